Background: an optimization exercise with open tools, aiming at small area, a short achievable clock period and few clock cycles per item. Do not read the settings as production practice.
Where RTL was checked, it was by simulation tests only, not by an equivalence proof against the original.
The runs stand in the order in which they began. Some may have run side by side, so a run need not build on the results above it, and the first need not be the original design.
Not every run is shown, and edits may drop behaviour that the tests do not exercise.
No functional check of the RTL was part of runs 3 to 5 and 8.
The clock port is modelled as an ideal driver, which makes a skipped or thinned clock tree look cheaper than it is; a real chip needs a root buffer or a tree.

--- flow/run.sh ---
#!/bin/bash
# synth_recipe.tcl (not shown) runs the flow's synth.tcl, then flattens the netlist and writes it again
# the make line also repeats each setting of config.mk as NAME=value (left out here)
make -C /OpenROAD-flow-scripts/flow DESIGN_CONFIG=/design/flow/config.mk WORK_HOME=/design/flow/orfs CLKGATE_MAP_FILE= SYNTH_SCRIPT=/design/flow/synth_recipe.tcl finish
--- flow/config.mk ---
export PLATFORM = sky130hd
export DESIGN_NAME = conv_top
export DESIGN_NICKNAME = conv_top
export VERILOG_FILES = /design/flow/design.v
export SDC_FILE = /design/flow/constraint.sdc
export NUM_CORES = 4
export LEC_CHECK = 0
export CAP_MARGIN = 20
export CORE_MARGIN = 2
export CORE_UTILIZATION = 40
export SLEW_MARGIN = 20
--- flow/constraint.sdc ---
create_clock -name core_clock -period 28.0 [get_ports {sclk}]
set_input_delay 5.6000 -clock core_clock [delete_from_list [all_inputs] [get_ports {sclk}]]
set_output_delay 5.6000 -clock core_clock [all_outputs]
set_load 0.01 [all_outputs]
--- flow/design.v ---
package conv_pkg;
    typedef logic [4:0]                         col_addr_t;     
    typedef logic [4:0]                         band_t;
    typedef logic [4:0]                         kernel_t;
    typedef logic [8:0]                         param_addr_t;   
    typedef logic [5-1:0]                 pix_col_t;
    typedef logic signed [8-1:0]    weight_t;
    typedef logic signed [8-1:0]    bias_t;
    typedef logic signed [16-1:0]  sum_t;
    typedef logic [16-1:0]         act_t;          
    typedef enum logic [1:0] {
        SEQ_IDLE,
        SEQ_LOAD,       
        SEQ_SWEEP       
    } seq_state_t;
endpackage
module conv_decode (
    input  logic                   sclk,
    input  logic                   s_rst_n,
    input  logic                   cal_start,
    output logic                   busy,
    output conv_pkg::col_addr_t    data_rd_addr,
    output conv_pkg::band_t        row_cnt,
    output conv_pkg::param_addr_t  param_rd_addr,
    output conv_pkg::kernel_t      bias_rd_addr,
    output logic                   load_en,
    output logic [2:0]             load_col,
    output logic                   tag_vld
);
    conv_pkg::seq_state_t  state;
    conv_pkg::kernel_t     kernel;
    logic [2:0]  ld_cnt;     
    logic [2:0]  ld_col;
    assign ld_col        = (ld_cnt > 3'(5 - 1)) ? 3'(5 - 1) : ld_cnt;
    assign param_rd_addr = conv_pkg::param_addr_t'(kernel) * conv_pkg::param_addr_t'(5) + conv_pkg::param_addr_t'(ld_col);
    assign bias_rd_addr  = kernel;     
    assign busy          = (state != conv_pkg::SEQ_IDLE);
    always_ff @(posedge sclk or negedge s_rst_n) begin
        if (!s_rst_n) begin
            state        <= conv_pkg::SEQ_IDLE;
            kernel       <= '0;
            ld_cnt       <= '0;
            data_rd_addr <= '0;
            row_cnt      <= '0;
        end else begin
            case (state)
                conv_pkg::SEQ_IDLE: begin
                    if (cal_start) begin     
                        state        <= conv_pkg::SEQ_LOAD;
                        kernel       <= '0;
                        ld_cnt       <= '0;
                        data_rd_addr <= '0;
                        row_cnt      <= '0;
                    end
                end
                conv_pkg::SEQ_LOAD: begin
                    if (ld_cnt == 3'(5)) begin
                        state  <= conv_pkg::SEQ_SWEEP;
                        ld_cnt <= '0;
                    end else begin
                        ld_cnt <= ld_cnt + 3'd1;
                    end
                end
                conv_pkg::SEQ_SWEEP: begin
                    data_rd_addr <= data_rd_addr + conv_pkg::col_addr_t'(1);     
                    if (data_rd_addr == conv_pkg::col_addr_t'(32 - 1)) begin
                        if (row_cnt == conv_pkg::band_t'(8 - 1)) begin
                            row_cnt <= '0;
                            if (kernel == conv_pkg::kernel_t'(2 - 1)) begin
                                state <= conv_pkg::SEQ_IDLE;
                            end else begin
                                kernel <= kernel + conv_pkg::kernel_t'(1);
                                state  <= conv_pkg::SEQ_LOAD;
                            end
                        end else begin
                            row_cnt <= row_cnt + conv_pkg::band_t'(1);
                        end
                    end
                end
                default: state <= conv_pkg::SEQ_IDLE;
            endcase
        end
    end
    always_ff @(posedge sclk or negedge s_rst_n) begin
        if (!s_rst_n) begin
            load_en  <= 1'b0;
            load_col <= '0;
            tag_vld  <= 1'b0;
        end else begin
            load_en  <= (state == conv_pkg::SEQ_LOAD) && (ld_cnt < 3'(5));
            load_col <= ld_cnt;
            tag_vld  <= (state == conv_pkg::SEQ_SWEEP)
                        && (data_rd_addr >= conv_pkg::col_addr_t'(5 - 1))
                        && (data_rd_addr <= conv_pkg::col_addr_t'(28 - 1));
        end
    end
endmodule
module conv_execute (
    input  logic                sclk,
    input  logic                s_rst_n,
    input  conv_pkg::pix_col_t  col_data,
    input  conv_pkg::weight_t   param_w_h0,
    input  conv_pkg::weight_t   param_w_h1,
    input  conv_pkg::weight_t   param_w_h2,
    input  conv_pkg::weight_t   param_w_h3,
    input  conv_pkg::weight_t   param_w_h4,
    input  logic                load_en,
    input  logic [2:0]          load_col,
    input  logic                tag_vld,
    output conv_pkg::sum_t      sum,
    output logic                sum_vld
);
    conv_pkg::weight_t   w_in   [5];                 
    conv_pkg::weight_t   w_bank [5][5];        
    conv_pkg::pix_col_t  hist   [5-1];               
    conv_pkg::pix_col_t  win    [5];
    conv_pkg::sum_t      acc;
    assign w_in[0] = param_w_h0;
    assign w_in[1] = param_w_h1;
    assign w_in[2] = param_w_h2;
    assign w_in[3] = param_w_h3;
    assign w_in[4] = param_w_h4;
    always_ff @(posedge sclk) begin
        if (load_en) begin
            for (int r = 0; r < 5; r++) begin
                w_bank[r][load_col] <= w_in[r];
            end
        end
    end
    always_ff @(posedge sclk or negedge s_rst_n) begin
        if (!s_rst_n) begin
            for (int c = 0; c < 5 - 1; c++) begin
                hist[c] <= '0;
            end
        end else begin
            for (int c = 0; c < 5 - 2; c++) begin
                hist[c] <= hist[c+1];
            end
            hist[5-2] <= col_data;
        end
    end
    always_comb begin
        for (int c = 0; c < 5 - 1; c++) begin
            win[c] = hist[c];
        end
        win[5-1] = col_data;
    end
    always_comb begin
        acc = '0;
        for (int c = 0; c < 5; c++) begin
            for (int r = 0; r < 5; r++) begin
                if (win[c][r]) begin
                    acc = acc + conv_pkg::sum_t'(w_bank[r][c]);
                end
            end
        end
    end
    always_ff @(posedge sclk) begin
        sum <= acc;
    end
    always_ff @(posedge sclk or negedge s_rst_n) begin
        if (!s_rst_n) begin
            sum_vld <= 1'b0;
        end else begin
            sum_vld <= tag_vld;     
        end
    end
endmodule
module conv_result (
    input  logic            sclk,
    input  logic            s_rst_n,
    input  conv_pkg::sum_t  sum,
    input  logic            sum_vld,
    input  conv_pkg::bias_t param_bias,
    output conv_pkg::act_t  conv_rslt_act,
    output logic            conv_rslt_act_vld
);
    conv_pkg::sum_t  biased;
    assign biased = sum + conv_pkg::sum_t'(param_bias);
    always_ff @(posedge sclk) begin
        if (sum_vld) begin
            if (biased[16-1]) begin
                conv_rslt_act <= '0;
            end else begin
                conv_rslt_act <= conv_pkg::act_t'(biased);
            end
        end
    end
    always_ff @(posedge sclk or negedge s_rst_n) begin
        if (!s_rst_n) begin
            conv_rslt_act_vld <= 1'b0;
        end else begin
            conv_rslt_act_vld <= sum_vld;
        end
    end
endmodule
module conv_top (
    input  logic                   sclk,
    input  logic                   s_rst_n,
    input  logic                   cal_start,
    output logic                   busy,
    output conv_pkg::col_addr_t    data_rd_addr,
    output conv_pkg::band_t        row_cnt,
    input  conv_pkg::pix_col_t     col_data,
    output conv_pkg::param_addr_t  param_rd_addr,
    input  conv_pkg::weight_t      param_w_h0,
    input  conv_pkg::weight_t      param_w_h1,
    input  conv_pkg::weight_t      param_w_h2,
    input  conv_pkg::weight_t      param_w_h3,
    input  conv_pkg::weight_t      param_w_h4,
    output conv_pkg::kernel_t      bias_rd_addr,
    input  conv_pkg::bias_t        param_bias,
    output conv_pkg::act_t         conv_rslt_act,
    output logic                   conv_rslt_act_vld
);
    logic        load_en;
    logic [2:0]  load_col;
    logic        tag_vld;
    conv_pkg::sum_t        sum;
    logic        sum_vld;
    conv_decode u_decode (
        .sclk          (sclk),
        .s_rst_n       (s_rst_n),
        .cal_start     (cal_start),
        .busy          (busy),
        .data_rd_addr  (data_rd_addr),
        .row_cnt       (row_cnt),
        .param_rd_addr (param_rd_addr),
        .bias_rd_addr  (bias_rd_addr),
        .load_en       (load_en),
        .load_col      (load_col),
        .tag_vld       (tag_vld)
    );
    conv_execute u_execute (
        .sclk       (sclk),
        .s_rst_n    (s_rst_n),
        .col_data   (col_data),
        .param_w_h0 (param_w_h0),
        .param_w_h1 (param_w_h1),
        .param_w_h2 (param_w_h2),
        .param_w_h3 (param_w_h3),
        .param_w_h4 (param_w_h4),
        .load_en    (load_en),
        .load_col   (load_col),
        .tag_vld    (tag_vld),
        .sum        (sum),
        .sum_vld    (sum_vld)
    );
    conv_result u_result (
        .sclk              (sclk),
        .s_rst_n           (s_rst_n),
        .sum               (sum),
        .sum_vld           (sum_vld),
        .param_bias        (param_bias),
        .conv_rslt_act     (conv_rslt_act),
        .conv_rslt_act_vld (conv_rslt_act_vld)
    );
endmodule
==> results of run 1 <==
## cell usage after synthesis, drive strengths merged, types with 44 or more instances
cell and n:
o21a 82, dfrtp 47, nor3 66, o21ai 407, nor2b 45, a31oi 44
nand3 72, inv 240, nand2 552, nor2 345, xnor2 172, mux2i 198
ha 423, mux2 80, a21oi 351, a21o 119, clkbuf 155, xor2 110
edfxtp 215
## metrics by stage
step           setup TNS [ns]  instances
5_1_grt               -0.0571       5618
3_3_place_gp            -1.15       5524
3_5_place_dp           -0.920       5524
4_1_cts                     0       5586
6_report                    0       5618
2_1_floorplan               0       4409
## cell families after synthesis
logic type	after synthesis	synth area share, %
simple gates	1311	16.5
xor+xnor	287	7.26
fa+ha+maj	451	16.4
mux	278	8.14
compound gates	1369	24.7
buf+inv	433	4.60
other cells	1	0.0105
flops	278	22.3
## sequential cells by signal, indices dropped and copies added (netlist names), 5 cells and up
signal / count
u_decode.data_rd_addr: 5
u_decode.kernel: 5
u_decode.row_cnt: 5
u_execute.hist: 20
u_execute.sum: 16
u_execute.w_bank: 200
u_result.conv_rslt_act: 15
## final cells by class
cell class | instances | area [µm²] | share of cell area [%]
diodes | 2 | 5.00 | 0.0127
clock buffers | 46 | 957 | 2.42
clock inverters | 16 | 184 | 0.465
inverters | 246 | 923 | 2.34
multi-input cells | 3698 | 26600 | 67.3
flip-flops and latches | 278 | 7950 | 20.1
well taps | 1165 | 1460 | 3.69
repair buffers | 167 | 1460 | 3.68
## worst paths after layout
kind	to	slack (ns)	cells past startpoint	start
max	u_execute.sum[15]	1.51	131	u_execute.hist[0][0]
min	u_execute.sum_vld	0.36	0	u_decode.tag_vld
max reg2reg	u_execute.sum[15]	1.51	131	u_execute.hist[0][0]
min reg2reg	u_execute.sum_vld	0.36	0	u_decode.tag_vld
max in group asynchronous	u_execute.hist[0][0]	22.12	2	s_rst_n
min in group asynchronous	u_decode.data_rd_addr[1]	5.26	2	s_rst_n
## worst max-delay path, delay by kind of cell, from the launching register on
kind                       cells  cell delay [ns]
and+or+nand+nor               44             8.66
adders and majority gates     25             7.78
AOI/OAI and AO/OA             38             5.85
xor gates and xnor gates      14             2.12
muxes                          4             1.08
DFF                            1             0.44
buffers and inverters          6             0.40
## routing by layer
metal	track usage [%]	up-vias	share of wire [%]
met4	8.10	2	3.3
met2	40.6	1154	44
met5	0	-	0.0084
met1	35.7	15563	45
li1	-	16068	-
met3	3.10	193	6.9
## what timing repair did
item,4_1_cts,5_1_grt
hold buffers,0,0
setup buffers,0,29
resized for setup,3,136
pin swaps,0,22
setup endpoints to repair,3,5
==> results_dict.tcl, run 1 <==
set metrics [dict create \
    rows 109 \
    drcViolationCount 0 \
    pre_cts_ws_ns -0.452 \
    worst_pin_slew_ns 1.29 \
    final_common_cell "nand2_1" \
    finalClockSkew_ns 0.0281 \
    worstSetupStartpointType "register" \
    detailed_place_hpwl_mm 89.4 \
    grt-ovfl-total 0 \
    fill_cells 8832 \
    drt-initial-drc-count 2704 \
    fmax_mhz 37.7 \
    clock_sinks 278 \
    clk_pin_slew_ns 0.06 \
    port_buffers 95 \
    grt_pass1_vias 30700 \
    cts_tree "built" \
    gp_congestion 0.954 \
    grt_pass1_wl_mm 181 \
    dieArea_um2 91400 \
    ios 98 \
    stdcell_area_um2 39500 \
    mostFrequentLayoutCells "nand2_1, ha_1, o21ai_0" \
    slowest_stage "or4_1" \
    firstDrtPassIters 6 \
    finalSetupViolations 0 \
    worst_slack_ns 1.51 \
    synth_ff_type "edfxtp_1" \
    worstSkewPairLatency_ns 0.56 \
    grt_antenna_before_repair 5 \
    die_height_um 302 \
    drive_gt1_share_pct 8.60 \
    cts_buffers 34 \
    synth_top_area_share_pct 18.1 \
    required_ns 28.42 \
    arrival_ns 26.91 \
    dr_total_vias 32980 \
    finalCriticalPeriod_ns 26.49 \
    ys_seq_area_share_pct 22.3 \
    critPathMostFrequentCell "ha_1" \
    ys_seq_elements 278 \
    synthCells 4408 \
    routedWlPerCell_um 21.2 \
    fin_hold_ws_ns 0.363 \
    synthToLayoutAreaGrowth_pct 11.1 \
    utilization_pct 44.8 \
    relSlewSlack_pct 12.1 \
    layout.nets 4932 \
    slowest_delay_ns 0.53 \
    grt_start_max_net_pins 48 \
    synth_top_area_cell "edfxtp_1" \
    root_buffer "clkbuf_16" \
    core_area_um2 88200 \
    synth_area_leaders "edfxtp_1, ha_1, nand2_1" \
    status "timing/DRC/antenna clean" \
    critPathKind "reg -> reg" \
    slew_violations 0 \
    cts_max_level 2 \
    finalCritPeriodShare_pct 94.6 \
    cp_max_fo 8 \
    min_path_type "reg -> reg" \
    antenna_left 0 \
    synth_edf_count 215 \
    async_reset_ff_share_pct 16.9 \
    syn_area_per_cell_um2 8.07 \
    drv_cap 0 \
    die_w_um 302 \
    yosys_warnings 6 \
    postPlaceCellArea_um2 37600 \
    yosysUniqueCellTypes 102 \
    hold_viol 0 \
    end_kind "register" \
    via_per_inst 5.87 \
    routed_wl_mm 119 \
    track_usage_pct 25.4 \
    max-clock-path-buffers 3 \
    syn-cell-area_um2 35600 \
    start_util_pct 40.3 \
]
Testbench counts, summed over its fixed seeds: cycles 25,200, results 18,432.
Power of run 1 is not shown: default switching activity piles up to over one toggle a cycle in this logic, so the estimate is an artifact.
==> inputs of run 2 (changes only) <==
==> flow/design.v (replaced) <==
package conv_pkg;
    typedef logic [4:0]                         col_addr_t;     
    typedef logic [4:0]                         band_t;
    typedef logic [4:0]                         kernel_t;
    typedef logic [8:0]                         param_addr_t;   
    typedef logic [5-1:0]                 pix_col_t;
    typedef logic signed [8-1:0]    weight_t;
    typedef logic signed [8-1:0]    bias_t;
    typedef logic signed [16-1:0]  sum_t;
    typedef logic [16-1:0]         act_t;          
    typedef enum logic [1:0] {
        SEQ_IDLE,
        SEQ_LOAD,       
        SEQ_SWEEP       
    } seq_state_t;
endpackage
module conv_decode (
    input  logic        sclk,
    input  logic        s_rst_n,
    input  logic        cal_start,
    output logic        busy,
    output logic [4:0]  col,         
    output logic [2:0]  band,
    output logic        kern,
    output logic [3:0]  paddr,       
    output logic [4:0]  pwr,         
    output logic        tag_vld      
);
    logic        act;            
    logic        act_d;
    logic        kern_d;
    logic        start;
    logic        last_col;
    logic        t0, t1;
    logic [2:0]  psi, psi_d;
    assign start    = cal_start & ~busy;
    assign last_col = (col == 5'(28 - 1));
    assign t0       = act & (col >= 5'(5 - 1));
    assign psi_d    = (psi == 3'd0) ? 3'd4 : psi - 3'd1;
    always_comb begin
        act_d  = act;
        kern_d = kern;
        if (start) begin
            act_d = 1'b1;
        end else if (act && last_col && band == 3'(8 - 1)) begin
            kern_d = ~kern;
            if (kern)
                act_d = 1'b0;
        end
    end
    always_ff @(posedge sclk or negedge s_rst_n) begin
        if (!s_rst_n) begin
            act   <= 1'b0;
            col   <= '0;
            band  <= '0;
            kern  <= 1'b0;
            psi   <= '0;
            paddr <= '0;
        end else begin
            act   <= act_d;
            kern  <= kern_d;
            psi   <= psi_d;
            paddr <= (kern_d ? 4'd5 : 4'd0) + 4'(psi_d);
            if (start) begin
                col <= 5'd1;
            end else if (act) begin
                if (last_col) begin
                    col  <= '0;
                    band <= band + 3'd1;     
                end else begin
                    col <= col + 5'd1;
                end
            end
        end
    end
    always_ff @(posedge sclk) begin
        for (int q = 0; q < 5; q++)
            pwr[q] <= (psi == 3'(5 - 1 - q));
    end
    always_ff @(posedge sclk or negedge s_rst_n) begin
        if (!s_rst_n) begin
            t1      <= 1'b0;
            tag_vld <= 1'b0;
            busy    <= 1'b0;
        end else begin
            t1      <= t0;
            tag_vld <= t1;
            busy    <= act_d | t0 | t1 | tag_vld;
        end
    end
endmodule
module conv_execute (
    input  logic                sclk,
    input  conv_pkg::pix_col_t  col_data,
    input  conv_pkg::weight_t   param_w_h0,
    input  conv_pkg::weight_t   param_w_h1,
    input  conv_pkg::weight_t   param_w_h2,
    input  conv_pkg::weight_t   param_w_h3,
    input  conv_pkg::weight_t   param_w_h4,
    input  conv_pkg::bias_t     param_bias,
    input  logic [4:0]          pwr,         
    output logic signed [12:0]  sum
);
    logic [5-1:0][5-1:0][7:0] w;    
    logic [5-1:0][5-1:0]      p;    
    logic [7:0]  b;
    logic [12:0] ra, rb;
    always_ff @(posedge sclk) begin
        w <= {w[5-2:0], {param_w_h4, param_w_h3, param_w_h2, param_w_h1, param_w_h0}};
        b <= param_bias;
    end
    for (genvar q = 0; q < 5; q++) begin : g_slot
        always_ff @(posedge sclk) begin
            if (pwr[q])
                p[q] <= col_data;
        end
    end
    logic t1, t2, t3, t4, t5, t6, t7, t8, t9, t10, t11, t12, t13, t14, t15, t16, t17, t18, t19, t20, t21, t22, t23, t24, t25, t26, t27, t28, t29, t30, t31, t32, t33, t34, t35, t36, t37, t38, t39, t40, t41, t42, t43, t44, t45, t46, t47, t48, t49, t50, t51, t52, t53, t54, t55, t56, t57, t58, t59, t60, t61, t62, t63, t64, t65, t66, t67, t68, t69, t70, t71, t72, t73, t74, t75, t76, t77, t78, t79, t80, t81, t82, t83, t84, t85, t86, t87, t88, t89, t90, t91, t92, t93, t94, t95, t96, t97, t98, t99, t100, t101, t102, t103, t104, t105, t106, t107, t108, t109, t110, t111, t112, t113, t114, t115, t116, t117, t118, t119, t120, t121, t122, t123, t124, t125, t126, t127, t128, t129, t130, t131, t132, t133, t134, t135, t136, t137, t138, t139, t140, t141, t142, t143, t144, t145, t146, t147, t148, t149, t150, t151, t152, t153, t154, t155, t156, t157, t158, t159, t160, t161, t162, t163, t164, t165, t166, t167, t168, t169, t170, t171, t172, t173, t174, t175, t176, t177, t178, t179, t180, t181, t182, t183, t184, t185, t186, t187, t188, t189, t190, t191, t192, t193, t194, t195, t196, t197, t198, t199, t200, t201, t202, t203, t204, t205, t206, t207, t208, t209, t210, t211, t212, t213, t214, t215, t216, t217, t218, t219, t220, t221, t222, t223, t224, t225, t226, t227, t228, t229, t230, t231, t232, t233, t234, t235, t236, t237, t238, t239, t240, t241, t242, t243, t244, t245, t246, t247, t248, t249, t250, t251, t252, t253, t254, t255, t256, t257, t258, t259, t260, t261, t262, t263, t264, t265, t266, t267, t268, t269, t270, t271, t272, t273, t274, t275, t276, t277, t278, t279, t280, t281, t282, t283, t284, t285, t286, t287, t288, t289, t290, t291, t292, t293, t294, t295, t296, t297, t298, t299, t300, t301, t302, t303, t304, t305, t306, t307, t308, t309, t310, t311, t312, t313, t314, t315, t316, t317, t318, t319, t320, t321, t322, t323, t324, t325, t326, t327, t328, t329, t330, t331, t332, t333, t334, t335, t336, t337, t338, t339, t340, t341, t342, t343, t344, t345, t346, t347, t348, t349, t350, t351, t352, t353, t354, t355, t356, t357, t358, t359, t360, t361, t362, t363, t364, t365, t366, t367, t368, t369, t370, t371, t372, t373, t374, t375, t376, t377, t378, t379, t380, t381, t382, t383, t384, t385, t386, t387, t388, t389, t390, t391, t392, t393, t394, t395, t396, t397, t398;
    assign t1 = (p[0][0] & w[0][0][0]) ^ (p[0][1] & w[0][1][0]) ^ (p[0][2] & w[0][2][0]);
    assign t2 = ((p[0][0] & w[0][0][0]) & (p[0][1] & w[0][1][0])) | ((p[0][0] & w[0][0][0]) & (p[0][2] & w[0][2][0])) | ((p[0][1] & w[0][1][0]) & (p[0][2] & w[0][2][0]));
    assign t3 = (p[0][3] & w[0][3][0]) ^ (p[0][4] & w[0][4][0]) ^ (p[1][0] & w[1][0][0]);
    assign t4 = ((p[0][3] & w[0][3][0]) & (p[0][4] & w[0][4][0])) | ((p[0][3] & w[0][3][0]) & (p[1][0] & w[1][0][0])) | ((p[0][4] & w[0][4][0]) & (p[1][0] & w[1][0][0]));
    assign t5 = (p[1][1] & w[1][1][0]) ^ (p[1][2] & w[1][2][0]) ^ (p[1][3] & w[1][3][0]);
    assign t6 = ((p[1][1] & w[1][1][0]) & (p[1][2] & w[1][2][0])) | ((p[1][1] & w[1][1][0]) & (p[1][3] & w[1][3][0])) | ((p[1][2] & w[1][2][0]) & (p[1][3] & w[1][3][0]));
    assign t7 = (p[1][4] & w[1][4][0]) ^ (p[2][0] & w[2][0][0]);
    assign t8 = (p[1][4] & w[1][4][0]) & (p[2][0] & w[2][0][0]);
    assign t9 = (p[0][0] & w[0][0][1]) ^ (p[0][1] & w[0][1][1]) ^ (p[0][2] & w[0][2][1]);
    assign t10 = ((p[0][0] & w[0][0][1]) & (p[0][1] & w[0][1][1])) | ((p[0][0] & w[0][0][1]) & (p[0][2] & w[0][2][1])) | ((p[0][1] & w[0][1][1]) & (p[0][2] & w[0][2][1]));
    assign t11 = (p[0][3] & w[0][3][1]) ^ (p[0][4] & w[0][4][1]) ^ (p[1][0] & w[1][0][1]);
    assign t12 = ((p[0][3] & w[0][3][1]) & (p[0][4] & w[0][4][1])) | ((p[0][3] & w[0][3][1]) & (p[1][0] & w[1][0][1])) | ((p[0][4] & w[0][4][1]) & (p[1][0] & w[1][0][1]));
    assign t13 = (p[1][1] & w[1][1][1]) ^ (p[1][2] & w[1][2][1]) ^ (p[1][3] & w[1][3][1]);
    assign t14 = ((p[1][1] & w[1][1][1]) & (p[1][2] & w[1][2][1])) | ((p[1][1] & w[1][1][1]) & (p[1][3] & w[1][3][1])) | ((p[1][2] & w[1][2][1]) & (p[1][3] & w[1][3][1]));
    assign t15 = (p[1][4] & w[1][4][1]) ^ (p[2][0] & w[2][0][1]) ^ (p[2][1] & w[2][1][1]);
    assign t16 = ((p[1][4] & w[1][4][1]) & (p[2][0] & w[2][0][1])) | ((p[1][4] & w[1][4][1]) & (p[2][1] & w[2][1][1])) | ((p[2][0] & w[2][0][1]) & (p[2][1] & w[2][1][1]));
    assign t17 = (p[2][2] & w[2][2][1]) ^ (p[2][3] & w[2][3][1]) ^ (p[2][4] & w[2][4][1]);
    assign t18 = ((p[2][2] & w[2][2][1]) & (p[2][3] & w[2][3][1])) | ((p[2][2] & w[2][2][1]) & (p[2][4] & w[2][4][1])) | ((p[2][3] & w[2][3][1]) & (p[2][4] & w[2][4][1]));
    assign t19 = (p[3][0] & w[3][0][1]) ^ (p[3][1] & w[3][1][1]);
    assign t20 = (p[3][0] & w[3][0][1]) & (p[3][1] & w[3][1][1]);
    assign t21 = (p[0][0] & w[0][0][2]) ^ (p[0][1] & w[0][1][2]) ^ (p[0][2] & w[0][2][2]);
    assign t22 = ((p[0][0] & w[0][0][2]) & (p[0][1] & w[0][1][2])) | ((p[0][0] & w[0][0][2]) & (p[0][2] & w[0][2][2])) | ((p[0][1] & w[0][1][2]) & (p[0][2] & w[0][2][2]));
    assign t23 = (p[0][3] & w[0][3][2]) ^ (p[0][4] & w[0][4][2]) ^ (p[1][0] & w[1][0][2]);
    assign t24 = ((p[0][3] & w[0][3][2]) & (p[0][4] & w[0][4][2])) | ((p[0][3] & w[0][3][2]) & (p[1][0] & w[1][0][2])) | ((p[0][4] & w[0][4][2]) & (p[1][0] & w[1][0][2]));
    assign t25 = (p[1][1] & w[1][1][2]) ^ (p[1][2] & w[1][2][2]) ^ (p[1][3] & w[1][3][2]);
    assign t26 = ((p[1][1] & w[1][1][2]) & (p[1][2] & w[1][2][2])) | ((p[1][1] & w[1][1][2]) & (p[1][3] & w[1][3][2])) | ((p[1][2] & w[1][2][2]) & (p[1][3] & w[1][3][2]));
    assign t27 = (p[1][4] & w[1][4][2]) ^ (p[2][0] & w[2][0][2]) ^ (p[2][1] & w[2][1][2]);
    assign t28 = ((p[1][4] & w[1][4][2]) & (p[2][0] & w[2][0][2])) | ((p[1][4] & w[1][4][2]) & (p[2][1] & w[2][1][2])) | ((p[2][0] & w[2][0][2]) & (p[2][1] & w[2][1][2]));
    assign t29 = (p[2][2] & w[2][2][2]) ^ (p[2][3] & w[2][3][2]) ^ (p[2][4] & w[2][4][2]);
    assign t30 = ((p[2][2] & w[2][2][2]) & (p[2][3] & w[2][3][2])) | ((p[2][2] & w[2][2][2]) & (p[2][4] & w[2][4][2])) | ((p[2][3] & w[2][3][2]) & (p[2][4] & w[2][4][2]));
    assign t31 = (p[3][0] & w[3][0][2]) ^ (p[3][1] & w[3][1][2]) ^ (p[3][2] & w[3][2][2]);
    assign t32 = ((p[3][0] & w[3][0][2]) & (p[3][1] & w[3][1][2])) | ((p[3][0] & w[3][0][2]) & (p[3][2] & w[3][2][2])) | ((p[3][1] & w[3][1][2]) & (p[3][2] & w[3][2][2]));
    assign t33 = (p[3][3] & w[3][3][2]) ^ (p[3][4] & w[3][4][2]);
    assign t34 = (p[3][3] & w[3][3][2]) & (p[3][4] & w[3][4][2]);
    assign t35 = (p[0][0] & w[0][0][3]) ^ (p[0][1] & w[0][1][3]) ^ (p[0][2] & w[0][2][3]);
    assign t36 = ((p[0][0] & w[0][0][3]) & (p[0][1] & w[0][1][3])) | ((p[0][0] & w[0][0][3]) & (p[0][2] & w[0][2][3])) | ((p[0][1] & w[0][1][3]) & (p[0][2] & w[0][2][3]));
    assign t37 = (p[0][3] & w[0][3][3]) ^ (p[0][4] & w[0][4][3]) ^ (p[1][0] & w[1][0][3]);
    assign t38 = ((p[0][3] & w[0][3][3]) & (p[0][4] & w[0][4][3])) | ((p[0][3] & w[0][3][3]) & (p[1][0] & w[1][0][3])) | ((p[0][4] & w[0][4][3]) & (p[1][0] & w[1][0][3]));
    assign t39 = (p[1][1] & w[1][1][3]) ^ (p[1][2] & w[1][2][3]) ^ (p[1][3] & w[1][3][3]);
    assign t40 = ((p[1][1] & w[1][1][3]) & (p[1][2] & w[1][2][3])) | ((p[1][1] & w[1][1][3]) & (p[1][3] & w[1][3][3])) | ((p[1][2] & w[1][2][3]) & (p[1][3] & w[1][3][3]));
    assign t41 = (p[1][4] & w[1][4][3]) ^ (p[2][0] & w[2][0][3]) ^ (p[2][1] & w[2][1][3]);
    assign t42 = ((p[1][4] & w[1][4][3]) & (p[2][0] & w[2][0][3])) | ((p[1][4] & w[1][4][3]) & (p[2][1] & w[2][1][3])) | ((p[2][0] & w[2][0][3]) & (p[2][1] & w[2][1][3]));
    assign t43 = (p[2][2] & w[2][2][3]) ^ (p[2][3] & w[2][3][3]) ^ (p[2][4] & w[2][4][3]);
    assign t44 = ((p[2][2] & w[2][2][3]) & (p[2][3] & w[2][3][3])) | ((p[2][2] & w[2][2][3]) & (p[2][4] & w[2][4][3])) | ((p[2][3] & w[2][3][3]) & (p[2][4] & w[2][4][3]));
    assign t45 = (p[3][0] & w[3][0][3]) ^ (p[3][1] & w[3][1][3]) ^ (p[3][2] & w[3][2][3]);
    assign t46 = ((p[3][0] & w[3][0][3]) & (p[3][1] & w[3][1][3])) | ((p[3][0] & w[3][0][3]) & (p[3][2] & w[3][2][3])) | ((p[3][1] & w[3][1][3]) & (p[3][2] & w[3][2][3]));
    assign t47 = (p[3][3] & w[3][3][3]) ^ (p[3][4] & w[3][4][3]) ^ (p[4][0] & w[4][0][3]);
    assign t48 = ((p[3][3] & w[3][3][3]) & (p[3][4] & w[3][4][3])) | ((p[3][3] & w[3][3][3]) & (p[4][0] & w[4][0][3])) | ((p[3][4] & w[3][4][3]) & (p[4][0] & w[4][0][3]));
    assign t49 = (p[0][0] & w[0][0][4]) ^ (p[0][1] & w[0][1][4]) ^ (p[0][2] & w[0][2][4]);
    assign t50 = ((p[0][0] & w[0][0][4]) & (p[0][1] & w[0][1][4])) | ((p[0][0] & w[0][0][4]) & (p[0][2] & w[0][2][4])) | ((p[0][1] & w[0][1][4]) & (p[0][2] & w[0][2][4]));
    assign t51 = (p[0][3] & w[0][3][4]) ^ (p[0][4] & w[0][4][4]) ^ (p[1][0] & w[1][0][4]);
    assign t52 = ((p[0][3] & w[0][3][4]) & (p[0][4] & w[0][4][4])) | ((p[0][3] & w[0][3][4]) & (p[1][0] & w[1][0][4])) | ((p[0][4] & w[0][4][4]) & (p[1][0] & w[1][0][4]));
    assign t53 = (p[1][1] & w[1][1][4]) ^ (p[1][2] & w[1][2][4]) ^ (p[1][3] & w[1][3][4]);
    assign t54 = ((p[1][1] & w[1][1][4]) & (p[1][2] & w[1][2][4])) | ((p[1][1] & w[1][1][4]) & (p[1][3] & w[1][3][4])) | ((p[1][2] & w[1][2][4]) & (p[1][3] & w[1][3][4]));
    assign t55 = (p[1][4] & w[1][4][4]) ^ (p[2][0] & w[2][0][4]) ^ (p[2][1] & w[2][1][4]);
    assign t56 = ((p[1][4] & w[1][4][4]) & (p[2][0] & w[2][0][4])) | ((p[1][4] & w[1][4][4]) & (p[2][1] & w[2][1][4])) | ((p[2][0] & w[2][0][4]) & (p[2][1] & w[2][1][4]));
    assign t57 = (p[2][2] & w[2][2][4]) ^ (p[2][3] & w[2][3][4]) ^ (p[2][4] & w[2][4][4]);
    assign t58 = ((p[2][2] & w[2][2][4]) & (p[2][3] & w[2][3][4])) | ((p[2][2] & w[2][2][4]) & (p[2][4] & w[2][4][4])) | ((p[2][3] & w[2][3][4]) & (p[2][4] & w[2][4][4]));
    assign t59 = (p[3][0] & w[3][0][4]) ^ (p[3][1] & w[3][1][4]) ^ (p[3][2] & w[3][2][4]);
    assign t60 = ((p[3][0] & w[3][0][4]) & (p[3][1] & w[3][1][4])) | ((p[3][0] & w[3][0][4]) & (p[3][2] & w[3][2][4])) | ((p[3][1] & w[3][1][4]) & (p[3][2] & w[3][2][4]));
    assign t61 = (p[3][3] & w[3][3][4]) ^ (p[3][4] & w[3][4][4]) ^ (p[4][0] & w[4][0][4]);
    assign t62 = ((p[3][3] & w[3][3][4]) & (p[3][4] & w[3][4][4])) | ((p[3][3] & w[3][3][4]) & (p[4][0] & w[4][0][4])) | ((p[3][4] & w[3][4][4]) & (p[4][0] & w[4][0][4]));
    assign t63 = (p[0][0] & w[0][0][5]) ^ (p[0][1] & w[0][1][5]) ^ (p[0][2] & w[0][2][5]);
    assign t64 = ((p[0][0] & w[0][0][5]) & (p[0][1] & w[0][1][5])) | ((p[0][0] & w[0][0][5]) & (p[0][2] & w[0][2][5])) | ((p[0][1] & w[0][1][5]) & (p[0][2] & w[0][2][5]));
    assign t65 = (p[0][3] & w[0][3][5]) ^ (p[0][4] & w[0][4][5]) ^ (p[1][0] & w[1][0][5]);
    assign t66 = ((p[0][3] & w[0][3][5]) & (p[0][4] & w[0][4][5])) | ((p[0][3] & w[0][3][5]) & (p[1][0] & w[1][0][5])) | ((p[0][4] & w[0][4][5]) & (p[1][0] & w[1][0][5]));
    assign t67 = (p[1][1] & w[1][1][5]) ^ (p[1][2] & w[1][2][5]) ^ (p[1][3] & w[1][3][5]);
    assign t68 = ((p[1][1] & w[1][1][5]) & (p[1][2] & w[1][2][5])) | ((p[1][1] & w[1][1][5]) & (p[1][3] & w[1][3][5])) | ((p[1][2] & w[1][2][5]) & (p[1][3] & w[1][3][5]));
    assign t69 = (p[1][4] & w[1][4][5]) ^ (p[2][0] & w[2][0][5]) ^ (p[2][1] & w[2][1][5]);
    assign t70 = ((p[1][4] & w[1][4][5]) & (p[2][0] & w[2][0][5])) | ((p[1][4] & w[1][4][5]) & (p[2][1] & w[2][1][5])) | ((p[2][0] & w[2][0][5]) & (p[2][1] & w[2][1][5]));
    assign t71 = (p[2][2] & w[2][2][5]) ^ (p[2][3] & w[2][3][5]) ^ (p[2][4] & w[2][4][5]);
    assign t72 = ((p[2][2] & w[2][2][5]) & (p[2][3] & w[2][3][5])) | ((p[2][2] & w[2][2][5]) & (p[2][4] & w[2][4][5])) | ((p[2][3] & w[2][3][5]) & (p[2][4] & w[2][4][5]));
    assign t73 = (p[3][0] & w[3][0][5]) ^ (p[3][1] & w[3][1][5]) ^ (p[3][2] & w[3][2][5]);
    assign t74 = ((p[3][0] & w[3][0][5]) & (p[3][1] & w[3][1][5])) | ((p[3][0] & w[3][0][5]) & (p[3][2] & w[3][2][5])) | ((p[3][1] & w[3][1][5]) & (p[3][2] & w[3][2][5]));
    assign t75 = (p[3][3] & w[3][3][5]) ^ (p[3][4] & w[3][4][5]) ^ (p[4][0] & w[4][0][5]);
    assign t76 = ((p[3][3] & w[3][3][5]) & (p[3][4] & w[3][4][5])) | ((p[3][3] & w[3][3][5]) & (p[4][0] & w[4][0][5])) | ((p[3][4] & w[3][4][5]) & (p[4][0] & w[4][0][5]));
    assign t77 = (p[0][0] & w[0][0][6]) ^ (p[0][1] & w[0][1][6]) ^ (p[0][2] & w[0][2][6]);
    assign t78 = ((p[0][0] & w[0][0][6]) & (p[0][1] & w[0][1][6])) | ((p[0][0] & w[0][0][6]) & (p[0][2] & w[0][2][6])) | ((p[0][1] & w[0][1][6]) & (p[0][2] & w[0][2][6]));
    assign t79 = (p[0][3] & w[0][3][6]) ^ (p[0][4] & w[0][4][6]) ^ (p[1][0] & w[1][0][6]);
    assign t80 = ((p[0][3] & w[0][3][6]) & (p[0][4] & w[0][4][6])) | ((p[0][3] & w[0][3][6]) & (p[1][0] & w[1][0][6])) | ((p[0][4] & w[0][4][6]) & (p[1][0] & w[1][0][6]));
    assign t81 = (p[1][1] & w[1][1][6]) ^ (p[1][2] & w[1][2][6]) ^ (p[1][3] & w[1][3][6]);
    assign t82 = ((p[1][1] & w[1][1][6]) & (p[1][2] & w[1][2][6])) | ((p[1][1] & w[1][1][6]) & (p[1][3] & w[1][3][6])) | ((p[1][2] & w[1][2][6]) & (p[1][3] & w[1][3][6]));
    assign t83 = (p[1][4] & w[1][4][6]) ^ (p[2][0] & w[2][0][6]) ^ (p[2][1] & w[2][1][6]);
    assign t84 = ((p[1][4] & w[1][4][6]) & (p[2][0] & w[2][0][6])) | ((p[1][4] & w[1][4][6]) & (p[2][1] & w[2][1][6])) | ((p[2][0] & w[2][0][6]) & (p[2][1] & w[2][1][6]));
    assign t85 = (p[2][2] & w[2][2][6]) ^ (p[2][3] & w[2][3][6]) ^ (p[2][4] & w[2][4][6]);
    assign t86 = ((p[2][2] & w[2][2][6]) & (p[2][3] & w[2][3][6])) | ((p[2][2] & w[2][2][6]) & (p[2][4] & w[2][4][6])) | ((p[2][3] & w[2][3][6]) & (p[2][4] & w[2][4][6]));
    assign t87 = (p[3][0] & w[3][0][6]) ^ (p[3][1] & w[3][1][6]) ^ (p[3][2] & w[3][2][6]);
    assign t88 = ((p[3][0] & w[3][0][6]) & (p[3][1] & w[3][1][6])) | ((p[3][0] & w[3][0][6]) & (p[3][2] & w[3][2][6])) | ((p[3][1] & w[3][1][6]) & (p[3][2] & w[3][2][6]));
    assign t89 = (p[3][3] & w[3][3][6]) ^ (p[3][4] & w[3][4][6]) ^ (p[4][0] & w[4][0][6]);
    assign t90 = ((p[3][3] & w[3][3][6]) & (p[3][4] & w[3][4][6])) | ((p[3][3] & w[3][3][6]) & (p[4][0] & w[4][0][6])) | ((p[3][4] & w[3][4][6]) & (p[4][0] & w[4][0][6]));
    assign t91 = ~(p[0][0] & w[0][0][7]) ^ ~(p[0][1] & w[0][1][7]) ^ ~(p[0][2] & w[0][2][7]);
    assign t92 = (~(p[0][0] & w[0][0][7]) & ~(p[0][1] & w[0][1][7])) | (~(p[0][0] & w[0][0][7]) & ~(p[0][2] & w[0][2][7])) | (~(p[0][1] & w[0][1][7]) & ~(p[0][2] & w[0][2][7]));
    assign t93 = ~(p[0][3] & w[0][3][7]) ^ ~(p[0][4] & w[0][4][7]) ^ ~(p[1][0] & w[1][0][7]);
    assign t94 = (~(p[0][3] & w[0][3][7]) & ~(p[0][4] & w[0][4][7])) | (~(p[0][3] & w[0][3][7]) & ~(p[1][0] & w[1][0][7])) | (~(p[0][4] & w[0][4][7]) & ~(p[1][0] & w[1][0][7]));
    assign t95 = ~(p[1][1] & w[1][1][7]) ^ ~(p[1][2] & w[1][2][7]) ^ ~(p[1][3] & w[1][3][7]);
    assign t96 = (~(p[1][1] & w[1][1][7]) & ~(p[1][2] & w[1][2][7])) | (~(p[1][1] & w[1][1][7]) & ~(p[1][3] & w[1][3][7])) | (~(p[1][2] & w[1][2][7]) & ~(p[1][3] & w[1][3][7]));
    assign t97 = ~(p[1][4] & w[1][4][7]) ^ ~(p[2][0] & w[2][0][7]) ^ ~(p[2][1] & w[2][1][7]);
    assign t98 = (~(p[1][4] & w[1][4][7]) & ~(p[2][0] & w[2][0][7])) | (~(p[1][4] & w[1][4][7]) & ~(p[2][1] & w[2][1][7])) | (~(p[2][0] & w[2][0][7]) & ~(p[2][1] & w[2][1][7]));
    assign t99 = ~(p[2][2] & w[2][2][7]) ^ ~(p[2][3] & w[2][3][7]) ^ ~(p[2][4] & w[2][4][7]);
    assign t100 = (~(p[2][2] & w[2][2][7]) & ~(p[2][3] & w[2][3][7])) | (~(p[2][2] & w[2][2][7]) & ~(p[2][4] & w[2][4][7])) | (~(p[2][3] & w[2][3][7]) & ~(p[2][4] & w[2][4][7]));
    assign t101 = ~(p[3][0] & w[3][0][7]) ^ ~(p[3][1] & w[3][1][7]) ^ ~(p[3][2] & w[3][2][7]);
    assign t102 = (~(p[3][0] & w[3][0][7]) & ~(p[3][1] & w[3][1][7])) | (~(p[3][0] & w[3][0][7]) & ~(p[3][2] & w[3][2][7])) | (~(p[3][1] & w[3][1][7]) & ~(p[3][2] & w[3][2][7]));
    assign t103 = ~(p[3][3] & w[3][3][7]) ^ ~(p[3][4] & w[3][4][7]) ^ ~(p[4][0] & w[4][0][7]);
    assign t104 = (~(p[3][3] & w[3][3][7]) & ~(p[3][4] & w[3][4][7])) | (~(p[3][3] & w[3][3][7]) & ~(p[4][0] & w[4][0][7])) | (~(p[3][4] & w[3][4][7]) & ~(p[4][0] & w[4][0][7]));
    assign t105 = t1 ^ t3 ^ t5;
    assign t106 = (t1 & t3) | (t1 & t5) | (t3 & t5);
    assign t107 = t7 ^ (p[2][1] & w[2][1][0]) ^ (p[2][2] & w[2][2][0]);
    assign t108 = (t7 & (p[2][1] & w[2][1][0])) | (t7 & (p[2][2] & w[2][2][0])) | ((p[2][1] & w[2][1][0]) & (p[2][2] & w[2][2][0]));
    assign t109 = (p[2][3] & w[2][3][0]) ^ (p[2][4] & w[2][4][0]) ^ (p[3][0] & w[3][0][0]);
    assign t110 = ((p[2][3] & w[2][3][0]) & (p[2][4] & w[2][4][0])) | ((p[2][3] & w[2][3][0]) & (p[3][0] & w[3][0][0])) | ((p[2][4] & w[2][4][0]) & (p[3][0] & w[3][0][0]));
    assign t111 = t2 ^ t4 ^ t6;
    assign t112 = (t2 & t4) | (t2 & t6) | (t4 & t6);
    assign t113 = t8 ^ t9 ^ t11;
    assign t114 = (t8 & t9) | (t8 & t11) | (t9 & t11);
    assign t115 = t13 ^ t15 ^ t17;
    assign t116 = (t13 & t15) | (t13 & t17) | (t15 & t17);
    assign t117 = t19 ^ (p[3][2] & w[3][2][1]) ^ (p[3][3] & w[3][3][1]);
    assign t118 = (t19 & (p[3][2] & w[3][2][1])) | (t19 & (p[3][3] & w[3][3][1])) | ((p[3][2] & w[3][2][1]) & (p[3][3] & w[3][3][1]));
    assign t119 = (p[3][4] & w[3][4][1]) ^ (p[4][0] & w[4][0][1]);
    assign t120 = (p[3][4] & w[3][4][1]) & (p[4][0] & w[4][0][1]);
    assign t121 = t10 ^ t12 ^ t14;
    assign t122 = (t10 & t12) | (t10 & t14) | (t12 & t14);
    assign t123 = t16 ^ t18 ^ t20;
    assign t124 = (t16 & t18) | (t16 & t20) | (t18 & t20);
    assign t125 = t21 ^ t23 ^ t25;
    assign t126 = (t21 & t23) | (t21 & t25) | (t23 & t25);
    assign t127 = t27 ^ t29 ^ t31;
    assign t128 = (t27 & t29) | (t27 & t31) | (t29 & t31);
    assign t129 = t33 ^ (p[4][0] & w[4][0][2]) ^ (p[4][1] & w[4][1][2]);
    assign t130 = (t33 & (p[4][0] & w[4][0][2])) | (t33 & (p[4][1] & w[4][1][2])) | ((p[4][0] & w[4][0][2]) & (p[4][1] & w[4][1][2]));
    assign t131 = (p[4][2] & w[4][2][2]) ^ (p[4][3] & w[4][3][2]);
    assign t132 = (p[4][2] & w[4][2][2]) & (p[4][3] & w[4][3][2]);
    assign t133 = t22 ^ t24 ^ t26;
    assign t134 = (t22 & t24) | (t22 & t26) | (t24 & t26);
    assign t135 = t28 ^ t30 ^ t32;
    assign t136 = (t28 & t30) | (t28 & t32) | (t30 & t32);
    assign t137 = t34 ^ t35 ^ t37;
    assign t138 = (t34 & t35) | (t34 & t37) | (t35 & t37);
    assign t139 = t39 ^ t41 ^ t43;
    assign t140 = (t39 & t41) | (t39 & t43) | (t41 & t43);
    assign t141 = t45 ^ t47 ^ (p[4][1] & w[4][1][3]);
    assign t142 = (t45 & t47) | (t45 & (p[4][1] & w[4][1][3])) | (t47 & (p[4][1] & w[4][1][3]));
    assign t143 = (p[4][2] & w[4][2][3]) ^ (p[4][3] & w[4][3][3]) ^ (p[4][4] & w[4][4][3]);
    assign t144 = ((p[4][2] & w[4][2][3]) & (p[4][3] & w[4][3][3])) | ((p[4][2] & w[4][2][3]) & (p[4][4] & w[4][4][3])) | ((p[4][3] & w[4][3][3]) & (p[4][4] & w[4][4][3]));
    assign t145 = t36 ^ t38 ^ t40;
    assign t146 = (t36 & t38) | (t36 & t40) | (t38 & t40);
    assign t147 = t42 ^ t44 ^ t46;
    assign t148 = (t42 & t44) | (t42 & t46) | (t44 & t46);
    assign t149 = t48 ^ t49 ^ t51;
    assign t150 = (t48 & t49) | (t48 & t51) | (t49 & t51);
    assign t151 = t53 ^ t55 ^ t57;
    assign t152 = (t53 & t55) | (t53 & t57) | (t55 & t57);
    assign t153 = t59 ^ t61 ^ (p[4][1] & w[4][1][4]);
    assign t154 = (t59 & t61) | (t59 & (p[4][1] & w[4][1][4])) | (t61 & (p[4][1] & w[4][1][4]));
    assign t155 = (p[4][2] & w[4][2][4]) ^ (p[4][3] & w[4][3][4]) ^ (p[4][4] & w[4][4][4]);
    assign t156 = ((p[4][2] & w[4][2][4]) & (p[4][3] & w[4][3][4])) | ((p[4][2] & w[4][2][4]) & (p[4][4] & w[4][4][4])) | ((p[4][3] & w[4][3][4]) & (p[4][4] & w[4][4][4]));
    assign t157 = t50 ^ t52 ^ t54;
    assign t158 = (t50 & t52) | (t50 & t54) | (t52 & t54);
    assign t159 = t56 ^ t58 ^ t60;
    assign t160 = (t56 & t58) | (t56 & t60) | (t58 & t60);
    assign t161 = t62 ^ t63 ^ t65;
    assign t162 = (t62 & t63) | (t62 & t65) | (t63 & t65);
    assign t163 = t67 ^ t69 ^ t71;
    assign t164 = (t67 & t69) | (t67 & t71) | (t69 & t71);
    assign t165 = t73 ^ t75 ^ (p[4][1] & w[4][1][5]);
    assign t166 = (t73 & t75) | (t73 & (p[4][1] & w[4][1][5])) | (t75 & (p[4][1] & w[4][1][5]));
    assign t167 = (p[4][2] & w[4][2][5]) ^ (p[4][3] & w[4][3][5]) ^ (p[4][4] & w[4][4][5]);
    assign t168 = ((p[4][2] & w[4][2][5]) & (p[4][3] & w[4][3][5])) | ((p[4][2] & w[4][2][5]) & (p[4][4] & w[4][4][5])) | ((p[4][3] & w[4][3][5]) & (p[4][4] & w[4][4][5]));
    assign t169 = t64 ^ t66 ^ t68;
    assign t170 = (t64 & t66) | (t64 & t68) | (t66 & t68);
    assign t171 = t70 ^ t72 ^ t74;
    assign t172 = (t70 & t72) | (t70 & t74) | (t72 & t74);
    assign t173 = t76 ^ t77 ^ t79;
    assign t174 = (t76 & t77) | (t76 & t79) | (t77 & t79);
    assign t175 = t81 ^ t83 ^ t85;
    assign t176 = (t81 & t83) | (t81 & t85) | (t83 & t85);
    assign t177 = t87 ^ t89 ^ (p[4][1] & w[4][1][6]);
    assign t178 = (t87 & t89) | (t87 & (p[4][1] & w[4][1][6])) | (t89 & (p[4][1] & w[4][1][6]));
    assign t179 = (p[4][2] & w[4][2][6]) ^ (p[4][3] & w[4][3][6]) ^ (p[4][4] & w[4][4][6]);
    assign t180 = ((p[4][2] & w[4][2][6]) & (p[4][3] & w[4][3][6])) | ((p[4][2] & w[4][2][6]) & (p[4][4] & w[4][4][6])) | ((p[4][3] & w[4][3][6]) & (p[4][4] & w[4][4][6]));
    assign t181 = t78 ^ t80 ^ t82;
    assign t182 = (t78 & t80) | (t78 & t82) | (t80 & t82);
    assign t183 = t84 ^ t86 ^ t88;
    assign t184 = (t84 & t86) | (t84 & t88) | (t86 & t88);
    assign t185 = t90 ^ t91 ^ t93;
    assign t186 = (t90 & t91) | (t90 & t93) | (t91 & t93);
    assign t187 = t95 ^ t97 ^ t99;
    assign t188 = (t95 & t97) | (t95 & t99) | (t97 & t99);
    assign t189 = t101 ^ t103 ^ ~(p[4][1] & w[4][1][7]);
    assign t190 = (t101 & t103) | (t101 & ~(p[4][1] & w[4][1][7])) | (t103 & ~(p[4][1] & w[4][1][7]));
    assign t191 = ~(p[4][2] & w[4][2][7]) ^ ~(p[4][3] & w[4][3][7]) ^ ~(p[4][4] & w[4][4][7]);
    assign t192 = (~(p[4][2] & w[4][2][7]) & ~(p[4][3] & w[4][3][7])) | (~(p[4][2] & w[4][2][7]) & ~(p[4][4] & w[4][4][7])) | (~(p[4][3] & w[4][3][7]) & ~(p[4][4] & w[4][4][7]));
    assign t193 = t92 ^ t94;
    assign t194 = t92 & t94;
    assign t195 = t105 ^ t107 ^ t109;
    assign t196 = (t105 & t107) | (t105 & t109) | (t107 & t109);
    assign t197 = (p[3][1] & w[3][1][0]) ^ (p[3][2] & w[3][2][0]) ^ (p[3][3] & w[3][3][0]);
    assign t198 = ((p[3][1] & w[3][1][0]) & (p[3][2] & w[3][2][0])) | ((p[3][1] & w[3][1][0]) & (p[3][3] & w[3][3][0])) | ((p[3][2] & w[3][2][0]) & (p[3][3] & w[3][3][0]));
    assign t199 = t106 ^ t108 ^ t110;
    assign t200 = (t106 & t108) | (t106 & t110) | (t108 & t110);
    assign t201 = t111 ^ t113 ^ t115;
    assign t202 = (t111 & t113) | (t111 & t115) | (t113 & t115);
    assign t203 = t117 ^ t119 ^ (p[4][1] & w[4][1][1]);
    assign t204 = (t117 & t119) | (t117 & (p[4][1] & w[4][1][1])) | (t119 & (p[4][1] & w[4][1][1]));
    assign t205 = t112 ^ t114 ^ t116;
    assign t206 = (t112 & t114) | (t112 & t116) | (t114 & t116);
    assign t207 = t118 ^ t120 ^ t121;
    assign t208 = (t118 & t120) | (t118 & t121) | (t120 & t121);
    assign t209 = t123 ^ t125 ^ t127;
    assign t210 = (t123 & t125) | (t123 & t127) | (t125 & t127);
    assign t211 = t129 ^ t131;
    assign t212 = t129 & t131;
    assign t213 = t122 ^ t124 ^ t126;
    assign t214 = (t122 & t124) | (t122 & t126) | (t124 & t126);
    assign t215 = t128 ^ t130 ^ t132;
    assign t216 = (t128 & t130) | (t128 & t132) | (t130 & t132);
    assign t217 = t133 ^ t135 ^ t137;
    assign t218 = (t133 & t135) | (t133 & t137) | (t135 & t137);
    assign t219 = t139 ^ t141 ^ t143;
    assign t220 = (t139 & t141) | (t139 & t143) | (t141 & t143);
    assign t221 = t134 ^ t136 ^ t138;
    assign t222 = (t134 & t136) | (t134 & t138) | (t136 & t138);
    assign t223 = t140 ^ t142 ^ t144;
    assign t224 = (t140 & t142) | (t140 & t144) | (t142 & t144);
    assign t225 = t145 ^ t147 ^ t149;
    assign t226 = (t145 & t147) | (t145 & t149) | (t147 & t149);
    assign t227 = t151 ^ t153 ^ t155;
    assign t228 = (t151 & t153) | (t151 & t155) | (t153 & t155);
    assign t229 = t146 ^ t148 ^ t150;
    assign t230 = (t146 & t148) | (t146 & t150) | (t148 & t150);
    assign t231 = t152 ^ t154 ^ t156;
    assign t232 = (t152 & t154) | (t152 & t156) | (t154 & t156);
    assign t233 = t157 ^ t159 ^ t161;
    assign t234 = (t157 & t159) | (t157 & t161) | (t159 & t161);
    assign t235 = t163 ^ t165 ^ t167;
    assign t236 = (t163 & t165) | (t163 & t167) | (t165 & t167);
    assign t237 = t158 ^ t160 ^ t162;
    assign t238 = (t158 & t160) | (t158 & t162) | (t160 & t162);
    assign t239 = t164 ^ t166 ^ t168;
    assign t240 = (t164 & t166) | (t164 & t168) | (t166 & t168);
    assign t241 = t169 ^ t171 ^ t173;
    assign t242 = (t169 & t171) | (t169 & t173) | (t171 & t173);
    assign t243 = t175 ^ t177 ^ t179;
    assign t244 = (t175 & t177) | (t175 & t179) | (t177 & t179);
    assign t245 = t170 ^ t172 ^ t174;
    assign t246 = (t170 & t172) | (t170 & t174) | (t172 & t174);
    assign t247 = t176 ^ t178 ^ t180;
    assign t248 = (t176 & t178) | (t176 & t180) | (t178 & t180);
    assign t249 = t181 ^ t183 ^ t185;
    assign t250 = (t181 & t183) | (t181 & t185) | (t183 & t185);
    assign t251 = t187 ^ t189 ^ t191;
    assign t252 = (t187 & t189) | (t187 & t191) | (t189 & t191);
    assign t253 = t182 ^ t184 ^ t186;
    assign t254 = (t182 & t184) | (t182 & t186) | (t184 & t186);
    assign t255 = t188 ^ t190 ^ t192;
    assign t256 = (t188 & t190) | (t188 & t192) | (t190 & t192);
    assign t257 = t193 ^ t96 ^ t98;
    assign t258 = (t193 & t96) | (t193 & t98) | (t96 & t98);
    assign t259 = t100 ^ t102 ^ t104;
    assign t260 = (t100 & t102) | (t100 & t104) | (t102 & t104);
    assign t261 = t195 ^ t197 ^ (p[3][4] & w[3][4][0]);
    assign t262 = (t195 & t197) | (t195 & (p[3][4] & w[3][4][0])) | (t197 & (p[3][4] & w[3][4][0]));
    assign t263 = (p[4][0] & w[4][0][0]) ^ (p[4][1] & w[4][1][0]);
    assign t264 = (p[4][0] & w[4][0][0]) & (p[4][1] & w[4][1][0]);
    assign t265 = t196 ^ t198 ^ t199;
    assign t266 = (t196 & t198) | (t196 & t199) | (t198 & t199);
    assign t267 = t201 ^ t203 ^ (p[4][2] & w[4][2][1]);
    assign t268 = (t201 & t203) | (t201 & (p[4][2] & w[4][2][1])) | (t203 & (p[4][2] & w[4][2][1]));
    assign t269 = (p[4][3] & w[4][3][1]) ^ (p[4][4] & w[4][4][1]);
    assign t270 = (p[4][3] & w[4][3][1]) & (p[4][4] & w[4][4][1]);
    assign t271 = t200 ^ t202 ^ t204;
    assign t272 = (t200 & t202) | (t200 & t204) | (t202 & t204);
    assign t273 = t205 ^ t207 ^ t209;
    assign t274 = (t205 & t207) | (t205 & t209) | (t207 & t209);
    assign t275 = t211 ^ (p[4][4] & w[4][4][2]) ^ b[2];
    assign t276 = (t211 & (p[4][4] & w[4][4][2])) | (t211 & b[2]) | ((p[4][4] & w[4][4][2]) & b[2]);
    assign t277 = t206 ^ t208 ^ t210;
    assign t278 = (t206 & t208) | (t206 & t210) | (t208 & t210);
    assign t279 = t212 ^ t213 ^ t215;
    assign t280 = (t212 & t213) | (t212 & t215) | (t213 & t215);
    assign t281 = t217 ^ t219 ^ b[3];
    assign t282 = (t217 & t219) | (t217 & b[3]) | (t219 & b[3]);
    assign t283 = t214 ^ t216 ^ t218;
    assign t284 = (t214 & t216) | (t214 & t218) | (t216 & t218);
    assign t285 = t220 ^ t221 ^ t223;
    assign t286 = (t220 & t221) | (t220 & t223) | (t221 & t223);
    assign t287 = t225 ^ t227 ^ b[4];
    assign t288 = (t225 & t227) | (t225 & b[4]) | (t227 & b[4]);
    assign t289 = t222 ^ t224 ^ t226;
    assign t290 = (t222 & t224) | (t222 & t226) | (t224 & t226);
    assign t291 = t228 ^ t229 ^ t231;
    assign t292 = (t228 & t229) | (t228 & t231) | (t229 & t231);
    assign t293 = t233 ^ t235 ^ b[5];
    assign t294 = (t233 & t235) | (t233 & b[5]) | (t235 & b[5]);
    assign t295 = t230 ^ t232 ^ t234;
    assign t296 = (t230 & t232) | (t230 & t234) | (t232 & t234);
    assign t297 = t236 ^ t237 ^ t239;
    assign t298 = (t236 & t237) | (t236 & t239) | (t237 & t239);
    assign t299 = t241 ^ t243 ^ b[6];
    assign t300 = (t241 & t243) | (t241 & b[6]) | (t243 & b[6]);
    assign t301 = t238 ^ t240 ^ t242;
    assign t302 = (t238 & t240) | (t238 & t242) | (t240 & t242);
    assign t303 = t244 ^ t245 ^ t247;
    assign t304 = (t244 & t245) | (t244 & t247) | (t245 & t247);
    assign t305 = t249 ^ t251 ^ ~b[7];
    assign t306 = (t249 & t251) | (t249 & ~b[7]) | (t251 & ~b[7]);
    assign t307 = t246 ^ t248 ^ t250;
    assign t308 = (t246 & t248) | (t246 & t250) | (t248 & t250);
    assign t309 = t252 ^ t253 ^ t255;
    assign t310 = (t252 & t253) | (t252 & t255) | (t253 & t255);
    assign t311 = t257 ^ t259 ^ 1'b1;
    assign t312 = (t257 & t259) | (t257 & 1'b1) | (t259 & 1'b1);
    assign t313 = t254 ^ t256 ^ t258;
    assign t314 = (t254 & t256) | (t254 & t258) | (t256 & t258);
    assign t315 = t260 ^ t194;
    assign t316 = t260 & t194;
    assign t317 = t261 ^ t263 ^ (p[4][2] & w[4][2][0]);
    assign t318 = (t261 & t263) | (t261 & (p[4][2] & w[4][2][0])) | (t263 & (p[4][2] & w[4][2][0]));
    assign t319 = t262 ^ t264 ^ t265;
    assign t320 = (t262 & t264) | (t262 & t265) | (t264 & t265);
    assign t321 = t267 ^ t269;
    assign t322 = t267 & t269;
    assign t323 = t266 ^ t268 ^ t270;
    assign t324 = (t266 & t268) | (t266 & t270) | (t268 & t270);
    assign t325 = t271 ^ t273 ^ t275;
    assign t326 = (t271 & t273) | (t271 & t275) | (t273 & t275);
    assign t327 = t272 ^ t274 ^ t276;
    assign t328 = (t272 & t274) | (t272 & t276) | (t274 & t276);
    assign t329 = t277 ^ t279 ^ t281;
    assign t330 = (t277 & t279) | (t277 & t281) | (t279 & t281);
    assign t331 = t278 ^ t280 ^ t282;
    assign t332 = (t278 & t280) | (t278 & t282) | (t280 & t282);
    assign t333 = t283 ^ t285 ^ t287;
    assign t334 = (t283 & t285) | (t283 & t287) | (t285 & t287);
    assign t335 = t284 ^ t286 ^ t288;
    assign t336 = (t284 & t286) | (t284 & t288) | (t286 & t288);
    assign t337 = t289 ^ t291 ^ t293;
    assign t338 = (t289 & t291) | (t289 & t293) | (t291 & t293);
    assign t339 = t290 ^ t292 ^ t294;
    assign t340 = (t290 & t292) | (t290 & t294) | (t292 & t294);
    assign t341 = t295 ^ t297 ^ t299;
    assign t342 = (t295 & t297) | (t295 & t299) | (t297 & t299);
    assign t343 = t296 ^ t298 ^ t300;
    assign t344 = (t296 & t298) | (t296 & t300) | (t298 & t300);
    assign t345 = t301 ^ t303 ^ t305;
    assign t346 = (t301 & t303) | (t301 & t305) | (t303 & t305);
    assign t347 = t302 ^ t304 ^ t306;
    assign t348 = (t302 & t304) | (t302 & t306) | (t304 & t306);
    assign t349 = t307 ^ t309 ^ t311;
    assign t350 = (t307 & t309) | (t307 & t311) | (t309 & t311);
    assign t351 = t308 ^ t310 ^ t312;
    assign t352 = (t308 & t310) | (t308 & t312) | (t310 & t312);
    assign t353 = t313 ^ t315 ^ 1'b1;
    assign t354 = (t313 & t315) | (t313 & 1'b1) | (t315 & 1'b1);
    assign t355 = t317 ^ (p[4][3] & w[4][3][0]);
    assign t356 = t317 & (p[4][3] & w[4][3][0]);
    assign t357 = t318 ^ t319 ^ t321;
    assign t358 = (t318 & t319) | (t318 & t321) | (t319 & t321);
    assign t359 = t320 ^ t322 ^ t323;
    assign t360 = (t320 & t322) | (t320 & t323) | (t322 & t323);
    assign t361 = t324 ^ t326 ^ t327;
    assign t362 = (t324 & t326) | (t324 & t327) | (t326 & t327);
    assign t363 = t328 ^ t330 ^ t331;
    assign t364 = (t328 & t330) | (t328 & t331) | (t330 & t331);
    assign t365 = t332 ^ t334 ^ t335;
    assign t366 = (t332 & t334) | (t332 & t335) | (t334 & t335);
    assign t367 = t336 ^ t338 ^ t339;
    assign t368 = (t336 & t338) | (t336 & t339) | (t338 & t339);
    assign t369 = t340 ^ t342 ^ t343;
    assign t370 = (t340 & t342) | (t340 & t343) | (t342 & t343);
    assign t371 = t344 ^ t346 ^ t347;
    assign t372 = (t344 & t346) | (t344 & t347) | (t346 & t347);
    assign t373 = t348 ^ t350 ^ t351;
    assign t374 = (t348 & t350) | (t348 & t351) | (t350 & t351);
    assign t375 = t352 ^ t354 ^ t314;
    assign t376 = (t352 & t354) | (t352 & t314) | (t354 & t314);
    assign t377 = t355 ^ (p[4][4] & w[4][4][0]);
    assign t378 = t355 & (p[4][4] & w[4][4][0]);
    assign t379 = t356 ^ t357 ^ b[1];
    assign t380 = (t356 & t357) | (t356 & b[1]) | (t357 & b[1]);
    assign t381 = t358 ^ t359 ^ t325;
    assign t382 = (t358 & t359) | (t358 & t325) | (t359 & t325);
    assign t383 = t360 ^ t361 ^ t329;
    assign t384 = (t360 & t361) | (t360 & t329) | (t361 & t329);
    assign t385 = t362 ^ t363 ^ t333;
    assign t386 = (t362 & t363) | (t362 & t333) | (t363 & t333);
    assign t387 = t364 ^ t365 ^ t337;
    assign t388 = (t364 & t365) | (t364 & t337) | (t365 & t337);
    assign t389 = t366 ^ t367 ^ t341;
    assign t390 = (t366 & t367) | (t366 & t341) | (t367 & t341);
    assign t391 = t368 ^ t369 ^ t345;
    assign t392 = (t368 & t369) | (t368 & t345) | (t369 & t345);
    assign t393 = t370 ^ t371 ^ t349;
    assign t394 = (t370 & t371) | (t370 & t349) | (t371 & t349);
    assign t395 = t372 ^ t373 ^ t353;
    assign t396 = (t372 & t373) | (t372 & t353) | (t373 & t353);
    assign t397 = t374 ^ t375 ^ t316;
    assign t398 = (t374 & t375) | (t374 & t316) | (t375 & t316);
    assign ra = {1'b1, t398, t396, t394, t392, t390, t388, t386, t384, t382, t380, t378, t377};
    assign rb = {1'b0, t376, t397, t395, t393, t391, t389, t387, t385, t383, t381, t379, b[0]};
    assign sum = ra + rb;
endmodule
module conv_result (
    input  logic                sclk,
    input  logic                s_rst_n,
    input  logic signed [12:0]  sum,
    input  logic                tag_vld,
    output logic [11:0]         act,
    output logic                act_vld
);
    always_ff @(posedge sclk) begin
        act <= sum[12] ? 12'd0 : 12'(sum);
    end
    always_ff @(posedge sclk or negedge s_rst_n) begin
        if (!s_rst_n)
            act_vld <= 1'b0;
        else
            act_vld <= tag_vld;
    end
endmodule
module conv_top (
    input  logic                   sclk,
    input  logic                   s_rst_n,
    input  logic                   cal_start,
    output logic                   busy,
    output conv_pkg::col_addr_t    data_rd_addr,
    output conv_pkg::band_t        row_cnt,
    input  conv_pkg::pix_col_t     col_data,
    output conv_pkg::param_addr_t  param_rd_addr,
    input  conv_pkg::weight_t      param_w_h0,
    input  conv_pkg::weight_t      param_w_h1,
    input  conv_pkg::weight_t      param_w_h2,
    input  conv_pkg::weight_t      param_w_h3,
    input  conv_pkg::weight_t      param_w_h4,
    output conv_pkg::kernel_t      bias_rd_addr,
    input  conv_pkg::bias_t        param_bias,
    output conv_pkg::act_t         conv_rslt_act,
    output logic                   conv_rslt_act_vld
);
    logic [2:0]          band;
    logic                kern;
    logic [3:0]          paddr;
    logic [4:0]          pwr;
    logic                tag_vld;
    logic signed [12:0]  sum;
    logic [11:0]         act;
    assign row_cnt       = {2'b0, band};
    assign param_rd_addr = {5'b0, paddr};
    assign bias_rd_addr  = {4'b0, kern};
    assign conv_rslt_act = {4'b0, act};
    conv_decode u_decode (
        .sclk      (sclk),
        .s_rst_n   (s_rst_n),
        .cal_start (cal_start),
        .busy      (busy),
        .col       (data_rd_addr),
        .band      (band),
        .kern      (kern),
        .paddr     (paddr),
        .pwr       (pwr),
        .tag_vld   (tag_vld)
    );
    conv_execute u_execute (
        .sclk       (sclk),
        .col_data   (col_data),
        .param_w_h0 (param_w_h0),
        .param_w_h1 (param_w_h1),
        .param_w_h2 (param_w_h2),
        .param_w_h3 (param_w_h3),
        .param_w_h4 (param_w_h4),
        .param_bias (param_bias),
        .pwr        (pwr),
        .sum        (sum)
    );
    conv_result u_result (
        .sclk    (sclk),
        .s_rst_n (s_rst_n),
        .sum     (sum),
        .tag_vld (tag_vld),
        .act     (act),
        .act_vld (conv_rslt_act_vld)
    );
endmodule
==> run 2 against run 1 <==
Against the previous run: global-route usage decreased by 8.7 points; maximum frequency grew to 3.6 times the previous value; clock skew decreased by 0.016 ns; register-to-register slack better by 20 ns; sequential share of layout area up 19 points; still clean; critical endpoint is now u_decode.paddr[3].
==> results_dict.tcl, run 2 <==
set metrics [dict create \
    drcViolationCount 0 \
    end_kind "register" \
    core_area_um2 31400 \
    synthToLayoutAreaGrowth_pct 17.9 \
    finalCritPeriodShare_pct 26.0 \
    startpoint "cal_start" \
    cts_max_level 1 \
    fmax_mhz 137 \
    worstSetupStartpointType "input port" \
    port_buffers 82 \
    post-cts-setup-buffer-count 0 \
    min_path_type "reg -> reg" \
    worstPathCellList "clkdlybuf4s50_1 -> nor2b_1 -> or3b_2 -> inv_1 -> nand2_1 -> xnor2_1 -> ha_1 -> a31o_2" \
    critPathKind "in -> reg" \
    largest_reg_flops 200 \
    status "timing/DRC/antenna clean" \
    hold_end "u_execute.w[71]" \
    synth_top_area_cell "dfxtp_1" \
    finalSetupViolations 0 \
    fin_tns_setup_ns 0 \
    antenna_left 0 \
    worstSkewPairLatency_ns 0.55 \
    clock_sinks 271 \
    rsz0062_at_grt "no" \
    firstDrtPassIters 4 \
    arrival_ns 7.71 \
    yosysUniqueCellTypes 41 \
    path_delay_family "simple AND/OR/NAND/NOR gates" \
    cts_hold_buf 0 \
    slowest_delay_ns 0.53 \
    ys_seq_elements 271 \
    layout.nets 1423 \
    netlist_top_cells_count "dfxtp_1, inv_1, fa_1, and2_1, nand2_1" \
    regMostFlops "u_execute.w" \
    path_buf_inv 2 \
    async_reset_ff_share_pct 7.75 \
    cts_tree "built" \
    holdCritStartpoint "u_execute.w[31]" \
    synth_top_area_share_pct 35.6 \
    ff2ff_setup_slack_ns 21.46 \
    start_util_pct 40.3 \
    grt_pass1_wl_mm 41.6 \
    slowest_stage "or3b_2" \
    r2r_start "u_execute.p[0]" \
    syn_area_per_cell_um2 12.2 \
    yosysMostFrequentCell "dfxtp_1" \
    drive_gt1_share_pct 4.79 \
    clk_pin_slew_ns 0.06 \
    dieArea_um2 33100 \
    grt_antenna_before_repair 1 \
    finalCriticalPeriod_ns 7.28 \
    synth_ff_type "dfxtp_1" \
    detailed_place_hpwl_mm 19.7 \
    rows 65 \
    worst_pin_slew_ns 0.901 \
    antenna_cells 0 \
    max-clock-path-buffers 3 \
    ys_seq_area_share_pct 45.7 \
    gp_congestion 0.798 \
    reg_top3 "u_execute.w (200), u_execute.p (25), u_result.act (12)" \
    final_common_cell "dfxtp_1" \
    track_usage_pct 16.7 \
    mostFrequentLayoutCells "dfxtp_1, inv_1, fa_1" \
    die_height_um 182 \
    hold_viol 0 \
    via_per_inst 4.36 \
    syn-cell-area_um2 12700 \
    rr_worst_depth 16 \
    grt_pass1_vias 7540 \
    root_buffer "clkbuf_16" \
    rr_endpoint "u_result.act[11]" \
    cts_resized 0 \
    synthCells 1038 \
    required_ns 28.43 \
    routed_wl_mm 26.6 \
    grt_start_max_net_pins 22 \
    yosys_warnings 3 \
    slew_violations 0 \
    ios 98 \
    die_w_um 182 \
    grt-ovfl-total 0 \
    cp_max_fo 5 \
    drt-initial-drc-count 307 \
    dr_total_vias 6843 \
    finalClockSkew_ns 0.0124 \
    drv_cap 0 \
    synth_edf_count 25 \
    worstHoldPathCells 0 \
    cts_buffers 29 \
    synth_area_leaders "dfxtp_1, fa_1, and2_1" \
    relSlewSlack_pct 39.7 \
    routedWlPerCell_um 16.9 \
]
run 2: changes by cell type after synthesis, sizes merged, moves of 107 or more:
cell,delta
nand2,-466
o21ai,-400
ha,-387
a21oi,-337
nor2,-335
dfxtp,+209
mux2i,-198
edfxtp,-190
xnor2,-166
fa,+157
clkbuf,-153
a21o,-115
and2,+107
run 2: worst max path at each step:
| stage | depth (start not counted) | endpoint | slack, ns |
|---|---|---|---|
| floorplan | 7 | u_decode.paddr[3] | 20.77 |
| global placement | 8 | u_decode.paddr[3] | 20.22 |
| detailed placement | 9 | u_decode.paddr[2] | 20.15 |
| CTS | 8 | u_decode.paddr[3] | 20.74 |
| global route | 9 | u_decode.paddr[2] | 20.61 |
| finish | 8 | u_decode.paddr[3] | 20.72 |
run 2: cell families after synthesis:
kind of cell	Yosys count	synth area share, %
buffers and inverters	238	7.56
other	1	0.0296
XOR/XNOR	11	0.761
AND/OR/NAND/NOR	255	10.8
flip-flops	271	45.7
AO/OA/AOI/OAI	41	2.35
adder cells (fa/ha/maj)	221	32.8
run 2: stage by stage:
stage          cell area (µm²)  instances  worst slack, ns  utilization (%)  hold slack, ns
3_3_place_gp             13900       1517            20.22             44.3           0.328
2_1_floorplan            12700       1052            20.77                -           0.323
4_1_cts                  14900       1571            20.74             47.5           0.342
6_report                 14900       1571            20.72             47.5           0.338
3_5_place_dp             13900       1517            20.15             44.3           0.329
5_1_grt                  14900       1571            20.61             47.5           0.349
run 2: routing by layer:
metal	track usage [%]	vias to the layer above	wire length, µm
li1	-	3258	-
met1	23.2	3407	12000
met2	27.9	152	12500
met3	3.05	24	1590
met4	3.13	2	486
met5	0	-	12
run 2: layout make-up:
cell class	instances	area [µm²]
inverter	219	822
multi-input combinational	543	5970
tap	402	503
clock buffer	37	806
timing repair buffer	82	821
sequential	271	5780
clock inverter	17	219
fill	2840	16500
Testbench counts for the RTL of run 2, summed over its fixed seeds: cycles 21,648, results 18,432.
Power of run 2 is not shown: the default activity estimate is doubtful for this run.
==> inputs of run 3 (changes only) <==
==> flow/design.v (replaced) <==
package conv_pkg;
    typedef logic [4:0]                         col_addr_t;     
    typedef logic [4:0]                         band_t;
    typedef logic [4:0]                         kernel_t;
    typedef logic [8:0]                         param_addr_t;   
    typedef logic [5-1:0]                 pix_col_t;
    typedef logic signed [8-1:0]    weight_t;
    typedef logic signed [8-1:0]    bias_t;
    typedef logic signed [16-1:0]  sum_t;
    typedef logic [16-1:0]         act_t;          
    typedef enum logic [1:0] {
        SEQ_IDLE,
        SEQ_LOAD,       
        SEQ_SWEEP       
    } seq_state_t;
endpackage
module conv_decode (
    input  logic        sclk,
    input  logic        s_rst_n,
    input  logic        cal_start,
    output logic        busy,
    output logic [4:0]  col,         
    output logic [2:0]  band,
    output logic        kern,
    output logic [3:0]  paddr,       
    output logic [4:0]  pwr,         
    output logic        tag_vld      
);
    logic        act;            
    logic        act_d;
    logic        kern_d;
    logic        start;
    logic        last_col;
    logic        t0, t1;
    logic [2:0]  psi, psi_d;
    assign start    = cal_start & ~busy;
    assign last_col = (col == 5'(28 - 1));
    assign t0       = act & (col >= 5'(5 - 1));
    assign psi_d    = (psi == 3'd0) ? 3'd4 : psi - 3'd1;
    always_comb begin
        kern_d = kern;
        act_d  = act | start;
        if (act && last_col && band == 3'(8 - 1)) begin
            kern_d = ~kern;
            if (kern)
                act_d = 1'b0;
        end
    end
    always_ff @(posedge sclk or negedge s_rst_n) begin
        if (!s_rst_n) begin
            act   <= 1'b0;
            col   <= '0;
            band  <= '0;
            kern  <= 1'b0;
            psi   <= '0;
            paddr <= '0;
        end else begin
            act   <= act_d;
            kern  <= kern_d;
            psi   <= psi_d;
            paddr <= (kern_d ? 4'd5 : 4'd0) + 4'(psi_d);
            if (start) begin
                col <= 5'd1;
            end else if (act) begin
                if (last_col) begin
                    col  <= '0;
                    band <= band + 3'd1;     
                end else begin
                    col <= col + 5'd1;
                end
            end
        end
    end
    always_ff @(posedge sclk) begin
        for (int q = 0; q < 5; q++)
            pwr[q] <= (psi == 3'(5 - 1 - q));
    end
    always_ff @(posedge sclk or negedge s_rst_n) begin
        if (!s_rst_n) begin
            t1      <= 1'b0;
            tag_vld <= 1'b0;
            busy    <= 1'b0;
        end else begin
            t1      <= t0;
            tag_vld <= t1;
            busy    <= act_d | t0 | t1 | tag_vld;
        end
    end
endmodule
module conv_execute (
    input  logic                sclk,
    input  conv_pkg::pix_col_t  col_data,
    input  conv_pkg::weight_t   param_w_h0,
    input  conv_pkg::weight_t   param_w_h1,
    input  conv_pkg::weight_t   param_w_h2,
    input  conv_pkg::weight_t   param_w_h3,
    input  conv_pkg::weight_t   param_w_h4,
    input  conv_pkg::bias_t     param_bias,
    input  logic [4:0]          pwr,         
    output logic signed [12:0]  sum
);
    logic [5-1:0][5-1:0][7:0] w;    
    logic [5-1:0][5-1:0]      p;    
    logic [7:0]  b;
    logic [12:0] ra, rb;
    always_ff @(posedge sclk) begin
        w <= {w[5-2:0], {param_w_h4, param_w_h3, param_w_h2, param_w_h1, param_w_h0}};
        b <= param_bias;
    end
    for (genvar q = 0; q < 5; q++) begin : g_slot
        always_ff @(posedge sclk) begin
            if (pwr[q])
                p[q] <= col_data;
        end
    end
    logic t1, t2, t3, t4, t5, t6, t7, t8, t9, t10, t11, t12, t13, t14, t15, t16, t17, t18, t19, t20, t21, t22, t23, t24, t25, t26, t27, t28, t29, t30, t31, t32, t33, t34, t35, t36, t37, t38, t39, t40, t41, t42, t43, t44, t45, t46, t47, t48, t49, t50, t51, t52, t53, t54, t55, t56, t57, t58, t59, t60, t61, t62, t63, t64, t65, t66, t67, t68, t69, t70, t71, t72, t73, t74, t75, t76, t77, t78, t79, t80, t81, t82, t83, t84, t85, t86, t87, t88, t89, t90, t91, t92, t93, t94, t95, t96, t97, t98, t99, t100, t101, t102, t103, t104, t105, t106, t107, t108, t109, t110, t111, t112, t113, t114, t115, t116, t117, t118, t119, t120, t121, t122, t123, t124, t125, t126, t127, t128, t129, t130, t131, t132, t133, t134, t135, t136, t137, t138, t139, t140, t141, t142, t143, t144, t145, t146, t147, t148, t149, t150, t151, t152, t153, t154, t155, t156, t157, t158, t159, t160, t161, t162, t163, t164, t165, t166, t167, t168, t169, t170, t171, t172, t173, t174, t175, t176, t177, t178, t179, t180, t181, t182, t183, t184, t185, t186, t187, t188, t189, t190, t191, t192, t193, t194, t195, t196, t197, t198, t199, t200, t201, t202, t203, t204, t205, t206, t207, t208, t209, t210, t211, t212, t213, t214, t215, t216, t217, t218, t219, t220, t221, t222, t223, t224, t225, t226, t227, t228, t229, t230, t231, t232, t233, t234, t235, t236, t237, t238, t239, t240, t241, t242, t243, t244, t245, t246, t247, t248, t249, t250, t251, t252, t253, t254, t255, t256, t257, t258, t259, t260, t261, t262, t263, t264, t265, t266, t267, t268, t269, t270, t271, t272, t273, t274, t275, t276, t277, t278, t279, t280, t281, t282, t283, t284, t285, t286, t287, t288, t289, t290, t291, t292, t293, t294, t295, t296, t297, t298, t299, t300, t301, t302, t303, t304, t305, t306, t307, t308, t309, t310, t311, t312, t313, t314, t315, t316, t317, t318, t319, t320, t321, t322, t323, t324, t325, t326, t327, t328, t329, t330, t331, t332, t333, t334, t335, t336, t337, t338, t339, t340, t341, t342, t343, t344, t345, t346, t347, t348, t349, t350, t351, t352, t353, t354, t355, t356, t357, t358, t359, t360, t361, t362, t363, t364, t365, t366, t367, t368, t369, t370, t371, t372, t373, t374, t375, t376, t377, t378, t379, t380, t381, t382, t383, t384, t385, t386, t387, t388, t389, t390, t391, t392, t393, t394, t395, t396, t397, t398;
    assign {t2, t1} = {1'b0, (p[0][0] & w[0][0][0])} + {1'b0, (p[0][1] & w[0][1][0])} + {1'b0, (p[0][2] & w[0][2][0])};
    assign {t4, t3} = {1'b0, (p[0][3] & w[0][3][0])} + {1'b0, (p[0][4] & w[0][4][0])} + {1'b0, (p[1][0] & w[1][0][0])};
    assign {t6, t5} = {1'b0, (p[1][1] & w[1][1][0])} + {1'b0, (p[1][2] & w[1][2][0])} + {1'b0, (p[1][3] & w[1][3][0])};
    assign t7 = (p[1][4] & w[1][4][0]) ^ (p[2][0] & w[2][0][0]);
    assign t8 = (p[1][4] & w[1][4][0]) & (p[2][0] & w[2][0][0]);
    assign {t10, t9} = {1'b0, (p[0][0] & w[0][0][1])} + {1'b0, (p[0][1] & w[0][1][1])} + {1'b0, (p[0][2] & w[0][2][1])};
    assign {t12, t11} = {1'b0, (p[0][3] & w[0][3][1])} + {1'b0, (p[0][4] & w[0][4][1])} + {1'b0, (p[1][0] & w[1][0][1])};
    assign {t14, t13} = {1'b0, (p[1][1] & w[1][1][1])} + {1'b0, (p[1][2] & w[1][2][1])} + {1'b0, (p[1][3] & w[1][3][1])};
    assign {t16, t15} = {1'b0, (p[1][4] & w[1][4][1])} + {1'b0, (p[2][0] & w[2][0][1])} + {1'b0, (p[2][1] & w[2][1][1])};
    assign {t18, t17} = {1'b0, (p[2][2] & w[2][2][1])} + {1'b0, (p[2][3] & w[2][3][1])} + {1'b0, (p[2][4] & w[2][4][1])};
    assign t19 = (p[3][0] & w[3][0][1]) ^ (p[3][1] & w[3][1][1]);
    assign t20 = (p[3][0] & w[3][0][1]) & (p[3][1] & w[3][1][1]);
    assign {t22, t21} = {1'b0, (p[0][0] & w[0][0][2])} + {1'b0, (p[0][1] & w[0][1][2])} + {1'b0, (p[0][2] & w[0][2][2])};
    assign {t24, t23} = {1'b0, (p[0][3] & w[0][3][2])} + {1'b0, (p[0][4] & w[0][4][2])} + {1'b0, (p[1][0] & w[1][0][2])};
    assign {t26, t25} = {1'b0, (p[1][1] & w[1][1][2])} + {1'b0, (p[1][2] & w[1][2][2])} + {1'b0, (p[1][3] & w[1][3][2])};
    assign {t28, t27} = {1'b0, (p[1][4] & w[1][4][2])} + {1'b0, (p[2][0] & w[2][0][2])} + {1'b0, (p[2][1] & w[2][1][2])};
    assign {t30, t29} = {1'b0, (p[2][2] & w[2][2][2])} + {1'b0, (p[2][3] & w[2][3][2])} + {1'b0, (p[2][4] & w[2][4][2])};
    assign {t32, t31} = {1'b0, (p[3][0] & w[3][0][2])} + {1'b0, (p[3][1] & w[3][1][2])} + {1'b0, (p[3][2] & w[3][2][2])};
    assign t33 = (p[3][3] & w[3][3][2]) ^ (p[3][4] & w[3][4][2]);
    assign t34 = (p[3][3] & w[3][3][2]) & (p[3][4] & w[3][4][2]);
    assign {t36, t35} = {1'b0, (p[0][0] & w[0][0][3])} + {1'b0, (p[0][1] & w[0][1][3])} + {1'b0, (p[0][2] & w[0][2][3])};
    assign {t38, t37} = {1'b0, (p[0][3] & w[0][3][3])} + {1'b0, (p[0][4] & w[0][4][3])} + {1'b0, (p[1][0] & w[1][0][3])};
    assign {t40, t39} = {1'b0, (p[1][1] & w[1][1][3])} + {1'b0, (p[1][2] & w[1][2][3])} + {1'b0, (p[1][3] & w[1][3][3])};
    assign {t42, t41} = {1'b0, (p[1][4] & w[1][4][3])} + {1'b0, (p[2][0] & w[2][0][3])} + {1'b0, (p[2][1] & w[2][1][3])};
    assign {t44, t43} = {1'b0, (p[2][2] & w[2][2][3])} + {1'b0, (p[2][3] & w[2][3][3])} + {1'b0, (p[2][4] & w[2][4][3])};
    assign {t46, t45} = {1'b0, (p[3][0] & w[3][0][3])} + {1'b0, (p[3][1] & w[3][1][3])} + {1'b0, (p[3][2] & w[3][2][3])};
    assign {t48, t47} = {1'b0, (p[3][3] & w[3][3][3])} + {1'b0, (p[3][4] & w[3][4][3])} + {1'b0, (p[4][0] & w[4][0][3])};
    assign {t50, t49} = {1'b0, (p[0][0] & w[0][0][4])} + {1'b0, (p[0][1] & w[0][1][4])} + {1'b0, (p[0][2] & w[0][2][4])};
    assign {t52, t51} = {1'b0, (p[0][3] & w[0][3][4])} + {1'b0, (p[0][4] & w[0][4][4])} + {1'b0, (p[1][0] & w[1][0][4])};
    assign {t54, t53} = {1'b0, (p[1][1] & w[1][1][4])} + {1'b0, (p[1][2] & w[1][2][4])} + {1'b0, (p[1][3] & w[1][3][4])};
    assign {t56, t55} = {1'b0, (p[1][4] & w[1][4][4])} + {1'b0, (p[2][0] & w[2][0][4])} + {1'b0, (p[2][1] & w[2][1][4])};
    assign {t58, t57} = {1'b0, (p[2][2] & w[2][2][4])} + {1'b0, (p[2][3] & w[2][3][4])} + {1'b0, (p[2][4] & w[2][4][4])};
    assign {t60, t59} = {1'b0, (p[3][0] & w[3][0][4])} + {1'b0, (p[3][1] & w[3][1][4])} + {1'b0, (p[3][2] & w[3][2][4])};
    assign {t62, t61} = {1'b0, (p[3][3] & w[3][3][4])} + {1'b0, (p[3][4] & w[3][4][4])} + {1'b0, (p[4][0] & w[4][0][4])};
    assign {t64, t63} = {1'b0, (p[0][0] & w[0][0][5])} + {1'b0, (p[0][1] & w[0][1][5])} + {1'b0, (p[0][2] & w[0][2][5])};
    assign {t66, t65} = {1'b0, (p[0][3] & w[0][3][5])} + {1'b0, (p[0][4] & w[0][4][5])} + {1'b0, (p[1][0] & w[1][0][5])};
    assign {t68, t67} = {1'b0, (p[1][1] & w[1][1][5])} + {1'b0, (p[1][2] & w[1][2][5])} + {1'b0, (p[1][3] & w[1][3][5])};
    assign {t70, t69} = {1'b0, (p[1][4] & w[1][4][5])} + {1'b0, (p[2][0] & w[2][0][5])} + {1'b0, (p[2][1] & w[2][1][5])};
    assign {t72, t71} = {1'b0, (p[2][2] & w[2][2][5])} + {1'b0, (p[2][3] & w[2][3][5])} + {1'b0, (p[2][4] & w[2][4][5])};
    assign {t74, t73} = {1'b0, (p[3][0] & w[3][0][5])} + {1'b0, (p[3][1] & w[3][1][5])} + {1'b0, (p[3][2] & w[3][2][5])};
    assign {t76, t75} = {1'b0, (p[3][3] & w[3][3][5])} + {1'b0, (p[3][4] & w[3][4][5])} + {1'b0, (p[4][0] & w[4][0][5])};
    assign {t78, t77} = {1'b0, (p[0][0] & w[0][0][6])} + {1'b0, (p[0][1] & w[0][1][6])} + {1'b0, (p[0][2] & w[0][2][6])};
    assign {t80, t79} = {1'b0, (p[0][3] & w[0][3][6])} + {1'b0, (p[0][4] & w[0][4][6])} + {1'b0, (p[1][0] & w[1][0][6])};
    assign {t82, t81} = {1'b0, (p[1][1] & w[1][1][6])} + {1'b0, (p[1][2] & w[1][2][6])} + {1'b0, (p[1][3] & w[1][3][6])};
    assign {t84, t83} = {1'b0, (p[1][4] & w[1][4][6])} + {1'b0, (p[2][0] & w[2][0][6])} + {1'b0, (p[2][1] & w[2][1][6])};
    assign {t86, t85} = {1'b0, (p[2][2] & w[2][2][6])} + {1'b0, (p[2][3] & w[2][3][6])} + {1'b0, (p[2][4] & w[2][4][6])};
    assign {t88, t87} = {1'b0, (p[3][0] & w[3][0][6])} + {1'b0, (p[3][1] & w[3][1][6])} + {1'b0, (p[3][2] & w[3][2][6])};
    assign {t90, t89} = {1'b0, (p[3][3] & w[3][3][6])} + {1'b0, (p[3][4] & w[3][4][6])} + {1'b0, (p[4][0] & w[4][0][6])};
    assign {t92, t91} = {1'b0, ~(p[0][0] & w[0][0][7])} + {1'b0, ~(p[0][1] & w[0][1][7])} + {1'b0, ~(p[0][2] & w[0][2][7])};
    assign {t94, t93} = {1'b0, ~(p[0][3] & w[0][3][7])} + {1'b0, ~(p[0][4] & w[0][4][7])} + {1'b0, ~(p[1][0] & w[1][0][7])};
    assign {t96, t95} = {1'b0, ~(p[1][1] & w[1][1][7])} + {1'b0, ~(p[1][2] & w[1][2][7])} + {1'b0, ~(p[1][3] & w[1][3][7])};
    assign {t98, t97} = {1'b0, ~(p[1][4] & w[1][4][7])} + {1'b0, ~(p[2][0] & w[2][0][7])} + {1'b0, ~(p[2][1] & w[2][1][7])};
    assign {t100, t99} = {1'b0, ~(p[2][2] & w[2][2][7])} + {1'b0, ~(p[2][3] & w[2][3][7])} + {1'b0, ~(p[2][4] & w[2][4][7])};
    assign {t102, t101} = {1'b0, ~(p[3][0] & w[3][0][7])} + {1'b0, ~(p[3][1] & w[3][1][7])} + {1'b0, ~(p[3][2] & w[3][2][7])};
    assign {t104, t103} = {1'b0, ~(p[3][3] & w[3][3][7])} + {1'b0, ~(p[3][4] & w[3][4][7])} + {1'b0, ~(p[4][0] & w[4][0][7])};
    assign {t106, t105} = {1'b0, t1} + {1'b0, t3} + {1'b0, t5};
    assign {t108, t107} = {1'b0, t7} + {1'b0, (p[2][1] & w[2][1][0])} + {1'b0, (p[2][2] & w[2][2][0])};
    assign {t110, t109} = {1'b0, (p[2][3] & w[2][3][0])} + {1'b0, (p[2][4] & w[2][4][0])} + {1'b0, (p[3][0] & w[3][0][0])};
    assign {t112, t111} = {1'b0, t2} + {1'b0, t4} + {1'b0, t6};
    assign {t114, t113} = {1'b0, t8} + {1'b0, t9} + {1'b0, t11};
    assign {t116, t115} = {1'b0, t13} + {1'b0, t15} + {1'b0, t17};
    assign {t118, t117} = {1'b0, t19} + {1'b0, (p[3][2] & w[3][2][1])} + {1'b0, (p[3][3] & w[3][3][1])};
    assign t119 = (p[3][4] & w[3][4][1]) ^ (p[4][0] & w[4][0][1]);
    assign t120 = (p[3][4] & w[3][4][1]) & (p[4][0] & w[4][0][1]);
    assign {t122, t121} = {1'b0, t10} + {1'b0, t12} + {1'b0, t14};
    assign {t124, t123} = {1'b0, t16} + {1'b0, t18} + {1'b0, t20};
    assign {t126, t125} = {1'b0, t21} + {1'b0, t23} + {1'b0, t25};
    assign {t128, t127} = {1'b0, t27} + {1'b0, t29} + {1'b0, t31};
    assign {t130, t129} = {1'b0, t33} + {1'b0, (p[4][0] & w[4][0][2])} + {1'b0, (p[4][1] & w[4][1][2])};
    assign t131 = (p[4][2] & w[4][2][2]) ^ (p[4][3] & w[4][3][2]);
    assign t132 = (p[4][2] & w[4][2][2]) & (p[4][3] & w[4][3][2]);
    assign {t134, t133} = {1'b0, t22} + {1'b0, t24} + {1'b0, t26};
    assign {t136, t135} = {1'b0, t28} + {1'b0, t30} + {1'b0, t32};
    assign {t138, t137} = {1'b0, t34} + {1'b0, t35} + {1'b0, t37};
    assign {t140, t139} = {1'b0, t39} + {1'b0, t41} + {1'b0, t43};
    assign {t142, t141} = {1'b0, t45} + {1'b0, t47} + {1'b0, (p[4][1] & w[4][1][3])};
    assign {t144, t143} = {1'b0, (p[4][2] & w[4][2][3])} + {1'b0, (p[4][3] & w[4][3][3])} + {1'b0, (p[4][4] & w[4][4][3])};
    assign {t146, t145} = {1'b0, t36} + {1'b0, t38} + {1'b0, t40};
    assign {t148, t147} = {1'b0, t42} + {1'b0, t44} + {1'b0, t46};
    assign {t150, t149} = {1'b0, t48} + {1'b0, t49} + {1'b0, t51};
    assign {t152, t151} = {1'b0, t53} + {1'b0, t55} + {1'b0, t57};
    assign {t154, t153} = {1'b0, t59} + {1'b0, t61} + {1'b0, (p[4][1] & w[4][1][4])};
    assign {t156, t155} = {1'b0, (p[4][2] & w[4][2][4])} + {1'b0, (p[4][3] & w[4][3][4])} + {1'b0, (p[4][4] & w[4][4][4])};
    assign {t158, t157} = {1'b0, t50} + {1'b0, t52} + {1'b0, t54};
    assign {t160, t159} = {1'b0, t56} + {1'b0, t58} + {1'b0, t60};
    assign {t162, t161} = {1'b0, t62} + {1'b0, t63} + {1'b0, t65};
    assign {t164, t163} = {1'b0, t67} + {1'b0, t69} + {1'b0, t71};
    assign {t166, t165} = {1'b0, t73} + {1'b0, t75} + {1'b0, (p[4][1] & w[4][1][5])};
    assign {t168, t167} = {1'b0, (p[4][2] & w[4][2][5])} + {1'b0, (p[4][3] & w[4][3][5])} + {1'b0, (p[4][4] & w[4][4][5])};
    assign {t170, t169} = {1'b0, t64} + {1'b0, t66} + {1'b0, t68};
    assign {t172, t171} = {1'b0, t70} + {1'b0, t72} + {1'b0, t74};
    assign {t174, t173} = {1'b0, t76} + {1'b0, t77} + {1'b0, t79};
    assign {t176, t175} = {1'b0, t81} + {1'b0, t83} + {1'b0, t85};
    assign {t178, t177} = {1'b0, t87} + {1'b0, t89} + {1'b0, (p[4][1] & w[4][1][6])};
    assign {t180, t179} = {1'b0, (p[4][2] & w[4][2][6])} + {1'b0, (p[4][3] & w[4][3][6])} + {1'b0, (p[4][4] & w[4][4][6])};
    assign {t182, t181} = {1'b0, t78} + {1'b0, t80} + {1'b0, t82};
    assign {t184, t183} = {1'b0, t84} + {1'b0, t86} + {1'b0, t88};
    assign {t186, t185} = {1'b0, t90} + {1'b0, t91} + {1'b0, t93};
    assign {t188, t187} = {1'b0, t95} + {1'b0, t97} + {1'b0, t99};
    assign {t190, t189} = {1'b0, t101} + {1'b0, t103} + {1'b0, ~(p[4][1] & w[4][1][7])};
    assign {t192, t191} = {1'b0, ~(p[4][2] & w[4][2][7])} + {1'b0, ~(p[4][3] & w[4][3][7])} + {1'b0, ~(p[4][4] & w[4][4][7])};
    assign t193 = t92 ^ t94;
    assign t194 = t92 & t94;
    assign {t196, t195} = {1'b0, t105} + {1'b0, t107} + {1'b0, t109};
    assign {t198, t197} = {1'b0, (p[3][1] & w[3][1][0])} + {1'b0, (p[3][2] & w[3][2][0])} + {1'b0, (p[3][3] & w[3][3][0])};
    assign {t200, t199} = {1'b0, t106} + {1'b0, t108} + {1'b0, t110};
    assign {t202, t201} = {1'b0, t111} + {1'b0, t113} + {1'b0, t115};
    assign {t204, t203} = {1'b0, t117} + {1'b0, t119} + {1'b0, (p[4][1] & w[4][1][1])};
    assign {t206, t205} = {1'b0, t112} + {1'b0, t114} + {1'b0, t116};
    assign {t208, t207} = {1'b0, t118} + {1'b0, t120} + {1'b0, t121};
    assign {t210, t209} = {1'b0, t123} + {1'b0, t125} + {1'b0, t127};
    assign t211 = t129 ^ t131;
    assign t212 = t129 & t131;
    assign {t214, t213} = {1'b0, t122} + {1'b0, t124} + {1'b0, t126};
    assign {t216, t215} = {1'b0, t128} + {1'b0, t130} + {1'b0, t132};
    assign {t218, t217} = {1'b0, t133} + {1'b0, t135} + {1'b0, t137};
    assign {t220, t219} = {1'b0, t139} + {1'b0, t141} + {1'b0, t143};
    assign {t222, t221} = {1'b0, t134} + {1'b0, t136} + {1'b0, t138};
    assign {t224, t223} = {1'b0, t140} + {1'b0, t142} + {1'b0, t144};
    assign {t226, t225} = {1'b0, t145} + {1'b0, t147} + {1'b0, t149};
    assign {t228, t227} = {1'b0, t151} + {1'b0, t153} + {1'b0, t155};
    assign {t230, t229} = {1'b0, t146} + {1'b0, t148} + {1'b0, t150};
    assign {t232, t231} = {1'b0, t152} + {1'b0, t154} + {1'b0, t156};
    assign {t234, t233} = {1'b0, t157} + {1'b0, t159} + {1'b0, t161};
    assign {t236, t235} = {1'b0, t163} + {1'b0, t165} + {1'b0, t167};
    assign {t238, t237} = {1'b0, t158} + {1'b0, t160} + {1'b0, t162};
    assign {t240, t239} = {1'b0, t164} + {1'b0, t166} + {1'b0, t168};
    assign {t242, t241} = {1'b0, t169} + {1'b0, t171} + {1'b0, t173};
    assign {t244, t243} = {1'b0, t175} + {1'b0, t177} + {1'b0, t179};
    assign {t246, t245} = {1'b0, t170} + {1'b0, t172} + {1'b0, t174};
    assign {t248, t247} = {1'b0, t176} + {1'b0, t178} + {1'b0, t180};
    assign {t250, t249} = {1'b0, t181} + {1'b0, t183} + {1'b0, t185};
    assign {t252, t251} = {1'b0, t187} + {1'b0, t189} + {1'b0, t191};
    assign {t254, t253} = {1'b0, t182} + {1'b0, t184} + {1'b0, t186};
    assign {t256, t255} = {1'b0, t188} + {1'b0, t190} + {1'b0, t192};
    assign {t258, t257} = {1'b0, t193} + {1'b0, t96} + {1'b0, t98};
    assign {t260, t259} = {1'b0, t100} + {1'b0, t102} + {1'b0, t104};
    assign {t262, t261} = {1'b0, t195} + {1'b0, t197} + {1'b0, (p[3][4] & w[3][4][0])};
    assign t263 = (p[4][0] & w[4][0][0]) ^ (p[4][1] & w[4][1][0]);
    assign t264 = (p[4][0] & w[4][0][0]) & (p[4][1] & w[4][1][0]);
    assign {t266, t265} = {1'b0, t196} + {1'b0, t198} + {1'b0, t199};
    assign {t268, t267} = {1'b0, t201} + {1'b0, t203} + {1'b0, (p[4][2] & w[4][2][1])};
    assign t269 = (p[4][3] & w[4][3][1]) ^ (p[4][4] & w[4][4][1]);
    assign t270 = (p[4][3] & w[4][3][1]) & (p[4][4] & w[4][4][1]);
    assign {t272, t271} = {1'b0, t200} + {1'b0, t202} + {1'b0, t204};
    assign {t274, t273} = {1'b0, t205} + {1'b0, t207} + {1'b0, t209};
    assign {t276, t275} = {1'b0, t211} + {1'b0, (p[4][4] & w[4][4][2])} + {1'b0, b[2]};
    assign {t278, t277} = {1'b0, t206} + {1'b0, t208} + {1'b0, t210};
    assign {t280, t279} = {1'b0, t212} + {1'b0, t213} + {1'b0, t215};
    assign {t282, t281} = {1'b0, t217} + {1'b0, t219} + {1'b0, b[3]};
    assign {t284, t283} = {1'b0, t214} + {1'b0, t216} + {1'b0, t218};
    assign {t286, t285} = {1'b0, t220} + {1'b0, t221} + {1'b0, t223};
    assign {t288, t287} = {1'b0, t225} + {1'b0, t227} + {1'b0, b[4]};
    assign {t290, t289} = {1'b0, t222} + {1'b0, t224} + {1'b0, t226};
    assign {t292, t291} = {1'b0, t228} + {1'b0, t229} + {1'b0, t231};
    assign {t294, t293} = {1'b0, t233} + {1'b0, t235} + {1'b0, b[5]};
    assign {t296, t295} = {1'b0, t230} + {1'b0, t232} + {1'b0, t234};
    assign {t298, t297} = {1'b0, t236} + {1'b0, t237} + {1'b0, t239};
    assign {t300, t299} = {1'b0, t241} + {1'b0, t243} + {1'b0, b[6]};
    assign {t302, t301} = {1'b0, t238} + {1'b0, t240} + {1'b0, t242};
    assign {t304, t303} = {1'b0, t244} + {1'b0, t245} + {1'b0, t247};
    assign {t306, t305} = {1'b0, t249} + {1'b0, t251} + {1'b0, ~b[7]};
    assign {t308, t307} = {1'b0, t246} + {1'b0, t248} + {1'b0, t250};
    assign {t310, t309} = {1'b0, t252} + {1'b0, t253} + {1'b0, t255};
    assign {t312, t311} = {1'b0, t257} + {1'b0, t259} + {1'b0, 1'b1};
    assign {t314, t313} = {1'b0, t254} + {1'b0, t256} + {1'b0, t258};
    assign t315 = t260 ^ t194;
    assign t316 = t260 & t194;
    assign {t318, t317} = {1'b0, t261} + {1'b0, t263} + {1'b0, (p[4][2] & w[4][2][0])};
    assign {t320, t319} = {1'b0, t262} + {1'b0, t264} + {1'b0, t265};
    assign t321 = t267 ^ t269;
    assign t322 = t267 & t269;
    assign {t324, t323} = {1'b0, t266} + {1'b0, t268} + {1'b0, t270};
    assign {t326, t325} = {1'b0, t271} + {1'b0, t273} + {1'b0, t275};
    assign {t328, t327} = {1'b0, t272} + {1'b0, t274} + {1'b0, t276};
    assign {t330, t329} = {1'b0, t277} + {1'b0, t279} + {1'b0, t281};
    assign {t332, t331} = {1'b0, t278} + {1'b0, t280} + {1'b0, t282};
    assign {t334, t333} = {1'b0, t283} + {1'b0, t285} + {1'b0, t287};
    assign {t336, t335} = {1'b0, t284} + {1'b0, t286} + {1'b0, t288};
    assign {t338, t337} = {1'b0, t289} + {1'b0, t291} + {1'b0, t293};
    assign {t340, t339} = {1'b0, t290} + {1'b0, t292} + {1'b0, t294};
    assign {t342, t341} = {1'b0, t295} + {1'b0, t297} + {1'b0, t299};
    assign {t344, t343} = {1'b0, t296} + {1'b0, t298} + {1'b0, t300};
    assign {t346, t345} = {1'b0, t301} + {1'b0, t303} + {1'b0, t305};
    assign {t348, t347} = {1'b0, t302} + {1'b0, t304} + {1'b0, t306};
    assign {t350, t349} = {1'b0, t307} + {1'b0, t309} + {1'b0, t311};
    assign {t352, t351} = {1'b0, t308} + {1'b0, t310} + {1'b0, t312};
    assign {t354, t353} = {1'b0, t313} + {1'b0, t315} + {1'b0, 1'b1};
    assign t355 = t317 ^ (p[4][3] & w[4][3][0]);
    assign t356 = t317 & (p[4][3] & w[4][3][0]);
    assign {t358, t357} = {1'b0, t318} + {1'b0, t319} + {1'b0, t321};
    assign {t360, t359} = {1'b0, t320} + {1'b0, t322} + {1'b0, t323};
    assign {t362, t361} = {1'b0, t324} + {1'b0, t326} + {1'b0, t327};
    assign {t364, t363} = {1'b0, t328} + {1'b0, t330} + {1'b0, t331};
    assign {t366, t365} = {1'b0, t332} + {1'b0, t334} + {1'b0, t335};
    assign {t368, t367} = {1'b0, t336} + {1'b0, t338} + {1'b0, t339};
    assign {t370, t369} = {1'b0, t340} + {1'b0, t342} + {1'b0, t343};
    assign {t372, t371} = {1'b0, t344} + {1'b0, t346} + {1'b0, t347};
    assign {t374, t373} = {1'b0, t348} + {1'b0, t350} + {1'b0, t351};
    assign {t376, t375} = {1'b0, t352} + {1'b0, t354} + {1'b0, t314};
    assign t377 = t355 ^ (p[4][4] & w[4][4][0]);
    assign t378 = t355 & (p[4][4] & w[4][4][0]);
    assign {t380, t379} = {1'b0, t356} + {1'b0, t357} + {1'b0, b[1]};
    assign {t382, t381} = {1'b0, t358} + {1'b0, t359} + {1'b0, t325};
    assign {t384, t383} = {1'b0, t360} + {1'b0, t361} + {1'b0, t329};
    assign {t386, t385} = {1'b0, t362} + {1'b0, t363} + {1'b0, t333};
    assign {t388, t387} = {1'b0, t364} + {1'b0, t365} + {1'b0, t337};
    assign {t390, t389} = {1'b0, t366} + {1'b0, t367} + {1'b0, t341};
    assign {t392, t391} = {1'b0, t368} + {1'b0, t369} + {1'b0, t345};
    assign {t394, t393} = {1'b0, t370} + {1'b0, t371} + {1'b0, t349};
    assign {t396, t395} = {1'b0, t372} + {1'b0, t373} + {1'b0, t353};
    assign {t398, t397} = {1'b0, t374} + {1'b0, t375} + {1'b0, t316};
    assign ra = {1'b1, t398, t396, t394, t392, t390, t388, t386, t384, t382, t380, t378, t377};
    assign rb = {1'b0, t376, t397, t395, t393, t391, t389, t387, t385, t383, t381, t379, b[0]};
    assign sum = ra + rb;
endmodule
module conv_result (
    input  logic                sclk,
    input  logic                s_rst_n,
    input  logic signed [12:0]  sum,
    input  logic                tag_vld,
    output logic [11:0]         act,
    output logic                act_vld
);
    always_ff @(posedge sclk) begin
        act <= sum[12] ? 12'd0 : 12'(sum);
    end
    always_ff @(posedge sclk or negedge s_rst_n) begin
        if (!s_rst_n)
            act_vld <= 1'b0;
        else
            act_vld <= tag_vld;
    end
endmodule
module conv_top (
    input  logic                   sclk,
    input  logic                   s_rst_n,
    input  logic                   cal_start,
    output logic                   busy,
    output conv_pkg::col_addr_t    data_rd_addr,
    output conv_pkg::band_t        row_cnt,
    input  conv_pkg::pix_col_t     col_data,
    output conv_pkg::param_addr_t  param_rd_addr,
    input  conv_pkg::weight_t      param_w_h0,
    input  conv_pkg::weight_t      param_w_h1,
    input  conv_pkg::weight_t      param_w_h2,
    input  conv_pkg::weight_t      param_w_h3,
    input  conv_pkg::weight_t      param_w_h4,
    output conv_pkg::kernel_t      bias_rd_addr,
    input  conv_pkg::bias_t        param_bias,
    output conv_pkg::act_t         conv_rslt_act,
    output logic                   conv_rslt_act_vld
);
    logic [2:0]          band;
    logic                kern;
    logic [3:0]          paddr;
    logic [4:0]          pwr;
    logic                tag_vld;
    logic signed [12:0]  sum;
    logic [11:0]         act;
    assign row_cnt       = {2'b0, band};
    assign param_rd_addr = {5'b0, paddr};
    assign bias_rd_addr  = {4'b0, kern};
    assign conv_rslt_act = {4'b0, act};
    conv_decode u_decode (
        .sclk      (sclk),
        .s_rst_n   (s_rst_n),
        .cal_start (cal_start),
        .busy      (busy),
        .col       (data_rd_addr),
        .band      (band),
        .kern      (kern),
        .paddr     (paddr),
        .pwr       (pwr),
        .tag_vld   (tag_vld)
    );
    conv_execute u_execute (
        .sclk       (sclk),
        .col_data   (col_data),
        .param_w_h0 (param_w_h0),
        .param_w_h1 (param_w_h1),
        .param_w_h2 (param_w_h2),
        .param_w_h3 (param_w_h3),
        .param_w_h4 (param_w_h4),
        .param_bias (param_bias),
        .pwr        (pwr),
        .sum        (sum)
    );
    conv_result u_result (
        .sclk    (sclk),
        .s_rst_n (s_rst_n),
        .sum     (sum),
        .tag_vld (tag_vld),
        .act     (act),
        .act_vld (conv_rslt_act_vld)
    );
endmodule
==> run 3 against run 2 <==
Against the previous run: utilization rose by 0.79 points; sequential cell count did not move; clock-buffer cell count rose by 9; highest routed layer unchanged; die area fell by 1.6%; cell count fell by 4.8%; maximum frequency rose by 0.80%; synthesized area fell by 1.7%; synthesized cell count fell by 7.0%; worst hold slack improved by 0.0020 ns; sequential share of layout area rose by 0.37 points.
==> results_dict.tcl, run 3 <==
set metrics [dict create \
    detailed_place_hpwl_mm 19.4 \
    required_ns 22.40 \
    ff2ff_setup_slack_ns 21.70 \
    dr_total_vias 6567 \
    worstSetupStartpointType "register" \
    ys_seq_elements 271 \
    min_path_type "reg -> reg" \
    syn_area_per_cell_um2 12.9 \
    root_buffer "clkbuf_16" \
    fin_tns_setup_ns 0 \
    drcViolationCount 0 \
    worst_pin_slew_ns 0.898 \
    cts_buffers 30 \
    cts_tree "built" \
    fill_cells 2749 \
    cts_max_level 1 \
    async_reset_ff_share_pct 7.75 \
    reg_top3 "u_execute.w (200), u_execute.p (25), u_result.act (12)" \
    port_buffers 82 \
    max-clock-path-buffers 3 \
    worstPathCellList "clkdlybuf4s50_1" \
    yosysMostFrequentCell "dfxtp_1" \
    end_kind "output pin" \
    slowest_delay_ns 0.59 \
    holdCritStartpoint "u_execute.w[45]" \
    start_util_pct 40.7 \
    grt_pass1_wl_mm 41.2 \
    fmax_mhz 138 \
    regMostFlops "u_execute.w" \
    routed_wl_mm 26.2 \
    cts_resized 0 \
    core_area_um2 30600 \
    grt_antenna_before_repair 2 \
    synth_ff_type "dfxtp_1" \
    arrival_ns 1.62 \
    netlist_top_cells_count "dfxtp_1, fa_1, inv_1, and2_1, nand2_1" \
    worstSkewPairLatency_ns 0.55 \
    critPathKind "reg -> out" \
    antenna_left 0 \
    path_delay_family "buffers and inverters" \
    cts_hold_buf 0 \
    drive_gt1_share_pct 5.73 \
    rr_endpoint "u_result.act[10]" \
    yosys_warnings 3 \
    synthCells 965 \
    firstDrtPassIters 4 \
    rsz0062_at_grt "no" \
    multi_input_area_um2 6020 \
    grt_pass1_vias 7387 \
    layout.nets 1352 \
    synthToLayoutAreaGrowth_pct 18.7 \
    finalClockSkew_ns 0.00677 \
    rr_worst_depth 18 \
    worstHoldPathCells 0 \
    finalCritPeriodShare_pct 25.8 \
    grt_start_max_net_pins 22 \
    gp_congestion 0.805 \
    ys_seq_area_share_pct 46.4 \
    cp_max_fo 8 \
    final_common_cell "dfxtp_1" \
    syn-cell-area_um2 12400 \
    mostFrequentLayoutCells "dfxtp_1, fa_1, inv_1" \
    clock_sinks 271 \
    die_w_um 180 \
    status "timing/DRC/antenna clean" \
    routedWlPerCell_um 17.5 \
    finalSetupViolations 0 \
    final-seq-area_um2 5780 \
    dieArea_um2 32500 \
    largest_reg_flops 200 \
    path_buf_inv 1 \
    clk_pin_slew_ns 0.06 \
    relSlewSlack_pct 40.0 \
    track_usage_pct 16.8 \
    finalCriticalPeriod_ns 7.22 \
    grt-ovfl-total 0 \
    slowest_stage "clkdlybuf4s50_1" \
    r2r_start "u_execute.p[8]" \
    ios 98 \
    synth_edf_count 25 \
    synth_top_area_share_pct 36.2 \
    rows 64 \
    post-cts-setup-buffer-count 0 \
    die_height_um 180 \
    crit_cells 1 \
    drt-initial-drc-count 337 \
    slew_violations 0 \
    synth_area_leaders "dfxtp_1, fa_1, and2_1" \
    drv_cap 0 \
    via_per_inst 4.39 \
    hold_viol 0 \
    hold_end "u_execute.w[85]" \
    yosysUniqueCellTypes 45 \
    synth_top_area_cell "dfxtp_1" \
]
-- run 3: how the worst max path moves through the flow --
stage	from	endpoint	slack (ns)
floorplan	cal_start	u_decode.band[1]	21.48
global placement	cal_start	u_decode.band[1]	20.91
detailed placement	cal_start	u_decode.band[2]	20.90
CTS	u_decode.col[3]	data_rd_addr[3]	20.76
global route	u_decode.col[3]	data_rd_addr[3]	20.69
finish	u_decode.col[3]	data_rd_addr[3]	20.78
-- run 3: cells by family (layout without fill, tap and decap cells) --
logic type,after synthesis,after routing,synth area share [%]
other,1,16,0.0301
DFF,271,271,46.4
adders and majority gates,221,221,33.4
buffers and inverters,168,288,5.57
muxes,3,3,0.261
and+or+nand+nor,247,247,10.8
xor gates and xnor gates,11,11,0.774
AOI/OAI and AO/OA,43,43,2.74
-- run 3: cell type report --
class | count | area share (%)
multi-input cells | 540 | 40.8
flip-flops and latches | 271 | 39.1
clock buffers | 46 | 6.31
repair buffers | 82 | 5.55
inverters | 150 | 3.81
well taps | 396 | 3.35
clock inverters | 10 | 1.08
diodes | 1 | 0.0169
-- run 3: per-stage QoR --
step           cell area, µm²  std cells  worst slack, ns  util [%]  hold slack [ns]
2_1_floorplan           12500        979            21.48         -            0.323
3_3_place_gp            13700       1439            20.91      44.7            0.327
3_5_place_dp            13700       1439            20.90      44.7            0.329
4_1_cts                 14800       1495            20.76      48.3            0.338
5_1_grt                 14800       1495            20.69      48.3            0.345
6_report                14800       1496            20.78      48.3            0.340
-- run 3: layer usage --
metal | vias to the layer above | routed length (µm) | global-route usage, %
met3 | 41 | 1660 | 3.23
met4 | 2 | 527 | 4.00
met5 | - | 13 | 0
li1 | 3112 | - | -
met2 | 157 | 12700 | 28.5
met1 | 3255 | 11400 | 22.4
Power of run 3 is not shown: the default activity estimate is doubtful for this run.
==> inputs of run 4 (changes only) <==
--- a/flow/config.mk
+++ b/flow/config.mk
@@ -8,4 +8,5 @@
 export CAP_MARGIN = 20
 export CORE_MARGIN = 2
 export CORE_UTILIZATION = 40
+export CTS_BUF_LIST = sky130_fd_sc_hd__clkbuf_4
 export SLEW_MARGIN = 20
==> run 4 against run 3 <==
Against the previous run: still clean; die area stayed put; critical path depth unchanged; via count increased by 4.9%; utilization decreased by 0.41 points; non-clock buffer count unchanged; highest routed layer unchanged.
==> results_dict.tcl, run 4 <==
set metrics [dict create \
    cts_hold_buf 0 \
    regMostFlops "u_execute.w" \
    grt_start_max_net_pins 22 \
    worstPathCellList "clkdlybuf4s50_1" \
    yosysUniqueCellTypes 45 \
    yosys_warnings 3 \
    synthCells 965 \
    status "timing/DRC/antenna clean" \
    hold_end "u_execute.w[85]" \
    path_delay_family "buffers and inverters" \
    drcViolationCount 0 \
    finalCritPeriodShare_pct 26.4 \
    post-cts-setup-buffer-count 0 \
    min_path_type "reg -> reg" \
    fill_cells 2814 \
    drt-initial-drc-count 324 \
    synth_edf_count 25 \
    root_buffer "clkbuf_4" \
    finalCriticalPeriod_ns 7.39 \
    path_buf_inv 1 \
    grt_pass1_vias 7735 \
    required_ns 22.40 \
    die_height_um 180 \
    cts_max_level 3 \
    routedWlPerCell_um 17.1 \
    track_usage_pct 17.3 \
    r2r_start "u_execute.p[8]" \
    final-seq-area_um2 5780 \
    via_per_inst 4.38 \
    ff2ff_setup_slack_ns 21.65 \
    drv_cap 0 \
    max-clock-path-buffers 3 \
    worst_pin_slew_ns 0.904 \
    rr_worst_depth 18 \
    end_kind "output pin" \
    start_util_pct 40.7 \
    rows 64 \
    muxShareOfSynthArea_pct 0.261 \
    cp_max_fo 8 \
    synth_area_leaders "dfxtp_1, fa_1, and2_1" \
    grt_antenna_before_repair 3 \
    cts_resized 0 \
    worstHoldPathCells 0 \
    largest_reg_flops 200 \
    firstDrtPassIters 4 \
    netlist_top_cells_count "dfxtp_1, fa_1, inv_1, and2_1, nand2_1" \
    rr_endpoint "u_result.act[10]" \
    synth_ff_type "dfxtp_1" \
    synth_comb_area_leader "adder cells" \
    yosysMostFrequentCell "dfxtp_1" \
    antenna_left 0 \
    clk_pin_slew_ns 0.07 \
    port_buffers 82 \
    async_reset_ff_share_pct 7.75 \
    clock_sinks 271 \
    slowest_delay_ns 0.59 \
    drive_gt1_share_pct 11.3 \
    cts_tree "built" \
    cts_buffers 74 \
    synth_fa_ha_area_share_pct 33.4 \
    rsz0062_at_grt "no" \
    gp_congestion 0.805 \
    finalSetupViolations 0 \
    fmax_mhz 135 \
    reg_top3 "u_execute.w (200), u_execute.p (25), u_result.act (12)" \
    ys_seq_elements 271 \
    finalClockSkew_ns 0.0668 \
    fin_tns_setup_ns 0 \
    mostFrequentLayoutCells "dfxtp_1, fa_1, inv_1" \
    ios 98 \
    worstSkewPairLatency_ns 0.71 \
    dieArea_um2 32500 \
    grt-ovfl-total 0 \
    synth_top_area_cell "dfxtp_1" \
    grt_pass1_wl_mm 41.8 \
    routed_wl_mm 26.8 \
    die_w_um 180 \
    holdCritStartpoint "u_execute.w[45]" \
    hold_viol 0 \
    synthSimpleGateAreaFrac_pct 10.8 \
    syn_area_per_cell_um2 12.9 \
    arrival_ns 1.79 \
    multi_input_area_um2 6020 \
    ys_seq_area_share_pct 46.4 \
    detailed_place_hpwl_mm 19.4 \
    syn-cell-area_um2 12400 \
    dr_total_vias 6892 \
    synth_top_area_share_pct 36.2 \
    synth_xor_area_share_pct 0.774 \
    core_area_um2 30600 \
    slew_violations 0 \
    worstSetupStartpointType "register" \
    layout.nets 1396 \
    synthToLayoutAreaGrowth_pct 17.7 \
    critPathKind "reg -> out" \
    slowest_stage "clkdlybuf4s50_1" \
    relSlewSlack_pct 39.6 \
    synth_compound_area_share_pct 2.74 \
    final_common_cell "dfxtp_1" \
]
-- run 4: cells by family after synthesis --
logic type / Yosys count
flops: 271
simple gates: 247
fa+ha+maj: 221
buf+inv: 168
compound gates: 43
xor+xnor: 11
mux: 3
other cells: 1
-- run 4: worst max-delay path by stage --
stage	endpoint	slack, ns	start	cells past startpoint
floorplan	u_decode.band[1]	21.48	cal_start	3
global placement	u_decode.band[1]	20.91	cal_start	4
detailed placement	u_decode.band[2]	20.90	cal_start	4
CTS	data_rd_addr[3]	20.56	u_decode.col[3]	1
global route	data_rd_addr[3]	20.50	u_decode.col[3]	1
finish	data_rd_addr[3]	20.61	u_decode.col[3]	1
-- run 4: final cells by class --
cell class	instances	area share (%)
Clock inverter	21	0.897
Clock buffer	111	5.69
Sequential cell	271	39.4
Multi-Input combinational cell	540	41.1
Antenna cell	2	0.0342
Timing Repair Buffer	82	5.60
Inverter	150	3.84
Tap cell	396	3.38
-- run 4: routing by layer --
layer  track usage [%]  share of wire [%]
met1              22.0                 43
met4              6.06                2.1
met3              4.24                5.8
met2              28.8                 49
met5                 0              0.041
-- run 4: through the flow --
stage | utilization [%] | hold slack [ns] | area [µm²] | worst slack (ns) | cells
floorplan | - | 0.323 | 12500 | 21.48 | 979
global placement | 44.7 | 0.327 | 13700 | 20.91 | 1439
detailed placement | 44.7 | 0.329 | 13700 | 20.90 | 1439
CTS | 47.9 | 0.320 | 14600 | 20.56 | 1571
global route | 47.9 | 0.342 | 14700 | 20.50 | 1572
finish | 47.9 | 0.324 | 14700 | 20.61 | 1573
Power of run 4 is not shown: the default activity estimate is doubtful for this run.
==> inputs of run 5 (changes only) <==
==> flow/flow/run.sh (new file) <==
#!/bin/bash
# Standard layout, with port buffers of a fixed cell instead of the
# resizer's pick. Each tool's output goes to its own log under orfs/logs;
# the make output goes to standard.log here.
set -euo pipefail
bash standard.sh "BUFFER_PORTS_ARGS=-buffer_cell sky130_fd_sc_hd__buf_2" finish > standard.log 2>&1
==> flow/standard.sh (new file) <==
#!/bin/bash
# synth_recipe.tcl (not shown) runs the flow's synth.tcl, then flattens the netlist and writes it again
# the make line also repeats each setting of config.mk as NAME=value (left out here)
make -C /OpenROAD-flow-scripts/flow DESIGN_CONFIG=/design/flow/config.mk WORK_HOME=/design/flow/orfs CLKGATE_MAP_FILE= SYNTH_SCRIPT=/design/flow/synth_recipe.tcl "${@:-finish}"
removed: flow/run.sh
==> run 5 against run 4 <==
Against the previous run: clock-buffer cell count shrank 5; design area decreased by 3.2%; synthesized area is the same; highest routed layer is now met4.
==> results_dict.tcl, run 5 <==
set metrics [dict create \
    syn_area_per_cell_um2 12.9 \
    root_buffer "clkbuf_4" \
    async_reset_ff_share_pct 7.75 \
    drive_gt1_share_pct 17.8 \
    holdCritStartpoint "u_execute.w[128]" \
    hold_end "u_execute.w[168]" \
    rsz0062_at_grt "no" \
    min_path_type "reg -> reg" \
    slowest_stage "dfrtp_1" \
    finalSetupViolations 0 \
    max-clock-path-buffers 3 \
    finalCritPeriodShare_pct 24.8 \
    finalCriticalPeriod_ns 6.93 \
    ys_seq_elements 271 \
    grt_pass1_wl_mm 41.1 \
    synth_ff_type "dfxtp_1" \
    synth_area_leaders "dfxtp_1, fa_1, and2_1" \
    grt_start_max_net_pins 22 \
    layout.nets 1394 \
    grt_pass1_vias 7656 \
    die_height_um 180 \
    synth_comb_area_leader "adder cells" \
    yosysUniqueCellTypes 45 \
    cp_max_fo 8 \
    final_common_cell "dfxtp_1" \
    worstPathCellList "buf_2" \
    cts_resized 0 \
    port_buffers 82 \
    ff2ff_setup_slack_ns 21.78 \
    rr_endpoint "u_result.act[10]" \
    ios 98 \
    crit_cells 1 \
    routedWlPerCell_um 16.9 \
    yosysMostFrequentCell "dfxtp_1" \
    via_per_inst 4.37 \
    synthSimpleGateAreaFrac_pct 10.8 \
    end_kind "output pin" \
    gp_congestion 0.795 \
    worstHoldPathCells 0 \
    reg_top3 "u_execute.w (200), u_execute.p (25), u_result.act (12)" \
    dieArea_um2 32500 \
    rows 64 \
    status "timing/DRC/antenna clean" \
    required_ns 22.40 \
    synth_edf_count 25 \
    yosys_warnings 3 \
    muxShareOfSynthArea_pct 0.261 \
    regMostFlops "u_execute.w" \
    cts_max_level 3 \
    drv_cap 0 \
    worstSetupStartpointType "register" \
    finalClockSkew_ns 0.0297 \
    grt_antenna_before_repair 1 \
    path_buf_inv 1 \
    netlist_top_cells_count "dfxtp_1, fa_1, inv_1, and2_1, nand2_1" \
    synth_fa_ha_area_share_pct 33.4 \
    detailed_place_hpwl_mm 19.4 \
    syn-cell-area_um2 12400 \
    synth_top_area_share_pct 36.2 \
    synthToLayoutAreaGrowth_pct 14.0 \
    worst_pin_slew_ns 0.597 \
    cts_tree "built" \
    synthCells 965 \
    stdcell_area_um2 14200 \
    fin_tns_setup_ns 0 \
    dr_total_vias 6831 \
    r2r_start "u_execute.p[8]" \
    post-cts-setup-buffer-count 0 \
    path_delay_family "flip-flops" \
    critPathKind "reg -> out" \
    antenna_left 0 \
    relSlewSlack_pct 60.2 \
    ys_seq_area_share_pct 46.4 \
    slowest_delay_ns 0.48 \
    firstDrtPassIters 4 \
    hold_viol 0 \
    arrival_ns 1.33 \
    synth_top_area_cell "dfxtp_1" \
    core_area_um2 30600 \
    slew_violations 0 \
    cts_hold_buf 0 \
    postPlaceCellArea_um2 13300 \
    die_w_um 180 \
    worstSkewPairLatency_ns 0.67 \
    clk_pin_slew_ns 0.06 \
    routed_wl_mm 26.4 \
    fmax_mhz 144 \
    mostFrequentLayoutCells "dfxtp_1, fa_1, inv_1" \
    drt-initial-drc-count 224 \
    synth_xor_area_share_pct 0.774 \
    largest_reg_flops 200 \
    grt-ovfl-total 0 \
    track_usage_pct 16.9 \
    cts_buffers 72 \
    start_util_pct 40.7 \
    rr_worst_depth 18 \
    drcViolationCount 0 \
    clock_sinks 271 \
    synth_compound_area_share_pct 2.74 \
]
[run 5: final cells by class]
class                      count  area (µm²)
timing repair buffer          82         410
clock inverter                18         111
inverter                     150         563
antenna                        1        2.50
sequential                   271        5780
multi-input combinational    540        6020
tap                          396         495
fill                        2816       16400
clock buffer                 106         796
[run 5: logic make-up (layout without fill, tap and decap cells)]
logic type / after synthesis / in the layout
simple gates: 247 / 247
buf+inv: 168 / 356
compound gates: 43 / 43
xor+xnor: 11 / 11
flops: 271 / 271
mux: 3 / 3
fa+ha+maj: 221 / 221
other cells: 1 / 16
[run 5: metrics by stage]
| step | instances | worst slack (ns) | hold WS, ns | utilization (%) |
|---|---|---|---|---|
| 2_1_floorplan | 979 | 21.48 | 0.323 | - |
| 3_3_place_gp | 1439 | 21.29 | 0.327 | 43.4 |
| 3_5_place_dp | 1439 | 21.27 | 0.329 | 43.4 |
| 4_1_cts | 1563 | 21.00 | 0.324 | 46.4 |
| 5_1_grt | 1564 | 20.96 | 0.331 | 46.4 |
| 6_report | 1564 | 21.07 | 0.327 | 46.4 |
[run 5: worst max path at each step]
| stage | start | end | slack [ns] |
|---|---|---|---|
| final | u_decode.col[3] | data_rd_addr[3] | 21.07 |
| after global routing | u_decode.col[3] | data_rd_addr[3] | 20.96 |
| after CTS | u_decode.col[3] | data_rd_addr[3] | 21.00 |
| after detailed placement | cal_start | u_decode.band[1] | 21.27 |
| after global placement | cal_start | u_decode.band[1] | 21.29 |
| after floorplan | cal_start | u_decode.band[1] | 21.48 |
[run 5: per-layer routing]
metal | part of all wire, % | vias up | track usage, %
li1 | - | 3239 | -
met1 | 42 | 3395 | 21.3
met2 | 50 | 160 | 28.8
met3 | 5.8 | 37 | 4.04
met4 | 1.7 | 0 | 5.45
met5 | 0 | - | 0
Power of run 5 is not shown: the default activity estimate is doubtful for this run.
==> inputs of run 6 (changes only) <==
--- a/flow/design.v
+++ b/flow/design.v
@@ -59,15 +59,15 @@
             kern  <= kern_d;
             psi   <= psi_d;
             paddr <= (kern_d ? 4'd5 : 4'd0) + 4'(psi_d);
-            if (start) begin
-                col <= 5'd1;
-            end else if (act) begin
+            if (act) begin
                 if (last_col) begin
                     col  <= '0;
                     band <= band + 3'd1;     
                 end else begin
                     col <= col + 5'd1;
                 end
+            end else if (start) begin
+                col <= 5'd1;
             end
         end
     end
==> flow/flow/run.sh (replaced) <==
#!/bin/bash
# Standard synthesis, then flow/polarity.py drops the inverters that
# synthesis leaves between full adders (a full adder is self-dual, so an fa
# cell may work on inverted signals), then the standard layout from the
# edited netlist, with port buffers of a fixed cell. Make output goes to
# standard_*.log here, each tool's own log to orfs/logs.
set -euo pipefail
R=$PWD/orfs/results/sky130hd/conv_top/base
KN=("BUFFER_PORTS_ARGS=-buffer_cell sky130_fd_sc_hd__buf_2")
if [[ -f flow/knobs.txt ]]; then
  while read -r line; do [[ -n "$line" ]] && KN+=("$line"); done < flow/knobs.txt
fi
bash standard.sh "${KN[@]}" "$R/1_2_yosys.v" > standard_synth.log 2>&1
cp "$R/1_2_yosys.v" "$R/1_2_yosys_std.v"
python3 flow/polarity.py "$R/1_2_yosys_std.v" "$R/1_2_yosys.v" > polarity.log 2>&1
bash standard.sh "${KN[@]}" finish > standard.log 2>&1
==> flow/flow/polarity.py (new file) <==
#!/usr/bin/env python3
"""Removes inverters between full adders in a mapped netlist.

A full adder is self-dual: FA(~a, ~b, ~c) = (~cout, ~sum). Synthesis leaves
many inverters between sky130 fa cells; choosing for each fa cell whether it
works on inverted signals lets most of them go. Only plain inv cells whose
nets are internal are touched; everything else keeps its connections.

usage: polarity.py IN.v OUT.v
"""
import re
import sys
from collections import defaultdict

src = open(sys.argv[1]).read()
mod_start = src.index("module ")
body_start = src.index(";", mod_start) + 1
end = src.rindex("endmodule")
head, body, tail = src[:body_start], src[body_start:end], src[end:]

port_names = set()
for m in re.finditer(r"^\s*(input|output|inout)\s+(\[[^\]]*\]\s*)?(\w+)\s*;", body, re.M):
    port_names.add(m.group(3))

cell_re = re.compile(r"^\s*(sky130_fd_sc_hd__\w+)\s+(\S+)\s*\((.*?)\);\s*$", re.S | re.M)
pin_re = re.compile(r"\.(\w+)\(([^()]*)\)")

cells = []
for m in cell_re.finditer(body):
    pins = [(p, n.strip()) for p, n in pin_re.findall(m.group(3))]
    cells.append({"type": m.group(1), "name": m.group(2), "pins": pins, "span": m.span()})

OUTP = {"X", "Y", "Q", "Q_N", "SUM", "COUT", "HI", "LO"}

def is_port_net(n):
    base = n.split("[")[0].strip()
    return base in port_names

def is_inv(c):
    return re.match(r"sky130_fd_sc_hd__inv_\d+$", c["type"]) is not None

driver = {}
loads = defaultdict(list)
for i, c in enumerate(cells):
    for p, n in c["pins"]:
        if p in OUTP:
            driver[n] = (i, p)
        else:
            loads[n].append((i, p))

# inverters we may remove: internal in and out
inv_ok = set()
for i, c in enumerate(cells):
    if is_inv(c):
        d = dict(c["pins"])
        a, y = d["A"], d["Y"]
        if not is_port_net(a) and not is_port_net(y) and a in driver and not re.match(r"^1'", a):
            inv_ok.add(i)

# a logical signal is a net driven by something other than a removable
# inverter; resolve every net to (signal net, inversion)
def resolve(n):
    inv = 0
    seen = 0
    while n in driver and driver[n][0] in inv_ok and seen < 100:
        n = dict(cells[driver[n][0]]["pins"])["A"]
        inv ^= 1
        seen += 1
    return n, inv

fa_cells = [i for i, c in enumerate(cells) if re.match(r"sky130_fd_sc_hd__fa_\d+$", c["type"])]
# an and2 can become a nand2 and back: its output polarity is free
AND_CELLS = {"sky130_fd_sc_hd__and2_1": 0, "sky130_fd_sc_hd__nand2_1": 1}
AREA = {0: 6.256, 1: 3.7536}
INV_AREA = 3.7536
free_and = {}
for i, c in enumerate(cells):
    if c["type"] in AND_CELLS:
        d = dict(c["pins"])
        outp = "X" if AND_CELLS[c["type"]] == 0 else "Y"
        if set(d) == {"A", "B", outp} and not is_port_net(d[outp]):
            free_and[d[outp]] = i
fa_set = set(fa_cells)
FA_IN = ("A", "B", "CIN")
FA_OUT = ("COUT", "SUM")

# requirements: signal -> list of (load cell, pin, required polarity relative to signal)
req = defaultdict(list)
for i, c in enumerate(cells):
    if i in inv_ok:
        continue
    for p, n in c["pins"]:
        if p in OUTP:
            continue
        s, inv = resolve(n)
        if s in free_and:
            # requirements of a free AND are relative to AND(a, b)
            inv ^= AND_CELLS[cells[free_and[s]]["type"]]
        req[s].append((i, p, inv))
# nets that are ports and driven through removable inverters are excluded above,
# so port loads need no handling: a port net is never an inverter's output here.

flip = {i: 0 for i in fa_cells}

def reqs(s):
    out = set()
    for (i, p, inv) in req[s]:
        out.add(inv ^ (flip[i] if (i in fa_set and p in FA_IN) else 0))
    return out

def and_choice(s):
    rs = reqs(s)
    best = None
    for pol in (1, 0):
        a = AREA[pol] + (INV_AREA if any(r != pol for r in rs) else 0)
        if best is None or a < best[0]:
            best = (a, pol)
    return best

def sig_pol(s):
    if s in free_and:
        return and_choice(s)[1]
    if s in driver and driver[s][0] in fa_set:
        return flip[driver[s][0]]
    return 0

def sig_cost(s):
    if s in free_and:
        return and_choice(s)[0]
    pol = sig_pol(s)
    return INV_AREA if any(r != pol for r in reqs(s)) else 0

def touched(i):
    c = cells[i]
    ss = set()
    for p, n in c["pins"]:
        if p in FA_IN:
            ss.add(resolve(n)[0])
        elif p in FA_OUT:
            ss.add(n)
    return ss

total = sum(sig_cost(s) for s in list(req))
start_total = total
improved = True
rounds = 0
while improved and rounds < 50:
    improved = False
    rounds += 1
    for i in fa_cells:
        ss = touched(i)
        before = sum(sig_cost(s) for s in ss)
        flip[i] ^= 1
        after = sum(sig_cost(s) for s in ss)
        if after < before:
            total += after - before
            improved = True
        else:
            flip[i] ^= 1

def total_cost():
    return sum(sig_cost(s) for s in list(req))

# escape local minima: random restarts of the greedy search from perturbed
# states, keeping the best (deterministic seed)
import random
rng = random.Random(1)
def greedy():
    tot = sum(sig_cost(s) for s in list(req))
    imp = True
    while imp:
        imp = False
        for i in fa_cells:
            ss = touched(i)
            b = sum(sig_cost(s) for s in ss)
            flip[i] ^= 1
            a = sum(sig_cost(s) for s in ss)
            if a < b or (a == b and rng.random() < 0.3):
                tot += a - b
                imp = imp or a < b
            else:
                flip[i] ^= 1
    return tot
best = dict(flip)
best_total = sum(sig_cost(s) for s in list(req))
for it in range(int(__import__("os").environ.get("POL_ITERS", "300"))):
    flip.update(best)
    for i in rng.sample(fa_cells, max(1, len(fa_cells) // 10)):
        flip[i] ^= 1
    t = greedy()
    if t < best_total:
        best_total = t
        best = dict(flip)
flip.update(best)

# rebuild: signals needing an inverted copy get one inverter each
need_inv = {}
k = 0
for s in list(req):
    if any(r != sig_pol(s) for r in reqs(s)):
        k += 1
        need_inv[s] = f"pol_n{k}"

def esc(n):
    # escaped identifiers end at white space
    return n + " " if n.startswith("\\") else n

def net_for(s, r):
    return s if r == sig_pol(s) else need_inv[s]

new_cells_txt = []
for i, c in enumerate(cells):
    if i in inv_ok:
        continue
    pins = []
    ctype = c["type"]
    d = dict(c["pins"])
    and_out = next((n for p, n in c["pins"] if p in OUTP and n in free_and and free_and[n] == i), None)
    if and_out is not None:
        ctype = "sky130_fd_sc_hd__nand2_1" if sig_pol(and_out) else "sky130_fd_sc_hd__and2_1"
    for p, n in c["pins"]:
        if p in OUTP:
            if and_out is not None:
                p = "Y" if sig_pol(and_out) else "X"
            pins.append((p, n))
        else:
            s, inv = resolve(n)
            if s in free_and:
                inv ^= AND_CELLS[cells[free_and[s]]["type"]]
            r = inv ^ (flip[i] if (i in fa_set and p in FA_IN) else 0)
            pins.append((p, net_for(s, r)))
    txt = "  %s %s (\n%s\n  );" % (ctype, c["name"], ",\n".join(f"    .{p}({esc(n)})" for p, n in pins))
    new_cells_txt.append(txt)
for s, nn in need_inv.items():
    new_cells_txt.append("  sky130_fd_sc_hd__inv_1 pol_inv_%s (\n    .A(%s),\n    .Y(%s)\n  );" % (nn[5:], esc(s), nn))

# keep declarations, drop old cell text
decl = cell_re.sub("", body)
decl = re.sub(r"\n\s*\n+", "\n", decl)
wires = "".join(f"  wire {nn};\n" for nn in need_inv.values())
out = head + decl + wires + "\n".join(new_cells_txt) + "\n" + tail
open(sys.argv[2], "w").write(out)
print(f"polarity: {len(inv_ok)} removable inverters, {len(fa_cells)} fa cells, "
      f"{len(free_and)} and/nand cells, {sum(flip.values())} flipped, "
      f"inverters {len(inv_ok)} -> {len(need_inv)}, "
      f"nand2 {sum(1 for x in free_and if sig_pol(x))}, area of inverters and ands {start_total:.1f} -> {total_cost():.1f}")
--- a/flow/config.mk
+++ b/flow/config.mk
@@ -8,5 +8,7 @@
 export CAP_MARGIN = 20
 export CORE_MARGIN = 2
 export CORE_UTILIZATION = 40
-export CTS_BUF_LIST = sky130_fd_sc_hd__clkbuf_4
+export CTS_BUF_LIST = sky130_fd_sc_hd__clkbuf_8
+export CTS_CLUSTER_DIAMETER = 60
+export CTS_CLUSTER_SIZE = 16
 export SLEW_MARGIN = 20
==> run 6 against run 5 <==
Against the previous run: register-to-register slack improved by 0.04 ns; die area down 5.2%; sequential cell count did not move; utilization decreased by 0.72 points; design area fell by 7.1%; sequential share of layout area rose by 3.1 points; critical endpoint unchanged; largest cell class is now flip-flops and latches.
==> results_dict.tcl, run 6 <==
set metrics [dict create \
    status "timing/DRC/antenna clean" \
    finalCritPeriodShare_pct 24.4 \
    drive_gt1_share_pct 13.2 \
    cts_max_level 1 \
    path_buf_inv 1 \
    synthCells 874 \
    critPathKind "reg -> out" \
    rsz0062_at_grt "no" \
    pre_cts_ws_ns 21.26 \
    grt_start_max_net_pins 22 \
    drt-initial-drc-count 377 \
    finalSetupViolations 0 \
    yosys_warnings 3 \
    firstDrtPassIters 4 \
    antenna_cells 0 \
    layout.cells.non_filler 1381 \
    ff2ff_setup_slack_ns 21.82 \
    final_common_cell "dfxtp_1" \
    hold_viol 0 \
    slowest_delay_ns 0.49 \
    port_buffers 82 \
    dieArea_um2 30900 \
    detailed_place_hpwl_mm 18.3 \
    relSlewSlack_pct 59.3 \
    layout.nets 1256 \
    finalClockSkew_ns 0.0301 \
    stdcell_area_um2 13200 \
    clock_sinks 271 \
    rr_worst_depth 15 \
    place_inst 1336 \
    finalCriticalPeriod_ns 6.84 \
    slew_violations 0 \
    crit_cells 1 \
    cts_tree "built" \
    max-clock-path-buffers 3 \
    rows 62 \
    track_usage_pct 16.3 \
    postPlaceCellArea_um2 12600 \
    regMostFlops "u_execute.w" \
    mostFrequentLayoutCells "dfxtp_1, nand2_1, fa_1" \
    reg_top3 "u_execute.w (200), u_execute.p (25), u_result.act (12)" \
    die_height_um 176 \
    ios 98 \
    startpoint "u_decode.col[3]" \
    slowest_stage "dfrtp_1" \
    start_util_pct 40.8 \
    min_path_type "reg -> reg" \
    root_buffer "clkbuf_8" \
    fmax_mhz 146 \
    worst_pin_slew_ns 0.610 \
    cts_buffers 25 \
    gp_congestion 0.832 \
    fill_cells 2674 \
    die_w_um 176 \
    drv_cap 0 \
    syn-cell-area_um2 11800 \
    cts_resized 0 \
    required_ns 22.40 \
    cts_hold_buf 0 \
    worstSetupStartpointType "register" \
    via_per_inst 4.51 \
    path_delay_family "flip-flops" \
    grt_antenna_before_repair 0 \
    dr_total_vias 6227 \
    rr_endpoint "u_result.act[7]" \
    end_kind "output pin" \
    synthToLayoutAreaGrowth_pct 11.8 \
    fin_tns_setup_ns 0 \
    endpoint "data_rd_addr[3]" \
    grt_pass1_wl_mm 37.8 \
    antenna_left 0 \
    post-cts-setup-buffer-count 0 \
    grt_pass1_vias 6958 \
    core_area_um2 28900 \
    clk_pin_slew_ns 0.11 \
    r2r_start "u_execute.p[8]" \
    worstSkewPairLatency_ns 0.57 \
    syn_area_per_cell_um2 13.5 \
    grt-ovfl-total 0 \
    worstPathCellList "buf_2" \
    routedWlPerCell_um 17.4 \
    arrival_ns 1.24 \
    routed_wl_mm 24.1 \
    worst_slack_ns 21.16 \
    cp_max_fo 7 \
    drcViolationCount 0 \
    largest_reg_flops 200 \
]
-- run 6: changes by cell type in the layout (fill, tap and decap cells not counted), moves of 4 or more --
cell      delta
nor2_1       -8
nor3_1       +6
and2_1     -129
clkbuf_4   -106
clkbuf_8    +27
clkinv_1    -10
inv_1       -87
a21oi_1      +4
nand2_1    +133
-- run 6: per-layer routing --
| layer | global-route usage [%] | wire length, µm |
|---|---|---|
| met5 | 0 | 0 |
| met4 | 3.72 | 476 |
| met3 | 3.77 | 1980 |
| met2 | 25.9 | 11000 |
| met1 | 23.0 | 10600 |
-- run 6: metrics by stage --
step,hold WS [ns],util [%]
finish,0.341,45.7
global route,0.342,45.7
CTS,0.332,45.7
detailed placement,0.335,43.7
global placement,0.335,43.7
floorplan,0.324,-
-- run 6: worst register-to-register path, stage by stage, from the launching register on --
cell,delay (ns)
edfxtp_1,0.74
nand2_1,0.17
fa_1,0.55
fa_1,0.48
fa_1,0.51
fa_1,0.55
inv_1,0.06
fa_1,0.55
fa_1,0.44
fa_1,0.50
fa_1,0.48
a21o_1,0.20
a221oi_2,0.38
nor3b_2,0.13
nor2_4,0.24
nor3_1,0.09
-- run 6: how the worst min path moves through the flow --
stage / endpoint / start / depth (start not counted)
finish: u_execute.w[42] / u_execute.w[2] / 0
global route: u_execute.w[165] / u_execute.w[125] / 0
CTS: u_execute.w[165] / u_execute.w[125] / 0
detailed placement: u_execute.w[107] / u_execute.w[67] / 0
global placement: u_execute.w[51] / u_execute.w[11] / 0
floorplan: u_execute.w[112] / u_execute.w[72] / 0
-- run 6: layout make-up --
| type | count | area (µm²) | share of cell area (%) |
|---|---|---|---|
| clock inverters | 18 | 201 | 1.53 |
| multi-input cells | 543 | 5720 | 43.4 |
| clock buffers | 27 | 372 | 2.82 |
| well taps | 384 | 480 | 3.65 |
| repair buffers | 82 | 410 | 3.12 |
| inverters | 56 | 210 | 1.60 |
| flip-flops and latches | 271 | 5780 | 43.9 |
Testbench counts for the RTL of run 6, summed over its fixed seeds: cycles 21,648, results 18,432.
Power of run 6 is not shown: the default activity estimate is doubtful for this run.
==> inputs of run 7 (changes only) <==
--- a/flow/config.mk
+++ b/flow/config.mk
@@ -8,7 +8,7 @@
 export CAP_MARGIN = 20
 export CORE_MARGIN = 2
 export CORE_UTILIZATION = 40
-export CTS_BUF_LIST = sky130_fd_sc_hd__clkbuf_8
-export CTS_CLUSTER_DIAMETER = 60
-export CTS_CLUSTER_SIZE = 16
+export CTS_BUF_LIST = sky130_fd_sc_hd__clkbuf_16
+export CTS_CLUSTER_DIAMETER = 100
+export CTS_CLUSTER_SIZE = 30
 export SLEW_MARGIN = 20
==> run 7 against run 6 <==
Against the previous run: global-route usage shrank 0.091 points; utilization down 0.39 points; register-to-register slack is essentially flat; via count down 0.31%; critical path type unchanged; first-iteration DRC count is 17% lower; worst setup slack better by 0.044 ns; wire length decreased by 0.26%; sequential share of layout area increased by 0.37 points; sequential cell count unchanged; non-clock buffer count unchanged; highest routed layer unchanged; clock skew is 0.0050 ns lower; die area stayed put.
==> results_dict.tcl, run 7 <==
set metrics [dict create \
    cp_max_fo 7 \
    layout.nets 1245 \
    r2r_start "u_execute.p[6]" \
    root_buffer "clkbuf_16" \
    cts_tree "built" \
    status "timing/DRC/antenna clean" \
    gp_congestion 0.832 \
    ff2ff_setup_slack_ns 21.81 \
    reg_top3 "u_execute.w (200), u_execute.p (25), u_result.act (12)" \
    routedWlPerCell_um 17.7 \
    core_area_um2 28900 \
    rr_endpoint "u_result.act[7]" \
    largest_reg_flops 200 \
    path_delay_family "flip-flops" \
    finalSetupViolations 0 \
    clock_sinks 271 \
    drv_cap 0 \
    grt_start_max_net_pins 32 \
    relSlewSlack_pct 57.3 \
    rows 62 \
    finalClockSkew_ns 0.0251 \
    yosys_warnings 3 \
    holdCritStartpoint "u_execute.w[94]" \
    die_w_um 176 \
    antenna_cells 0 \
    final_common_cell "dfxtp_1" \
    slowest_stage "dfrtp_1" \
    fin_tns_setup_ns 0 \
    finalCritPeriodShare_pct 24.3 \
    drt-initial-drc-count 313 \
    drcViolationCount 0 \
    synthToLayoutAreaGrowth_pct 10.8 \
    arrival_ns 1.19 \
    cts_hold_buf 0 \
    path_buf_inv 1 \
    worstPathCellList "buf_2" \
    grt_pass1_wl_mm 37.5 \
    ios 98 \
    cts_resized 0 \
    slew_violations 0 \
    hold_viol 0 \
    slowest_delay_ns 0.50 \
    worstHoldPathCells 0 \
    mostFrequentLayoutCells "dfxtp_1, nand2_1, fa_1" \
    critPathKind "reg -> out" \
    min_path_type "reg -> reg" \
    hold_end "u_execute.w[134]" \
    drive_gt1_share_pct 11.6 \
    worst_pin_slew_ns 0.640 \
    clk_pin_slew_ns 0.11 \
    grt-ovfl-total 0 \
    finalCriticalPeriod_ns 6.79 \
    required_ns 22.40 \
    grt_pass1_vias 6802 \
    start_util_pct 40.8 \
    routed_wl_mm 24.0 \
    syn-cell-area_um2 11800 \
    worstSetupStartpointType "register" \
    via_per_inst 4.57 \
    antenna_left 0 \
    die_height_um 176 \
    port_buffers 82 \
    max-clock-path-buffers 3 \
    firstDrtPassIters 5 \
    cts_max_level 1 \
    fill_cells 2678 \
    rr_worst_depth 15 \
    cts_buffers 14 \
    detailed_place_hpwl_mm 18.3 \
    grt_antenna_before_repair 0 \
    synthCells 874 \
    syn_area_per_cell_um2 13.5 \
    rsz0062_at_grt "no" \
    fmax_mhz 147 \
    post-cts-setup-buffer-count 0 \
    end_kind "output pin" \
    dieArea_um2 30900 \
    dr_total_vias 6208 \
    regMostFlops "u_execute.w" \
    worstSkewPairLatency_ns 0.51 \
    track_usage_pct 16.2 \
]
-- run 7: layer usage --
| metal | GRT usage, % | routed length, µm |
|---|---|---|
| met3 | 3.14 | 1610 |
| met1 | 23.4 | 11100 |
| met2 | 25.7 | 10800 |
| met4 | 3.55 | 460 |
| met5 | 0 | 0 |
-- run 7: how the worst max path moves through the flow --
stage                    start         endpoint  cells past startpoint
4_1_cts        u_decode.col[3]  data_rd_addr[3]                      1
6_report       u_decode.col[3]  data_rd_addr[3]                      1
3_3_place_gp         cal_start    u_decode.busy                      5
2_1_floorplan        cal_start    u_decode.busy                      4
5_1_grt        u_decode.col[3]  data_rd_addr[3]                      1
3_5_place_dp         cal_start    u_decode.busy                      5
-- run 7: stage by stage --
step	cells	utilization, %	instance area (µm²)	hold WS (ns)	setup slack (ns)
detailed placement	1336	43.7	12600	0.335	21.26
finish	1359	45.3	13100	0.334	21.21
CTS	1359	45.3	13100	0.337	21.19
floorplan	888	-	11800	0.324	21.49
global route	1359	45.3	13100	0.342	21.16
global placement	1336	43.7	12600	0.335	21.31
-- run 7: final cells by class --
| cell class | instances | area, µm² | share of cell area, % |
|---|---|---|---|
| Sequential cell | 271 | 5780 | 44.3 |
| Inverter | 56 | 210 | 1.61 |
| Clock buffer | 15 | 375 | 2.87 |
| Multi-Input combinational cell | 543 | 5720 | 43.8 |
| Timing Repair Buffer | 82 | 410 | 3.14 |
| Clock inverter | 8 | 86.3 | 0.661 |
| Tap cell | 384 | 480 | 3.68 |
Power of run 7 is not shown: the default activity estimate is doubtful for this run.
==> inputs of run 8 (changes only) <==
--- a/flow/design.v
+++ b/flow/design.v
@@ -27,24 +27,22 @@
     output logic        tag_vld      
 );
     logic        act;            
-    logic        act_d;
-    logic        kern_d;
+    logic        go;             
     logic        start;
     logic        last_col;
+    logic        kern_d;
     logic        t0, t1;
-    logic [2:0]  psi, psi_d;
+    logic [2:0]  psi, psi_d, psi_p;
     assign start    = cal_start & ~busy;
     assign last_col = (col == 5'(28 - 1));
     assign t0       = act & (col >= 5'(5 - 1));
+    assign go       = act & ~(last_col && band == 3'(8 - 1) && kern);
+    assign kern_d   = (act && last_col && band == 3'(8 - 1)) ? ~kern : kern;
+    assign psi      = kern ? 3'(paddr - 4'd5) : 3'(paddr);
     assign psi_d    = (psi == 3'd0) ? 3'd4 : psi - 3'd1;
-    always_comb begin
-        kern_d = kern;
-        act_d  = act | start;
-        if (act && last_col && band == 3'(8 - 1)) begin
-            kern_d = ~kern;
-            if (kern)
-                act_d = 1'b0;
-        end
+    assign psi_p    = (psi == 3'd4) ? 3'd0 : psi + 3'd1;     
+    for (genvar q = 0; q < 5; q++) begin : g_pwr
+        assign pwr[q] = (psi_p == 3'(5 - 1 - q));
     end
     always_ff @(posedge sclk or negedge s_rst_n) begin
         if (!s_rst_n) begin
@@ -52,12 +50,10 @@
             col   <= '0;
             band  <= '0;
             kern  <= 1'b0;
-            psi   <= '0;
-            paddr <= '0;
+            paddr <= 4'd4;
         end else begin
-            act   <= act_d;
+            act   <= go | start;
             kern  <= kern_d;
-            psi   <= psi_d;
             paddr <= (kern_d ? 4'd5 : 4'd0) + 4'(psi_d);
             if (act) begin
                 if (last_col) begin
@@ -66,15 +62,11 @@
                 end else begin
                     col <= col + 5'd1;
                 end
-            end else if (start) begin
-                col <= 5'd1;
+            end else begin
+                col <= {4'd0, start};
             end
         end
     end
-    always_ff @(posedge sclk) begin
-        for (int q = 0; q < 5; q++)
-            pwr[q] <= (psi == 3'(5 - 1 - q));
-    end
     always_ff @(posedge sclk or negedge s_rst_n) begin
         if (!s_rst_n) begin
             t1      <= 1'b0;
@@ -83,7 +75,7 @@
         end else begin
             t1      <= t0;
             tag_vld <= t1;
-            busy    <= act_d | t0 | t1 | tag_vld;
+            busy    <= start | go | t0 | t1 | tag_vld;
         end
     end
 endmodule
==> run 8 against run 7 <==
Against the previous run: critical endpoint is now param_rd_addr[2]; critical path depth unchanged; still clean on timing, DRC and antenna; cell count decreased by 0.37%; worst setup slack got worse by 0.042 ns; global-route usage decreased by 0.11 points; sequential share of layout area decreased by 0.92 points; synthesized area decreased by 1.1%; non-clock buffer count unchanged; via count decreased by 1.9%; first-iteration DRC count increased by 21%; die area decreased by 1.0%; wire length decreased by 1.7%; register-to-register slack got worse by 0.11 ns.
==> results_dict.tcl, run 8 <==
set metrics [dict create \
    dr_total_vias 6087 \
    cts_resized 0 \
    worstPathCellList "buf_2" \
    antenna_left 0 \
    via_per_inst 4.50 \
    rr_worst_depth 15 \
    finalClockSkew_ns 0.0189 \
    synthToLayoutAreaGrowth_pct 10.9 \
    path_delay_family "flip-flops" \
    die_height_um 175 \
    mostFrequentLayoutCells "dfxtp_1, nand2_1, fa_1" \
    largest_reg_flops 200 \
    port_buffers 82 \
    layout.nets 1242 \
    reg_top3 "u_execute.w (200), u_execute.p (25), u_result.act (12)" \
    slowest_stage "dfstp_2" \
    cts_max_level 1 \
    drive_gt1_share_pct 11.9 \
    post-cts-setup-buffer-count 0 \
    syn-cell-area_um2 11700 \
    clk_pin_slew_ns 0.11 \
    ff2ff_setup_slack_ns 21.70 \
    relSlewSlack_pct 26.2 \
    grt-ovfl-total 0 \
    utilization_pct 45.1 \
    start_util_pct 40.6 \
    rsz0062_at_grt "no" \
    drv_cap 0 \
    worstSetupStartpointType "register" \
    cts_hold_buf 0 \
    finalCriticalPeriod_ns 6.83 \
    grt_antenna_before_repair 0 \
    ios 98 \
    fmax_mhz 146 \
    end_kind "output pin" \
    routed_wl_mm 23.6 \
    die_w_um 175 \
    path_buf_inv 1 \
    dieArea_um2 30500 \
    final_common_cell "dfxtp_1" \
    max-clock-path-buffers 3 \
    detailed_place_hpwl_mm 19.6 \
    gp_congestion 0.839 \
    hold_viol 0 \
    hold_end "u_execute.w[45]" \
    core_area_um2 28700 \
    yosys_warnings 3 \
    cts_tree "built" \
    routedWlPerCell_um 17.4 \
    slowest_delay_ns 0.59 \
    rr_endpoint "u_result.act[10]" \
    syn_area_per_cell_um2 13.4 \
    finalSetupViolations 0 \
    firstDrtPassIters 5 \
    critPathKind "reg -> out" \
    worst_pin_slew_ns 1.10 \
    rows 62 \
    required_ns 22.40 \
    fin_tns_setup_ns 0 \
    track_usage_pct 16.1 \
    finalCritPeriodShare_pct 24.4 \
    cts_buffers 14 \
    synthCells 870 \
    grt_pass1_vias 6668 \
    clock_sinks 263 \
    cp_max_fo 2 \
    slew_violations 0 \
    regMostFlops "u_execute.w" \
    antenna_cells 0 \
    arrival_ns 1.23 \
    min_path_type "reg -> reg" \
    root_buffer "clkbuf_16" \
    r2r_start "u_execute.p[8]" \
    worstHoldPathCells 0 \
    drcViolationCount 0 \
    worstSkewPairLatency_ns 0.50 \
    drt-initial-drc-count 380 \
    grt_start_max_net_pins 32 \
    holdCritStartpoint "u_execute.w[5]" \
    status "timing/DRC/antenna clean" \
    startpoint "u_decode.paddr[2]" \
    grt_pass1_wl_mm 37.5 \
]
run 8: cell count changes in the layout (fill, tap and decap cells not counted), sizes merged, moves of 3 or more:
cell,change
xnor2,+6
dfxtp,-5
nand2,-5
dfrtp,-4
a211oi,+3
nor3,-3
nor3b,-3
o21a,-3
run 8: metrics by stage:
stage	std cells	worst slack (ns)	hold WS, ns	cell area (µm²)
6_report	1354	21.17	0.341	12900
5_1_grt	1354	21.13	0.347	12900
4_1_cts	1354	21.14	0.345	12900
3_5_place_dp	1331	21.59	0.335	12500
3_3_place_gp	1331	21.61	0.331	12500
2_1_floorplan	884	21.75	0.324	11700
run 8: per-layer routing:
layer	vias up	global-route usage, %	part of all wire [%]
li1	2875	-	-
met4	0	3.65	1.7
met1	3013	23.0	46
met5	-	0	0
met2	170	25.3	45
met3	29	3.55	7.0
run 8: how the worst max path moves through the flow:
| stage | cells after the start | endpoint |
|---|---|---|
| after CTS | 1 | param_rd_addr[2] |
| after global routing | 1 | param_rd_addr[2] |
| after floorplan | 3 | u_decode.busy |
| final | 1 | param_rd_addr[2] |
| after detailed placement | 4 | u_decode.busy |
| after global placement | 4 | u_decode.busy |
run 8: worst register-to-register path, delay by kind of cell (launching register included):
family,cells,cell delay [ns]
fa+ha+maj,8,4.09
flops,1,0.56
simple gates,2,0.23
buf+inv,1,0.05
compound gates,4,1.23
run 8: cell type report:
type / count / area [µm²]
sequential: 263 / 5610
clock inverter: 8 / 97.6
fill: 2633 / 15800
clock buffer: 15 / 375
inverter: 59 / 221
timing repair buffer: 82 / 410
tap: 384 / 480
multi-input combinational: 543 / 5750
Power of run 8 is not shown: the default activity estimate is doubtful for this run.
==> inputs of run 9 (changes only) <==
--- a/flow/design.v
+++ b/flow/design.v
@@ -50,7 +50,7 @@
             col   <= '0;
             band  <= '0;
             kern  <= 1'b0;
-            paddr <= 4'd4;
+            paddr <= '0;
         end else begin
             act   <= go | start;
             kern  <= kern_d;
==> flow/flow/knobs.txt (new file) <==
SETUP_SLACK_MARGIN=21.6
==> run 9 against run 8 <==
Against the previous run: critical endpoint is now row_cnt[0]; still clean on timing, DRC and antenna; global-route usage rose by 0.19 points; synthesized cell count did not move; via count rose by 2.3%; synthesized area barely moved.
==> results_dict.tcl, run 9 <==
set metrics [dict create \
    dr_total_vias 6224 \
    rr_endpoint "u_result.act[3]" \
    r2r_start "u_execute.p[14]" \
    relSlewSlack_pct 22.2 \
    rr_worst_depth 15 \
    core_area_um2 28700 \
    grt_start_max_net_pins 32 \
    path_buf_inv 1 \
    detailed_place_hpwl_mm 19.6 \
    cts_max_level 1 \
    worstPathCellList "buf_6" \
    finalClockSkew_ns 0.0340 \
    mostFrequentLayoutCells "dfxtp_1, nand2_1, fa_1" \
    regMostFlops "u_execute.w" \
    worstSkewPairLatency_ns 0.52 \
    multi_input_area_um2 5760 \
    root_buffer "clkbuf_16" \
    reg_top3 "u_execute.w (200), u_execute.p (25), u_result.act (12)" \
    routed_wl_mm 24.3 \
    cts_tree "built" \
    clk_pin_slew_ns 0.11 \
    antenna_left 0 \
    drv_cap 0 \
    synthCells 870 \
    ff2ff_setup_slack_ns 21.84 \
    cts_hold_buf 0 \
    synthToLayoutAreaGrowth_pct 13.2 \
    syn-cell-area_um2 11700 \
    drt-initial-drc-count 370 \
    hold_end "u_execute.w[45]" \
    rsz0062_at_grt "yes" \
    slew_violations 0 \
    worstHoldPathCells 0 \
    syn_area_per_cell_um2 13.4 \
    grt_antenna_before_repair 0 \
    gp_congestion 0.856 \
    cts_buffers 15 \
    track_usage_pct 16.3 \
    place_inst 1331 \
    yosys_warnings 3 \
    slowest_stage "dfrtp_1" \
    ios 98 \
    firstDrtPassIters 5 \
    fin_tns_setup_ns 0 \
    largest_reg_flops 200 \
    port_buffers 82 \
    grt-ovfl-total 0 \
    slowest_delay_ns 0.43 \
    hold_viol 0 \
    final-seq-area_um2 5610 \
    drcViolationCount 0 \
    layout.nets 1265 \
    fmax_mhz 150 \
    drive_gt1_share_pct 14.2 \
    fill_cells 2603 \
    rows 62 \
    grt_pass1_vias 6802 \
    grt_pass1_wl_mm 37.9 \
    max-clock-path-buffers 3 \
    cp_max_fo 2 \
    via_per_inst 4.51 \
    worst_pin_slew_ns 1.16 \
    finalCritPeriodShare_pct 23.9 \
    antenna_cells 0 \
    finalSetupViolations 0 \
    clock_sinks 263 \
    arrival_ns 1.08 \
    worstSetupStartpointType "register" \
    start_util_pct 40.6 \
    required_ns 22.40 \
    final_common_cell "dfxtp_1" \
    die_w_um 175 \
    critPathKind "reg -> out" \
    finalCriticalPeriod_ns 6.68 \
    min_path_type "reg -> reg" \
    layout.cells.non_filler 1379 \
    die_height_um 175 \
    status "timing/DRC/antenna clean" \
    end_kind "output pin" \
    holdCritStartpoint "u_execute.w[5]" \
    dieArea_um2 30500 \
    path_delay_family "flip-flops" \
    routedWlPerCell_um 17.6 \
]
-- run 9: cell count changes in the layout (fill, tap and decap cells not counted), sizes merged --
| cell | previous run | this run |
|---|---|---|
| buf | 82 | 104 |
| inv | 65 | 67 |
| clkinv | 2 | 3 |
| dfstp | 1 | 0 |
| dfrtp | 17 | 18 |
-- run 9: routing by layer --
metal	vias to the layer above	share of wire, %	global-route usage (%)
met5	-	0	0
met4	0	1.8	3.54
met3	25	5.9	3.72
met2	149	46	26.3
met1	3137	46	22.7
li1	2913	-	-
-- run 9: worst reg2reg max path, cell delays in order (launching register included) --
cell and delay [ns]:
edfxtp_1 0.62, nand2_1 0.14, fa_1 0.54, fa_1 0.52, fa_1 0.53, fa_1 0.52, inv_1 0.05, ha_1 0.31
fa_1 0.59, fa_1 0.47, fa_1 0.51, a211oi_2 0.27, o21ai_2 0.11, a221o_2 0.41, a21oi_4 0.33, nor2_1 0.09
-- run 9: how the worst max path moves through the flow --
| stage | slack, ns | to | cells after the start | from |
|---|---|---|---|---|
| after floorplan | 21.75 | u_decode.busy | 3 | cal_start |
| after global placement | 21.62 | u_decode.busy | 4 | cal_start |
| after detailed placement | 21.59 | u_decode.busy | 4 | cal_start |
| after CTS | 21.31 | bias_rd_addr[0] | 1 | u_decode.kern |
| after global routing | 21.27 | row_cnt[0] | 1 | u_decode.band[0] |
| final | 21.32 | row_cnt[0] | 1 | u_decode.band[0] |
-- run 9: timing repair --
item,4_1_cts,5_1_grt
resized for setup,6,5
hold endpoints to repair,0,0
endpoints found under the setup margin,27,39
setup buffers,11,11
-- run 9: layout make-up --
type                       instances  area share (%)
tap                              384            3.64
inverter                          59            1.68
clock buffer                      15            2.84
multi-input combinational        543            43.6
sequential                       263            42.5
clock inverter                    11            1.09
timing repair buffer             104            4.64
-- run 9: through the flow --
stage	utilization, %	hold WS [ns]	area [µm²]	setup slack [ns]
after floorplan	-	0.324	11700	21.75
after global placement	43.4	0.331	12500	21.62
after detailed placement	43.4	0.332	12500	21.59
after CTS	45.6	0.342	13100	21.31
after global routing	46.0	0.342	13200	21.27
final	46.0	0.333	13200	21.32
Testbench counts for the RTL of run 9, summed over its fixed seeds: cycles 21,648, results 18,432.
Power of run 9 is not shown: the default activity estimate is doubtful for this run.
==> inputs of run 10 (changes only) <==
--- a/flow/config.mk
+++ b/flow/config.mk
@@ -5,6 +5,7 @@
 export SDC_FILE = /design/flow/constraint.sdc
 export NUM_CORES = 4
 export LEC_CHECK = 0
+export ABC_AREA = 1
 export CAP_MARGIN = 20
 export CORE_MARGIN = 2
 export CORE_UTILIZATION = 40
removed: flow/flow/knobs.txt
==> run 10 against run 9 <==
Against the previous run: still clean; synthesized area grew 2.7%; critical path depth unchanged; register-to-register slack improved by 0.29 ns; worst hold slack worse by 0.0021 ns; sequential cell count is the same; sequential share of layout area rose by 0.23 points; cell count rose by 5.4%; die area is 2.6% higher; clock-buffer cell count is 1 lower; critical path type unchanged.
==> results_dict.tcl, run 10 <==
set metrics [dict create \
    worstSkewPairLatency_ns 0.51 \
    routedWlPerCell_um 16.8 \
    rows 63 \
    cts_tree "built" \
    critPathKind "reg -> out" \
    hold_viol 0 \
    finalClockSkew_ns 0.0296 \
    detailed_place_hpwl_mm 18.6 \
    ios 98 \
    worst_pin_slew_ns 0.805 \
    firstDrtPassIters 5 \
    slowest_delay_ns 0.45 \
    via_per_inst 4.54 \
    track_usage_pct 16.5 \
    required_ns 22.40 \
    place_inst 1432 \
    grt_antenna_before_repair 1 \
    fin_tns_setup_ns 0 \
    drcViolationCount 0 \
    min_path_type "reg -> reg" \
    routed_wl_mm 24.4 \
    cts_buffers 13 \
    relSlewSlack_pct 45.9 \
    drt-initial-drc-count 378 \
    regMostFlops "u_execute.w" \
    arrival_ns 1.11 \
    mostFrequentLayoutCells "nand2_1, dfxtp_1, fa_1" \
    end_kind "output pin" \
    layout.cells.non_filler 1453 \
    path_buf_inv 1 \
    finalSetupViolations 0 \
    gp_congestion 0.854 \
    max-clock-path-buffers 3 \
    clk_pin_slew_ns 0.11 \
    finalCriticalPeriod_ns 6.71 \
    die_height_um 177 \
    dr_total_vias 6603 \
    grt_pass1_wl_mm 38.7 \
    start_util_pct 40.5 \
    drv_cap 0 \
    syn_area_per_cell_um2 12.1 \
    antenna_left 0 \
    core_area_um2 29600 \
    cts_resized 0 \
    cts_hold_buf 0 \
    grt_start_max_net_pins 32 \
    dieArea_um2 31300 \
    clock_sinks 263 \
    antenna_cells 0 \
    rsz0062_at_grt "no" \
    path_delay_family "flip-flops" \
    syn-cell-area_um2 12000 \
    finalCritPeriodShare_pct 23.9 \
    final_common_cell "nand2_1" \
    grt-ovfl-total 0 \
    root_buffer "clkbuf_16" \
    slowest_stage "dfrtp_1" \
    reg_top3 "u_execute.w (200), u_execute.p (25), u_result.act (12)" \
    post-cts-setup-buffer-count 0 \
    largest_reg_flops 200 \
    port_buffers 82 \
    synthToLayoutAreaGrowth_pct 9.57 \
    yosys_warnings 3 \
    slew_violations 0 \
    status "timing/DRC/antenna clean" \
    worstSetupStartpointType "register" \
    worstPathCellList "buf_2" \
    cp_max_fo 5 \
    layout.nets 1336 \
    synthCells 987 \
    fmax_mhz 149 \
    cts_max_level 1 \
    grt_pass1_vias 7080 \
    drive_gt1_share_pct 10.9 \
    die_w_um 177 \
]
## run 10: metrics by stage
stage	util [%]	worst slack [ns]	hold slack, ns	area [µm²]
floorplan	-	21.87	0.324	12000
global placement	43.0	21.82	0.333	12700
detailed placement	43.0	21.80	0.335	12700
CTS	44.4	21.27	0.338	13100
global route	44.4	21.23	0.342	13100
finish	44.4	21.29	0.331	13100
## run 10: final timing paths
path                       depth (start not counted)  slack [ns]           endpoint       startpoint
setup / recovery                                   1       21.29    data_rd_addr[2]  u_decode.col[2]
hold / removal                                     0        0.33    u_execute.w[40]   u_execute.w[0]
setup reg to reg                                  17       22.13    u_result.act[6]   u_execute.p[8]
hold reg to reg                                    0        0.33    u_execute.w[40]   u_execute.w[0]
max in group asynchronous                          1       22.70    u_decode.col[2]          s_rst_n
min in group asynchronous                          1        4.99  u_decode.paddr[1]          s_rst_n
## run 10: per-layer routing
layer	GRT usage [%]	share of wire, %	wire length, µm
met1	22.9	45	11000
met2	26.8	46	11200
met4	3.37	1.5	377
met3	3.41	7.2	1760
met5	0	0.045	11
## run 10: area by class of cell
| class | count | area, µm² |
|---|---|---|
| fill | 2763 | 16400 |
| multi-input combinational | 604 | 5860 |
| sequential | 263 | 5610 |
| tap | 390 | 488 |
| timing repair buffer | 82 | 410 |
| clock buffer | 14 | 350 |
| inverter | 93 | 349 |
| clock inverter | 7 | 58.8 |
Power of run 10 is not shown: the default activity estimate is doubtful for this run.
==> inputs of run 11 (changes only) <==
==> flow/flow/knobs.txt (new file) <==
SETUP_SLACK_MARGIN=21.4
==> run 11 against run 10 <==
Against the previous run: critical endpoint is now row_cnt[1]; wire length increased by 1.1%; sequential cell count did not move; synthesized area is the same; synthesized cell count is the same; maximum frequency is 0.58% higher; via count up 1.4%; die area is the same; worst setup slack better by 0.039 ns; still clean; largest cell class unchanged; sequential share of layout area is 0.41 points lower; critical path type unchanged; non-clock buffer count up 15; utilization rose by 0.45 points.
==> results_dict.tcl, run 11 <==
set metrics [dict create \
    multi_input_area_um2 5860 \
    final_common_cell "nand2_1" \
    slew_violations 0 \
    drcViolationCount 0 \
    yosys_warnings 3 \
    arrival_ns 1.07 \
    port_buffers 82 \
    grt_pass1_vias 7158 \
    synthCells 987 \
    regMostFlops "u_execute.w" \
    end_kind "output pin" \
    cp_max_fo 3 \
    mostFrequentLayoutCells "nand2_1, dfxtp_1, fa_1" \
    worst_pin_slew_ns 0.809 \
    crit_cells 1 \
    clk_pin_slew_ns 0.11 \
    fill_cells 2756 \
    max-clock-path-buffers 3 \
    die_w_um 177 \
    status "timing/DRC/antenna clean" \
    grt-ovfl-total 0 \
    largest_reg_flops 200 \
    finalCritPeriodShare_pct 23.8 \
    via_per_inst 4.56 \
    drv_cap 0 \
    start_util_pct 40.5 \
    root_buffer "clkbuf_16" \
    worstSetupStartpointType "register" \
    core_area_um2 29600 \
    ff2ff_setup_slack_ns 22.12 \
    synthToLayoutAreaGrowth_pct 10.7 \
    path_delay_family "flip-flops" \
    track_usage_pct 16.6 \
    grt_pass1_wl_mm 39.0 \
    routedWlPerCell_um 16.8 \
    finalSetupViolations 0 \
    postPlaceCellArea_um2 12700 \
    grt_antenna_before_repair 1 \
    dr_total_vias 6693 \
    drive_gt1_share_pct 12.3 \
    rsz0062_at_grt "yes" \
    utilization_pct 44.8 \
    routed_wl_mm 24.7 \
    grt_start_max_net_pins 32 \
    syn-cell-area_um2 12000 \
    rows 63 \
    ios 98 \
    syn_area_per_cell_um2 12.1 \
    path_buf_inv 1 \
    worstSkewPairLatency_ns 0.51 \
    required_ns 22.40 \
    cts_buffers 13 \
    finalCriticalPeriod_ns 6.67 \
    rr_worst_depth 17 \
    fmax_mhz 150 \
    die_height_um 177 \
    cts_max_level 1 \
    antenna_cells 0 \
    detailed_place_hpwl_mm 18.6 \
    gp_congestion 0.854 \
    fin_tns_setup_ns 0 \
    relSlewSlack_pct 45.6 \
    dieArea_um2 31300 \
    firstDrtPassIters 7 \
    stdcell_area_um2 13300 \
    reg_top3 "u_execute.w (200), u_execute.p (25), u_result.act (12)" \
    hold_viol 0 \
    finalClockSkew_ns 0.0295 \
    cts_tree "built" \
    layout.nets 1351 \
    slowest_delay_ns 0.41 \
    clock_sinks 263 \
    drt-initial-drc-count 411 \
    min_path_type "reg -> reg" \
    worstHoldPathCells 0 \
    antenna_left 0 \
    final-seq-area_um2 5610 \
    slowest_stage "dfrtp_1" \
    worstPathCellList "buf_2" \
    cts_hold_buf 0 \
    critPathKind "reg -> out" \
]
## run 11: layer usage
metal	routed length, µm	vias to the layer above	GRT usage [%]
li1	-	3105	-
met1	11100	3360	23.0
met2	11400	202	27.2
met3	1770	24	3.33
met4	381	2	3.37
met5	11	-	0
## run 11: area by class of cell
class / count / area share (%)
clock buffers: 14 / 2.64
flip-flops and latches: 263 / 42.3
inverters: 93 / 2.63
multi-input cells: 604 / 44.2
clock inverters: 7 / 0.444
repair buffers: 97 / 4.09
well taps: 390 / 3.68
## run 11: through the flow
step                worst slack, ns  cells  hold WS [ns]
floorplan                     21.87   1001         0.324
global placement              21.82   1432         0.333
detailed placement            21.80   1432         0.335
CTS                           21.31   1464         0.338
global route                  21.30   1468         0.342
finish                        21.33   1468         0.331
## run 11: timing repair
action                                  CTS  global route
resized for setup                         0             5
endpoints found under the hold margin     0             0
gates cloned                              0             0
setup buffers                            11             4
endpoints found under the setup margin   15            17
## run 11: final timing paths
check                            startpoint                end
setup / recovery           u_decode.band[1]         row_cnt[1]
hold / removal               u_execute.w[0]    u_execute.w[40]
setup reg to reg             u_execute.p[8]    u_result.act[6]
hold reg to reg              u_execute.w[0]    u_execute.w[40]
max in group asynchronous           s_rst_n    u_decode.col[2]
min in group asynchronous           s_rst_n  u_decode.paddr[1]
Power of run 11 is not shown: the default activity estimate is doubtful for this run.
==> inputs of run 12 (changes only) <==
--- a/flow/config.mk
+++ b/flow/config.mk
@@ -5,7 +5,6 @@
 export SDC_FILE = /design/flow/constraint.sdc
 export NUM_CORES = 4
 export LEC_CHECK = 0
-export ABC_AREA = 1
 export CAP_MARGIN = 20
 export CORE_MARGIN = 2
 export CORE_UTILIZATION = 40
==> run 12 against run 11 <==
Against the previous run: utilization up 0.95 points; clock-buffer cell count up 1; non-clock buffer count unchanged; sequential share of layout area up 0.37 points; synthesized area down 2.6%; clock skew up 0.0047 ns; die area down 2.5%; wire length down 2.1%; largest cell class unchanged; cell count down 6.5%.
==> results_dict.tcl, run 12 <==
set metrics [dict create \
    status "timing/DRC/antenna clean" \
    grt_start_max_net_pins 32 \
    grt_pass1_vias 6802 \
    finalClockSkew_ns 0.0343 \
    top_layer_used "met4" \
    arrival_ns 1.08 \
    cts_hold_buf 0 \
    clk_pin_slew_ns 0.11 \
    postPlaceCellArea_um2 12500 \
    routed_wl_mm 24.2 \
    worstPathCellList "buf_6" \
    start_util_pct 40.6 \
    wl_met3_mm 1.63 \
    fin_tns_setup_ns 0 \
    firstDrtPassIters 4 \
    slowest_delay_ns 0.43 \
    cts_buffers 15 \
    place_inst 1331 \
    cp_max_fo 2 \
    port_buffers 82 \
    routed-wl-met2_mm 11.0 \
    regMostFlops "u_execute.w" \
    cts_max_level 1 \
    routedWlPerCell_um 17.6 \
    dieArea_um2 30500 \
    synthCells 870 \
    finalCritPeriodShare_pct 23.8 \
    worstHoldPathCells 0 \
    drive_gt1_share_pct 13.5 \
    fmax_mhz 150 \
    max-clock-path-buffers 3 \
    end_kind "output pin" \
    mostFrequentLayoutCells "dfxtp_1, nand2_1, fa_1" \
    syn-cell-area_um2 11700 \
    antenna_cells 0 \
    dr_total_vias 6210 \
    relSlewSlack_pct 22.3 \
    gp_congestion 0.856 \
    via_per_inst 4.53 \
    synthToLayoutAreaGrowth_pct 12.7 \
    min_path_type "reg -> reg" \
    syn_area_per_cell_um2 13.4 \
    worstSkewPairLatency_ns 0.52 \
    worstSetupStartpointType "register" \
    final_common_cell "dfxtp_1" \
    grt_antenna_before_repair 0 \
    die_w_um 175 \
    antenna_left 0 \
    yosys_warnings 3 \
    die_height_um 175 \
    grt_pass1_wl_mm 37.9 \
    detailed_place_hpwl_mm 19.6 \
    path_delay_family "flip-flops" \
    critPathKind "reg -> out" \
    finalSetupViolations 0 \
    slew_violations 0 \
    rr_worst_depth 15 \
    required_ns 22.40 \
    hold_viol 0 \
    finalCriticalPeriod_ns 6.68 \
    cts_tree "built" \
    path_buf_inv 1 \
    drv_cap 0 \
    track_usage_pct 16.3 \
    clock_sinks 263 \
    stdcell_area_um2 13100 \
    reg_top3 "u_execute.w (200), u_execute.p (25), u_result.act (12)" \
    rows 62 \
    drcViolationCount 0 \
    wl_met1_mm 11.1 \
    pre_cts_ws_ns 21.59 \
    core_area_um2 28700 \
    crit_cells 1 \
    worst_slack_ns 21.32 \
    grt-ovfl-total 0 \
    ios 98 \
    largest_reg_flops 200 \
    drt-initial-drc-count 394 \
    layout.cells.non_filler 1372 \
    worst_pin_slew_ns 1.16 \
    rsz0062_at_grt "yes" \
    layout.nets 1258 \
    root_buffer "clkbuf_16" \
    slowest_stage "dfrtp_1" \
]
-- run 12: layer usage --
| layer | vias to the layer above | global-route usage [%] |
|---|---|---|
| met4 | 0 | 3.54 |
| met5 | - | 0 |
| met1 | 3117 | 22.7 |
| met2 | 166 | 26.3 |
| met3 | 28 | 3.72 |
| li1 | 2899 | - |
-- run 12: metrics by stage --
step | util [%] | hold WS, ns
after floorplan | - | 0.324
final | 45.8 | 0.330
after global placement | 43.4 | 0.331
after global routing | 45.8 | 0.342
after CTS | 45.6 | 0.342
after detailed placement | 43.4 | 0.332
-- run 12: repair_timing --
item / in CTS / in global routing
gates resized for setup: 6 / 3
setup buffers: 11 / 4
setup endpoints to repair: 15 / 18
-- run 12: worst paths after layout --
kind                                  start              end  slack (ns)
setup reg to reg             u_execute.p[8]  u_result.act[3]       21.83
hold / removal               u_execute.w[5]  u_execute.w[45]        0.33
min in group asynchronous           s_rst_n    u_decode.busy        4.99
max in group asynchronous           s_rst_n  u_decode.col[2]       22.67
setup / recovery           u_decode.band[0]       row_cnt[0]       21.32
hold reg to reg              u_execute.w[5]  u_execute.w[45]        0.33
-- run 12: area by class of cell --
type / count / area, µm²
tap: 384 / 480
fill: 2606 / 15600
inverter: 59 / 221
timing repair buffer: 97 / 554
clock inverter: 11 / 144
multi-input combinational: 543 / 5760
clock buffer: 15 / 375
sequential: 263 / 5610
Power of run 12 is not shown: the default activity estimate is doubtful for this run.
==> inputs of run 13 (changes only) <==
--- a/flow/flow/run.sh
+++ b/flow/flow/run.sh
@@ -2,11 +2,12 @@
 # Standard synthesis, then flow/polarity.py drops the inverters that
 # synthesis leaves between full adders (a full adder is self-dual, so an fa
 # cell may work on inverted signals), then the standard layout from the
-# edited netlist, with port buffers of a fixed cell. Make output goes to
+# edited netlist, with port buffers of fixed cells (flow/pre_resize.tcl) and
+# one level less in the clock tree (flow/post_cts.tcl). Make output goes to
 # standard_*.log here, each tool's own log to orfs/logs.
 set -euo pipefail
 R=$PWD/orfs/results/sky130hd/conv_top/base
-KN=("BUFFER_PORTS_ARGS=-buffer_cell sky130_fd_sc_hd__buf_2")
+KN=("BUFFER_PORTS_ARGS=-outputs -buffer_cell sky130_fd_sc_hd__buf_2" "PRE_RESIZE_TCL=$PWD/flow/pre_resize.tcl" "POST_CTS_TCL=$PWD/flow/post_cts.tcl")
 if [[ -f flow/knobs.txt ]]; then
   while read -r line; do [[ -n "$line" ]] && KN+=("$line"); done < flow/knobs.txt
 fi
==> flow/flow/knobs.txt (replaced) <==
SETUP_SLACK_MARGIN=21.6
==> flow/flow/post_cts.tcl (new file) <==
# Runs at the end of the CTS step (POST_CTS_TCL). Takes out the middle level
# of the clock tree: the leaf buffers are driven by the root buffer itself,
# which cuts one buffer delay from every register's clock. The tree stays
# balanced: every register is still two buffers from the clock port.
set block [ord::get_db_block]
set port_net [$block findNet sclk]
proc is_clkbuf {inst} {
  return [string match "sky130_fd_sc_hd__clkbuf_*" [[$inst getMaster] getName]]
}
proc out_net {inst} {
  foreach it [$inst getITerms] {
    if {[$it isOutputSignal]} { return [$it getNet] }
  }
  return "NULL"
}
set roots {}
foreach it [$port_net getITerms] {
  set inst [$it getInst]
  if {[is_clkbuf $inst]} { lappend roots $inst }
}
if {[llength $roots] == 1} {
  set root [lindex $roots 0]
  set rnet [out_net $root]
  set mids {}
  set others 0
  foreach it [$rnet getITerms] {
    set inst [$it getInst]
    if {$inst eq $root} { continue }
    if {[is_clkbuf $inst]} { lappend mids $inst } else { incr others }
  }
  puts "post_cts: root [$root getName], [llength $mids] middle buffers, $others other loads"
  foreach mid $mids {
    set mnet [out_net $mid]
    set ok 1
    foreach it [$mnet getITerms] {
      set inst [$it getInst]
      if {$inst eq $mid} { continue }
      if {![is_clkbuf $inst]} { set ok 0 }
    }
    if {!$ok} { puts "post_cts: [$mid getName] drives registers, kept"; continue }
    foreach it [$mnet getITerms] {
      set inst [$it getInst]
      if {$inst eq $mid} { continue }
      $it disconnect
      $it connect $rnet
    }
    puts "post_cts: removed [$mid getName]"
    odb::dbInst_destroy $mid
    odb::dbNet_destroy $mnet
  }
  estimate_parasitics -placement
  report_clock_skew
} else {
  puts "post_cts: [llength $roots] root buffers, tree kept"
}
==> flow/flow/pre_resize.tcl (new file) <==
# Runs before the resize step (PRE_RESIZE_TCL). Global placement gave every
# output port a buf_2 (BUFFER_PORTS_ARGS); each input port gets a buf_1 here,
# which the step's repair and the detailed placement then handle as usual.
buffer_ports -inputs -buffer_cell sky130_fd_sc_hd__buf_1
==> run 13 against run 12 <==
Against the previous run: still clean; register-to-register slack better by 0.06 ns; first-iteration DRC count is 6.3% higher; clock-buffer cell count decreased by 2; synthesized cell count unchanged.
==> results_dict.tcl, run 13 <==
set metrics [dict create \
    syn-cell-area_um2 11700 \
    relSlewSlack_pct 22.4 \
    antenna_left 0 \
    gp_congestion 0.853 \
    final_common_cell "dfxtp_1" \
    wl_met1_mm 11.3 \
    core_area_um2 28700 \
    slew_violations 0 \
    grt-ovfl-total 0 \
    finalCritPeriodShare_pct 23.6 \
    detailed_place_hpwl_mm 19.8 \
    firstDrtPassIters 4 \
    ios 98 \
    mostFrequentLayoutCells "dfxtp_1, nand2_1, fa_1" \
    largest_reg_flops 200 \
    finalSetupViolations 0 \
    die_height_um 175 \
    finalCriticalPeriod_ns 6.61 \
    critPathKind "reg -> out" \
    hold_viol 0 \
    routedWlPerCell_um 17.4 \
    die_w_um 175 \
    worstSkewPairLatency_ns 0.44 \
    ff2ff_setup_slack_ns 21.89 \
    drcViolationCount 0 \
    reg_top3 "u_execute.w (200), u_execute.p (25), u_result.act (12)" \
    startpoint "u_decode.busy" \
    start_util_pct 40.6 \
    rr_endpoint "u_result.act[0]" \
    worstPathCellList "buf_2" \
    hold_end "u_execute.w[69]" \
    min_path_type "reg -> reg" \
    wl_met3_mm 1.23 \
    drive_gt1_share_pct 7.92 \
    grt_pass1_vias 6885 \
    rows 62 \
    path_delay_family "flip-flops" \
    worstHoldPathCells 0 \
    fill_cells 2637 \
    cp_max_fo 2 \
    status "timing/DRC/antenna clean" \
    yosys_warnings 3 \
    layout.nets 1256 \
    slowest_delay_ns 0.41 \
    synthToLayoutAreaGrowth_pct 11.7 \
    arrival_ns 1.01 \
    holdCritStartpoint "u_execute.w[29]" \
    port_buffers 27 \
    synthCells 870 \
    slowest_stage "dfrtp_1" \
    regMostFlops "u_execute.w" \
    worstSetupStartpointType "register" \
    clock_sinks 263 \
    via_per_inst 4.55 \
    drv_cap 0 \
    grt_antenna_before_repair 0 \
    grt_pass1_wl_mm 37.9 \
    dr_total_vias 6230 \
    cts_tree "built" \
    path_buf_inv 1 \
    top_layer_used "met4" \
    dieArea_um2 30500 \
    required_ns 22.40 \
    r2r_start "u_execute.p[6]" \
    end_kind "output pin" \
    rsz0062_at_grt "yes" \
    routed-wl-met2_mm 10.9 \
    antenna_cells 0 \
    grt_start_max_net_pins 32 \
    clk_pin_slew_ns 0.11 \
    rr_worst_depth 15 \
    drt-initial-drc-count 419 \
    worst_pin_slew_ns 1.16 \
    track_usage_pct 16.8 \
    fin_tns_setup_ns 0 \
    fmax_mhz 151 \
    routed_wl_mm 23.8 \
    finalClockSkew_ns 0.0226 \
    syn_area_per_cell_um2 13.4 \
]
-- run 13: how the worst max path moves through the flow --
stage | slack (ns) | cells after the start | endpoint
2_1_floorplan | 21.75 | 3 | u_decode.busy
5_1_grt | 21.34 | 1 | bias_rd_addr[0]
6_report | 21.39 | 1 | busy
3_5_place_dp | 21.59 | 1 | u_decode.col[1]
3_3_place_gp | 21.73 | 3 | u_decode.busy
-- run 13: cell type report --
type | count | area (µm²) | area share [%]
clock inverters | 10 | 129 | 0.989
multi-input cells | 543 | 5760 | 44.2
inverters | 59 | 221 | 1.70
repair buffers | 97 | 504 | 3.87
clock buffers | 13 | 325 | 2.50
flip-flops and latches | 263 | 5610 | 43.1
well taps | 384 | 480 | 3.69
-- run 13: worst register-to-register path: cells and delay by family, from the launching register on --
kind            cells  cell delay, ns
fa+ha+maj           8            4.05
simple gates        2            0.21
buf+inv             1            0.05
compound gates      4            1.12
flops               1            0.55
-- run 13: stage by stage --
step	setup WS (ns)	std cells	util, %	cell area, µm²	hold slack [ns]
global placement	21.73	1277	42.5	12200	0.329
detailed placement	21.59	1332	43.2	12400	0.335
floorplan	21.75	884	-	11700	0.324
global route	21.34	1369	45.4	13000	0.354
finish	21.39	1369	45.4	13000	0.346
-- run 13: per-layer routing --
metal	up-vias	global-route usage [%]
met4	0	5.21
met1	3163	23.3
met2	146	26.1
met5	-	0
met3	23	4.29
li1	2898	-
Power of run 13 is not shown: the default activity estimate is doubtful for this run.
==> inputs of run 14 (changes only) <==
==> flow/flow/knobs.txt (replaced) <==
SETUP_SLACK_MARGIN=21.4
==> run 14 against run 13 <==
Against the previous run: global-route usage unchanged; sequential share of layout area up 0.080 points; via count down 0.67%; first-iteration DRC count down 9.3%; clock-buffer cell count unchanged; wire length up 0.18%.
==> results_dict.tcl, run 14 <==
set metrics [dict create \
    status "timing/DRC/antenna clean" \
    cts_tree "built" \
    grt_pass1_wl_mm 37.9 \
    min_path_type "reg -> reg" \
    slowest_stage "dfrtp_1" \
    worst_pin_slew_ns 1.14 \
    routed_wl_mm 23.8 \
    grt_antenna_before_repair 0 \
    drt-initial-drc-count 380 \
    die_w_um 175 \
    path_delay_family "flip-flops" \
    r2r_start "u_execute.p[8]" \
    ios 98 \
    finalCritPeriodShare_pct 23.6 \
    layout.nets 1255 \
    via_per_inst 4.52 \
    finalSetupViolations 0 \
    place_inst 1332 \
    hold_viol 0 \
    yosys_warnings 3 \
    slowest_delay_ns 0.41 \
    routedWlPerCell_um 17.4 \
    pre_cts_ws_ns 21.59 \
    cp_max_fo 2 \
    grt_pass1_vias 6885 \
    crit_cells 1 \
    rows 62 \
    finalCriticalPeriod_ns 6.61 \
    synthToLayoutAreaGrowth_pct 11.4 \
    relSlewSlack_pct 23.7 \
    finalClockSkew_ns 0.0229 \
    ff2ff_setup_slack_ns 21.72 \
    grt_start_max_net_pins 32 \
    antenna_cells 0 \
    reg_top3 "u_execute.w (200), u_execute.p (25), u_result.act (12)" \
    critPathKind "reg -> out" \
    mostFrequentLayoutCells "dfxtp_1, nand2_1, fa_1" \
    clk_pin_slew_ns 0.11 \
    required_ns 22.40 \
    gp_congestion 0.853 \
    largest_reg_flops 200 \
    arrival_ns 1.01 \
    dr_total_vias 6188 \
    drive_gt1_share_pct 7.62 \
    core_area_um2 28700 \
    utilization_pct 45.3 \
    start_util_pct 40.6 \
    worst_slack_ns 21.39 \
    drcViolationCount 0 \
    firstDrtPassIters 4 \
    rsz0062_at_grt "yes" \
    dieArea_um2 30500 \
    fin_tns_setup_ns 0 \
    startpoint "u_decode.busy" \
    track_usage_pct 16.8 \
    end_kind "output pin" \
    endpoint "busy" \
    worstPathCellList "buf_2" \
    rr_endpoint "u_result.act[0]" \
    syn-cell-area_um2 11700 \
    grt-ovfl-total 0 \
    drv_cap 0 \
    slew_violations 0 \
    syn_area_per_cell_um2 13.4 \
    die_height_um 175 \
    rr_worst_depth 15 \
    antenna_left 0 \
    clock_sinks 263 \
    detailed_place_hpwl_mm 19.8 \
    fmax_mhz 151 \
    regMostFlops "u_execute.w" \
    worstSkewPairLatency_ns 0.45 \
    synthCells 870 \
    worstSetupStartpointType "register" \
    layout.cells.non_filler 1368 \
    path_buf_inv 1 \
    port_buffers 27 \
    final_common_cell "dfxtp_1" \
]
[run 14: metal layers]
metal	up-vias	global-route usage [%]	routed length [µm]
met5	-	0	0
met3	27	4.29	1190
li1	2893	-	-
met1	3126	23.3	11400
met2	142	26.1	10900
met4	0	5.21	412
[run 14: layout make-up]
type	instances	area [µm²]
clock buffer	13	325
clock inverter	10	129
fill	2642	15700
inverter	59	221
multi-input combinational	543	5750
sequential	263	5610
tap	384	480
timing repair buffer	96	484
[run 14: how the worst min path moves through the flow]
stage,startpoint,to,slack (ns),cells after the start
2_1_floorplan,u_execute.w[72],u_execute.w[112],0.32,0
3_3_place_gp,u_execute.w[153],u_execute.w[193],0.33,0
3_5_place_dp,u_execute.w[63],u_execute.w[103],0.33,0
5_1_grt,u_execute.w[55],u_execute.w[95],0.35,0
6_report,u_execute.w[29],u_execute.w[69],0.35,0
[run 14: stage by stage]
step | hold slack (ns) | cell area (µm²)
detailed placement | 0.335 | 12400
global route | 0.354 | 13000
global placement | 0.329 | 12200
floorplan | 0.324 | 11700
finish | 0.348 | 13000
Power of run 14 is not shown: the default activity estimate is doubtful for this run.
==> inputs of run 15 (changes only) <==
==> flow/flow/knobs.txt (replaced) <==
SETUP_SLACK_MARGIN=21.4
CTS_ARGS=-sink_clustering_enable -repair_clock_nets -sink_clustering_size 30 -sink_clustering_max_diameter 100 -buf_list sky130_fd_sc_hd__clkbuf_16 -dont_use_dummy_load
==> run 15 against run 14 <==
Against the previous run: sequential share of layout area up 0.41 points; register-to-register slack better by 0.08 ns; via count down 0.21%; first-iteration DRC count up 24%; critical path depth unchanged; synthesized cell count unchanged; sequential cell count unchanged; die area unchanged.
==> results_dict.tcl, run 15 <==
set metrics [dict create \
    drt-initial-drc-count 471 \
    antenna_left 0 \
    rows 62 \
    regMostFlops "u_execute.w" \
    grt_pass1_wl_mm 37.9 \
    dr_total_vias 6175 \
    required_ns 22.40 \
    holdCritStartpoint "u_execute.w[57]" \
    detailed_place_hpwl_mm 19.8 \
    via_per_inst 4.55 \
    drv_cap 0 \
    port_buffers 27 \
    die_height_um 175 \
    slowest_stage "dfrtp_1" \
    ff2ff_setup_slack_ns 21.80 \
    hold_end "u_execute.w[97]" \
    drcViolationCount 0 \
    path_delay_family "flip-flops" \
    synthCells 870 \
    mostFrequentLayoutCells "dfxtp_1, nand2_1, fa_1" \
    r2r_start "u_execute.p[8]" \
    multi_input_area_um2 5760 \
    gp_congestion 0.853 \
    layout.nets 1255 \
    clk_pin_slew_ns 0.11 \
    largest_reg_flops 200 \
    slowest_delay_ns 0.41 \
    ios 98 \
    dieArea_um2 30500 \
    worstSkewPairLatency_ns 0.45 \
    synthToLayoutAreaGrowth_pct 10.4 \
    finalClockSkew_ns 0.0457 \
    cp_max_fo 2 \
    reg_top3 "u_execute.w (200), u_execute.p (25), u_result.act (12)" \
    grt_antenna_before_repair 0 \
    hold_viol 0 \
    die_w_um 175 \
    path_buf_inv 1 \
    antenna_cells 0 \
    finalCritPeriodShare_pct 23.6 \
    final-seq-area_um2 5610 \
    relSlewSlack_pct 24.6 \
    critPathKind "reg -> out" \
    fmax_mhz 151 \
    worst_pin_slew_ns 1.13 \
    grt_start_max_net_pins 31 \
    finalCriticalPeriod_ns 6.61 \
    yosys_warnings 3 \
    fin_tns_setup_ns 0 \
    track_usage_pct 16.8 \
    rr_endpoint "u_result.act[0]" \
    grt_pass1_vias 6851 \
    rsz0062_at_grt "yes" \
    arrival_ns 1.01 \
    syn_area_per_cell_um2 13.4 \
    rr_worst_depth 15 \
    slew_violations 0 \
    status "timing/DRC/antenna clean" \
    syn-cell-area_um2 11700 \
    grt-ovfl-total 0 \
    core_area_um2 28700 \
    utilization_pct 44.9 \
    routedWlPerCell_um 17.6 \
    worstHoldPathCells 0 \
    firstDrtPassIters 4 \
    clock_sinks 263 \
    start_util_pct 40.6 \
    fill_cells 2654 \
    min_path_type "reg -> reg" \
    finalSetupViolations 0 \
    drive_gt1_share_pct 7.08 \
    routed_wl_mm 23.8 \
    worstPathCellList "buf_2" \
    worstSetupStartpointType "register" \
    final_common_cell "dfxtp_1" \
    end_kind "output pin" \
]
run 15: final cells by class:
| cell class | count | share of cell area [%] |
|---|---|---|
| Clock buffer | 13 | 2.53 |
| Inverter | 59 | 1.72 |
| Multi-Input combinational cell | 543 | 44.7 |
| Sequential cell | 263 | 43.6 |
| Tap cell | 384 | 3.73 |
| Timing Repair Buffer | 96 | 3.76 |
run 15: per-layer routing:
layer	up-vias	wire length [µm]	track usage, %	part of all wire (%)
met4	0	354	4.97	1.5
met5	-	0	0	0
met2	143	11000	26.3	46
met3	22	1250	4.22	5.2
li1	2883	-	-	-
met1	3127	11200	23.2	47
run 15: worst max path at each step:
stage | start | end | depth (start not counted)
5_1_grt | u_decode.busy | busy | 1
6_report | u_decode.busy | busy | 1
3_5_place_dp | s_rst_n | u_decode.col[1] | 1
3_3_place_gp | cal_start | u_decode.busy | 3
2_1_floorplan | cal_start | u_decode.busy | 3
run 15: metrics by stage:
stage | std cells | setup slack (ns) | hold WS [ns] | area [µm²]
after floorplan | 884 | 21.75 | 0.324 | 11700
after global placement | 1277 | 21.73 | 0.329 | 12200
after detailed placement | 1332 | 21.59 | 0.335 | 12400
after global routing | 1358 | 21.34 | 0.321 | 12900
final | 1358 | 21.39 | 0.321 | 12900
Power of run 15 is not shown: the default activity estimate is doubtful for this run.
==> inputs of run 16 (changes only) <==
==> flow/flow/knobs.txt (replaced) <==
SETUP_SLACK_MARGIN=22.0
CTS_ARGS=-sink_clustering_enable -repair_clock_nets -sink_clustering_size 30 -sink_clustering_max_diameter 100 -buf_list sky130_fd_sc_hd__clkbuf_16 -dont_use_dummy_load
==> flow/flow/post_cts.tcl (replaced) <==
# Runs at the end of the CTS step (POST_CTS_TCL). Reshapes the top of the
# clock tree: the middle level goes, and the leaf buffers are split into four
# groups, each driven by its own root buffer on the clock port, placed at the
# middle of its group. Every register stays two buffers from the clock port,
# so the tree stays balanced; it only gets shorter.
set block [ord::get_db_block]
set port_net [$block findNet sclk]
set nroots 4
proc is_clkbuf {inst} {
  return [string match "sky130_fd_sc_hd__clkbuf_*" [[$inst getMaster] getName]]
}
proc out_net {inst} {
  foreach it [$inst getITerms] {
    if {[$it isOutputSignal]} { return [$it getNet] }
  }
  return "NULL"
}
proc in_iterm {inst} {
  foreach it [$inst getITerms] {
    if {[$it isInputSignal]} { return $it }
  }
  return "NULL"
}
proc center {inst} {
  set b [$inst getBBox]
  return [list [expr {([$b xMin] + [$b xMax]) / 2}] [expr {([$b yMin] + [$b yMax]) / 2}]]
}
set roots {}
foreach it [$port_net getITerms] {
  set inst [$it getInst]
  if {[is_clkbuf $inst]} { lappend roots $inst }
}
if {[llength $roots] != 1} {
  puts "post_cts: [llength $roots] root buffers, tree kept"
  return
}
set root [lindex $roots 0]
set rnet [out_net $root]
# 1. drop the middle level
foreach it [$rnet getITerms] {
  set inst [$it getInst]
  if {$inst eq $root || ![is_clkbuf $inst]} { continue }
  set mnet [out_net $inst]
  set ok 1
  foreach it2 [$mnet getITerms] {
    set i2 [$it2 getInst]
    if {$i2 ne $inst && ![is_clkbuf $i2]} { set ok 0 }
  }
  if {!$ok} { continue }
  foreach it2 [$mnet getITerms] {
    set i2 [$it2 getInst]
    if {$i2 eq $inst} { continue }
    $it2 disconnect
    $it2 connect $rnet
  }
  puts "post_cts: removed [$inst getName]"
  odb::dbInst_destroy $inst
  odb::dbNet_destroy $mnet
}
# 2. the root's loads, all leaf buffers
set leaves {}
foreach it [$rnet getITerms] {
  set inst [$it getInst]
  if {$inst eq $root} { continue }
  if {![is_clkbuf $inst]} {
    puts "post_cts: root drives a register, one root kept"
    estimate_parasitics -placement
    return
  }
  lappend leaves $inst
}
# split into four groups: by x into halves, each half by y into halves
proc by_x {a b} { return [expr {[lindex [center $a] 0] - [lindex [center $b] 0]}] }
proc by_y {a b} { return [expr {[lindex [center $a] 1] - [lindex [center $b] 1]}] }
set sx [lsort -command by_x $leaves]
set h [expr {[llength $sx] / 2}]
set groups {}
foreach half [list [lrange $sx 0 [expr {$h - 1}]] [lrange $sx $h end]] {
  set sy [lsort -command by_y $half]
  set q [expr {[llength $sy] / 2}]
  lappend groups [lrange $sy 0 [expr {$q - 1}]] [lrange $sy $q end]
}
set master [[ord::get_db] findMaster sky130_fd_sc_hd__clkbuf_16]
set k 0
foreach g $groups {
  if {[llength $g] == 0} { continue }
  set sx 0; set sy 0
  foreach l $g { set c [center $l]; incr sx [lindex $c 0]; incr sy [lindex $c 1] }
  set cx [expr {$sx / [llength $g]}]
  set cy [expr {$sy / [llength $g]}]
  if {$k == 0} {
    set r $root
    set n $rnet
  } else {
    set r [odb::dbInst_create $block $master "clkbuf_root_$k"]
    set n [odb::dbNet_create $block "clknet_root_$k"]
    $n setSigType CLOCK
    [$r findITerm A] connect $port_net
    [$r findITerm X] connect $n
    foreach l $g {
      set it [in_iterm $l]
      $it disconnect
      $it connect $n
    }
  }
  $r setLocation $cx $cy
  $r setPlacementStatus PLACED
  puts "post_cts: root [$r getName] drives [llength $g] leaf buffers"
  incr k
}
detailed_placement
check_placement -verbose
estimate_parasitics -placement
report_clock_skew
==> run 16 against run 15 <==
Against the previous run: worst hold slack lost 0.012 ns; utilization grew 1.7 points; sequential share of layout area shrank 1.5 points; design area grew 3.8%; critical endpoint is now data_rd_addr[4]; highest routed layer unchanged.
==> results_dict.tcl, run 16 <==
set metrics [dict create \
    mostFrequentLayoutCells "dfxtp_1, nand2_1, fa_1" \
    antenna_left 0 \
    slowest_delay_ns 0.44 \
    routed_wl_mm 24.2 \
    via_per_inst 4.54 \
    layout.nets 1292 \
    yosys_warnings 3 \
    syn-cell-area_um2 11700 \
    grt_start_max_net_pins 31 \
    syn_area_per_cell_um2 13.4 \
    dr_total_vias 6337 \
    cp_max_fo 3 \
    worst_pin_slew_ns 1.10 \
    gp_congestion 0.862 \
    utilization_pct 46.6 \
    die_height_um 175 \
    grt_pass1_wl_mm 38.2 \
    largest_reg_flops 200 \
    finalCritPeriodShare_pct 23.1 \
    synthCells 870 \
    regMostFlops "u_execute.w" \
    clock_sinks 263 \
    grt-ovfl-total 0 \
    finalCriticalPeriod_ns 6.46 \
    detailed_place_hpwl_mm 19.8 \
    rsz0062_at_grt "yes" \
    min_path_type "reg -> reg" \
    port_buffers 27 \
    path_delay_family "flip-flops" \
    synthToLayoutAreaGrowth_pct 14.6 \
    track_usage_pct 16.7 \
    drive_gt1_share_pct 12.2 \
    drv_cap 0 \
    finalClockSkew_ns 0.0439 \
    drt-initial-drc-count 355 \
    core_area_um2 28700 \
    die_w_um 175 \
    clk_pin_slew_ns 0.10 \
    slowest_stage "dfrtp_2" \
    hold_viol 0 \
    relSlewSlack_pct 26.3 \
    start_util_pct 40.6 \
    worstPathCellList "buf_6" \
    slew_violations 0 \
    final_common_cell "dfxtp_1" \
    firstDrtPassIters 5 \
    grt_pass1_vias 6805 \
    drcViolationCount 0 \
    antenna_cells 0 \
    grt_antenna_before_repair 0 \
    rows 62 \
    required_ns 22.40 \
    finalSetupViolations 0 \
    worstSkewPairLatency_ns 0.31 \
    end_kind "output pin" \
    arrival_ns 0.86 \
    path_buf_inv 1 \
    fin_tns_setup_ns 0 \
    worstSetupStartpointType "register" \
    fmax_mhz 155 \
    dieArea_um2 30500 \
    status "timing/DRC/antenna clean" \
    ios 98 \
    routedWlPerCell_um 17.3 \
    reg_top3 "u_execute.w (200), u_execute.p (25), u_result.act (12)" \
    critPathKind "reg -> out" \
]
run 16: cell types whose count changed in the layout (fill, tap and decap cells not counted), sizes merged:
cell,delta
clkbuf,+3
buf,+34
run 16: layer usage:
layer	track usage (%)	wire, µm	up-vias
met5	0	0	-
met2	26.2	11200	162
met1	23.7	11200	3198
met3	2.70	1260	25
li1	-	-	2952
met4	5.56	505	0
run 16: metrics by stage:
step           instances  instance area [µm²]  hold WS, ns  worst slack [ns]
2_1_floorplan        884                11700        0.324             21.75
3_3_place_gp        1277                12200        0.330             21.73
3_5_place_dp        1332                12400        0.333             21.55
5_1_grt             1395                13400        0.323             21.50
6_report            1395                13400        0.310             21.54
run 16: final timing paths:
kind,startpoint,to,slack [ns],cells past startpoint
worst max-delay path,u_decode.col[4],data_rd_addr[4],21.54,1
worst min-delay path,u_execute.w[63],u_execute.w[103],0.31,0
worst max register to register,u_execute.p[5],u_result.act[11],22.16,17
worst min register to register,u_execute.w[63],u_execute.w[103],0.31,0
max in group asynchronous,s_rst_n,u_decode.kern,22.43,1
min in group asynchronous,s_rst_n,u_decode.col[0],5.23,1
run 16: cell type report, without the clock buffers:
type | instances | area [µm²]
fillers | 2593 | 15300
multi-input cells | 543 | 5800
flip-flops and latches | 263 | 5620
repair buffers | 131 | 873
well taps | 384 | 480
inverters | 59 | 221
plain buffers | 3 | 75.1
Power of run 16 is not shown: the default activity estimate is doubtful for this run.
==> inputs of run 17 (changes only) <==
==> flow/flow/knobs.txt (replaced) <==
SETUP_SLACK_MARGIN=21.7
CTS_ARGS=-sink_clustering_enable -repair_clock_nets -sink_clustering_size 30 -sink_clustering_max_diameter 100 -buf_list sky130_fd_sc_hd__clkbuf_16 -dont_use_dummy_load
==> run 17 against run 16 <==
Against the previous run: still clean on timing, DRC and antenna; synthesized area did not move; synthesized cell count did not move; wire length fell by 0.17%; via count fell by 1.1%; largest cell class unchanged.
==> results_dict.tcl, run 17 <==
set metrics [dict create \
    status "timing/DRC/antenna clean" \
    clock_sinks 263 \
    grt_antenna_before_repair 0 \
    drive_gt1_share_pct 9.15 \
    regMostFlops "u_execute.w" \
    worstHoldPathCells 0 \
    arrival_ns 0.87 \
    relSlewSlack_pct 23.1 \
    rows 62 \
    mostFrequentLayoutCells "dfxtp_1, nand2_1, fa_1" \
    largest_reg_flops 200 \
    firstDrtPassIters 4 \
    dr_total_vias 6268 \
    track_usage_pct 16.6 \
    rr_endpoint "u_result.act[0]" \
    worstSetupStartpointType "register" \
    min_path_type "reg -> reg" \
    routed_wl_mm 24.1 \
    final_common_cell "dfxtp_1" \
    clk_pin_slew_ns 0.11 \
    critPathKind "reg -> out" \
    rsz0062_at_grt "yes" \
    die_height_um 175 \
    slowest_delay_ns 0.41 \
    port_buffers 27 \
    drt-initial-drc-count 405 \
    fin_tns_setup_ns 0 \
    required_ns 22.40 \
    syn-cell-area_um2 11700 \
    via_per_inst 4.55 \
    end_kind "output pin" \
    start_util_pct 40.6 \
    worst_pin_slew_ns 1.15 \
    rr_worst_depth 15 \
    layout.nets 1275 \
    detailed_place_hpwl_mm 19.8 \
    dieArea_um2 30500 \
    grt-ovfl-total 0 \
    crit_cells 1 \
    ios 98 \
    fmax_mhz 154 \
    routedWlPerCell_um 17.5 \
    yosys_warnings 3 \
    synthCells 870 \
    finalCriticalPeriod_ns 6.47 \
    die_w_um 175 \
    drcViolationCount 0 \
    ff2ff_setup_slack_ns 21.95 \
    finalSetupViolations 0 \
    hold_viol 0 \
    worstSkewPairLatency_ns 0.32 \
    antenna_left 0 \
    gp_congestion 0.853 \
    slowest_stage "dfrtp_1" \
    worstPathCellList "buf_2" \
    holdCritStartpoint "u_execute.w[57]" \
    hold_end "u_execute.w[97]" \
    antenna_cells 0 \
    grt_start_max_net_pins 31 \
    drv_cap 0 \
    syn_area_per_cell_um2 13.4 \
    path_buf_inv 1 \
    r2r_start "u_execute.p[9]" \
    grt_pass1_vias 6888 \
    synthToLayoutAreaGrowth_pct 12.4 \
    cp_max_fo 2 \
    finalClockSkew_ns 0.0506 \
    path_delay_family "flip-flops" \
    slew_violations 0 \
    reg_top3 "u_execute.w (200), u_execute.p (25), u_result.act (12)" \
    finalCritPeriodShare_pct 23.1 \
    grt_pass1_wl_mm 38.1 \
    core_area_um2 28700 \
]
run 17: worst max path at each step:
stage / startpoint / end / slack (ns)
after floorplan: cal_start / u_decode.busy / 21.75
after global placement: cal_start / u_decode.busy / 21.73
after detailed placement: s_rst_n / u_decode.col[1] / 21.59
after global routing: u_decode.kern / bias_rd_addr[0] / 21.49
final: u_decode.busy / busy / 21.53
run 17: routing by layer:
metal	up-vias	track usage [%]	wire, µm
met5	-	0	0
met4	0	3.44	281
met3	18	3.48	1210
met2	146	26.7	11300
met1	3179	23.4	11300
li1	2925	-	-
run 17: area by class of cell, without the clock buffers:
class / count / area, µm²
Sequential cell: 263 / 5610
Inverter: 59 / 221
Timing Repair Buffer: 113 / 637
Multi-Input combinational cell: 543 / 5760
Tap cell: 384 / 480
Fill cell: 2618 / 15600
Buffer: 3 / 75.1
run 17: stage by stage:
stage / std cells / setup slack (ns) / utilization [%] / hold slack (ns) / area, µm²
3_5_place_dp: 1332 / 21.59 / 43.2 / 0.335 / 12400
6_report: 1378 / 21.53 / 45.7 / 0.320 / 13100
3_3_place_gp: 1277 / 21.73 / 42.5 / 0.329 / 12200
2_1_floorplan: 884 / 21.75 / - / 0.324 / 11700
5_1_grt: 1378 / 21.49 / 45.7 / 0.319 / 13100
Power of run 17 is not shown: the default activity estimate is doubtful for this run.
==> inputs of run 18 (changes only) <==
==> flow/flow/knobs.txt (replaced) <==
SETUP_SLACK_MARGIN=21.4
CTS_ARGS=-sink_clustering_enable -repair_clock_nets -sink_clustering_size 30 -sink_clustering_max_diameter 100 -buf_list sky130_fd_sc_hd__clkbuf_16 -dont_use_dummy_load
==> run 18 against run 17 <==
Against the previous run: first-iteration DRC count decreased by 7.4%; wire length down 0.66%; sequential share of layout area up 0.70 points; highest routed layer unchanged; synthesized area did not move.
==> results_dict.tcl, run 18 <==
set metrics [dict create \
    clk_pin_slew_ns 0.11 \
    slowest_stage "dfrtp_1" \
    worstSetupStartpointType "register" \
    rr_endpoint "u_result.act[0]" \
    rr_worst_depth 15 \
    cp_max_fo 2 \
    die_w_um 175 \
    worstPathCellList "buf_2" \
    min_path_type "reg -> reg" \
    fin_tns_setup_ns 0 \
    status "timing/DRC/antenna clean" \
    grt_pass1_vias 6886 \
    drive_gt1_share_pct 6.99 \
    path_buf_inv 1 \
    regMostFlops "u_execute.w" \
    start_util_pct 40.6 \
    clock_sinks 263 \
    finalCriticalPeriod_ns 6.48 \
    drv_cap 0 \
    core_area_um2 28700 \
    hold_viol 0 \
    worst_pin_slew_ns 1.05 \
    required_ns 22.40 \
    ff2ff_setup_slack_ns 21.65 \
    layout.nets 1254 \
    worst_slack_ns 21.52 \
    path_delay_family "flip-flops" \
    firstDrtPassIters 4 \
    ios 98 \
    startpoint "u_decode.busy" \
    place_inst 1332 \
    finalClockSkew_ns 0.0490 \
    port_buffers 27 \
    routedWlPerCell_um 17.6 \
    end_kind "output pin" \
    finalCritPeriodShare_pct 23.1 \
    yosys_warnings 3 \
    synthToLayoutAreaGrowth_pct 10.5 \
    gp_congestion 0.853 \
    via_per_inst 4.56 \
    worstSkewPairLatency_ns 0.32 \
    utilization_pct 44.9 \
    critPathKind "reg -> out" \
    synthCells 870 \
    rsz0062_at_grt "no" \
    endpoint "busy" \
    dr_total_vias 6182 \
    reg_top3 "u_execute.w (200), u_execute.p (25), u_result.act (12)" \
    track_usage_pct 16.6 \
    antenna_left 0 \
    syn-cell-area_um2 11700 \
    die_height_um 175 \
    relSlewSlack_pct 29.5 \
    grt_start_max_net_pins 31 \
    slew_violations 0 \
    drcViolationCount 0 \
    detailed_place_hpwl_mm 19.8 \
    grt_pass1_wl_mm 38.1 \
    drt-initial-drc-count 375 \
    grt_antenna_before_repair 0 \
    syn_area_per_cell_um2 13.4 \
    grt-ovfl-total 0 \
    arrival_ns 0.88 \
    antenna_cells 0 \
    largest_reg_flops 200 \
    slowest_delay_ns 0.42 \
    rows 62 \
    finalSetupViolations 0 \
    mostFrequentLayoutCells "dfxtp_1, nand2_1, fa_1" \
    dieArea_um2 30500 \
    final_common_cell "dfxtp_1" \
    crit_cells 1 \
    pre_cts_ws_ns 21.59 \
    fmax_mhz 154 \
    layout.cells.non_filler 1357 \
    r2r_start "u_execute.p[8]" \
    routed_wl_mm 24.0 \
]
[run 18: cell type report, without the clock buffers]
cell class | count | area (µm²)
tap | 384 | 480
sequential | 263 | 5610
inverter | 59 | 221
buffer | 3 | 75.1
timing repair buffer | 92 | 429
multi-input combinational | 543 | 5750
fill | 2648 | 15800
[run 18: per-stage QoR]
step / cell area (µm²) / hold WS (ns)
after global routing: 12900 / 0.319
after global placement: 12200 / 0.329
after detailed placement: 12400 / 0.335
final: 12900 / 0.317
after floorplan: 11700 / 0.324
[run 18: routing by layer]
| layer | global-route usage, % | wire length (µm) |
|---|---|---|
| met5 | 0 | 0 |
| met4 | 3.44 | 269 |
| met3 | 3.48 | 1290 |
| met2 | 26.7 | 11100 |
| met1 | 23.4 | 11200 |
[run 18: how the worst min path moves through the flow]
stage               cells past startpoint               end              from
floorplan                               0  u_execute.w[112]   u_execute.w[72]
global placement                        0  u_execute.w[193]  u_execute.w[153]
detailed placement                      0  u_execute.w[103]   u_execute.w[63]
global route                            0   u_execute.w[97]   u_execute.w[57]
finish                                  0   u_execute.w[97]   u_execute.w[57]
Power of run 18 is not shown: the default activity estimate is doubtful for this run.
==> inputs of run 19 (changes only) <==
==> flow/flow/knobs.txt (replaced) <==
CTS_ARGS=-sink_clustering_enable -repair_clock_nets -sink_clustering_size 30 -sink_clustering_max_diameter 100 -buf_list sky130_fd_sc_hd__clkbuf_16 -dont_use_dummy_load
==> run 19 against run 18 <==
Against the previous run: largest cell class unchanged; sequential share of layout area up 0.26 points; synthesized cell count unchanged; critical path type unchanged; cell count is 0.66% lower.
==> results_dict.tcl, run 19 <==
set metrics [dict create \
    drive_gt1_share_pct 5.81 \
    final_common_cell "dfxtp_1" \
    via_per_inst 4.55 \
    slowest_delay_ns 0.49 \
    worstPathCellList "buf_2" \
    arrival_ns 0.99 \
    startpoint "u_decode.kern" \
    clk_pin_slew_ns 0.11 \
    slew_violations 0 \
    detailed_place_hpwl_mm 19.8 \
    start_util_pct 40.6 \
    track_usage_pct 16.5 \
    path_delay_family "flip-flops" \
    required_ns 22.40 \
    drcViolationCount 0 \
    cp_max_fo 6 \
    reg_top3 "u_execute.w (200), u_execute.p (25), u_result.act (12)" \
    end_kind "output pin" \
    holdCritStartpoint "u_execute.w[57]" \
    firstDrtPassIters 4 \
    layout.nets 1245 \
    port_buffers 27 \
    drt-initial-drc-count 398 \
    core_area_um2 28700 \
    slowest_stage "dfrtp_1" \
    r2r_start "u_execute.p[8]" \
    rows 62 \
    mostFrequentLayoutCells "dfxtp_1, nand2_1, fa_1" \
    routed_wl_mm 23.7 \
    min_path_type "reg -> reg" \
    dr_total_vias 6135 \
    dieArea_um2 30500 \
    fin_hold_ws_ns 0.317 \
    grt-ovfl-total 0 \
    die_height_um 175 \
    synthCells 870 \
    clock_sinks 263 \
    path_buf_inv 1 \
    worst_pin_slew_ns 1.09 \
    finalCriticalPeriod_ns 6.59 \
    critPathKind "reg -> out" \
    die_w_um 175 \
    regMostFlops "u_execute.w" \
    grt_pass1_wl_mm 37.8 \
    syn_area_per_cell_um2 13.4 \
    status "timing/DRC/antenna clean" \
    relSlewSlack_pct 27.4 \
    worstSkewPairLatency_ns 0.32 \
    ios 98 \
    grt_pass1_vias 6834 \
    fin_tns_setup_ns 0 \
    grt_antenna_before_repair 0 \
    hold_viol 0 \
    drv_cap 0 \
    grt_start_max_net_pins 31 \
    worstSetupStartpointType "register" \
    rsz0062_at_grt "no" \
    antenna_cells 0 \
    syn-cell-area_um2 11700 \
    gp_congestion 0.853 \
    finalCritPeriodShare_pct 23.5 \
    finalClockSkew_ns 0.0487 \
    largest_reg_flops 200 \
    finalSetupViolations 0 \
    yosys_warnings 3 \
    antenna_left 0 \
    fmax_mhz 152 \
    synthToLayoutAreaGrowth_pct 9.80 \
    routedWlPerCell_um 17.6 \
]
run 19: stage by stage:
step,std cells,instance area [µm²],utilization [%],setup WS [ns]
floorplan,884,11700,-,21.75
global placement,1277,12200,42.5,21.73
detailed placement,1332,12400,43.2,21.59
global route,1348,12800,44.6,21.34
finish,1348,12800,44.6,21.41
run 19: cell type report, without the clock buffers:
cell class / instances / area, µm²
Buffer: 3 / 75.1
Fill cell: 2658 / 15900
Inverter: 59 / 221
Multi-Input combinational cell: 543 / 5750
Sequential cell: 263 / 5610
Tap cell: 384 / 480
Timing Repair Buffer: 83 / 349
run 19: final timing paths:
kind,endpoint,slack (ns),depth (start not counted)
max,bias_rd_addr[0],21.41,1
min,u_execute.w[97],0.32,0
max reg2reg,u_result.act[0],21.67,15
min reg2reg,u_execute.w[97],0.32,0
max in group asynchronous,u_decode.paddr[0],21.96,1
min in group asynchronous,u_decode.band[2],5.40,1
run 19: layer usage:
layer / GRT usage [%] / vias up / part of all wire, %
li1: - / 2863 / -
met2: 26.4 / 141 / 46
met3: 3.46 / 17 / 5.1
met5: 0 / - / 0
met4: 3.44 / 0 / 1.1
met1: 23.3 / 3114 / 47
Power of run 19 is not shown: the default activity estimate is doubtful for this run.
==> inputs of run 20 (changes only) <==
==> flow/flow/knobs.txt (replaced) <==
SETUP_SLACK_MARGIN=21.4
CTS_ARGS=-sink_clustering_enable -repair_clock_nets -sink_clustering_size 30 -sink_clustering_max_diameter 100 -buf_list sky130_fd_sc_hd__clkbuf_16 -dont_use_dummy_load
==> flow/config.mk (replaced) <==
export PLATFORM = sky130hd
export DESIGN_NAME = conv_top
export DESIGN_NICKNAME = conv_top
export VERILOG_FILES = /design/flow/design.v
export SDC_FILE = /design/flow/constraint.sdc
export NUM_CORES = 4
export LEC_CHECK = 0
export CAP_MARGIN = 20
export CORE_MARGIN = 2
export CORE_UTILIZATION = 60
export SLEW_MARGIN = 20
==> run 20 against run 19 <==
Against the previous run: highest routed layer unchanged; synthesized area is the same; worst hold slack better by 0.0099 ns; design area shrank 0.65%; critical endpoint is now data_rd_addr[3].
==> results_dict.tcl, run 20 <==
set metrics [dict create \
    worstHoldPathCells 0 \
    rsz0062_at_grt "no" \
    drcViolationCount 0 \
    reg_top3 "u_execute.w (200), u_execute.p (25), u_result.act (12)" \
    slew_violations 0 \
    ff2ff_setup_slack_ns 21.67 \
    detailed_place_hpwl_mm 18.9 \
    grt_pass1_wl_mm 38.1 \
    min_path_type "reg -> reg" \
    relSlewSlack_pct 36.1 \
    rows 50 \
    die_height_um 143 \
    end_kind "output pin" \
    die_w_um 143 \
    mostFrequentLayoutCells "dfxtp_1, nand2_1, fa_1" \
    drv_cap 0 \
    rr_worst_depth 15 \
    rr_endpoint "u_result.act[3]" \
    path_buf_inv 1 \
    arrival_ns 0.89 \
    core_area_um2 18900 \
    grt_antenna_before_repair 0 \
    worstPathCellList "buf_2" \
    fmax_mhz 154 \
    worst_pin_slew_ns 0.959 \
    start_util_pct 61.7 \
    regMostFlops "u_execute.w" \
    finalClockSkew_ns 0.0289 \
    routedWlPerCell_um 19.9 \
    antenna_cells 0 \
    drt-initial-drc-count 346 \
    status "timing/DRC/antenna clean" \
    grt-ovfl-total 0 \
    dr_total_vias 6295 \
    finalSetupViolations 0 \
    grt_start_max_net_pins 31 \
    drive_gt1_share_pct 7.18 \
    fin_tns_setup_ns 0 \
    slowest_delay_ns 0.44 \
    largest_reg_flops 200 \
    final_common_cell "dfxtp_1" \
    clk_pin_slew_ns 0.12 \
    required_ns 22.40 \
    ios 98 \
    grt_pass1_vias 7062 \
    finalCritPeriodShare_pct 23.2 \
    hold_viol 0 \
    syn_area_per_cell_um2 13.4 \
    synthCells 870 \
    via_per_inst 5.10 \
    track_usage_pct 25.9 \
    finalCriticalPeriod_ns 6.49 \
    r2r_start "u_execute.p[6]" \
    routed_wl_mm 24.6 \
    path_delay_family "flip-flops" \
    hold_end "u_execute.w[49]" \
    antenna_left 0 \
    holdCritStartpoint "u_execute.w[9]" \
    worstSkewPairLatency_ns 0.32 \
    yosys_warnings 3 \
    port_buffers 27 \
    worstSetupStartpointType "register" \
    critPathKind "reg -> out" \
    cp_max_fo 5 \
    clock_sinks 263 \
    synthToLayoutAreaGrowth_pct 9.08 \
    layout.nets 1256 \
    slowest_stage "dfrtp_1" \
    syn-cell-area_um2 11700 \
    dieArea_um2 20600 \
    gp_congestion 0.900 \
    firstDrtPassIters 4 \
]
==> run 20: cell count changes in the layout (fill, tap and decap cells not counted), sizes merged <==
| cell | delta |
|---|---|
| buf | +14 |
| clkbuf | -3 |
==> run 20: stage by stage <==
stage               util, %  std cells  area (µm²)  setup slack [ns]  hold slack [ns]
floorplan                 -        884       11700             21.75            0.324
global placement       63.7       1152       12000             21.73            0.330
detailed placement     64.8       1207       12200             21.58            0.331
global route           67.3       1235       12700             21.41            0.345
finish                 67.3       1235       12700             21.51            0.327
==> run 20: worst max path at each step <==
stage          slack, ns  cells after the start              end            start
2_1_floorplan      21.75                      3    u_decode.busy        cal_start
3_3_place_gp       21.73                      3    u_decode.busy        cal_start
3_5_place_dp       21.58                     15  u_result.act[3]   u_execute.p[2]
5_1_grt            21.41                     15  u_result.act[8]   u_execute.p[6]
6_report           21.51                      1  data_rd_addr[3]  u_decode.col[3]
==> run 20: final cells by class, without the clock buffers <==
class,instances,area [µm²]
well taps,260,325
flip-flops and latches,263,5610
inverters,59,221
multi-input cells,543,5750
fillers,1419,6170
repair buffers,97,492
plain buffers,3,75.1
==> run 20: metal layers <==
layer / wire length (µm) / vias up / track usage, %
li1: - / 2880 / -
met1: 9890 / 3185 / 35.3
met2: 12300 / 203 / 43.5
met3: 1980 / 27 / 4.23
met4: 449 / 0 / 7.38
met5: 0 / - / 0
Power of run 20 is not shown: the default activity estimate is doubtful for this run.
==> inputs of run 21 (changes only) <==
--- a/flow/config.mk
+++ b/flow/config.mk
@@ -7,5 +7,6 @@
 export LEC_CHECK = 0
 export CAP_MARGIN = 20
 export CORE_MARGIN = 2
-export CORE_UTILIZATION = 60
+export CORE_UTILIZATION = 50
+export PLACE_DENSITY = 0.75
 export SLEW_MARGIN = 20
==> run 21 against run 20 <==
Against the previous run: worst hold slack worse by 0.029 ns; wire length decreased by 4.5%; design area grew 0.28%; still clean.
==> results_dict.tcl, run 21 <==
set metrics [dict create \
    status "timing/DRC/antenna clean" \
    drt-initial-drc-count 428 \
    grt_antenna_before_repair 0 \
    worstSetupStartpointType "register" \
    slew_violations 0 \
    grt-ovfl-total 0 \
    worstPathCellList "buf_2" \
    core_area_um2 22800 \
    mostFrequentLayoutCells "dfxtp_1, nand2_1, fa_1" \
    routedWlPerCell_um 18.3 \
    yosys_warnings 3 \
    clock_sinks 263 \
    regMostFlops "u_execute.w" \
    ios 98 \
    fmax_mhz 154 \
    worstHoldPathCells 0 \
    antenna_left 0 \
    layout.nets 1253 \
    syn_area_per_cell_um2 13.4 \
    path_delay_family "flip-flops" \
    grt_pass1_wl_mm 38.0 \
    required_ns 22.40 \
    grt_start_max_net_pins 31 \
    worstSkewPairLatency_ns 0.31 \
    critPathKind "reg -> out" \
    routed_wl_mm 23.5 \
    drv_cap 0 \
    track_usage_pct 20.6 \
    worst_pin_slew_ns 1.02 \
    reg_top3 "u_execute.w (200), u_execute.p (25), u_result.act (12)" \
    clk_pin_slew_ns 0.11 \
    min_path_type "reg -> reg" \
    relSlewSlack_pct 31.7 \
    dieArea_um2 24600 \
    start_util_pct 51.2 \
    finalCriticalPeriod_ns 6.48 \
    multi_input_area_um2 5750 \
    synthToLayoutAreaGrowth_pct 9.39 \
    finalClockSkew_ns 0.0668 \
    syn-cell-area_um2 11700 \
    fin_tns_setup_ns 0 \
    end_kind "output pin" \
    arrival_ns 0.88 \
    final-seq-area_um2 5610 \
    drcViolationCount 0 \
    slowest_delay_ns 0.42 \
    final_common_cell "dfxtp_1" \
    via_per_inst 4.94 \
    grt_pass1_vias 7093 \
    hold_viol 0 \
    largest_reg_flops 200 \
    dr_total_vias 6345 \
    die_height_um 157 \
    path_buf_inv 1 \
    rows 55 \
    port_buffers 27 \
    detailed_place_hpwl_mm 18.9 \
    rr_worst_depth 15 \
    firstDrtPassIters 5 \
    cp_max_fo 2 \
    finalCritPeriodShare_pct 23.1 \
    die_w_um 157 \
    crit_cells 1 \
    drive_gt1_share_pct 6.89 \
    rsz0062_at_grt "no" \
    synthCells 870 \
    finalSetupViolations 0 \
    slowest_stage "dfrtp_1" \
    fill_cells 1809 \
    gp_congestion 0.839 \
    antenna_cells 0 \
]
-- run 21: layout make-up, without the clock buffers --
type                       count  share of cell area (%)
inverter                      59                    1.74
multi-input combinational    543                    45.1
tap                          313                    3.07
buffer                         3                   0.588
sequential                   263                    44.0
timing repair buffer          93                    3.43
-- run 21: path summary, 6_finish.rpt --
path,from,endpoint,slack [ns]
worst max-delay path,u_decode.paddr[1],param_rd_addr[1],21.52
worst max register to register,u_execute.p[8],u_result.act[10],21.69
worst min register to register,u_execute.w[55],u_execute.w[95],0.30
min in group asynchronous,s_rst_n,u_decode.paddr[3],5.21
max in group asynchronous,s_rst_n,u_decode.col[0],22.38
worst min-delay path,u_execute.w[55],u_execute.w[95],0.30
-- run 21: metal layers --
metal  global-route usage (%)  vias up  part of all wire [%]
met5                        0        -                     0
met4                     5.11        0                   1.7
met3                     4.38       34                   6.8
met2                     34.2      210                    48
met1                     28.0     3221                    43
li1                         -     2880                     -
-- run 21: stage by stage --
stage               hold slack, ns  instance area [µm²]  std cells  setup WS [ns]  util (%)
detailed placement           0.335                12300       1260          21.61      54.0
global route                 0.305                12800       1285          21.44      56.0
floorplan                    0.324                11700        884          21.75         -
global placement             0.331                12100       1205          21.73      53.1
finish                       0.298                12800       1285          21.52      56.0
Power of run 21 is not shown: the default activity estimate is doubtful for this run.
==> inputs of run 22 (changes only) <==
==> flow/flow/knobs.txt (replaced) <==
SETUP_SLACK_MARGIN=21.4
CTS_ARGS=-sink_clustering_enable -repair_clock_nets -sink_clustering_size 30 -sink_clustering_max_diameter 100 -buf_list sky130_fd_sc_hd__clkbuf_16 -dont_use_dummy_load
SKIP_REPAIR_TIE_FANOUT=1
--- a/flow/config.mk
+++ b/flow/config.mk
@@ -7,6 +7,8 @@
 export LEC_CHECK = 0
 export CAP_MARGIN = 20
 export CORE_MARGIN = 2
-export CORE_UTILIZATION = 50
-export PLACE_DENSITY = 0.75
+export CORE_UTILIZATION = 40
+export CTS_BUF_LIST = sky130_fd_sc_hd__clkbuf_16
+export CTS_CLUSTER_DIAMETER = 100
+export CTS_CLUSTER_SIZE = 30
 export SLEW_MARGIN = 20
==> run 22 against run 21 <==
Against the previous run: still clean on timing, DRC and antenna; critical path depth unchanged; worst hold slack worse by 0.018 ns; wire length about the same; worst setup slack worse by 0.032 ns; sequential cell count unchanged; register-to-register slack better by 0.10 ns; via count down 3.0%; maximum frequency down 0.49%; sequential share of layout area down 0.13 points; clock skew up 0.0084 ns; largest cell class unchanged.
==> results_dict.tcl, run 22 <==
set metrics [dict create \
    slowest_stage "dfrtp_1" \
    worst_slack_ns 21.49 \
    finalCriticalPeriod_ns 6.51 \
    start_util_pct 40.6 \
    hold_viol 0 \
    place_inst 1317 \
    fill_cells 2658 \
    drt-initial-drc-count 353 \
    syn-cell-area_um2 11700 \
    detailed_place_hpwl_mm 19.5 \
    arrival_ns 0.91 \
    layout.nets 1237 \
    routed_wl_mm 23.5 \
    pre_cts_ws_ns 21.61 \
    firstDrtPassIters 7 \
    antenna_cells 0 \
    reg_top3 "u_execute.w (200), u_execute.p (25), u_result.act (12)" \
    routedWlPerCell_um 17.6 \
    track_usage_pct 16.3 \
    relSlewSlack_pct 29.7 \
    grt_pass1_wl_mm 37.5 \
    required_ns 22.40 \
    crit_cells 1 \
    rr_worst_depth 15 \
    finalSetupViolations 0 \
    via_per_inst 4.59 \
    worst_pin_slew_ns 1.05 \
    yosys_warnings 3 \
    mostFrequentLayoutCells "dfxtp_1, nand2_1, fa_1" \
    regMostFlops "u_execute.w" \
    grt_antenna_before_repair 0 \
    core_area_um2 28700 \
    fmax_mhz 154 \
    grt-ovfl-total 0 \
    die_height_um 175 \
    path_delay_family "flip-flops" \
    rsz0062_at_grt "no" \
    drv_cap 0 \
    end_kind "output pin" \
    dieArea_um2 30500 \
    largest_reg_flops 200 \
    clock_sinks 263 \
    synthToLayoutAreaGrowth_pct 9.72 \
    drcViolationCount 0 \
    syn_area_per_cell_um2 13.4 \
    antenna_left 0 \
    finalCritPeriodShare_pct 23.3 \
    rows 62 \
    synthCells 870 \
    port_buffers 27 \
    min_path_type "reg -> reg" \
    slowest_delay_ns 0.44 \
    dr_total_vias 6156 \
    gp_congestion 0.843 \
    status "timing/DRC/antenna clean" \
    final_common_cell "dfxtp_1" \
    cp_max_fo 5 \
    path_buf_inv 1 \
    layout.cells.non_filler 1340 \
    worstSetupStartpointType "register" \
    fin_tns_setup_ns 0 \
    clk_pin_slew_ns 0.11 \
    slew_violations 0 \
    finalClockSkew_ns 0.0752 \
    die_w_um 175 \
    worstHoldPathCells 0 \
    grt_pass1_vias 6814 \
    worstPathCellList "buf_2" \
    grt_start_max_net_pins 31 \
    critPathKind "reg -> out" \
    drive_gt1_share_pct 6.69 \
    ios 98 \
    worstSkewPairLatency_ns 0.31 \
]
## run 22: metrics by stage
| stage | hold slack (ns) | utilization, % | instance area (µm²) |
|---|---|---|---|
| floorplan | 0.324 | - | 11700 |
| global placement | 0.332 | 42.3 | 12100 |
| detailed placement | 0.334 | 43.0 | 12300 |
| global route | 0.283 | 44.6 | 12800 |
| finish | 0.280 | 44.6 | 12800 |
## run 22: path summary, 6_finish.rpt
check | end | slack (ns) | from
setup / recovery | data_rd_addr[4] | 21.49 | u_decode.col[4]
hold / removal | u_execute.w[69] | 0.28 | u_execute.w[29]
setup reg to reg | u_result.act[6] | 21.79 | u_execute.p[8]
hold reg to reg | u_execute.w[69] | 0.28 | u_execute.w[29]
max in group asynchronous | u_decode.kern | 21.96 | s_rst_n
min in group asynchronous | u_decode.col[3] | 5.39 | s_rst_n
## run 22: final cells by class, without the clock buffers
type	instances	area (µm²)	share of cell area [%]
plain buffers	3	75.1	0.587
flip-flops and latches	263	5610	43.8
well taps	384	480	3.75
repair buffers	90	408	3.19
inverters	59	221	1.73
multi-input cells	529	5700	44.6
## run 22: per-layer routing
| layer | wire [µm] | vias to the layer above | global-route usage (%) | part of all wire (%) |
|---|---|---|---|---|
| met3 | 1280 | 21 | 2.96 | 5.4 |
| met5 | 0 | - | 0 | 0 |
| met2 | 10500 | 162 | 25.6 | 45 |
| met1 | 11400 | 3110 | 23.5 | 48 |
| li1 | - | 2863 | - | - |
| met4 | 395 | 0 | 3.92 | 1.7 |
Power of run 22 is not shown: the default activity estimate is doubtful for this run.
==> inputs of run 23 (changes only) <==
==> flow/flow/knobs.txt (replaced) <==
SETUP_SLACK_MARGIN=21.4
SKIP_REPAIR_TIE_FANOUT=1
CTS_ARGS=-sink_clustering_enable -repair_clock_nets -sink_clustering_size 16 -sink_clustering_max_diameter 60 -buf_list sky130_fd_sc_hd__clkbuf_8 -dont_use_dummy_load
--- a/flow/flow/post_cts.tcl
+++ b/flow/flow/post_cts.tcl
@@ -91,6 +91,7 @@
   if {$k == 0} {
     set r $root
     set n $rnet
+    if {[[$r getMaster] getName] ne [$master getName]} { $r swapMaster $master }
   } else {
     set r [odb::dbInst_create $block $master "clkbuf_root_$k"]
     set n [odb::dbNet_create $block "clknet_root_$k"]
==> run 23 against run 22 <==
Against the previous run: maximum frequency is 0.28% higher; worst setup slack better by 0.018 ns; sequential share of layout area is 0.14 points lower; die area stayed put; wire length is 0.76% higher; via count is 0.60% higher.
==> results_dict.tcl, run 23 <==
set metrics [dict create \
    status "timing/DRC/antenna clean" \
    stdcell_area_um2 12800 \
    mostFrequentLayoutCells "dfxtp_1, nand2_1, fa_1" \
    slowest_stage "dfrtp_1" \
    largest_reg_flops 200 \
    pre_cts_ws_ns 21.61 \
    core_area_um2 28700 \
    rsz0062_at_grt "no" \
    cp_max_fo 5 \
    grt_pass1_vias 6914 \
    worstSetupStartpointType "register" \
    track_usage_pct 16.5 \
    drt-initial-drc-count 359 \
    start_util_pct 40.6 \
    synthCells 870 \
    finalClockSkew_ns 0.0486 \
    clock_sinks 263 \
    final_common_cell "dfxtp_1" \
    detailed_place_hpwl_mm 19.5 \
    layout.nets 1249 \
    arrival_ns 0.89 \
    dr_total_vias 6193 \
    antenna_left 0 \
    routedWlPerCell_um 17.5 \
    port_buffers 27 \
    grt_start_max_net_pins 19 \
    rows 62 \
    via_per_inst 4.58 \
    finalCriticalPeriod_ns 6.49 \
    reg_top3 "u_execute.w (200), u_execute.p (25), u_result.act (12)" \
    critPathKind "reg -> out" \
    synthToLayoutAreaGrowth_pct 10.1 \
    drive_gt1_share_pct 7.85 \
    firstDrtPassIters 4 \
    drcViolationCount 0 \
    slowest_delay_ns 0.43 \
    clk_pin_slew_ns 0.10 \
    path_delay_family "flip-flops" \
    min_path_type "reg -> reg" \
    finalCritPeriodShare_pct 23.2 \
    die_height_um 175 \
    worstPathCellList "buf_2" \
    fmax_mhz 154 \
    finalSetupViolations 0 \
    die_w_um 175 \
    slew_violations 0 \
    relSlewSlack_pct 25.7 \
    fill_cells 2664 \
    routed_wl_mm 23.7 \
    gp_congestion 0.843 \
    multi_input_area_um2 5700 \
    hold_viol 0 \
    postPlaceCellArea_um2 12300 \
    dieArea_um2 30500 \
    ios 98 \
    grt_antenna_before_repair 0 \
    syn_area_per_cell_um2 13.4 \
    yosys_warnings 3 \
    worst_pin_slew_ns 1.11 \
    worst_slack_ns 21.51 \
    grt_pass1_wl_mm 37.8 \
    required_ns 22.40 \
    worstSkewPairLatency_ns 0.32 \
    final-seq-area_um2 5610 \
    regMostFlops "u_execute.w" \
    antenna_cells 0 \
    end_kind "output pin" \
    path_buf_inv 1 \
    drv_cap 0 \
    fin_hold_ws_ns 0.321 \
    grt-ovfl-total 0 \
    fin_tns_setup_ns 0 \
    syn-cell-area_um2 11700 \
]
## run 23: path summary, 6_finish.rpt
kind                                  start                to  slack (ns)  cells past startpoint
max                         u_decode.col[4]   data_rd_addr[4]       21.51                      1
min reg2reg                u_execute.w[137]  u_execute.w[177]        0.32                      0
max reg2reg                  u_execute.p[8]   u_result.act[6]       21.76                     15
max in group asynchronous           s_rst_n   u_decode.col[2]       21.93                      1
min in group asynchronous           s_rst_n  u_decode.band[0]        5.41                      1
min                        u_execute.w[137]  u_execute.w[177]        0.32                      0
## run 23: per-layer routing
layer	track usage, %	wire [µm]	up-vias
met5	0	0	-
met4	5.45	468	0
met3	3.37	1280	32
met2	25.6	10500	164
met1	23.3	11400	3115
li1	-	-	2882
## run 23: cell type report, without the clock buffers
class                           count  share of cell area (%)
Buffer                              3                   0.585
Sequential cell                   263                    43.7
Multi-Input combinational cell    529                    44.4
Timing Repair Buffer               90                    3.18
Inverter                           59                    1.73
Tap cell                          384                    3.74
## run 23: metrics by stage
stage | utilization, % | cells
5_1_grt | 44.7 | 1352
2_1_floorplan | - | 870
3_5_place_dp | 43.0 | 1317
6_report | 44.7 | 1352
3_3_place_gp | 42.3 | 1262
Power of run 23 is not shown: the default activity estimate is doubtful for this run.
==> inputs of run 24 (changes only) <==
==> flow/flow/knobs.txt (replaced) <==
SETUP_SLACK_MARGIN=21.4
CTS_ARGS=-sink_clustering_enable -repair_clock_nets -sink_clustering_size 30 -sink_clustering_max_diameter 100 -buf_list sky130_fd_sc_hd__clkbuf_16 -dont_use_dummy_load
SKIP_REPAIR_TIE_FANOUT=1
==> run 24 against run 23 <==
Against the previous run: register-to-register slack improved by 0.03 ns; sequential cell count unchanged; first-iteration DRC count down 1.7%; still clean; clock skew increased by 0.027 ns; worst setup slack got worse by 0.018 ns; worst hold slack got worse by 0.041 ns; via count is 0.60% lower; critical path depth unchanged; wire length down 0.76%; maximum frequency shrank 0.28%.
==> results_dict.tcl, run 24 <==
set metrics [dict create \
    drv_cap 0 \
    grt_pass1_wl_mm 37.5 \
    fmax_mhz 154 \
    rsz0062_at_grt "no" \
    finalClockSkew_ns 0.0752 \
    fin_tns_setup_ns 0 \
    grt_start_max_net_pins 31 \
    use_met3_pct 2.96 \
    routed_wl_mm 23.5 \
    use_met1_pct 23.5 \
    drive_gt1_share_pct 6.69 \
    grt_pass1_vias 6814 \
    status "timing/DRC/antenna clean" \
    drcViolationCount 0 \
    synthToLayoutAreaGrowth_pct 9.72 \
    grtUsageMet2_pct 25.6 \
    arrival_ns 0.91 \
    end_kind "output pin" \
    min_path_type "reg -> reg" \
    worstPathCellList "buf_2" \
    clk_pin_slew_ns 0.11 \
    yosys_warnings 3 \
    die_w_um 175 \
    critPathKind "reg -> out" \
    largest_reg_flops 200 \
    layout.cells.non_filler 1340 \
    slowest_stage "dfrtp_1" \
    mostFrequentLayoutCells "dfxtp_1, nand2_1, fa_1" \
    synthCells 870 \
    busiest_layer "met2" \
    rows 62 \
    dr_total_vias 6156 \
    finalCriticalPeriod_ns 6.51 \
    die_height_um 175 \
    regMostFlops "u_execute.w" \
    layout.nets 1237 \
    port_buffers 27 \
    final_common_cell "dfxtp_1" \
    required_ns 22.40 \
    antenna_cells 0 \
    fin_hold_ws_ns 0.280 \
    grt_antenna_before_repair 0 \
    syn_area_per_cell_um2 13.4 \
    drt-initial-drc-count 353 \
    core_area_um2 28700 \
    finalCritPeriodShare_pct 23.3 \
    firstDrtPassIters 7 \
    r2r_start "u_execute.p[8]" \
    routedWlPerCell_um 17.6 \
    gp_congestion 0.843 \
    ios 98 \
    start_util_pct 40.6 \
    worst_pin_slew_ns 1.05 \
    dieArea_um2 30500 \
    slew_violations 0 \
    detailed_place_hpwl_mm 19.5 \
    syn-cell-area_um2 11700 \
    place_inst 1317 \
    track_usage_pct 16.3 \
    rr_endpoint "u_result.act[6]" \
    via_per_inst 4.59 \
    holdCritStartpoint "u_execute.w[29]" \
    worstSetupStartpointType "register" \
    finalSetupViolations 0 \
    clock_sinks 263 \
    reg_top3 "u_execute.w (200), u_execute.p (25), u_result.act (12)" \
    cp_max_fo 5 \
    worstHoldPathCells 0 \
    slowest_delay_ns 0.44 \
    antenna_left 0 \
    hold_viol 0 \
    grt-ovfl-total 0 \
    relSlewSlack_pct 29.7 \
    hold_end "u_execute.w[69]" \
    path_delay_family "flip-flops" \
    worstSkewPairLatency_ns 0.31 \
    path_buf_inv 1 \
    ff2ff_setup_slack_ns 21.79 \
    rr_worst_depth 15 \
]
==> run 24: area by class of cell, without the clock buffers <==
class | count | area [µm²]
fillers | 2658 | 15900
multi-input cells | 529 | 5700
flip-flops and latches | 263 | 5610
well taps | 384 | 480
repair buffers | 90 | 408
inverters | 59 | 221
plain buffers | 3 | 75.1
==> run 24: layer usage <==
metal | vias to the layer above | share of wire (%)
met5 | - | 0
met4 | 0 | 1.7
met3 | 21 | 5.4
met2 | 162 | 45
met1 | 3110 | 48
li1 | 2863 | -
==> run 24: how the worst max path moves through the flow <==
stage,start,to,depth (start not counted)
floorplan,cal_start,u_decode.busy,3
global placement,cal_start,u_decode.busy,3
detailed placement,cal_start,u_decode.busy,4
global route,u_decode.paddr[0],param_rd_addr[0],1
finish,u_decode.col[4],data_rd_addr[4],1
==> run 24: metrics by stage <==
| step | cell area [µm²] | worst slack, ns | util (%) |
|---|---|---|---|
| final | 12800 | 21.49 | 44.6 |
| after global routing | 12800 | 21.46 | 44.6 |
| after detailed placement | 12300 | 21.61 | 43.0 |
| after global placement | 12100 | 21.72 | 42.3 |
| after floorplan | 11700 | 21.75 | - |
Power of run 24 is not shown: the default activity estimate is doubtful for this run.
==> inputs of run 25 (changes only) <==
--- a/flow/flow/run.sh
+++ b/flow/flow/run.sh
@@ -1,6 +1,6 @@
 #!/bin/bash
 # Standard synthesis, then flow/polarity.py drops the inverters that
-# synthesis leaves between full adders (a full adder is self-dual, so an fa
+# synthesis leaves around full and half adders (a full adder is self-dual, so an fa
 # cell may work on inverted signals), then the standard layout from the
 # edited netlist, with port buffers of fixed cells (flow/pre_resize.tcl) and
 # one level less in the clock tree (flow/post_cts.tcl). Make output goes to
==> flow/flow/polarity.py (replaced) <==
#!/usr/bin/env python3
"""Removes inverters around full and half adders in a mapped netlist.

A full adder is self-dual: FA(~a, ~b, ~c) = (~cout, ~sum), so an fa cell may
work on inverted signals. An and2 may become a nand2 and back. A half adder
may become an xor2 or xnor2 for its sum and a two-input and-type cell for
its carry (nand2, nor2, and2, or2, nor2b, nand2b), which takes its inputs in
either polarity. A local search picks, for every such cell, the polarity of
its signals that needs the least inverter and cell area. Only plain inv cells
whose nets are internal are removed; everything else keeps its connections.

usage: polarity.py IN.v OUT.v
"""
import os
import random
import re
import sys
from collections import defaultdict

src = open(sys.argv[1]).read()
mod_start = src.index("module ")
body_start = src.index(";", mod_start) + 1
end = src.rindex("endmodule")
head, body, tail = src[:body_start], src[body_start:end], src[end:]

port_names = set()
for m in re.finditer(r"^\s*(input|output|inout)\s+(\[[^\]]*\]\s*)?(\w+)\s*;", body, re.M):
    port_names.add(m.group(3))

cell_re = re.compile(r"^\s*(sky130_fd_sc_hd__\w+)\s+(\S+)\s*\((.*?)\);\s*$", re.S | re.M)
pin_re = re.compile(r"\.(\w+)\(([^()]*)\)")
cells = []
for m in cell_re.finditer(body):
    pins = [(p, n.strip()) for p, n in pin_re.findall(m.group(3))]
    cells.append({"type": m.group(1), "name": m.group(2), "pins": pins})

OUTP = {"X", "Y", "Q", "Q_N", "SUM", "COUT", "HI", "LO"}
INV_AREA = 3.7536
A = {"and2": 6.256, "nand2": 3.7536, "nor2": 3.7536, "or2": 6.256, "nor2b": 6.256,
     "nand2b": 6.256, "xor2": 8.7584, "ha": 12.512}

def is_port_net(n):
    return n.split("[")[0].strip() in port_names

driver = {}
for i, c in enumerate(cells):
    for p, n in c["pins"]:
        if p in OUTP:
            driver[n] = (i, p)

inv_ok = set()
for i, c in enumerate(cells):
    if re.match(r"sky130_fd_sc_hd__inv_\d+$", c["type"]):
        d = dict(c["pins"])
        if not is_port_net(d["A"]) and not is_port_net(d["Y"]) and d["A"] in driver:
            inv_ok.add(i)

def resolve(n):
    inv = 0
    for _ in range(100):
        if n in driver and driver[n][0] in inv_ok:
            n = dict(cells[driver[n][0]]["pins"])["A"]
            inv ^= 1
        else:
            break
    return n, inv

# element kinds
FA, AND, HA = "fa", "and", "ha"
kind = {}
for i, c in enumerate(cells):
    t = c["type"]
    d = dict(c["pins"])
    if re.match(r"sky130_fd_sc_hd__fa_1$", t):
        kind[i] = FA
    elif t in ("sky130_fd_sc_hd__and2_1", "sky130_fd_sc_hd__nand2_1"):
        outp = "X" if t.endswith("and2_1") else "Y"
        if set(d) == {"A", "B", outp} and not is_port_net(d[outp]):
            kind[i] = AND
    elif t == "sky130_fd_sc_hd__ha_1":
        if set(d) == {"A", "B", "SUM", "COUT"} and not is_port_net(d["SUM"]) and not is_port_net(d["COUT"]):
            kind[i] = HA

# logical signals: the output nets of non-removed cells. For an original
# nand2 the logical signal is AND(a, b) (base polarity 1).
base = {}
for i, c in enumerate(cells):
    if kind.get(i) == AND and c["type"].endswith("nand2_1"):
        base[dict(c["pins"])["Y"]] = 1

# loads: (cell, pin, signal, inv) with inv relative to the logical signal
loads_of = defaultdict(list)     # signal -> [(cell, pin, inv)]
cell_in = defaultdict(list)      # cell -> [(pin, signal, inv)]
for i, c in enumerate(cells):
    if i in inv_ok:
        continue
    for p, n in c["pins"]:
        if p in OUTP:
            continue
        s, inv = resolve(n)
        inv ^= base.get(s, 0)
        loads_of[s].append((i, p, inv))
        cell_in[i].append((p, s, inv))

def out_sigs(i):
    return [n for p, n in cells[i]["pins"] if p in OUTP]

# state: fa flip; and polarity; ha (pol_sum, pol_carry)
state = {}
for i, k in kind.items():
    if k == FA:
        state[i] = 0
    elif k == AND:
        state[i] = base.get(dict(cells[i]["pins"]).get("Y", ""), 0)
    else:
        state[i] = (0, 0)

def sig_pol(s):
    if s not in driver:
        return 0
    i, p = driver[s]
    k = kind.get(i)
    if k == FA:
        return state[i]
    if k == AND:
        return state[i]
    if k == HA:
        return state[i][0] if p == "SUM" else state[i][1]
    return 0

def req(i, p, inv):
    # polarity a load needs of the net it is on; None: any (adder inputs of
    # a half adder use the signal's own net)
    if kind.get(i) == HA:
        return None
    if kind.get(i) == FA and p in ("A", "B", "CIN"):
        return inv ^ state[i]
    return inv

def inv_cost(s):
    pol = sig_pol(s)
    for (i, p, inv) in loads_of[s]:
        r = req(i, p, inv)
        if r is not None and r != pol:
            return INV_AREA
    return 0.0

def and_cell(ea, eb, pc):
    # cell for carry = La & Lb from nets carrying La^ea, Lb^eb, output polarity pc
    if ea == 0 and eb == 0:
        return ("nand2", A["nand2"]) if pc else ("and2", A["and2"])
    if ea == 1 and eb == 1:
        return ("or2", A["or2"]) if pc else ("nor2", A["nor2"])
    return ("nand2b", A["nand2b"]) if pc else ("nor2b", A["nor2b"])

def ha_e(i):
    d = {p: (s, inv) for p, s, inv in cell_in[i]}
    sa, ia = d["A"]
    sb, ib = d["B"]
    return sig_pol(sa) ^ ia, sig_pol(sb) ^ ib

def drv_cost(i):
    k = kind[i]
    if k == FA:
        return 0.0
    if k == AND:
        return A["nand2"] if state[i] else A["and2"]
    ea, eb = ha_e(i)
    px, pc = state[i]
    if ea == 0 and eb == 0 and px == 0 and pc == 0:
        return A["ha"]
    return A["xor2"] + and_cell(ea, eb, pc)[1]

def affected(i):
    sigs = set(out_sigs(i))
    if kind[i] == FA:
        sigs |= {s for p, s, inv in cell_in[i]}
    drv = {i}
    for s in out_sigs(i):
        for (j, p, inv) in loads_of[s]:
            if kind.get(j) == HA:
                drv.add(j)
    return sigs, drv

def local_cost(i):
    sigs, drv = affected(i)
    return sum(inv_cost(s) for s in sigs) + sum(drv_cost(j) for j in drv)

def total():
    sigs = set(loads_of) | set(driver)
    return sum(inv_cost(s) for s in sigs) + sum(drv_cost(j) for j in kind)

def options(i):
    if kind[i] == HA:
        return [(0, 0), (0, 1), (1, 0), (1, 1)]
    return [0, 1]

rng = random.Random(1)
elems = sorted(kind)
start_cost = total()

def greedy():
    improved = True
    while improved:
        improved = False
        for i in elems:
            cur = state[i]
            before = local_cost(i)
            best, best_c = cur, before
            for o in options(i):
                if o == cur:
                    continue
                state[i] = o
                c = local_cost(i)
                if c < best_c - 1e-9 or (abs(c - best_c) < 1e-9 and rng.random() < 0.2):
                    if c < best_c - 1e-9:
                        improved = True
                    best, best_c = o, c
            state[i] = best

greedy()
best_state, best_total = dict(state), total()
for it in range(int(os.environ.get("POL_ITERS", "200"))):
    state.update(best_state)
    for i in rng.sample(elems, max(1, len(elems) // 12)):
        state[i] = rng.choice(options(i))
    greedy()
    t = total()
    if t < best_total - 1e-9:
        best_total, best_state = t, dict(state)
state.update(best_state)

# rebuild
need_inv = {}
for s in set(loads_of):
    if inv_cost(s):
        need_inv[s] = f"pol_n{len(need_inv) + 1}"

def esc(n):
    return n + " " if n.startswith("\\") else n

def net_for(s, r):
    return s if r == sig_pol(s) else need_inv[s]

def cell_txt(t, name, pins):
    return "  sky130_fd_sc_hd__%s %s (\n%s\n  );" % (t, name, ",\n".join(f"    .{p}({esc(n)})" for p, n in pins))

out_cells = []
n_ha_split = 0
for i, c in enumerate(cells):
    if i in inv_ok:
        continue
    k = kind.get(i)
    if k == HA:
        d = dict(c["pins"])
        ea, eb = ha_e(i)
        px, pc = state[i]
        ins = {p: s for p, s, inv in cell_in[i]}
        na, nb = ins["A"], ins["B"]
        if ea == 0 and eb == 0 and px == 0 and pc == 0:
            out_cells.append(cell_txt("ha_1", c["name"], [("A", na), ("B", nb), ("COUT", d["COUT"]), ("SUM", d["SUM"])]))
            continue
        n_ha_split += 1
        x = "xor2_1" if (ea ^ eb) == px else "xnor2_1"
        out_cells.append(cell_txt(x, c["name"] + "_s", [("A", na), ("B", nb), ("X" if x == "xor2_1" else "Y", d["SUM"])]))
        t, _ = and_cell(ea, eb, pc)
        if t in ("nand2", "nor2"):
            pins = [("A", na), ("B", nb), ("Y", d["COUT"])]
        elif t in ("and2", "or2"):
            pins = [("A", na), ("B", nb), ("X", d["COUT"])]
        else:
            inv_net, true_net = (na, nb) if ea == 1 else (nb, na)
            if t == "nor2b":      # !A & B_N: A on the inverted net
                pins = [("A", inv_net), ("B_N", true_net), ("Y", d["COUT"])]
            else:                 # nand2b: A_N | !B, A_N on the inverted net
                pins = [("A_N", inv_net), ("B", true_net), ("Y", d["COUT"])]
        out_cells.append(cell_txt(t + "_1", c["name"] + "_c", pins))
        continue
    ctype = c["type"][len("sky130_fd_sc_hd__"):]
    pins = []
    for p, n in c["pins"]:
        if p in OUTP:
            if k == AND:
                p = "Y" if state[i] else "X"
            pins.append((p, n))
    if k == AND:
        ctype = "nand2_1" if state[i] else "and2_1"
    ins = []
    for p, s, inv in cell_in[i]:
        r = req(i, p, inv)
        ins.append((p, net_for(s, r)))
    # keep the original pin order: inputs first as they were, then outputs
    order = [p for p, n in c["pins"] if p not in OUTP]
    ins.sort(key=lambda x: order.index(x[0]))
    out_cells.append(cell_txt(ctype, c["name"], ins + pins))
for s, nn in need_inv.items():
    out_cells.append(cell_txt("inv_1", "pol_inv_" + nn[5:], [("A", s), ("Y", nn)]))

decl = cell_re.sub("", body)
decl = re.sub(r"\n\s*\n+", "\n", decl)
wires = "".join(f"  wire {nn};\n" for nn in need_inv.values())
open(sys.argv[2], "w").write(head + decl + wires + "\n".join(out_cells) + "\n" + tail)
print(f"polarity: {len(inv_ok)} removable inverters -> {len(need_inv)}, "
      f"{sum(1 for i in kind if kind[i] == FA and state[i])} of {sum(1 for i in kind if kind[i] == FA)} fa flipped, "
      f"{n_ha_split} of {sum(1 for i in kind if kind[i] == HA)} ha split, "
      f"area of the cells it chooses {start_cost:.1f} -> {total():.1f}")
==> run 25 against run 24 <==
Against the previous run: still clean on timing, DRC and antenna; sequential cell count is the same; synthesized cell count shrank 1.3%; synthesized area shrank 1.2%; critical path depth is the same; cell count is essentially flat; clock skew shrank 0.021 ns; wire length grew 8.8%; global-route usage grew 1.4 points; design area shrank 0.53%; die area shrank 1.2%; via count grew 2.1%; worst hold slack gained 0.031 ns.
==> results_dict.tcl, run 25 <==
set metrics [dict create \
    dieArea_um2 30200 \
    clk_pin_slew_ns 0.12 \
    finalCriticalPeriod_ns 6.48 \
    firstDrtPassIters 7 \
    status "timing/DRC/antenna clean" \
    min_path_type "reg -> reg" \
    postPlaceCellArea_um2 12200 \
    rows 62 \
    ios 98 \
    port_buffers 27 \
    hold_viol 0 \
    drt-initial-drc-count 510 \
    mostFrequentLayoutCells "dfxtp_1, nand2_1, fa_1" \
    arrival_ns 0.88 \
    path_delay_family "flip-flops" \
    die_w_um 174 \
    largest_reg_flops 200 \
    grt_pass1_wl_mm 38.6 \
    syn_area_per_cell_um2 13.4 \
    relSlewSlack_pct 29.9 \
    fmax_mhz 154 \
    cp_max_fo 5 \
    antenna_left 0 \
    grt-ovfl-total 0 \
    slew_violations 0 \
    synthCells 859 \
    syn-cell-area_um2 11500 \
    reg_top3 "u_execute.w (200), u_execute.p (25), u_result.act (12)" \
    final_common_cell "dfxtp_1" \
    synthToLayoutAreaGrowth_pct 10.5 \
    routed_wl_mm 25.6 \
    worst_pin_slew_ns 1.05 \
    detailed_place_hpwl_mm 19.0 \
    critPathKind "reg -> out" \
    slowest_delay_ns 0.43 \
    start_util_pct 40.3 \
    antenna_cells 0 \
    layout.nets 1209 \
    required_ns 22.40 \
    regMostFlops "u_execute.w" \
    multi_input_area_um2 5690 \
    worstSetupStartpointType "register" \
    finalClockSkew_ns 0.0541 \
    finalSetupViolations 0 \
    grt_antenna_before_repair 0 \
    die_height_um 174 \
    gp_congestion 0.874 \
    grt_start_max_net_pins 31 \
    path_buf_inv 1 \
    track_usage_pct 17.6 \
    worstSkewPairLatency_ns 0.33 \
    fin_tns_setup_ns 0 \
    drv_cap 0 \
    slowest_stage "dfrtp_1" \
    fin_hold_ws_ns 0.311 \
    stdcell_area_um2 12700 \
    clock_sinks 263 \
    end_kind "output pin" \
    finalCritPeriodShare_pct 23.2 \
    dr_total_vias 6285 \
    fill_cells 2644 \
    via_per_inst 4.69 \
    routedWlPerCell_um 19.1 \
    core_area_um2 28500 \
    yosys_warnings 3 \
    worstPathCellList "buf_2" \
    final-seq-area_um2 5610 \
    drcViolationCount 0 \
    grt_pass1_vias 6784 \
    drive_gt1_share_pct 7.96 \
    rsz0062_at_grt "no" \
]
[run 25: final timing paths]
path | start | endpoint | slack, ns | depth (start not counted)
worst min-delay path | u_execute.w[0] | u_execute.w[40] | 0.31 | 0
max in group asynchronous | s_rst_n | u_decode.col[2] | 21.94 | 1
worst min register to register | u_execute.w[0] | u_execute.w[40] | 0.31 | 0
worst max-delay path | u_decode.col[4] | data_rd_addr[4] | 21.52 | 1
worst max register to register | u_execute.p[6] | u_result.act[11] | 21.65 | 15
min in group asynchronous | s_rst_n | u_decode.paddr[1] | 5.39 | 1
[run 25: per-stage QoR]
step	worst slack [ns]	utilization, %	cells
final	21.52	44.6	1339
after global routing	21.41	44.6	1339
after detailed placement	21.59	42.7	1306
after global placement	21.72	42.0	1251
after floorplan	21.75	-	859
[run 25: final cells by class, without the clock buffers]
type / instances / area share, %
flip-flops and latches: 263 / 44.1
plain buffers: 3 / 0.590
inverters: 23 / 0.678
multi-input cells: 554 / 44.7
well taps: 384 / 3.77
repair buffers: 101 / 4.00
[run 25: metal layers]
| metal | vias to the layer above | share of wire [%] | GRT usage (%) |
|---|---|---|---|
| li1 | 2869 | - | - |
| met1 | 3150 | 45 | 25.0 |
| met2 | 217 | 45 | 27.1 |
| met3 | 49 | 7.2 | 3.51 |
| met4 | 0 | 3.4 | 6.30 |
| met5 | - | 0 | 0 |
Power of run 25 is not shown: the default activity estimate is doubtful for this run.
==> inputs of run 26 (changes only) <==
==> flow/flow/run.sh (replaced) <==
#!/bin/bash
# The standard layout with four changes:
#  - flow/polarity.py edits the standard synthesis netlist: it drops the
#    inverters that synthesis leaves around full and half adders (a full
#    adder is self-dual, a half adder can become xor2 + a two-input gate)
#    and picks and2 or nand2 for each gating cell;
#  - output ports get a buf_2 and input ports a buf_1 (flow/pre_resize.tcl);
#  - the clock tree is reshaped after CTS (flow/post_cts.tcl): four root
#    buffers on the clock port, each driving a group of leaf buffers, so
#    every register is two buffers from the port;
#  - settings in flow/knobs.txt (setup margin for repair, CTS arguments, one
#    tie cell).
# Make output goes to standard_*.log here, each tool's own log to orfs/logs.
set -euo pipefail
R=$PWD/orfs/results/sky130hd/conv_top/base
KN=("BUFFER_PORTS_ARGS=-outputs -buffer_cell sky130_fd_sc_hd__buf_2" "PRE_RESIZE_TCL=$PWD/flow/pre_resize.tcl" "POST_CTS_TCL=$PWD/flow/post_cts.tcl")
if [[ -f flow/knobs.txt ]]; then
  while read -r line; do [[ -n "$line" ]] && KN+=("$line"); done < flow/knobs.txt
fi
bash standard.sh "${KN[@]}" "$R/1_2_yosys.v" > standard_synth.log 2>&1
cp "$R/1_2_yosys.v" "$R/1_2_yosys_std.v"
python3 flow/polarity.py "$R/1_2_yosys_std.v" "$R/1_2_yosys.v" > polarity.log 2>&1
bash standard.sh "${KN[@]}" finish > standard.log 2>&1
--- a/flow/flow/polarity.py
+++ b/flow/flow/polarity.py
@@ -220,7 +220,7 @@
 
 greedy()
 best_state, best_total = dict(state), total()
-for it in range(int(os.environ.get("POL_ITERS", "200"))):
+for it in range(int(os.environ.get("POL_ITERS", "1000"))):
     state.update(best_state)
     for i in rng.sample(elems, max(1, len(elems) // 12)):
         state[i] = rng.choice(options(i))
==> run 26 against run 25 <==
Against the previous run: die area fell by 0.30%; design area shrank 0.82%; worst setup slack worse by 0.012 ns; worst hold slack better by 0.017 ns; maximum frequency fell by 0.19%; register-to-register slack better by 0.08 ns; critical endpoint unchanged; wire length decreased by 0.94%; via count shrank 1.5%; synthesized cell count decreased by 0.47%; critical path depth unchanged; sequential share of layout area is 0.35 points higher.
==> results_dict.tcl, run 26 <==
set metrics [dict create \
    status "timing/DRC/antenna clean" \
    antenna_cells 0 \
    worst_slack_ns 21.50 \
    pre_cts_ws_ns 21.61 \
    grt_pass1_wl_mm 39.0 \
    clk_pin_slew_ns 0.12 \
    fill_cells 2646 \
    drive_gt1_share_pct 7.00 \
    finalCritPeriodShare_pct 23.2 \
    antenna_left 0 \
    path_buf_inv 1 \
    slew_violations 0 \
    slowest_stage "dfrtp_1" \
    ios 98 \
    regMostFlops "u_execute.w" \
    routedWlPerCell_um 19.1 \
    slowest_delay_ns 0.43 \
    syn_area_per_cell_um2 13.4 \
    end_kind "output pin" \
    syn-cell-area_um2 11500 \
    die_height_um 173 \
    final_common_cell "dfxtp_1" \
    reg_top3 "u_execute.w (200), u_execute.p (25), u_result.act (12)" \
    path_delay_family "flip-flops" \
    worstSkewPairLatency_ns 0.33 \
    synthCells 855 \
    dieArea_um2 30100 \
    via_per_inst 4.66 \
    grt-ovfl-total 0 \
    required_ns 22.40 \
    layout.nets 1198 \
    largest_reg_flops 200 \
    fmax_mhz 154 \
    fin_tns_setup_ns 0 \
    dr_total_vias 6190 \
    grt_start_max_net_pins 31 \
    drv_cap 0 \
    grt_pass1_vias 6883 \
    grt_antenna_before_repair 0 \
    arrival_ns 0.90 \
    synthToLayoutAreaGrowth_pct 9.96 \
    cp_max_fo 5 \
    mostFrequentLayoutCells "dfxtp_1, nand2_1, fa_1" \
    gp_congestion 0.851 \
    rsz0062_at_grt "no" \
    finalCriticalPeriod_ns 6.50 \
    min_path_type "reg -> reg" \
    firstDrtPassIters 5 \
    finalClockSkew_ns 0.0579 \
    worstPathCellList "buf_2" \
    finalSetupViolations 0 \
    clock_sinks 263 \
    yosys_warnings 3 \
    rows 62 \
    drcViolationCount 0 \
    worstSetupStartpointType "register" \
    routed_wl_mm 25.3 \
    detailed_place_hpwl_mm 19.3 \
    start_util_pct 40.3 \
    core_area_um2 28500 \
    hold_viol 0 \
    worst_pin_slew_ns 0.938 \
    critPathKind "reg -> out" \
    die_w_um 173 \
    port_buffers 27 \
    relSlewSlack_pct 37.4 \
    drt-initial-drc-count 382 \
    track_usage_pct 17.7 \
]
[run 26: changes by cell type in the layout (fill, tap and decap cells not counted), moves of 3 or more]
cell,before,now
nand2_1,201,210
inv_1,23,20
buf_4,18,10
and2_1,12,3
[run 26: area by class of cell, without the clock buffers]
| cell class | count | area [µm²] | share of cell area [%] |
|---|---|---|---|
| buffer | 3 | 75.1 | 0.595 |
| inverter | 20 | 75.1 | 0.595 |
| multi-input combinational | 553 | 5670 | 44.9 |
| sequential | 263 | 5610 | 44.4 |
| tap | 384 | 480 | 3.81 |
| timing repair buffer | 93 | 443 | 3.51 |
[run 26: final timing paths]
kind	slack, ns	to	cells after the start	from
worst max-delay path	21.50	data_rd_addr[4]	1	u_decode.col[4]
worst min-delay path	0.33	u_execute.w[96]	0	u_execute.w[56]
worst max register to register	21.73	u_result.act[11]	14	u_execute.p[20]
worst min register to register	0.33	u_execute.w[96]	0	u_execute.w[56]
max in group asynchronous	21.98	u_decode.col[2]	1	s_rst_n
min in group asynchronous	5.39	u_decode.paddr[1]	1	s_rst_n
[run 26: per-layer routing]
metal	up-vias	GRT usage, %	share of wire [%]
met2	172	30.8	50
met1	3148	22.8	42
li1	2839	-	-
met3	31	3.07	5.8
met5	-	0	0
met4	0	4.87	2.0
[run 26: per-stage QoR]
stage / instances / utilization (%) / hold WS, ns / instance area [µm²]
3_3_place_gp: 1247 / 42.0 / 0.334 / 12000
6_report: 1327 / 44.3 / 0.328 / 12600
3_5_place_dp: 1302 / 42.7 / 0.335 / 12200
5_1_grt: 1327 / 44.3 / 0.328 / 12600
2_1_floorplan: 855 / - / 0.331 / 11500
Power of run 26 is not shown: the default activity estimate is doubtful for this run.
==> inputs of run 27 (changes only) <==
--- a/flow/flow/polarity.py
+++ b/flow/flow/polarity.py
@@ -232,7 +232,7 @@
 
 # rebuild
 need_inv = {}
-for s in set(loads_of):
+for s in sorted(set(loads_of)):
     if inv_cost(s):
         need_inv[s] = f"pol_n{len(need_inv) + 1}"
 
==> run 27 against run 26 <==
Against the previous run: still clean; die area unchanged; sequential share of layout area is 0.12 points lower; utilization up 0.13 points; critical endpoint is now row_cnt[2].
==> results_dict.tcl, run 27 <==
set metrics [dict create \
    grt_pass1_vias 6837 \
    critPathKind "reg -> out" \
    layout.nets 1203 \
    worstSetupStartpointType "register" \
    end_kind "output pin" \
    required_ns 22.40 \
    die_height_um 173 \
    ff2ff_setup_slack_ns 21.77 \
    clock_sinks 263 \
    slowest_delay_ns 0.42 \
    relSlewSlack_pct 36.8 \
    min_path_type "reg -> reg" \
    fin_tns_setup_ns 0 \
    drive_gt1_share_pct 7.59 \
    port_buffers 27 \
    core_area_um2 28500 \
    syn_area_per_cell_um2 13.4 \
    path_delay_family "flip-flops" \
    dieArea_um2 30100 \
    utilization_pct 44.5 \
    largest_reg_flops 200 \
    mostFrequentLayoutCells "dfxtp_1, nand2_1, fa_1" \
    grt_antenna_before_repair 0 \
    detailed_place_hpwl_mm 19.2 \
    ios 98 \
    grt-ovfl-total 0 \
    regMostFlops "u_execute.w" \
    start_util_pct 40.3 \
    worst_pin_slew_ns 0.946 \
    endpoint "row_cnt[2]" \
    fmax_mhz 155 \
    via_per_inst 4.64 \
    grt_pass1_wl_mm 38.4 \
    clk_pin_slew_ns 0.11 \
    antenna_cells 0 \
    r2r_start "u_execute.p[0]" \
    worstSkewPairLatency_ns 0.32 \
    gp_congestion 0.876 \
    rr_worst_depth 15 \
    slowest_stage "dfrtp_1" \
    arrival_ns 0.87 \
    worstPathCellList "buf_2" \
    rr_endpoint "u_result.act[11]" \
    finalClockSkew_ns 0.0425 \
    drv_cap 0 \
    dr_total_vias 6185 \
    rows 62 \
    drcViolationCount 0 \
    cp_max_fo 3 \
    startpoint "u_decode.band[2]" \
    yosys_warnings 3 \
    track_usage_pct 17.4 \
    reg_top3 "u_execute.w (200), u_execute.p (25), u_result.act (12)" \
    routed_wl_mm 25.1 \
    hold_viol 0 \
    finalSetupViolations 0 \
    path_buf_inv 1 \
    crit_cells 1 \
    rsz0062_at_grt "no" \
    finalCritPeriodShare_pct 23.1 \
    grt_start_max_net_pins 31 \
    synthToLayoutAreaGrowth_pct 10.3 \
    antenna_left 0 \
    firstDrtPassIters 5 \
    status "timing/DRC/antenna clean" \
    finalCriticalPeriod_ns 6.47 \
    routedWlPerCell_um 18.8 \
    slew_violations 0 \
    final_common_cell "dfxtp_1" \
    syn-cell-area_um2 11500 \
    synthCells 855 \
    drt-initial-drc-count 409 \
    die_w_um 173 \
]
[run 27: cell types whose count changed in the layout (fill, tap and decap cells not counted), sizes merged]
cell and change:
buf +5
[run 27: layout make-up, without the clock buffers]
class | count | area, µm²
Inverter | 20 | 75.1
Buffer | 3 | 75.1
Sequential cell | 263 | 5610
Timing Repair Buffer | 98 | 478
Tap cell | 384 | 480
Fill cell | 2615 | 15800
Multi-Input combinational cell | 553 | 5670
[run 27: worst min-delay path by stage]
stage                      from          endpoint  slack [ns]  depth (start not counted)
3_3_place_gp   u_execute.w[146]  u_execute.w[186]        0.33                          0
3_5_place_dp    u_execute.w[85]  u_execute.w[125]        0.34                          0
5_1_grt         u_execute.w[61]  u_execute.w[101]        0.34                          0
2_1_floorplan   u_execute.w[62]  u_execute.w[102]        0.33                          0
6_report       u_execute.w[145]  u_execute.w[185]        0.34                          0
[run 27: per-stage QoR]
stage          area (µm²)  worst slack [ns]  cells  hold WS, ns
2_1_floorplan       11500             21.75    855        0.331
3_3_place_gp        12000             21.73   1247        0.335
3_5_place_dp        12200             21.62   1302        0.336
5_1_grt             12700             21.42   1332        0.343
6_report            12700             21.53   1332        0.343
[run 27: layer usage]
| layer | vias to the layer above | track usage (%) | share of wire, % |
|---|---|---|---|
| li1 | 2854 | - | - |
| met1 | 3131 | 22.5 | 42 |
| met2 | 167 | 30.5 | 50 |
| met3 | 33 | 3.07 | 5.4 |
| met4 | 0 | 4.27 | 2.1 |
| met5 | - | 0 | 0 |
Power of run 27 is not shown: the default activity estimate is doubtful for this run.
==> inputs of run 28 (changes only) <==
==> flow/config.mk (replaced) <==
export PLATFORM = sky130hd
export DESIGN_NAME = conv_top
export DESIGN_NICKNAME = conv_top
export VERILOG_FILES = /design/flow/design.v
export SDC_FILE = /design/flow/constraint.sdc
export NUM_CORES = 4
export LEC_CHECK = 0
export CAP_MARGIN = 20
export CORE_MARGIN = 2
export CORE_UTILIZATION = 50
export PLACE_DENSITY = 0.75
export SLEW_MARGIN = 20
==> run 28 against run 27 <==
Against the previous run: critical endpoint is now data_rd_addr[4]; critical path type unchanged; highest routed layer unchanged; worst hold slack got worse by 0.021 ns; sequential cell count unchanged; first-iteration DRC count increased by 8.6%; die area decreased by 20%; worst setup slack got worse by 0.0097 ns; synthesized cell count unchanged; cell count decreased by 8.0%; via count increased by 2.0%; synthesized area unchanged.
==> results_dict.tcl, run 28 <==
set metrics [dict create \
    status "timing/DRC/antenna clean" \
    firstDrtPassIters 5 \
    arrival_ns 0.88 \
    r2r_start "u_execute.p[6]" \
    core_area_um2 22600 \
    worstSkewPairLatency_ns 0.33 \
    slowest_stage "dfrtp_1" \
    drcViolationCount 0 \
    finalCritPeriodShare_pct 23.1 \
    die_height_um 156 \
    slowest_delay_ns 0.43 \
    clk_pin_slew_ns 0.12 \
    synthCells 855 \
    hold_viol 0 \
    drv_cap 0 \
    gp_congestion 0.916 \
    largest_reg_flops 200 \
    cp_max_fo 5 \
    antenna_left 0 \
    min_path_type "reg -> reg" \
    start_util_pct 50.9 \
    grt_antenna_before_repair 0 \
    drt-initial-drc-count 444 \
    rows 55 \
    grt-ovfl-total 0 \
    grt_pass1_vias 6948 \
    end_kind "output pin" \
    routedWlPerCell_um 19.4 \
    reg_top3 "u_execute.w (200), u_execute.p (25), u_result.act (12)" \
    dr_total_vias 6308 \
    finalClockSkew_ns 0.0354 \
    regMostFlops "u_execute.w" \
    grt_start_max_net_pins 31 \
    ff2ff_setup_slack_ns 21.79 \
    antenna_cells 0 \
    grt_pass1_wl_mm 37.0 \
    die_w_um 156 \
    rsz0062_at_grt "no" \
    synthToLayoutAreaGrowth_pct 8.50 \
    fin_hold_ws_ns 0.322 \
    layout.nets 1196 \
    syn_area_per_cell_um2 13.4 \
    routed_wl_mm 23.8 \
    startpoint "u_decode.col[4]" \
    crit_cells 1 \
    path_delay_family "flip-flops" \
    worstSetupStartpointType "register" \
    syn-cell-area_um2 11500 \
    detailed_place_hpwl_mm 18.1 \
    critPathKind "reg -> out" \
    fin_tns_setup_ns 0 \
    yosys_warnings 3 \
    endpoint "data_rd_addr[4]" \
    path_buf_inv 1 \
    mostFrequentLayoutCells "dfxtp_1, nand2_1, fa_1" \
    required_ns 22.40 \
    via_per_inst 5.15 \
    track_usage_pct 20.9 \
    worstPathCellList "buf_2" \
    slew_violations 0 \
    finalCriticalPeriod_ns 6.48 \
    worstHoldPathCells 0 \
    final_common_cell "dfxtp_1" \
    rr_worst_depth 15 \
    rr_endpoint "u_result.act[11]" \
    finalSetupViolations 0 \
    utilization_pct 55.2 \
    fmax_mhz 154 \
    relSlewSlack_pct 39.2 \
    port_buffers 27 \
    worst_pin_slew_ns 0.910 \
    dieArea_um2 24200 \
    drive_gt1_share_pct 6.91 \
    ios 98 \
    clock_sinks 263 \
]
run 28: changes by cell type in the layout (fill, tap and decap cells not counted), sizes merged:
cell,previous run,this run
buf,98,91
run 28: how the worst min path moves through the flow:
| stage | from | endpoint |
|---|---|---|
| after global routing | u_execute.w[122] | u_execute.w[162] |
| final | u_execute.w[122] | u_execute.w[162] |
| after global placement | u_execute.w[84] | u_execute.w[124] |
| after floorplan | u_execute.w[62] | u_execute.w[102] |
| after detailed placement | u_execute.w[117] | u_execute.w[157] |
run 28: cell type report, without the clock buffers:
| type | instances | area [µm²] |
|---|---|---|
| fillers | 1831 | 10100 |
| multi-input cells | 553 | 5670 |
| flip-flops and latches | 263 | 5610 |
| repair buffers | 92 | 424 |
| well taps | 285 | 357 |
| plain buffers | 3 | 75.1 |
| inverters | 20 | 75.1 |
run 28: metal layers:
metal,up-vias,track usage (%),wire length [µm]
met3,56,3.89,1600
met1,3190,26.8,9600
met4,0,7.78,809
met2,224,35.7,11800
met5,-,0,0
li1,2838,-,-
run 28: stage by stage:
step / setup slack [ns] / cell area (µm²) / std cells
floorplan: 21.75 / 11500 / 855
global placement: 21.73 / 11800 / 1148
detailed placement: 21.62 / 12000 / 1203
global route: 21.47 / 12500 / 1226
finish: 21.52 / 12500 / 1226
Power of run 28 is not shown: the default activity estimate is doubtful for this run.
==> inputs of run 29 (changes only) <==
==> flow/flow/knobs.txt (replaced) <==
SETUP_SLACK_MARGIN=21.55
SKIP_REPAIR_TIE_FANOUT=1
CTS_ARGS=-sink_clustering_enable -repair_clock_nets -sink_clustering_size 30 -sink_clustering_max_diameter 100 -buf_list sky130_fd_sc_hd__clkbuf_16 -dont_use_dummy_load
==> run 29 against run 28 <==
Against the previous run: utilization rose by 0.22 points; wire length rose by 0.71%; synthesized cell count did not move; first-iteration DRC count fell by 8.6%; register-to-register slack got worse by 0.02 ns; still clean on timing, DRC and antenna; cell count rose by 0.33%; worst setup slack improved by 0.0062 ns; synthesized area did not move; critical path type unchanged; critical endpoint unchanged; sequential cell count did not move; global-route usage did not move; sequential share of layout area fell by 0.18 points.
==> results_dict.tcl, run 29 <==
set metrics [dict create \
    cp_max_fo 3 \
    final-seq-area_um2 5610 \
    slowest_stage "dfrtp_1" \
    final_common_cell "dfxtp_1" \
    layout.cells.non_filler 1230 \
    grt_pass1_wl_mm 37.0 \
    synthCells 855 \
    hold_viol 0 \
    port_buffers 27 \
    routed_wl_mm 24.0 \
    firstDrtPassIters 5 \
    antenna_cells 0 \
    gp_congestion 0.916 \
    end_kind "output pin" \
    ff2ff_setup_slack_ns 21.77 \
    clock_sinks 263 \
    slew_violations 0 \
    place_inst 1203 \
    syn-cell-area_um2 11500 \
    regMostFlops "u_execute.w" \
    fill_cells 1826 \
    critPathKind "reg -> out" \
    antenna_left 0 \
    grt_antenna_before_repair 0 \
    drive_gt1_share_pct 7.41 \
    worst_pin_slew_ns 0.922 \
    routed-wl-met2_mm 12.0 \
    rows 55 \
    via_per_inst 5.16 \
    drv_cap 0 \
    worstSkewPairLatency_ns 0.33 \
    worstSetupStartpointType "register" \
    slowest_delay_ns 0.44 \
    grt_pass1_vias 6948 \
    multi_input_area_um2 5680 \
    rsz0062_at_grt "yes" \
    fmax_mhz 154 \
    worst_slack_ns 21.52 \
    fin_tns_setup_ns 0 \
    relSlewSlack_pct 38.4 \
    start_util_pct 50.9 \
    top_layer_used "met4" \
    path_delay_family "flip-flops" \
    min_path_type "reg -> reg" \
    core_area_um2 22600 \
    routedWlPerCell_um 19.5 \
    finalClockSkew_ns 0.0354 \
    reg_top3 "u_execute.w (200), u_execute.p (25), u_result.act (12)" \
    finalCritPeriodShare_pct 23.1 \
    arrival_ns 0.88 \
    finalSetupViolations 0 \
    required_ns 22.40 \
    grt_start_max_net_pins 31 \
    die_height_um 156 \
    path_buf_inv 1 \
    layout.nets 1200 \
    grt-ovfl-total 0 \
    synthToLayoutAreaGrowth_pct 8.94 \
    drt-initial-drc-count 406 \
    largest_reg_flops 200 \
    die_w_um 156 \
    wl_met3_mm 1.66 \
    ios 98 \
    drcViolationCount 0 \
    pre_cts_ws_ns 21.62 \
    worstPathCellList "buf_6" \
    yosys_warnings 3 \
    wl_met1_mm 9.56 \
    status "timing/DRC/antenna clean" \
    mostFrequentLayoutCells "dfxtp_1, nand2_1, fa_1" \
    syn_area_per_cell_um2 13.4 \
    finalCriticalPeriod_ns 6.48 \
    clk_pin_slew_ns 0.12 \
    dieArea_um2 24200 \
    detailed_place_hpwl_mm 18.1 \
    dr_total_vias 6349 \
    track_usage_pct 20.9 \
]
run 29: worst paths after layout:
check,startpoint,end,cells past startpoint
worst min register to register,u_execute.w[122],u_execute.w[162],0
worst max-delay path,u_decode.col[4],data_rd_addr[4],1
worst min-delay path,u_execute.w[122],u_execute.w[162],0
max in group asynchronous,s_rst_n,u_decode.col[2],1
worst max register to register,u_execute.p[6],u_result.act[11],15
min in group asynchronous,s_rst_n,u_decode.paddr[1],1
run 29: final cells by class, without the clock buffers:
class                   instances  share of cell area [%]
plain buffers                   3                   0.600
inverters                      20                   0.600
multi-input cells             553                    45.4
flip-flops and latches        263                    44.8
well taps                     285                    2.85
repair buffers                 96                    3.73
run 29: metrics by stage:
| stage | util [%] | hold WS, ns | area [µm²] |
|---|---|---|---|
| final | 55.4 | 0.322 | 12500 |
| after global routing | 55.4 | 0.341 | 12500 |
| after detailed placement | 53.3 | 0.336 | 12000 |
| after global placement | 52.4 | 0.334 | 11800 |
| after floorplan | - | 0.331 | 11500 |
run 29: routing by layer:
layer	vias up	GRT usage, %
li1	2846	-
met1	3212	26.8
met2	237	35.7
met3	54	3.89
met4	0	7.78
met5	-	0
Power of run 29 is not shown: the default activity estimate is doubtful for this run.

[static timing again, ports no longer ideal]
In the flow no input, the clock included, has a driving cell. The finished layouts below were timed again as built, in two steps.
Step 1 assumes that a clkbuf_16 drives the clock port and a buf_2 every other input.
Step 2 moves the port delays by t, midway between the first and last clock arrival at a register: inputs arrive t later, outputs are due t later. That takes back most of the time a late clock gives input paths.
Slacks: ideal / step 1 / step 2; pairs: ideal / step 1.
run | t, ns | setup WS [ns] | worst slew at a driven data input, ns | cell pins on the clock port's net
run 1 | 0.611 | 1.506 / 1.506 / 1.506 | 0.10 | 1
run 2 | 0.595 | 20.719 / 20.747 / 20.152 | 0.06 | 1
run 3 | 0.594 | 20.777 / 20.728 / 20.903 | 0.10 | 1
run 4 | 0.722 | 20.614 / 20.569 / 20.924 | 0.08 | 1
run 5 | 0.697 | 21.070 / 21.022 / 21.282 | 0.04 | 1
run 6 | 0.601 | 21.165 / 21.120 / 21.278 | 0.05 | 1
run 7 | 0.542 | 21.209 / 21.162 / 21.289 | 0.05 | 1
run 8 | 0.542 | 21.167 / 21.115 / 21.621 | 0.05 | 1
run 9 | 0.555 | 21.318 / 21.269 / 21.629 | 0.04 | 1
run 10 | 0.543 | 21.294 / 21.248 / 21.791 | 0.05 | 1
run 11 | 0.543 | 21.333 / 21.287 / 21.811 | 0.05 | 1
run 12 | 0.555 | 21.323 / 21.273 / 21.629 | 0.04 | 1
run 13 | 0.484 | 21.391 / 21.344 / 21.603 | 0.04 | 1
run 14 | 0.486 | 21.389 / 21.341 / 21.607 | 0.04 | 1
run 15 | 0.468 | 21.391 / 21.343 / 21.581 | 0.04 | 1
run 16 | 0.398 | 21.539 / 21.438 / 21.625 | 0.04 | 4
run 17 | 0.387 | 21.525 / 21.423 / 21.588 | 0.04 | 4
run 18 | 0.386 | 21.518 / 21.416 / 21.598 | 0.04 | 4
run 19 | 0.386 | 21.406 / 21.303 / 21.648 | 0.04 | 4
run 20 | 0.396 | 21.508 / 21.415 / 21.602 | 0.03 | 4
run 21 | 0.382 | 21.519 / 21.420 / 21.637 | 0.04 | 4
run 22 | 0.388 | 21.487 / 21.385 / 21.648 | 0.04 | 4
run 23 | 0.394 | 21.505 / 21.404 / 21.608 | 0.04 | 4
run 24 | 0.388 | 21.487 / 21.385 / 21.648 | 0.04 | 4
run 25 | 0.401 | 21.516 / 21.415 / 21.610 | 0.03 | 4
run 26 | 0.406 | 21.504 / 21.402 / 21.645 | 0.04 | 4
run 27 | 0.403 | 21.528 / 21.427 / 21.635 | 0.04 | 4
run 28 | 0.399 | 21.518 / 21.427 / 21.617 | 0.04 | 4
run 29 | 0.400 | 21.524 / 21.433 / 21.620 | 0.04 | 4
After both steps every run listed still meets setup and hold. For run 2, which loses most, drivers alone change the setup slack by +0.028 ns; drivers and shift together by -0.567 ns. The worst setup slack also covers recovery checks on asynchronous resets.
